From an optimization exercise on the open Yosys and OpenROAD flow, aimed at small area; shortcuts taken in it are not production practice.
RTL that was checked went through simulation tests only; none was proved equivalent to the original.
Runs are listed by start time; runs that overlapped did not see each other's results, and the first one shown may already differ from the original design.
The series may have gaps, and a smaller design here may also do less where the tests do not look.
The RTL of runs 4 to 9, 14 and 15 was laid out without a check of its function.
Power figures rest on the tool's default switching activity, not on a simulated workload. The flow treats the clock pin as an ideal source, which a real chip does not have.

==> design/flow/config.mk <==
export PLATFORM = sky130hd
export DESIGN_NAME = sigma_delta_adc8
export DESIGN_NICKNAME = sigma_delta_adc8
export VERILOG_FILES = /design/flow/design.v
export SDC_FILE = /design/flow/constraint.sdc
export NUM_CORES = 4
export LEC_CHECK = 0
export CAP_MARGIN = 20
export CORE_MARGIN = 2
export CORE_UTILIZATION = 40
export SLEW_MARGIN = 20
==> design/flow/constraint.sdc <==
create_clock -name core_clock -period 10.0 [get_ports {clk}]
set_input_delay 2.0000 -clock core_clock [delete_from_list [all_inputs] [get_ports {clk}]]
set_output_delay 2.0000 -clock core_clock [all_outputs]
set_load 0.01 [all_outputs]
==> design/flow/design.v <==
package sigma_delta_pkg;
   typedef enum logic {IDLE, SEND} out_state_t;
   localparam int CH_MIN     = 1;
   localparam int CH_MAX     = 8;
   localparam int STAGES_MIN = 1;
   localparam int STAGES_MAX = 4;
   localparam int BOSR_MIN   = 4;
   localparam int BOSR_MAX   = 4096;
   function automatic integer cic_width(input integer bosr, input integer stages);
      cic_width = stages * $clog2(bosr) + 1;
   endfunction
endpackage
module sigma_delta_cic
#(
   parameter int BOSR    = 1024,
   parameter int STAGES  = 2,
   parameter int WDTH    = 21,
   parameter int BOX_AVG = 8
) (
   input  logic            clk,
   input  logic            rst,
   input  logic            tick,
   input  logic            lvds,
   output logic [WDTH-1:0] sample,
   output logic            sample_valid
);
   localparam int WI = STAGES * $clog2(BOSR) + 1;    
   localparam int LB = $clog2(BOX_AVG);
   localparam int SW = WDTH + LB;
   logic [WI-1:0]   integ  [STAGES];
   logic [WI-1:0]   comb_q [STAGES+1];    
   logic [WI-1:0]   comb_d [STAGES];      
   logic [STAGES:0] strobe;               
   logic [WDTH-1:0] hist   [BOX_AVG];
   logic [SW-1:0]   sum;
   logic [WDTH-1:0] clamped;
   logic            box_valid;
   always_ff @(posedge clk or posedge rst) begin
      if (rst) begin
         for (int k = 0; k < STAGES; k++) integ[k] <= '0;
      end else begin
         integ[0] <= integ[0] + WI'(lvds);
         for (int k = 1; k < STAGES; k++) integ[k] <= integ[k] + integ[k-1];
      end
   end
   always_ff @(posedge clk or posedge rst) begin
      if (rst) begin
         strobe <= '0;
         for (int k = 0; k <= STAGES; k++) comb_q[k] <= '0;
         for (int k = 0; k < STAGES; k++)  comb_d[k] <= '0;
      end else begin
         strobe <= {strobe[STAGES-1:0], tick};
         if (tick) comb_q[0] <= integ[STAGES-1];
         for (int k = 0; k < STAGES; k++) begin
            if (strobe[k]) begin
               comb_q[k+1] <= comb_q[k] - comb_d[k];
               comb_d[k]   <= comb_q[k];
            end
         end
      end
   end
   if (WI > WDTH) begin : g_clamp
      assign clamped = (|comb_q[STAGES][WI-1:WDTH]) ? {WDTH{1'b1}} : comb_q[STAGES][WDTH-1:0];
   end else begin : g_extend
      assign clamped = WDTH'(comb_q[STAGES]);
   end
   always_ff @(posedge clk or posedge rst) begin
      if (rst) begin
         for (int k = 0; k < BOX_AVG; k++) hist[k] <= '0;
         sum       <= '0;
         box_valid <= 1'b0;
      end else begin
         box_valid <= strobe[STAGES];
         if (strobe[STAGES]) begin
            hist[0] <= clamped;
            for (int k = 1; k < BOX_AVG; k++) hist[k] <= hist[k-1];
            sum <= sum + SW'(clamped) - SW'(hist[BOX_AVG-1]);
         end
      end
   end
   assign sample       = sum[SW-1:LB];
   assign sample_valid = box_valid;
endmodule
module sigma_delta_adc_mc
#(
   parameter  int CH      = 2,
   parameter  int BOSR    = 1024,
   parameter  int STAGES  = 2,
   parameter  int WDTH    = 21,
   parameter  int BOX_AVG = 8,
   localparam int CHW     = (CH > 1) ? $clog2(CH) : 1
) (
   input  logic            clk,
   input  logic            rst,
   input  logic [CH-1:0]   adc_lvds_pin,
   output logic [CH-1:0]   adc_fb_pin,
   output logic [WDTH-1:0] adc_output,
   output logic [CHW-1:0]  adc_channel,
   output logic            adc_valid,
   input  logic            adc_ready,
   output logic            adc_overrun
);
   localparam int CW     = $clog2(BOSR);
   localparam int SETTLE = STAGES + BOX_AVG - 1;
   localparam int SCW    = $clog2(SETTLE + 1);
   if (CH < sigma_delta_pkg::CH_MIN || CH > sigma_delta_pkg::CH_MAX || STAGES < sigma_delta_pkg::STAGES_MIN || STAGES > sigma_delta_pkg::STAGES_MAX ||
       BOSR < sigma_delta_pkg::BOSR_MIN || BOSR > sigma_delta_pkg::BOSR_MAX || (BOSR & (BOSR - 1)) != 0 ||
       CH > BOSR - STAGES - 3) begin : g_bad_cfg
      $error("sigma_delta_adc_mc: illegal parameter combination");
   end
   logic [CW-1:0]   count;
   logic            tick;
   logic [SCW-1:0]  settle_cnt;
   logic            settled;
   logic            load;
   logic [WDTH-1:0] sample [CH];
   logic [CH-1:0]   sample_valid;
   logic [WDTH-1:0] bank   [CH];
   sigma_delta_pkg::out_state_t state, state_n;
   logic [CHW-1:0]  idx, idx_n;
   logic            overrun_n;
   always_ff @(posedge clk or posedge rst) begin
      if (rst) adc_fb_pin <= '0;
      else     adc_fb_pin <= adc_lvds_pin;
   end
   always_ff @(posedge clk or posedge rst) begin
      if (rst) count <= '0;
      else     count <= count + 1'b1;
   end
   assign tick = (count == CW'(BOSR - 1));
   for (genvar i = 0; i < CH; i++) begin : g_ch
      sigma_delta_cic #(
         .BOSR(BOSR), .STAGES(STAGES), .WDTH(WDTH), .BOX_AVG(BOX_AVG)
      ) u_cic (
         .clk(clk), .rst(rst), .tick(tick), .lvds(adc_lvds_pin[i]),
         .sample(sample[i]), .sample_valid(sample_valid[i])
      );
   end
   assign settled = (settle_cnt == SCW'(SETTLE));
   assign load    = (&sample_valid) && settled;
   always_ff @(posedge clk or posedge rst) begin
      if (rst) begin
         settle_cnt <= '0;
         for (int i = 0; i < CH; i++) bank[i] <= '0;
      end else begin
         if ((&sample_valid) && !settled) settle_cnt <= settle_cnt + 1'b1;
         if (load) begin
            for (int i = 0; i < CH; i++) bank[i] <= sample[i];
         end
      end
   end
   always_ff @(posedge clk or posedge rst) begin
      if (rst) begin
         state       <= sigma_delta_pkg::IDLE;
         idx         <= '0;
         adc_overrun <= 1'b0;
      end else begin
         state       <= state_n;
         idx         <= idx_n;
         adc_overrun <= overrun_n;
      end
   end
   always_comb begin
      state_n     = state;
      idx_n       = idx;
      overrun_n   = adc_overrun;
      adc_valid   = (state == sigma_delta_pkg::SEND);
      adc_output  = bank[idx];
      adc_channel = idx;
      case (state)
         sigma_delta_pkg::IDLE: begin
            if (load) begin
               state_n = sigma_delta_pkg::SEND;
               idx_n   = '0;
            end
         end
         sigma_delta_pkg::SEND: begin
            if (load) begin
               idx_n = '0;
               if (!(adc_ready && idx == CHW'(CH - 1))) overrun_n = 1'b1;
            end else if (adc_ready) begin
               if (idx == CHW'(CH - 1)) begin
                  state_n = sigma_delta_pkg::IDLE;
                  idx_n   = '0;
               end else begin
                  idx_n = idx + 1'b1;
               end
            end
         end
         default: state_n = sigma_delta_pkg::IDLE;
      endcase
   end
endmodule
module sigma_delta_adc8 (
   input  logic        clk,
   input  logic        rst,
   input  logic [7:0]  adc_lvds_pin,
   output logic [7:0]  adc_fb_pin,
   output logic [20:0] adc_output,
   output logic [2:0]  adc_channel,
   output logic        adc_valid,
   input  logic        adc_ready,
   output logic        adc_overrun
);
   sigma_delta_adc_mc #(
      .CH(8), .BOSR(1024), .STAGES(2), .WDTH(21), .BOX_AVG(8)
   ) u_adc (
      .clk(clk), .rst(rst), .adc_lvds_pin(adc_lvds_pin), .adc_fb_pin(adc_fb_pin),
      .adc_output(adc_output), .adc_channel(adc_channel), .adc_valid(adc_valid),
      .adc_ready(adc_ready), .adc_overrun(adc_overrun)
   );
endmodule
==> design/flow/run.sh <==
#!/bin/bash
# synth_recipe.tcl (not shown) runs the flow's synth.tcl, then flattens the netlist and writes it again
# the make line also repeats each setting of config.mk as NAME=value (left out here)
make -C /OpenROAD-flow-scripts/flow DESIGN_CONFIG=/design/flow/config.mk WORK_HOME=/design/flow/orfs CLKGATE_MAP_FILE= SYNTH_SCRIPT=/design/flow/synth_recipe.tcl finish
==> results of run 1 <==
[kinds of logic (layout without fill, tap and decap cells)]
group                    after synthesis  after routing  synth area share [%]
buffers and inverters               1603           1867                 4.262
multiplexers                        1617           1617                 12.81
AO/OA/AOI/OAI                       2242           2242                 9.759
other                                  0              5                     0
flip-flops                          2911           2911                 51.59
AND/OR/NAND/NOR                     2635           2635                 8.281
XOR/XNOR                             709            709                 4.398
adder cells (fa/ha/maj)              889            889                 8.898
[final cells by class]
| type | instances | area, sq um |
|---|---|---|
| Tap cell | 4620 | 5781 |
| Fill cell | 32630 | 194000 |
| Timing Repair Buffer | 113 | 1300 |
| Clock buffer | 453 | 9457 |
| Antenna cell | 5 | 12.51 |
| Inverter | 1173 | 4408 |
| Multi-Input combinational cell | 8092 | 62360 |
| Clock inverter | 128 | 1639 |
| Sequential cell | 2911 | 72860 |
[routing by layer]
metal  routed length [um]  up-vias
met5                    0        -
met3                10880      368
met1               142000    42610
met4                 5595        0
li1                     -    43070
met2               121000     1040
[cells in the final DEF, fill, tap and decap left out, drive strengths merged, types with 60 or more instances in the layout]
master / instances
fa: 192
inv: 1185
a21oi: 492
buf: 69
nor3: 124
nand3: 205
xor2: 225
clkinv: 64
nor2: 363
nand2b: 77
dfrtp: 2911
o21ai: 922
nand2: 1461
nor2b: 72
o21bai: 90
a21o: 235
mux2i: 92
xnor2: 484
clkbuf: 453
ha: 697
and3: 80
mux2: 1525
o21a: 60
[state kept, by name, indices dropped and copies added, names as in the netlist]
| signal | count |
|---|---|
| u_adc.count | 10 |
| u_adc.g_ch.u_cic.hist | 1344 |
| u_adc.g_ch.u_cic.sum | 192 |
| u_adc.state | 1 |
| u_adc.g_ch.u_cic.comb_q | 504 |
| u_adc.settle_cnt | 4 |
| u_adc.idx | 3 |
| u_adc.bank | 168 |
| u_adc.g_ch.u_cic.strobe | 3 |
| u_adc.g_ch.u_cic.integ | 336 |
| u_adc.adc_overrun | 1 |
| u_adc.g_ch.u_cic.box_valid | 1 |
| u_adc.adc_fb_pin | 8 |
| u_adc.g_ch.u_cic.comb_d | 336 |
[per-stage QoR]
step                instances  worst slack, ps  area (sq um)
floorplan               12610           -32510        141200
global placement        16910             4100        146700
detailed placement      16910             4260        146700
CTS                     17490             3228        157800
global route            17490             2928        157800
finish                  17500             3169        157800
[worst min path at each step]
stage | slack, ps | cells after the start | from | to
2_1_floorplan | 350 | 0 | u_adc.g_ch[0].u_cic.strobe[2] | u_adc.g_ch[0].u_cic.box_valid
3_3_place_gp | 450 | 1 | u_adc.count[5] | u_adc.count[5]
3_5_place_dp | 450 | 1 | u_adc.count[5] | u_adc.count[5]
4_1_cts | 450 | 1 | u_adc.g_ch[5].u_cic.hist[3][4] | u_adc.g_ch[5].u_cic.hist[4][4]
5_1_grt | 480 | 1 | u_adc.g_ch[5].u_cic.hist[3][4] | u_adc.g_ch[5].u_cic.hist[4][4]
6_report | 460 | 1 | u_adc.g_ch[5].u_cic.hist[3][4] | u_adc.g_ch[5].u_cic.hist[4][4]
[power breakdown]
| part | internal (mW) | leakage, nW | total (mW) | switching [mW] |
|---|---|---|---|---|
| Clock | 7.38 | 5.41 | 12.3 | 4.92 |
| Sequential | 12.1 | 40.4 | 12.4 | 0.303 |
| Combinational | 1.01 | 31.4 | 2.36 | 1.36 |
| Total | 20.5 | 77.2 | 27.1 | 6.58 |
==> results.tsv, run 1 <==
metric	value	unit
dieHeight	598.1	um
ir_drop	0.1492	mV
ys_top_cells_by_count	dfrtp_1 (2911), mux2_2 (1525), nand2_1 (1461)	
fin_setup_tns	0	ps
timing.final.crit_share	68.31	%
clock_skew	65.98	ps
reg2reg_depth	14	
cpPeakStageDelay	1020	ps
leakagePower	77.16	nW
route.detailed.drc	0	
outcome	finished clean	
cts_inserted_buffers	324	
boundaryPins	45	
crit_path_end	adc_output[18]	
die-area	357800	sq um
hold_ws	459.7	ps
max_freq	146.4	MHz
netlist_area	141200	sq um
finalHoldViolations	0	
cts_hold_buffers	0	
synth_top_area_share	51.59	%
critPathMaxFanout	48	
hold_path_class	reg -> reg	
period_needed	6831	ps
p_per_area	171.6	nW/um^2
core_area	351900	sq um
wl_per_cell	15.98	um
grt_pass1_vias	85010	
drive_above_1_share	17.09	%
htreeDepth	5	
path_delay_family	buffers and inverters	
synth.distinct_cells	88	
antenna_found_initial	22	
cp.required	8000	ps
grt-busiest-layer	met2	
async_reset_ff_share	100.0	%
start_util	40.13	%
synthCells	12610	
cts.repair.resized	0	
cts_tree	built	
grt_pass1_wl	461.8	mm
finalSetupViolations	0	
worstReg2RegEnd	u_adc.g_ch[0].u_cic.sum[23]	
use_met2	23.75	%
yosysMostFrequentCell	dfrtp_1	
crit_start	u_adc.idx[2]	
area_growth	11.77	%
rows	218	
rsz0062_at_grt	false	
slew_viol_final	0	
synth_nets	13510	
syn_area_per_cell	11.20	sq um
cp.arrival	4830	ps
worstPathCellList	ha_1 > nor3_1 > nand2_1 > buf_4 > nor2_1 > a41oi_1 > clkdlybuf4s50_1	
cp_slowest_cell	dfrtp_2	
critPathKind	reg -> out	
ys_seq_elements	2911	
cts_root_buf	clkbuf_16	
worst_pin_slew	1121	ps
avgViaCountPerCell	4.978	
drtPass1Iterations	7	
crit_buf_inv	2	
crit_cells	7	
num_vias	87090	
port_buffers	44	
yosysTopAreaCell	dfrtp_1	
synth-edff-count	0	
place.gp.congestion	0.8647	
totalPowerFinal	27.08	mW
drv_cap	0	
cp-start-kind	flip-flop	
yosys_warnings	9	
cts_setup_buffers	0	
nets	13520	
grt_use_met3	2.311	%
fin_util	44.85	%
crit-reg2reg-launch	u_adc.g_ch[0].u_cic.comb_q[2][1]	
grt_remaining_overflow	0	
ys.flop_type	dfrtp_1	
yosys-top-cells-area	dfrtp_1 (52%), mux2_2 (12%), ha_1 (6.2%)	
cts_num_sinks	2911	
final_antenna_net_count	0	
relSlewSlack	25.28	%
routed_wirelength	279.5	mm
drtIter0Drc	5721	
setup.reg_to_reg.worst_slack	5820	ps
hpwl	194.2	mm
worst_skew_pair.late_latency	930	ps
grtUsageMet1	23.62	%
grt_start_max_net_pins	198	
die_x	598.1	um
path_clk_slew	60	ps
clk_path_buf_depth	4	
crit_path_end_kind	output pin	
track_usage	15.67	%
seq_area_frac_synth	51.59	%
==> run 2, diff against run 1 <==
==> design/flow/design.v (replaced) <==
package sigma_delta_pkg;
   typedef enum logic {IDLE, SEND} out_state_t;
endpackage
module sigma_delta_cic (
   input  logic        clk,
   input  logic        tick,       
   input  logic        bit_i,      
   input  logic [10:0] w_own,      
   input  logic [9:0]  w_next,     
   input  logic        upd,        
   input  logic        first,      
   input  logic        nosub,      
   output logic [20:0] sample
);
   logic [20:0] a;
   logic [18:0] b;
   logic [20:0] ring [9];
   logic [23:0] sum;
   always_ff @(posedge clk) begin
      a <= (tick ? {2'b00, b} : a) + (bit_i ? {10'd0, w_own} : 21'd0);
      b <= (tick ? 19'd0 : b + (bit_i ? {9'd0, w_next} : 19'd0));
   end
   always_ff @(posedge clk) begin
      ring[0] <= tick ? a : ring[8];
      for (int k = 1; k < 9; k++) ring[k] <= ring[k-1];
   end
   always_ff @(posedge clk) begin
      if (upd) sum <= (first ? 24'd0 : sum) + {3'd0, ring[3]} - (nosub ? 24'd0 : {3'd0, ring[5]});
   end
   assign sample = sum[23:3];
endmodule
module sigma_delta_adc_mc (
   input  logic        clk,
   input  logic        rst,
   input  logic [7:0]  adc_lvds_pin,
   output logic [7:0]  adc_fb_pin,
   output logic [20:0] adc_output,
   output logic [2:0]  adc_channel,
   output logic        adc_valid,
   input  logic        adc_ready,
   output logic        adc_overrun
);
   logic [9:0]  count;
   logic [3:0]  nfr;           
   logic        tick, upd, load;
   logic [20:0] sample [8];
   logic        state;
   logic [2:0]  idx;
   always_ff @(posedge clk or posedge rst) begin
      if (rst) adc_fb_pin <= '0;
      else     adc_fb_pin <= adc_lvds_pin;
   end
   always_ff @(posedge clk or posedge rst) begin
      if (rst) count <= '0;
      else     count <= count + 1'b1;
   end
   assign tick = (count == 10'd1023);
   assign upd  = (count == 10'd3);
   always_ff @(posedge clk or posedge rst) begin
      if (rst)                      nfr <= '0;
      else if (tick && nfr != 4'd10) nfr <= nfr + 1'b1;
   end
   for (genvar i = 0; i < 8; i++) begin : g_ch
      sigma_delta_cic u_cic (
         .clk(clk), .tick(tick), .bit_i(adc_fb_pin[i]),
         .w_own(tick ? 11'd1024 : {1'b0, ~count}), .w_next(count + 1'b1),
         .upd(upd), .first(nfr == 4'd1), .nosub(nfr <= 4'd8),
         .sample(sample[i])
      );
   end
   assign load = upd && (nfr == 4'd10);
   always_ff @(posedge clk or posedge rst) begin
      if (rst) begin
         state       <= 1'b0;
         idx         <= '0;
         adc_overrun <= 1'b0;
      end else if (load) begin
         state <= 1'b1;
         idx   <= '0;
         if (state && !(adc_ready && idx == 3'd7)) adc_overrun <= 1'b1;
      end else if (state && adc_ready) begin
         if (idx == 3'd7) state <= 1'b0;
         idx <= idx + 1'b1;
      end
   end
   assign adc_valid   = state;
   assign adc_channel = idx;
   assign adc_output  = sample[idx];
endmodule
module sigma_delta_adc8 (
   input  logic        clk,
   input  logic        rst,
   input  logic [7:0]  adc_lvds_pin,
   output logic [7:0]  adc_fb_pin,
   output logic [20:0] adc_output,
   output logic [2:0]  adc_channel,
   output logic        adc_valid,
   input  logic        adc_ready,
   output logic        adc_overrun
);
   sigma_delta_adc_mc u_adc (
      .clk(clk), .rst(rst), .adc_lvds_pin(adc_lvds_pin), .adc_fb_pin(adc_fb_pin),
      .adc_output(adc_output), .adc_channel(adc_channel), .adc_valid(adc_valid),
      .adc_ready(adc_ready), .adc_overrun(adc_overrun)
   );
endmodule
==> results.tsv, run 2 <==
metric	value	unit
final_antenna_net_count	0	
hpwl	136.0	mm
ys.flop_type	dfxtp_1	
regMostFlops	u_adc.g_ch.u_cic.ring	
antenna_found_initial	6	
grt_start_max_net_pins	163	
cp.required	8000	ps
period_needed	6610	ps
clock_skew	32.02	ps
cts_tree	built	
routed_wirelength	190.3	mm
cp-start-kind	flip-flop	
yosysTopAreaCell	dfxtp_1	
cts_num_sinks	2051	
fin_ws	3390	ps
seq_area_frac_synth	56.35	%
syn_area_per_cell	10.50	sq um
synth_nets	7850	
cp.arrival	4610	ps
track_usage	19.58	%
synth-edff-count	192	
boundaryPins	45	
synthCells	7284	
max_freq	151.3	MHz
yosys_warnings	4	
yosys-top-cells-area	dfxtp_1 (48%), edfxtp_1 (7.5%), ha_1 (6.1%)	
worst_skew_pair.late_latency	850	ps
fin_util	45.79	%
timing.final.crit_share	66.10	%
p_per_area	227.5	nW/um^2
drtIter0Drc	3767	
drive_above_1_share	6.262	%
mostFrequentLayoutCells	dfxtp_1 (1832), nand2_1 (1153), inv_1 (661)	
fill_cells	17550	
wl_per_cell	18.93	um
num_vias	49650	
async_reset_ff_share	1.316	%
dieHeight	441.4	um
rsz0062_at_grt	false	
ff_latch_area	43120	sq um
cts_root_buf	clkbuf_16	
core_area	190200	sq um
netlist_area	76510	sq um
cts_inserted_buffers	205	
placed_cells	9659	
multiInputGateArea	30090	sq um
path_clk_slew	70	ps
place.gp.congestion	0.8982	
hold_path_class	reg -> reg	
ys_top_cells_by_count	dfxtp_1 (1832), nand2_1 (1154), inv_1 (663)	
stdcell_count	10050	
largest_reg_flops	1512	
critPathKind	reg -> out	
nets	7921	
finalSetupViolations	0	
route.detailed.drc	0	
avgViaCountPerCell	4.939	
leakagePower	38.07	nW
rows	160	
drtPass1Iterations	6	
area_growth	13.82	%
fin_setup_tns	0	ps
layout_commonest_cell	dfxtp_1	
post-place-ws	4006	ps
synth.distinct_cells	82	
die_x	441.4	um
crit_path_end_kind	output pin	
drv_cap	0	
relSlewSlack	26.95	%
cts.repair.resized	0	
outcome	finished clean	
ir_drop	0.1879	mV
totalPowerFinal	19.81	mW
reg_top3	u_adc.g_ch.u_cic.ring: 1512 flops, u_adc.g_ch.u_cic.sum: 192 flops, u_adc.g_ch.u_cic.a: 168 flops	
htreeDepth	4	
worst_pin_slew	1092	ps
cts_setup_buffers	0	
die-area	194800	sq um
grt_pass1_wl	292.9	mm
port_buffers	44	
slew_viol_final	0	
grt_remaining_overflow	0	
yosysMostFrequentCell	dfxtp_1	
grt_pass1_vias	49200	
start_util	40.23	%
ys_seq_elements	2051	
cts_hold_buffers	0	
synth_top_area_share	47.93	%
clk_path_buf_depth	3	
critPathMaxFanout	14	
finalHoldViolations	0	
==> run 2: path summary, 6_finish.rpt <==
check                                                startpoint                              end  slack (ps)  cells past startpoint
worst max-delay path                               u_adc.idx[1]                    adc_output[1]        3390                      7
worst min-delay path            u_adc.g_ch[6].u_cic.ring[4][17]  u_adc.g_ch[6].u_cic.ring[5][17]         300                      0
worst max register to register                     u_adc.nfr[1]      u_adc.g_ch[4].u_cic.sum[22]        4060                     18
worst min register to register  u_adc.g_ch[6].u_cic.ring[4][17]  u_adc.g_ch[6].u_cic.ring[5][17]         300                      0
max in group asynchronous                                   rst              u_adc.adc_fb_pin[1]        7740                      3
min in group asynchronous                                   rst                      u_adc.state        1650                      3
==> run 2: per-layer routing <==
metal  part of all wire, %  vias up  track usage (%)
li1                      -    24150                -
met1                    47    24100            27.15
met2                    45     1081            31.54
met3                   4.4      316            2.561
met4                   3.0        0            6.528
met5                     0        -                0
==> run 2: logic make-up (layout without fill, tap and decap cells) <==
logic type / after synthesis / in the layout / synth area share, %
fa+ha+maj: 555 / 555 / 10.88
other cells: 0 / 4 / 0
flops: 2051 / 2051 / 56.35
compound gates: 1054 / 1054 / 9.120
xor+xnor: 388 / 388 / 4.442
buf+inv: 886 / 1140 / 4.409
simple gates: 2267 / 2267 / 13.68
mux: 83 / 83 / 1.110
==> run 2: power breakdown <==
group	total [mW]	internal [mW]	leakage, nW	switching [mW]
registers	9.14	8.78	16.2	0.357
logic	2.44	1.05	18.2	1.39
clock network	8.23	4.87	3.68	3.36
==> run 2: critical path, stage by stage (launching register included) <==
cell and delay, ps:
dfrtp_1 440, inv_1 100, ha_1 660, and2_0 930
a22o_1 350, a221oi_1 140, a31oi_1 470, clkdlybuf4s50_1 640
==> run 2: final cells by class <==
type / count / share of cell area, %
flip-flops and latches: 2051 / 49.51
multi-input cells: 4347 / 34.56
clock buffers: 290 / 7.187
well taps: 2511 / 3.608
inverters: 663 / 2.866
clock inverters: 100 / 1.358
repair buffers: 87 / 0.9051
diodes: 4 / 0.01149
==> run 2: metrics by stage <==
stage | hold WS (ps) | area, sq um
detailed placement | 312.1 | 79640
floorplan | 309.6 | 76510
CTS | 307.6 | 87080
finish | 300.4 | 87090
global route | 312.0 | 87080
global placement | 309.6 | 79640
==> run 3, diff against run 2 <==
==> design/flow/design.v (replaced) <==
package sigma_delta_pkg;
   typedef enum logic {IDLE, SEND} out_state_t;
endpackage
module sigma_delta_cic (
   input  logic [6:0]  m,          
   input  logic [7:0]  bits,       
   input  logic [20:0] a_i,
   input  logic [18:0] b_i,
   output logic [20:0] a_o,
   output logic [18:0] b_o
);
   logic [3:0]  p;       
   logic [4:0]  w;       
   logic [12:0] binc;    
   logic        start;
   always_comb begin
      p = '0;
      w = '0;
      for (int i = 0; i < 8; i++) begin
         p = p + 4'(bits[i]);
         w = w + (bits[i] ? 5'(i) : 5'd0);
      end
   end
   assign binc  = {10'(p) * 10'(m), 3'b000} + 13'(w);
   assign start = (m == 7'd0);
   assign a_o = (start ? {2'b00, b_i} : a_i) + {7'd0, p, 10'd0} - {8'd0, binc};
   assign b_o = (start ? 19'd0 : b_i) + {6'd0, binc};
endmodule
module sigma_delta_adc_mc (
   input  logic        clk,
   input  logic        rst,
   input  logic [7:0]  adc_lvds_pin,
   output logic [7:0]  adc_fb_pin,
   output logic [20:0] adc_output,
   output logic [2:0]  adc_channel,
   output logic        adc_valid,
   input  logic        adc_ready,
   output logic        adc_overrun
);
   logic [9:0]  count;
   logic [3:0]  nfr;           
   logic        tick, win, load;
   logic [14:0] dl [8];        
   logic [2:0]  ch;            
   logic [9:0]  cm;
   logic [7:0]  bits;
   logic [20:0] ca [8];
   logic [18:0] cb [8];
   logic [20:0] ca_n;
   logic [18:0] cb_n;
   logic [20:0] hist [72];
   logic [23:0] sum [8];
   logic [20:0] y, y_old;
   logic [23:0] sum_in;
   logic        state;
   logic [2:0]  idx;
   always_ff @(posedge clk or posedge rst) begin
      if (rst) adc_fb_pin <= '0;
      else     adc_fb_pin <= adc_lvds_pin;
   end
   always_ff @(posedge clk or posedge rst) begin
      if (rst) count <= '0;
      else     count <= count + 1'b1;
   end
   assign tick = (count == 10'd1023);
   assign win  = (count >= 10'd3) && (count <= 10'd10);
   always_ff @(posedge clk or posedge rst) begin
      if (rst)                       nfr <= '0;
      else if (tick && nfr != 4'd10) nfr <= nfr + 1'b1;
   end
   always_ff @(posedge clk) begin
      for (int c = 0; c < 8; c++) dl[c] <= {dl[c][13:0], adc_fb_pin[c]};
   end
   assign ch = count[2:0] + 3'd2;
   assign cm = count - 10'd6;
   always_comb begin
      for (int i = 0; i < 8; i++) begin
         bits[i] = 1'b0;
         for (int c = 0; c < 8; c++) begin
            if (ch == 3'(c)) begin
               if (7 + c - i == 0) bits[i] = adc_fb_pin[c];
               else                bits[i] = dl[c][6 + c - i];
            end
         end
      end
   end
   sigma_delta_cic u_cic (
      .m(cm[9:3]), .bits(bits), .a_i(ca[7]), .b_i(cb[7]), .a_o(ca_n), .b_o(cb_n)
   );
   always_ff @(posedge clk) begin
      ca[0] <= ca_n;
      cb[0] <= cb_n;
      for (int k = 1; k < 8; k++) begin
         ca[k] <= ca[k-1];
         cb[k] <= cb[k-1];
      end
   end
   assign y     = ca[4];
   assign y_old = hist[55];
   always_ff @(posedge clk) begin
      hist[0] <= win ? y : hist[71];
      for (int k = 1; k < 72; k++) hist[k] <= hist[k-1];
   end
   assign sum_in = (win && nfr == 4'd1) ? 24'd0 : sum[7];
   always_ff @(posedge clk) begin
      sum[0] <= sum_in + (win ? {3'd0, y} : 24'd0) - ((win && nfr > 4'd8) ? {3'd0, y_old} : 24'd0);
      for (int k = 1; k < 8; k++) sum[k] <= sum[k-1];
   end
   assign load = (count == 10'd3) && (nfr == 4'd10);
   always_ff @(posedge clk or posedge rst) begin
      if (rst) begin
         state       <= 1'b0;
         idx         <= '0;
         adc_overrun <= 1'b0;
      end else if (load) begin
         state <= 1'b1;
         idx   <= '0;
         if (state && !(adc_ready && idx == 3'd7)) adc_overrun <= 1'b1;
      end else if (state && adc_ready) begin
         if (idx == 3'd7) state <= 1'b0;
         idx <= idx + 1'b1;
      end
   end
   assign adc_valid   = state;
   assign adc_channel = idx;
   assign adc_output  = sum[3'(count[2:0] - 3'd4 - idx)][23:3];
endmodule
module sigma_delta_adc8 (
   input  logic        clk,
   input  logic        rst,
   input  logic [7:0]  adc_lvds_pin,
   output logic [7:0]  adc_fb_pin,
   output logic [20:0] adc_output,
   output logic [2:0]  adc_channel,
   output logic        adc_valid,
   input  logic        adc_ready,
   output logic        adc_overrun
);
   sigma_delta_adc_mc u_adc (
      .clk(clk), .rst(rst), .adc_lvds_pin(adc_lvds_pin), .adc_fb_pin(adc_fb_pin),
      .adc_output(adc_output), .adc_channel(adc_channel), .adc_valid(adc_valid),
      .adc_ready(adc_ready), .adc_overrun(adc_overrun)
   );
endmodule
==> results.tsv, run 3 <==
metric	value	unit
outcome	finished clean	
cts.repair.resized	0	
p_int	14.35	mW
dieHeight	361.4	um
cp_slowest_cell	fa_1	
drtIter0Drc	1014	
htreeDepth	4	
synth-edff-count	0	
critPathKind	reg -> reg	
grt_remaining_overflow	0	
start_util	40.16	%
relSlewSlack	30.01	%
power.share.clock	41.3	%
antenna_found_initial	2	
synth.distinct_cells	70	
cts_hold_buffers	0	
post-place-ws	358.7	ps
sw_frac_of_total	22.47	%
setup.reg_to_reg.worst_slack	640	ps
wl_per_cell	13.24	um
cts_tree	built	
holdPathEnd	u_adc.ca[1][20]	
grt_use_met3	2.944	%
hold_path_class	reg -> reg	
hold_depth	0	
reg2reg_depth	37	
grt_pass1_vias	21510	
slew_viol_final	0	
use_met2	15.14	%
grtUsageMet1	16.30	%
seq_power_share	50.0	%
async_reset_ff_share	1.265	%
layout_commonest_cell	dfxtp_1	
grt-busiest-layer	met1	
p_switching	4.158	mW
cp-start-kind	flip-flop	
num_vias	21340	
syn_area_per_cell	15.63	sq um
cts_num_sinks	2135	
synth_top_area_share	82.62	%
worstReg2RegEnd	u_adc.ca[0][20]	
die_x	361.4	um
boundaryPins	45	
ir_drop	0.1598	mV
max_freq	106.8	MHz
ys_top_cells_by_count	dfxtp_1 (2108), nand2_1 (163), inv_1 (115)	
clk_path_buf_depth	3	
mostFrequentLayoutCells	dfxtp_1 (2108), clkbuf_16 (191), nand2_1 (163)	
ys_seq_elements	2135	
fin_util	47.52	%
reg_top3	u_adc.hist: 1512 flops, u_adc.sum: 192 flops, u_adc.ca: 168 flops	
drtPass1Iterations	7	
yosys-top-cells-area	dfxtp_1 (83%), ha_1 (2.5%), fa_1 (1.8%)	
combPwrFrac	8.7	%
finalInstanceArea	60440	sq um
routed_wirelength	70.08	mm
timing.final.crit_share	93.59	%
path_clk_slew	70	ps
avgViaCountPerCell	4.032	
leakagePower	24.87	nW
core_area	127200	sq um
grt_pass1_wl	114.7	mm
seq_area_frac_synth	83.94	%
rows	131	
detailed_place.area	53530	sq um
cts_root_buf	clkbuf_16	
nets	3629	
period_needed	9359	ps
synth_nets	3428	
yosys_warnings	12	
regMostFlops	u_adc.hist	
largest_reg_flops	1512	
area_growth	18.33	%
place.gp.congestion	0.7770	
yosysMostFrequentCell	dfxtp_1	
drv_cap	0	
port_buffers	44	
cp.arrival	10050	ps
rsz0062_at_grt	false	
cts_inserted_buffers	191	
hpwl	40.89	mm
path_common_cell	fa_1	
grt_start_max_net_pins	57	
track_usage	11.10	%
crit-reg2reg-launch	u_adc.count[0]	
die-area	130600	sq um
final_antenna_net_count	0	
fin_setup_tns	0	ps
cpPeakStageDelay	550	ps
route.detailed.drc	0	
crit_path_end_kind	flip-flop	
netlist_area	51080	sq um
worst_pin_slew	1044	ps
cp.required	10690	ps
drive_above_1_share	11.33	%
finalSetupViolations	0	
critPathMaxFanout	17	
finalHoldViolations	0	
p_per_area	306.2	nW/um^2
worst_skew_pair.late_latency	800	ps
clock_skew	56.20	ps
synthCells	3268	
yosysTopAreaCell	dfxtp_1	
cts_setup_buffers	0	
fin_ws	640.5	ps
min-delay-start	u_adc.ca[0][20]	
ys.flop_type	dfxtp_1	
[run 3: cell count changes after synthesis, sizes merged, moves of 141 or more]
cell,previous run,this run
o21ai,193,52
nand2,1154,163
ha,371,103
edfxtp,192,0
and2,233,28
xnor2,232,57
clkbuf,188,42
a21oi,317,82
inv,663,115
nor2,260,101
nor2b,171,20
dfxtp,1832,2108
[run 3: critical path, delay by kind of cell, from the launching register on]
kind / cells / cell delay [ps]
multiplexers: 1 / 540
flip-flops: 1 / 440
AO/OA/AOI/OAI: 9 / 1360
XOR/XNOR: 5 / 1230
buffers and inverters: 5 / 370
AND/OR/NAND/NOR: 6 / 1120
adder cells (fa/ha/maj): 11 / 4190
[run 3: kinds of logic after synthesis]
kind of cell	synth area share, %
compound gates	2.961
xor+xnor	1.519
fa+ha+maj	4.367
buf+inv	1.254
flops	83.94
mux	2.178
simple gates	3.782
[run 3: power groups by stage]
stage | registers, mW | clock network, mW | logic (mW)
2_1_floorplan | 9.36 | 0 | 1.19
3_3_place_gp | 9.43 | 0 | 1.59
3_5_place_dp | 9.44 | 0 | 1.58
4_1_cts | 9.26 | 7.87 | 1.61
5_1_grt | 9.30 | 8.23 | 1.82
6_report | 9.25 | 7.65 | 1.60
[run 3: how the worst max path moves through the flow]
stage / startpoint / to / slack, ps / cells after the start
3_5_place_dp: u_adc.count[0] / u_adc.ca[0][20] / 360 / 36
3_3_place_gp: u_adc.count[0] / u_adc.ca[0][20] / 530 / 36
6_report: u_adc.count[0] / u_adc.ca[0][20] / 640 / 37
5_1_grt: u_adc.count[0] / u_adc.ca[0][20] / 10 / 37
4_1_cts: u_adc.count[0] / u_adc.ca[0][20] / 280 / 36
2_1_floorplan: u_adc.count[1] / u_adc.ca[0][20] / 890 / 37
[run 3: final cells by class]
cell class	instances	area (sq um)
fillers	10770	66750
flip-flops and latches	2135	42880
multi-input cells	966	7610
clock buffers	273	5528
well taps	1662	2079
clock inverters	78	1349
repair buffers	60	560.5
inverters	115	431.7
diodes	3	7.507
[run 3: layer usage]
layer	vias up	wire length, um
met5	-	0
met4	0	1996
met3	143	2867
met2	303	27490
met1	9947	37730
li1	10950	-
[run 3: metrics by stage]
| stage | power (mW) | hold WS (ps) | instances |
|---|---|---|---|
| after CTS | 18.74 | 289.5 | 5289 |
| final | 18.50 | 288.9 | 5292 |
| after detailed placement | 11.02 | 312.1 | 4938 |
| after global routing | 19.35 | 309.2 | 5289 |
| after global placement | 11.02 | 309.7 | 4938 |
| after floorplan | 10.56 | 309.6 | 3268 |
==> run 4, diff against run 3 <==
--- a/design/flow/design.v
+++ b/design/flow/design.v
@@ -37,23 +37,25 @@
    input  logic        adc_ready,
    output logic        adc_overrun
 );
-   logic [9:0]  count;
-   logic [3:0]  nfr;           
-   logic        tick, win, load;
-   logic [14:0] dl [8];        
-   logic [2:0]  ch;            
-   logic [9:0]  cm;
-   logic [7:0]  bits;
-   logic [20:0] ca [8];
-   logic [18:0] cb [8];
-   logic [20:0] ca_n;
-   logic [18:0] cb_n;
-   logic [20:0] hist [72];
-   logic [23:0] sum [8];
-   logic [20:0] y, y_old;
-   logic [23:0] sum_in;
-   logic        state;
-   logic [2:0]  idx;
+   logic [9:0]         count;
+   logic [3:0]         nfr;        
+   logic               tick, win, load;
+   logic [63:0]        chunks;     
+   logic [2:0]         ch;         
+   logic [9:0]         cm;
+   logic [7:0]         bits;
+   logic [7:0][20:0]   ca;
+   logic [7:0][18:0]   cb;
+   logic [20:0]        ca_n;
+   logic [18:0]        cb_n;
+   logic [64:0][20:0]  hist;
+   logic               wr_even, wr_odd;
+   logic [7:0][23:0]   sum;
+   logic [2:0]         sel;
+   logic [20:0]        y, y_old;
+   logic [23:0]        sum_in, sum_n;
+   logic               state;
+   logic [2:0]         idx;
    always_ff @(posedge clk or posedge rst) begin
       if (rst) adc_fb_pin <= '0;
       else     adc_fb_pin <= adc_lvds_pin;
@@ -68,43 +70,39 @@
       if (rst)                       nfr <= '0;
       else if (tick && nfr != 4'd10) nfr <= nfr + 1'b1;
    end
-   always_ff @(posedge clk) begin
-      for (int c = 0; c < 8; c++) dl[c] <= {dl[c][13:0], adc_fb_pin[c]};
+   for (genvar c = 0; c < 8; c++) begin : g_dl
+      logic [6+c:0] dl;
+      always_ff @(posedge clk) dl <= {dl[5+c:0], adc_fb_pin[c]};
+      for (genvar i = 0; i < 8; i++) begin : g_bit
+         if (7 + c - i == 0) begin : g_now
+            assign chunks[8*c+i] = adc_fb_pin[c];
+         end else begin : g_old
+            assign chunks[8*c+i] = dl[6+c-i];
+         end
+      end
    end
    assign ch = count[2:0] + 3'd2;
    assign cm = count - 10'd6;
-   always_comb begin
-      for (int i = 0; i < 8; i++) begin
-         bits[i] = 1'b0;
-         for (int c = 0; c < 8; c++) begin
-            if (ch == 3'(c)) begin
-               if (7 + c - i == 0) bits[i] = adc_fb_pin[c];
-               else                bits[i] = dl[c][6 + c - i];
-            end
-         end
-      end
-   end
+   assign bits = chunks[8*ch +: 8];
    sigma_delta_cic u_cic (
       .m(cm[9:3]), .bits(bits), .a_i(ca[7]), .b_i(cb[7]), .a_o(ca_n), .b_o(cb_n)
    );
    always_ff @(posedge clk) begin
-      ca[0] <= ca_n;
-      cb[0] <= cb_n;
-      for (int k = 1; k < 8; k++) begin
-         ca[k] <= ca[k-1];
-         cb[k] <= cb[k-1];
-      end
+      ca <= {ca[6:0], ca_n};
+      cb <= {cb[6:0], cb_n};
    end
    assign y     = ca[4];
-   assign y_old = hist[55];
+   assign y_old = count[0] ? hist[64] : hist[8];
+   assign wr_even = (count >= 10'd5) && (count <= 10'd11) &&  count[0];
+   assign wr_odd  = (count >= 10'd6) && (count <= 10'd12) && !count[0];
    always_ff @(posedge clk) begin
-      hist[0] <= win ? y : hist[71];
-      for (int k = 1; k < 72; k++) hist[k] <= hist[k-1];
+      hist <= {hist[63:9], wr_odd ? ca[6] : hist[8], hist[7:0], wr_even ? ca[6] : hist[64]};
    end
-   assign sum_in = (win && nfr == 4'd1) ? 24'd0 : sum[7];
+   assign sum_in = (win && nfr == 4'd2) ? 24'd0 : sum[7];
+   assign sum_n  = sum_in + (win ? {3'd0, y} : 24'd0)
+                   - ((win && nfr == 4'd10) ? {3'd0, y_old} : 24'd0);
    always_ff @(posedge clk) begin
-      sum[0] <= sum_in + (win ? {3'd0, y} : 24'd0) - ((win && nfr > 4'd8) ? {3'd0, y_old} : 24'd0);
-      for (int k = 1; k < 8; k++) sum[k] <= sum[k-1];
+      sum <= {sum[6:0], sum_n};
    end
    assign load = (count == 10'd3) && (nfr == 4'd10);
    always_ff @(posedge clk or posedge rst) begin
@@ -123,7 +121,19 @@
    end
    assign adc_valid   = state;
    assign adc_channel = idx;
-   assign adc_output  = sum[3'(count[2:0] - 3'd4 - idx)][23:3];
+   assign sel         = count[2:0] - 3'd4 - idx;
+   always_comb begin
+      case (sel)
+         3'd0:    adc_output = sum[0][23:3];
+         3'd1:    adc_output = sum[1][23:3];
+         3'd2:    adc_output = sum[2][23:3];
+         3'd3:    adc_output = sum[3][23:3];
+         3'd4:    adc_output = sum[4][23:3];
+         3'd5:    adc_output = sum[5][23:3];
+         3'd6:    adc_output = sum[6][23:3];
+         default: adc_output = sum[7][23:3];
+      endcase
+   end
 endmodule
 module sigma_delta_adc8 (
    input  logic        clk,
--- a/design/flow/config.mk
+++ b/design/flow/config.mk
@@ -8,4 +8,7 @@
 export CAP_MARGIN = 20
 export CORE_MARGIN = 2
 export CORE_UTILIZATION = 40
+export CTS_BUF_LIST = sky130_fd_sc_hd__clkbuf_16
+export CTS_CLUSTER_DIAMETER = 60
+export CTS_CLUSTER_SIZE = 30
 export SLEW_MARGIN = 20
==> results.tsv, run 4 <==
metric	value	unit
track_usage	10.71	%
yosys_warnings	2	
cts_root_buf	clkbuf_16	
regMostFlops	u_adc.hist	
place.gp.congestion	0.7941	
antenna_found_initial	1	
hold_path_class	reg -> reg	
finalSetupViolations	0	
seq_power_share	57.6	%
leakagePower	22.19	nW
cpPeakStageDelay	560	ps
drtPass1Iterations	5	
cts_tree	built	
clk_path_buf_depth	3	
grt_remaining_overflow	0	
critPathKind	reg -> reg	
crit_path_end_kind	flip-flop	
cts_hold_buffers	0	
yosys-top-cells-area	dfxtp_1 (81%), ha_1 (2.6%), mux4_2 (2.2%)	
yosysTopAreaCell	dfxtp_1	
num_vias	20000	
cts_inserted_buffers	96	
drtIter0Drc	1018	
avgViaCountPerCell	4.115	
cts_num_sinks	1988	
ir_drop	0.1979	mV
grt_pass1_vias	19570	
core_area	120300	sq um
boundaryPins	45	
detailed_place.area	51010	sq um
path_clk_slew	110	ps
clock_skew	40.61	ps
drive_above_1_share	8.377	%
cp_slowest_cell	dfrtp_1	
cp-start-kind	flip-flop	
timing.final.crit_share	92.59	%
p_int	11.34	mW
combPwrFrac	11.2	%
worst_skew_pair.late_latency	710	ps
ys.flop_type	dfxtp_1	
synth-edff-count	0	
rows	127	
p_switching	3.810	mW
power.share.clock	31.3	%
grt_start_max_net_pins	48	
nets	3332	
sw_frac_of_total	25.15	%
route.detailed.drc	0	
seq_area_frac_synth	82.10	%
ys_top_cells_by_count	dfxtp_1 (1961), inv_1 (120), ha_1 (102)	
critPathMaxFanout	13	
relSlewSlack	32.80	%
synth_top_area_share	80.71	%
placed_cells	4686	
drv_cap	0	
hpwl	41.15	mm
fin_setup_tns	0	ps
routed_wirelength	66.10	mm
fill_cells	10560	
die-area	124400	sq um
diodes	0	
path_common_cell	fa_1	
syn_area_per_cell	15.86	sq um
wl_per_cell	13.60	um
ys_seq_elements	1988	
die_x	352.7	um
multiInputGateArea	8092	sq um
async_reset_ff_share	1.358	%
dieHeight	352.7	um
ff_latch_area	39940	sq um
cp.arrival	9840	ps
p_per_area	277.8	nW/um^2
finalInstanceArea	54550	sq um
rsz0062_at_grt	false	
slew_viol_final	0	
final_antenna_net_count	0	
cp.required	10580	ps
outcome	finished clean	
mostFrequentLayoutCells	dfxtp_1 (1961), inv_1 (122), ha_1 (100)	
worst_pin_slew	1008	ps
reg_top3	u_adc.hist: 1365 flops, u_adc.sum: 192 flops, u_adc.ca: 168 flops	
area_growth	12.14	%
port_buffers	44	
max_freq	108.0	MHz
layout_commonest_cell	dfxtp_1	
grt_pass1_wl	106.6	mm
htreeDepth	3	
netlist_area	48640	sq um
stdcell_count	4859	
finalHoldViolations	0	
period_needed	9259	ps
synth_nets	3225	
yosysMostFrequentCell	dfxtp_1	
start_util	40.44	%
largest_reg_flops	1365	
synthCells	3066	
synth.distinct_cells	73	
hold_ws	307.7	ps
[run 4: cell types whose count changed after synthesis, sizes merged, moves of 11 or more]
| cell | change |
|---|---|
| mux2 | +42 |
| nor2 | -14 |
| clkbuf | -15 |
| mux2i | +22 |
| buf | +11 |
| mux4 | +20 |
| and2 | -17 |
| a21oi | -34 |
| nand2 | -66 |
| dfxtp | -147 |
[run 4: final timing paths]
path	to	from	slack, ps	cells after the start
max	u_adc.ca[20]	u_adc.count[2]	740	33
min reg2reg	u_adc.hist[1081]	u_adc.hist[1060]	310	0
min	u_adc.hist[1081]	u_adc.hist[1060]	310	0
min in group asynchronous	u_adc.count[0]	rst	1670	3
max in group asynchronous	u_adc.count[0]	rst	8010	3
max reg2reg	u_adc.ca[20]	u_adc.count[2]	740	33
[run 4: worst max-delay path: cells and delay by family, from the launching register on]
family                   cells  cell delay (ps)
adder cells (fa/ha/maj)     11             4680
AND/OR/NAND/NOR              6             1210
AO/OA/AOI/OAI                4              930
XOR/XNOR                     4              920
flip-flops                   1              560
buffers and inverters        6              470
multiplexers                 2              320
[run 4: cells by family after synthesis]
kind of cell | Yosys count | synth area share, %
xor+xnor | 84 | 1.543
flops | 1988 | 82.10
buf+inv | 168 | 1.358
mux | 158 | 4.646
fa+ha+maj | 150 | 4.568
simple gates | 321 | 3.151
compound gates | 197 | 2.637
[run 4: what timing repair did]
action                                  4_1_cts  5_1_grt
endpoints found under the setup margin        0        1
setup buffers                                 0        1
resized for setup                             0        4
[run 4: per-stage QoR]
step / setup slack, ps / total power [mW] / utilization (%)
2_1_floorplan: 720.7 / 10.03 / -
3_3_place_gp: 706.8 / 10.57 / 42.41
3_5_place_dp: 419.2 / 10.59 / 42.41
4_1_cts: 359.1 / 15.34 / 45.32
5_1_grt: 31.33 / 15.88 / 45.35
6_report: 741.1 / 15.15 / 45.35
[run 4: cell type report]
class	count	share of cell area [%]
Tap cell	1612	3.698
Clock inverter	74	1.931
Inverter	120	0.8258
Multi-Input combinational cell	910	14.83
Sequential cell	1988	73.22
Timing Repair Buffer	57	1.000
Clock buffer	98	4.496
[run 4: routing by layer]
metal / wire length, um / vias up / global-route usage [%] / share of wire [%]
met4: 1849 / 0 / 3.726 / 2.8
met1: 34990 / 9493 / 15.94 / 53
met5: 0 / - / 0 / 0
met3: 2285 / 118 / 2.272 / 3.5
li1: - / 10160 / - / -
met2: 26970 / 227 / 15.32 / 41
[run 4: power groups by stage]
stage	registers [mW]	logic (mW)	clock network [mW]
6_report	8.72	1.69	4.74
3_3_place_gp	8.91	1.66	0
2_1_floorplan	8.77	1.26	0
3_5_place_dp	8.91	1.68	0
4_1_cts	8.74	1.70	4.91
5_1_grt	8.78	1.90	5.20
==> run 5, diff against run 4 <==
--- a/design/flow/config.mk
+++ b/design/flow/config.mk
@@ -8,7 +8,7 @@
 export CAP_MARGIN = 20
 export CORE_MARGIN = 2
 export CORE_UTILIZATION = 40
-export CTS_BUF_LIST = sky130_fd_sc_hd__clkbuf_16
-export CTS_CLUSTER_DIAMETER = 60
-export CTS_CLUSTER_SIZE = 30
+export CTS_BUF_LIST = sky130_fd_sc_hd__clkbuf_8
+export CTS_CLUSTER_DIAMETER = 50
+export CTS_CLUSTER_SIZE = 18
 export SLEW_MARGIN = 20
==> results.tsv, run 5 <==
metric	value	unit
cts_inserted_buffers	138	
ys_top_cells_by_count	dfxtp_1 (1961), inv_1 (120), ha_1 (102)	
ys_seq_elements	1988	
p_per_area	266.1	nW/um^2
timing.final.crit_share	93.10	%
hpwl	41.15	mm
seq_area_frac_synth	82.10	%
finalInstanceArea	53540	sq um
crit-reg2reg-launch	u_adc.count[2]	
yosysTopAreaCell	dfxtp_1	
cp.required	10690	ps
path_common_cell	fa_1	
detailed_place.area	51010	sq um
muxShareOfSynthArea	4.646	%
cp-start-kind	flip-flop	
cp_slowest_cell	dfrtp_1	
drv_cap	0	
finalHoldViolations	0	
leakagePower	21.82	nW
layout_commonest_cell	dfxtp_1	
reg_top3	u_adc.hist: 1365 flops, u_adc.sum: 192 flops, u_adc.ca: 168 flops	
synthCells	3066	
synth-edff-count	0	
hold_path_class	reg -> reg	
synth.distinct_cells	73	
die-area	124400	sq um
mostFrequentLayoutCells	dfxtp_1 (1961), clkbuf_8 (147), inv_1 (130)	
cts_num_sinks	1988	
finalSetupViolations	0	
crit_start	u_adc.count[2]	
rsz0062_at_grt	false	
combPwrFrac	11.9	%
yosysMostFrequentCell	dfxtp_1	
worstReg2RegEnd	u_adc.ca[20]	
power.share.clock	26.9	%
ff_latch_area	39940	sq um
synth_xor_area_share	1.543	%
async_reset_ff_share	1.358	%
syn_area_per_cell	15.86	sq um
cpPeakStageDelay	560	ps
largest_reg_flops	1365	
setup.reg_to_reg.worst_slack	690	ps
grt_remaining_overflow	0	
avgViaCountPerCell	4.126	
critPathMaxFanout	13	
cp.arrival	10000	ps
cts_root_buf	clkbuf_8	
synth_comb_area_leader	multiplexers	
regMostFlops	u_adc.hist	
sw_frac_of_total	24.83	%
track_usage	10.86	%
crit_path_end	u_adc.ca[20]	
hold_ws	297.6	ps
synth_nets	3225	
relSlewSlack	32.25	%
fin_setup_tns	0	ps
ys.flop_type	dfxtp_1	
synth_top_area_share	80.71	%
clk_path_buf_depth	3	
boundaryPins	45	
place.gp.congestion	0.7941	
rows	127	
p_switching	3.537	mW
nets	3374	
synth_adder_area_share	4.568	%
drtPass1Iterations	6	
worst_pin_slew	1016	ps
crit_path_end_kind	flip-flop	
fill_cells	10710	
htreeDepth	4	
grt_pass1_vias	19920	
seq_power_share	61.2	%
port_buffers	44	
route.detailed.drc	0	
grt_pass1_wl	107.3	mm
p_int	10.71	mW
drive_above_1_share	8.874	%
critPathKind	reg -> reg	
path_clk_slew	100	ps
period_needed	9310	ps
ir_drop	0.1902	mV
worst_skew_pair.late_latency	840	ps
grt_start_max_net_pins	48	
num_vias	20140	
synthSimpleGateAreaFrac	3.151	%
drtIter0Drc	1006	
cts_hold_buffers	0	
yosys-top-cells-area	dfxtp_1 (81%), ha_1 (2.6%), mux4_2 (2.2%)	
netlist_area	48640	sq um
clock_skew	46.14	ps
multiInputGateArea	8092	sq um
outcome	finished clean	
antenna_found_initial	2	
die_x	352.7	um
area_growth	10.06	%
final_antenna_net_count	0	
yosys_warnings	2	
max_freq	107.4	MHz
wl_per_cell	13.63	um
start_util	40.44	%
dieHeight	352.7	um
cts_tree	built	
routed_wirelength	66.54	mm
reg2reg_depth	33	
synth_compound_area_share	2.637	%
core_area	120300	sq um
slew_viol_final	0	
-- run 5: final cells by class --
| class | count | share of cell area, % |
|---|---|---|
| diodes | 1 | 0.004674 |
| clock buffers | 147 | 3.779 |
| clock inverters | 46 | 0.8764 |
| inverters | 120 | 0.8414 |
| multi-input cells | 910 | 15.11 |
| flip-flops and latches | 1988 | 74.60 |
| well taps | 1612 | 3.767 |
| repair buffers | 57 | 1.019 |
-- run 5: worst max-delay path: cells and delay by family (launching register included) --
kind / cells / cell delay, ps
fa+ha+maj: 11 / 4680
simple gates: 6 / 1220
compound gates: 4 / 950
xor+xnor: 4 / 940
flops: 1 / 560
buf+inv: 6 / 470
mux: 2 / 320
-- run 5: worst min path at each step --
| stage | startpoint | endpoint | slack [ps] | cells after the start |
|---|---|---|---|---|
| floorplan | u_adc.ca[79] | u_adc.ca[100] | 310 | 0 |
| global placement | u_adc.ca[31] | u_adc.ca[52] | 310 | 0 |
| detailed placement | u_adc.hist[1027] | u_adc.hist[1048] | 310 | 0 |
| CTS | u_adc.ca[13] | u_adc.ca[34] | 300 | 0 |
| global route | u_adc.ca[13] | u_adc.ca[34] | 300 | 0 |
| finish | u_adc.ca[13] | u_adc.ca[34] | 300 | 0 |
-- run 5: what timing repair did --
action                     CTS  global route
setup endpoints to repair    0             1
gates resized for setup      0             4
setup buffers                0             1
-- run 5: cell families (layout without fill, tap and decap cells) --
kind of cell,Yosys count,count (layout)
XOR/XNOR,84,84
multiplexers,158,158
AO/OA/AOI/OAI,197,197
adder cells (fa/ha/maj),150,150
AND/OR/NAND/NOR,321,321
buffers and inverters,168,370
other,0,1
flip-flops,1988,1988
-- run 5: routing by layer --
metal | up-vias | GRT usage, % | wire, um | part of all wire, %
met5 | - | 0 | 0 | 0
met4 | 0 | 4.701 | 1917 | 2.9
met3 | 138 | 2.624 | 2766 | 4.2
met2 | 289 | 15.26 | 27080 | 41
met1 | 9522 | 15.85 | 34770 | 52
li1 | 10190 | - | - | -
-- run 5: power groups by stage --
stage	clock network (mW)	logic, mW	registers (mW)
final	3.83	1.69	8.72
after global routing	4.32	1.90	8.78
after CTS	4.02	1.70	8.73
after detailed placement	0	1.68	8.91
after global placement	0	1.66	8.91
after floorplan	0	1.26	8.77
-- run 5: through the flow --
step | instances | util (%) | power [mW] | setup slack [ps]
after floorplan | 3066 | - | 10.03 | 720.7
after global placement | 4686 | 42.41 | 10.57 | 706.8
after detailed placement | 4686 | 42.41 | 10.59 | 419.2
after CTS | 4879 | 44.48 | 14.45 | 339.9
after global routing | 4881 | 44.51 | 15.00 | 12.37
final | 4881 | 44.51 | 14.25 | 690.2
==> run 6, diff against run 5 <==
--- a/design/flow/config.mk
+++ b/design/flow/config.mk
@@ -7,8 +7,8 @@
 export LEC_CHECK = 0
 export CAP_MARGIN = 20
 export CORE_MARGIN = 2
-export CORE_UTILIZATION = 40
-export CTS_BUF_LIST = sky130_fd_sc_hd__clkbuf_8
+export CORE_UTILIZATION = 70
+export CTS_BUF_LIST = sky130_fd_sc_hd__clkbuf_16
 export CTS_CLUSTER_DIAMETER = 50
-export CTS_CLUSTER_SIZE = 18
+export CTS_CLUSTER_SIZE = 40
 export SLEW_MARGIN = 20
==> results.tsv, run 6 <==
metric	value	unit
outcome	finished clean	
cp.required	10560	ps
yosysMostFrequentCell	dfxtp_1	
hpwl	46.12	mm
synth.distinct_cells	73	
totalPowerFinal	16.08	mW
grt_pass1_vias	23540	
async_reset_ff_share	1.358	%
synth-edff-count	0	
worst_skew_pair.late_latency	710	ps
diodes	0	
yosysTopAreaCell	dfxtp_1	
final_antenna_net_count	0	
drive_above_1_share	9.488	%
cts_root_buf	clkbuf_16	
seq_area_frac_synth	82.10	%
yosys-top-cells-area	dfxtp_1 (81%), ha_1 (2.6%), mux4_2 (2.2%)	
crit_buf_inv	6	
cp.arrival	9870	ps
ir_drop	0.2231	mV
post-place-ws	427.8	ps
grt_remaining_overflow	0	
drtPass1Iterations	5	
fill_cells	3514	
ys_top_cells_by_count	dfxtp_1 (1961), inv_1 (120), ha_1 (102)	
timing.final.crit_share	93.10	%
drtIter0Drc	1137	
cp-start-kind	flip-flop	
hold_path_class	reg -> reg	
synthCells	3066	
cp_slowest_cell	dfrtp_4	
routed_wirelength	86.94	mm
synth_top_area_share	80.71	%
path_common_cell	fa_1	
period_needed	9310	ps
slew_viol_final	0	
grt_pass1_wl	136.4	mm
core_area	68710	sq um
worst_pin_slew	1052	ps
start_util	70.80	%
ys_seq_elements	1988	
finalSetupViolations	0	
stdcell_count	4230	
cts_num_sinks	1988	
die_x	267.6	um
p_per_area	294.9	nW/um^2
placed_cells	4004	
critPathKind	reg -> reg	
cts_inserted_buffers	119	
reg_top3	u_adc.hist: 1365 flops, u_adc.sum: 192 flops, u_adc.ca: 168 flops	
rows	96	
area_growth	12.12	%
fin_setup_tns	0	ps
rsz0062_at_grt	false	
drv_cap	0	
netlist_area	48640	sq um
fin_util	79.38	%
place.gp.congestion	0.8375	
mostFrequentLayoutCells	dfxtp_1 (1961), inv_1 (127), clkbuf_16 (120)	
cts_hold_buffers	0	
dieHeight	267.6	um
clk_path_buf_depth	3	
cpPeakStageDelay	590	ps
largest_reg_flops	1365	
ys.flop_type	dfxtp_1	
fin_ws	690.1	ps
htreeDepth	3	
grt_start_max_net_pins	50	
cts_tree	built	
antenna_found_initial	3	
regMostFlops	u_adc.hist	
avgViaCountPerCell	5.059	
boundaryPins	45	
critPathMaxFanout	12	
nets	3354	
track_usage	25.21	%
route.detailed.drc	0	
path_delay_family	adder cells	
synth_nets	3225	
crit_path_end_kind	flip-flop	
leakagePower	22.63	nW
finalHoldViolations	0	
syn_area_per_cell	15.86	sq um
port_buffers	44	
relSlewSlack	29.73	%
layout_commonest_cell	dfxtp_1	
die-area	71610	sq um
clock_skew	53.56	ps
max_freq	107.4	MHz
path_clk_slew	80	ps
yosys_warnings	2	
wl_per_cell	20.55	um
num_vias	21400	
run 6: cell types whose count changed in the layout (fill, tap and decap cells not counted), moves of 4 or more:
| cell | previous run | this run |
|---|---|---|
| clkbuf_8 | 147 | 0 |
| clkbuf_16 | 0 | 120 |
| inv_8 | 1 | 15 |
| clkinv_1 | 0 | 9 |
| inv_16 | 0 | 9 |
| clkinv_16 | 0 | 7 |
| inv_6 | 11 | 16 |
| clkinv_8 | 5 | 9 |
run 6: what timing repair did:
item	CTS	global route
gates resized for setup	0	3
setup buffers	0	1
endpoints found under the setup margin	0	1
run 6: area by class of cell:
type | instances | area [sq um] | share of cell area [%]
Tap cell | 931 | 1165 | 2.136
Timing Repair Buffer | 56 | 538.0 | 0.9865
Inverter | 120 | 450.4 | 0.8259
Multi-Input combinational cell | 910 | 8098 | 14.85
Sequential cell | 1988 | 39940 | 73.23
Clock buffer | 120 | 3003 | 5.506
Clock inverter | 105 | 1345 | 2.466
run 6: cells by family (layout without fill, tap and decap cells):
family,Yosys count,count (layout),synth area share [%]
flops,1988,1988,82.10
buf+inv,168,401,1.358
fa+ha+maj,150,150,4.568
compound gates,197,197,2.637
mux,158,158,4.646
xor+xnor,84,84,1.543
simple gates,321,321,3.151
run 6: power breakdown:
part           switching, mW  total (mW)  internal (mW)
Combinational           1.05        1.78          0.729
Clock                   2.95        5.53           2.58
Sequential             0.277        8.78           8.50
Total                   4.28        16.1           11.8
run 6: per-stage QoR:
stage / hold WS (ps) / instance area [sq um]
3_5_place_dp: 312.1 / 50150
5_1_grt: 301.8 / 54540
6_report: 297.0 / 54540
2_1_floorplan: 309.6 / 48640
4_1_cts: 296.3 / 54500
3_3_place_gp: 309.6 / 50150
run 6: final timing paths:
check | start | endpoint | slack [ps] | cells past startpoint
setup / recovery | u_adc.count[0] | u_adc.ca[20] | 690 | 33
hold / removal | u_adc.cb[126] | u_adc.cb[145] | 300 | 0
setup reg to reg | u_adc.count[0] | u_adc.ca[20] | 690 | 33
hold reg to reg | u_adc.cb[126] | u_adc.cb[145] | 300 | 0
max in group asynchronous | rst | u_adc.count[0] | 7780 | 2
min in group asynchronous | rst | u_adc.adc_fb_pin[1] | 1730 | 2
run 6: metal layers:
layer  wire (um)  track usage [%]  vias up
met1       35670            30.84    10510
met3        3377            4.634      218
met2       43930            43.78      443
met5          13                0        -
met4        3945            11.10        2
li1            -                -    10230
==> run 7, diff against run 6 <==
--- a/design/flow/config.mk
+++ b/design/flow/config.mk
@@ -8,7 +8,7 @@
 export CAP_MARGIN = 20
 export CORE_MARGIN = 2
 export CORE_UTILIZATION = 70
-export CTS_BUF_LIST = sky130_fd_sc_hd__clkbuf_16
-export CTS_CLUSTER_DIAMETER = 50
-export CTS_CLUSTER_SIZE = 40
+export CTS_BUF_LIST = sky130_fd_sc_hd__clkbuf_8
+export CTS_CLUSTER_DIAMETER = 40
+export CTS_CLUSTER_SIZE = 22
 export SLEW_MARGIN = 20
==> results.tsv, run 7 <==
metric	value	unit
outcome	finished clean	
start_util	70.80	%
period_needed	9354	ps
ir_drop	0.2316	mV
critPathMaxFanout	12	
port_buffers	44	
cts_hold_buffers	0	
cp.arrival	10020	ps
fin_ws	646.5	ps
reg_top3	u_adc.hist: 1365 flops, u_adc.sum: 192 flops, u_adc.ca: 168 flops	
cp-start-kind	flip-flop	
clk_path_buf_depth	3	
ys.flop_type	dfxtp_1	
num_vias	20740	
p_int	11.06	mW
fin_setup_tns	0	ps
cpPeakStageDelay	590	ps
drive_above_1_share	10.62	%
cp_slowest_cell	dfrtp_4	
grt_start_max_net_pins	50	
yosysTopAreaCell	dfxtp_1	
synth_top_area_share	80.71	%
seq_power_share	58.6	%
async_reset_ff_share	1.358	%
avgViaCountPerCell	4.872	
crit_path_end_kind	flip-flop	
grt_remaining_overflow	0	
routed_wirelength	76.33	mm
drtPass1Iterations	5	
final_antenna_net_count	0	
place.gp.congestion	0.8375	
path_clk_slew	120	ps
syn_area_per_cell	15.86	sq um
grt_pass1_wl	122.1	mm
die-area	71610	sq um
die_x	267.6	um
rows	96	
hold_depth	0	
detailed_place.area	50150	sq um
reg2reg_depth	33	
critPathKind	reg -> reg	
power.share.clock	30.1	%
cts_num_sinks	1988	
cp.required	10670	ps
sw_frac_of_total	25.94	%
grt_pass1_vias	22460	
boundaryPins	45	
ys_seq_elements	1988	
finalSetupViolations	0	
finalHoldViolations	0	
post-place-ws	427.8	ps
rsz0062_at_grt	false	
layout_commonest_cell	dfxtp_1	
timing.final.crit_share	93.54	%
path_common_cell	fa_1	
worst_pin_slew	1048	ps
cts_tree	built	
seq_area_frac_synth	82.10	%
hpwl	46.12	mm
worst_skew_pair.late_latency	820	ps
max_freq	106.9	MHz
slew_viol_final	0	
holdPathEnd	u_adc.ca[68]	
track_usage	22.20	%
hold_path_class	reg -> reg	
synth-edff-count	0	
dieHeight	267.6	um
area_growth	9.901	%
nets	3379	
drv_cap	0	
leakagePower	22.15	nW
crit-reg2reg-launch	u_adc.count[0]	
cts_inserted_buffers	144	
netlist_area	48640	sq um
core_area	68710	sq um
cts_root_buf	clkbuf_8	
min-delay-start	u_adc.ca[47]	
ys_top_cells_by_count	dfxtp_1 (1961), inv_1 (120), ha_1 (102)	
route.detailed.drc	0	
worstReg2RegEnd	u_adc.ca[20]	
synth.distinct_cells	73	
p_per_area	279.4	nW/um^2
yosys_warnings	2	
antenna_found_initial	1	
yosysMostFrequentCell	dfxtp_1	
synth_nets	3225	
largest_reg_flops	1365	
wl_per_cell	17.93	um
p_switching	3.875	mW
finalInstanceArea	53460	sq um
drtIter0Drc	978	
mostFrequentLayoutCells	dfxtp_1 (1961), clkbuf_8 (151), inv_1 (122)	
regMostFlops	u_adc.hist	
relSlewSlack	30.01	%
combPwrFrac	11.3	%
htreeDepth	4	
setup.reg_to_reg.worst_slack	650	ps
synthCells	3066	
clock_skew	64.05	ps
yosys-top-cells-area	dfxtp_1 (81%), ha_1 (2.6%), mux4_2 (2.2%)	
## run 7: changes by cell type in the layout (fill, tap and decap cells not counted), sizes merged
cell      delta
inv         -10
clkbuf      +31
diode        +1
clkinv       -4
bufinv       +4
clkinvlp     +5
## run 7: logic make-up after synthesis
family / Yosys count / share of synthesized area [%]
flip-flops: 1988 / 82.10
AND/OR/NAND/NOR: 321 / 3.151
AO/OA/AOI/OAI: 197 / 2.637
buffers and inverters: 168 / 1.358
multiplexers: 158 / 4.646
adder cells (fa/ha/maj): 150 / 4.568
XOR/XNOR: 84 / 1.543
## run 7: cell type report
type	count	area (sq um)
Antenna cell	1	2.502
Clock buffer	151	2078
Clock inverter	100	1189
Fill cell	3759	15250
Inverter	120	450.4
Multi-Input combinational cell	910	8098
Sequential cell	1988	39940
Tap cell	931	1165
Timing Repair Buffer	56	538.0
## run 7: through the flow
step	utilization [%]	hold WS, ps	cells	power [mW]
floorplan	-	309.6	3066	10.03
global placement	72.99	309.6	4004	10.50
detailed placement	72.99	312.1	4004	10.58
CTS	77.74	289.5	4255	15.04
global route	77.81	297.5	4257	15.55
finish	77.81	293.1	4257	14.94
## run 7: power groups by stage
stage	Combinational (mW)	Sequential, mW	Clock, mW
after detailed placement	1.65	8.93	0
after floorplan	1.26	8.77	0
after global placement	1.60	8.90	0
final	1.68	8.75	4.50
after CTS	1.67	8.76	4.61
after global routing	1.87	8.80	4.88
## run 7: routing by layer
layer | routed length, um | part of all wire, % | vias up | GRT usage [%]
met5 | 0 | 0 | - | 0
met4 | 1589 | 2.1 | 0 | 7.232
met3 | 2394 | 3.1 | 117 | 3.779
met2 | 37490 | 49 | 307 | 37.62
met1 | 34850 | 46 | 10070 | 29.28
li1 | - | - | 10250 | -
## run 7: how the worst max path moves through the flow
stage | from | to | slack, ps | cells after the start
after floorplan | u_adc.count[1] | u_adc.ca[20] | 720 | 35
after global placement | u_adc.count[0] | u_adc.ca[20] | 740 | 33
after detailed placement | u_adc.count[0] | u_adc.ca[20] | 430 | 33
after CTS | u_adc.count[0] | u_adc.ca[20] | 420 | 33
after global routing | u_adc.count[0] | u_adc.ca[20] | 60 | 34
final | u_adc.count[0] | u_adc.ca[20] | 650 | 33
## run 7: worst max-delay path, delay by kind of cell (launching register included)
kind	cells	cell delay (ps)
adder cells (fa/ha/maj)	10	3900
AO/OA/AOI/OAI	5	1360
flip-flops	1	590
AND/OR/NAND/NOR	5	880
XOR/XNOR	4	930
multiplexers	3	1040
buffers and inverters	6	510
## run 7: what timing repair did
item	CTS	global route
setup buffers	0	1
endpoints found under the setup margin	0	1
resized for setup	0	3
==> run 8, diff against run 7 <==
==> design/flow/flow/run.sh (new file) <==
#!/bin/bash
# Standard layout, with clock tree synthesis told not to add dummy load cells.
set -o pipefail
export CTS_ARGS="-sink_clustering_enable -repair_clock_nets -dont_use_dummy_load -sink_clustering_size 40 -sink_clustering_max_diameter 60 -buf_list sky130_fd_sc_hd__clkbuf_16"
bash standard.sh > standard.log 2>&1
==> design/flow/standard.sh (new file) <==
#!/bin/bash
# synth_recipe.tcl (not shown) runs the flow's synth.tcl, then flattens the netlist and writes it again
# the make line also repeats each setting of config.mk as NAME=value (left out here)
make -C /OpenROAD-flow-scripts/flow DESIGN_CONFIG=/design/flow/config.mk WORK_HOME=/design/flow/orfs CLKGATE_MAP_FILE= SYNTH_SCRIPT=/design/flow/synth_recipe.tcl "${@:-finish}"
==> design/flow/config.mk (replaced) <==
export PLATFORM = sky130hd
export DESIGN_NAME = sigma_delta_adc8
export DESIGN_NICKNAME = sigma_delta_adc8
export VERILOG_FILES = /design/flow/design.v
export SDC_FILE = /design/flow/constraint.sdc
export NUM_CORES = 4
export LEC_CHECK = 0
export CAP_MARGIN = 20
export CORE_MARGIN = 2
export CORE_UTILIZATION = 40
export SLEW_MARGIN = 20
removed: design/flow/run.sh
==> results.tsv, run 8 <==
metric	value	unit
core_area	120300	sq um
num_vias	19850	
drive_above_1_share	6.313	%
slew_viol_final	0	
grt_pass1_vias	19470	
fin_setup_tns	0	ps
boundaryPins	45	
htreeDepth	3	
grt_start_max_net_pins	48	
path_clk_slew	120	ps
max_freq	108.3	MHz
period_needed	9232	ps
p_per_area	266.9	nW/um^2
timing.final.crit_share	92.32	%
hold_path_class	reg -> reg	
area_growth	9.718	%
nets	3329	
critPathKind	reg -> reg	
ys.flop_type	dfxtp_1	
fin_util	44.37	%
ir_drop	0.1892	mV
synth_nets	3225	
avgViaCountPerCell	4.153	
p_int	10.87	mW
seq_power_share	61.2	%
power.share.clock	26.9	%
synth_top_area_share	80.71	%
wl_per_cell	13.74	um
grt_pass1_wl	105.8	mm
crit_path_end_kind	flip-flop	
regMostFlops	u_adc.hist	
cts_inserted_buffers	93	
cts_num_sinks	1988	
worst_skew_pair.late_latency	720	ps
hpwl	41.15	mm
layout_commonest_cell	dfxtp_1	
worst_pin_slew	1005	ps
outcome	finished clean	
synth.distinct_cells	73	
place.gp.congestion	0.7941	
synthCells	3066	
cp.required	10560	ps
seq_area_frac_synth	82.10	%
cp.arrival	9800	ps
synth-edff-count	0	
route.detailed.drc	0	
drv_cap	0	
fill_cells	10650	
path_common_cell	fa_1	
yosysMostFrequentCell	dfxtp_1	
post-place-ws	419.2	ps
reg_top3	u_adc.hist: 1365 flops, u_adc.sum: 192 flops, u_adc.ca: 168 flops	
clock_skew	103.5	ps
clk_path_buf_depth	3	
drtPass1Iterations	6	
cp-start-kind	flip-flop	
die-area	124400	sq um
cts_root_buf	clkbuf_16	
finalHoldViolations	0	
ys_seq_elements	1988	
combPwrFrac	11.9	%
syn_area_per_cell	15.86	sq um
cpPeakStageDelay	560	ps
async_reset_ff_share	1.358	%
routed_wirelength	65.67	mm
netlist_area	48640	sq um
yosys-top-cells-area	dfxtp_1 (81%), ha_1 (2.6%), mux4_2 (2.2%)	
die_x	352.7	um
critPathMaxFanout	13	
ys_top_cells_by_count	dfxtp_1 (1961), inv_1 (120), ha_1 (102)	
final_antenna_net_count	0	
yosysTopAreaCell	dfxtp_1	
port_buffers	44	
rows	127	
yosys_warnings	2	
cts_tree	built	
finalSetupViolations	0	
track_usage	10.64	%
mostFrequentLayoutCells	dfxtp_1 (1961), inv_1 (120), ha_1 (100)	
start_util	40.44	%
grt_remaining_overflow	0	
relSlewSlack	32.98	%
leakagePower	21.66	nW
drtIter0Drc	1057	
cp_slowest_cell	dfrtp_1	
diodes	0	
largest_reg_flops	1365	
p_switching	3.371	mW
antenna_found_initial	1	
sw_frac_of_total	23.67	%
fin_ws	768.0	ps
rsz0062_at_grt	false	
dieHeight	352.7	um
-- run 8: changes by cell type in the layout (fill, tap and decap cells not counted), moves of 2 or more --
| cell | delta |
|---|---|
| inv_8 | -14 |
| clkinvlp_4 | -13 |
| clkinv_8 | -8 |
| inv_1 | -2 |
| clkbuf_16 | +93 |
| inv_12 | -5 |
| bufinv_16 | -11 |
| inv_6 | -22 |
| clkbuf_8 | -151 |
| clkinv_4 | -14 |
| clkinv_2 | -9 |
-- run 8: path summary, 6_finish.rpt --
check | to | slack (ps) | from | cells past startpoint
max | u_adc.ca[20] | 770 | u_adc.count[2] | 33
min reg2reg | u_adc.hist[530] | 240 | u_adc.hist[509] | 0
min | u_adc.hist[530] | 240 | u_adc.hist[509] | 0
max reg2reg | u_adc.ca[20] | 770 | u_adc.count[2] | 33
max in group asynchronous | u_adc.nfr[3] | 7940 | rst | 3
min in group asynchronous | u_adc.adc_fb_pin[2] | 1680 | rst | 3
-- run 8: metrics by stage --
stage	std cells	instance area, sq um	power (mW)	hold slack (ps)
detailed placement	4686	51010	10.59	312.1
finish	4780	53370	14.24	242.0
CTS	4779	53340	14.43	234.4
floorplan	3066	48640	10.03	309.6
global placement	4686	51010	10.57	309.7
global route	4780	53370	14.96	238.8
-- run 8: critical path: cells and delay by family (launching register included) --
family | cells | cell delay (ps)
buf+inv | 6 | 470
mux | 2 | 310
xor+xnor | 4 | 930
flops | 1 | 560
fa+ha+maj | 11 | 4680
compound gates | 4 | 940
simple gates | 6 | 1210
-- run 8: what timing repair did --
| item | CTS | global route |
|---|---|---|
| endpoints found under the setup margin | 0 | 1 |
| hold buffers | 0 | 0 |
| setup buffers | 0 | 1 |
| gates resized for setup | 0 | 4 |
-- run 8: cells by family after synthesis --
logic type / count (synthesis) / synth area share, %
flops: 1988 / 82.10
xor+xnor: 84 / 1.543
fa+ha+maj: 150 / 4.568
buf+inv: 168 / 1.358
mux: 158 / 4.646
compound gates: 197 / 2.637
simple gates: 321 / 3.151
-- run 8: routing by layer --
layer,wire length [um],share of wire (%),GRT usage [%]
met4,1863,2.8,3.598
met2,26710,41,15.28
met3,2431,3.7,2.318
met1,34670,53,15.78
met5,0,0,0
-- run 8: power groups by stage --
| stage | combinational (mW) | clock, mW | sequential, mW |
|---|---|---|---|
| after floorplan | 1.26 | 0 | 8.77 |
| after global placement | 1.66 | 0 | 8.91 |
| after detailed placement | 1.68 | 0 | 8.91 |
| after CTS | 1.70 | 4.00 | 8.74 |
| after global routing | 1.90 | 4.28 | 8.78 |
| final | 1.69 | 3.83 | 8.72 |
-- run 8: layout make-up --
class	count	area (sq um)	share of cell area, %
flip-flops and latches	1988	39940	74.83
repair buffers	57	545.5	1.022
clock buffers	93	2327	4.361
well taps	1612	2017	3.779
multi-input cells	910	8092	15.16
inverters	120	450.4	0.8440
==> run 9, diff against run 8 <==
==> design/flow/flow/run.sh (replaced) <==
#!/bin/bash
# Standard layout, with clock tree synthesis told not to add dummy load cells.
set -o pipefail
export CTS_ARGS="-sink_clustering_enable -repair_clock_nets -dont_use_dummy_load -sink_clustering_size 21 -sink_clustering_max_diameter 50 -buf_list sky130_fd_sc_hd__clkbuf_8"
bash standard.sh > standard.log 2>&1
==> results.tsv, run 9 <==
metric	value	unit
nets	3356	
cp_slowest_cell	fa_1	
ys_top_cells_by_count	dfxtp_1 (1961), inv_1 (120), ha_1 (102)	
cts_root_buf	clkbuf_8	
worst_skew_pair.late_latency	810	ps
rows	127	
leakagePower	21.38	nW
slew_viol_final	0	
cts_num_sinks	1988	
layout_commonest_cell	dfxtp_1	
syn_area_per_cell	15.86	sq um
relSlewSlack	32.32	%
drtPass1Iterations	5	
ir_drop	0.1872	mV
yosysTopAreaCell	dfxtp_1	
critPathMaxFanout	13	
drive_above_1_share	7.105	%
avgViaCountPerCell	4.150	
timing.final.crit_share	92.60	%
synth_top_area_share	80.71	%
routed_wirelength	65.78	mm
final_antenna_net_count	0	
route.detailed.drc	0	
cts_tree	built	
hpwl	41.15	mm
synth-edff-count	0	
p_per_area	258.1	nW/um^2
outcome	finished clean	
fin_setup_tns	0	ps
grt_pass1_wl	105.8	mm
cpPeakStageDelay	560	ps
hold_path_class	reg -> reg	
boundaryPins	45	
cts_hold_buffers	0	
synth.distinct_cells	73	
synth_nets	3225	
yosys-top-cells-area	dfxtp_1 (81%), ha_1 (2.6%), mux4_2 (2.2%)	
netlist_area	48640	sq um
async_reset_ff_share	1.358	%
cts_inserted_buffers	120	
mostFrequentLayoutCells	dfxtp_1 (1961), inv_1 (120), clkbuf_8 (120)	
grt_pass1_vias	19610	
path_clk_slew	110	ps
yosys_warnings	2	
reg_top3	u_adc.hist: 1365 flops, u_adc.sum: 192 flops, u_adc.ca: 168 flops	
antenna_found_initial	2	
finalHoldViolations	0	
clock_skew	132.2	ps
drtIter0Drc	1070	
area_growth	8.332	%
fill_cells	10770	
crit_path_end_kind	flip-flop	
ys.flop_type	dfxtp_1	
ys_seq_elements	1988	
rsz0062_at_grt	false	
period_needed	9260	ps
wl_per_cell	13.68	um
yosysMostFrequentCell	dfxtp_1	
synthCells	3066	
stdcell_count	4808	
die-area	124400	sq um
max_freq	108.0	MHz
num_vias	19950	
cp.required	10660	ps
largest_reg_flops	1365	
path_common_cell	fa_1	
track_usage	10.62	%
cp-start-kind	flip-flop	
regMostFlops	u_adc.hist	
core_area	120300	sq um
grt_start_max_net_pins	48	
port_buffers	44	
clk_path_buf_depth	3	
worst_pin_slew	1015	ps
drv_cap	0	
finalSetupViolations	0	
placed_cells	4686	
seq_area_frac_synth	82.10	%
place.gp.congestion	0.7941	
cp.arrival	9920	ps
multiInputGateArea	8090	sq um
ff_latch_area	39940	sq um
htreeDepth	3	
start_util	40.44	%
grt_remaining_overflow	0	
dieHeight	352.7	um
critPathKind	reg -> reg	
die_x	352.7	um
[run 9: cell counts after synthesis]
No cell type changed its count.
[run 9: routing by layer]
metal	global-route usage (%)	vias up	share of wire, %
met5	0	-	0
li1	-	10090	-
met3	2.111	139	3.5
met1	15.72	9461	53
met2	15.23	264	41
met4	4.043	0	3.3
[run 9: cells by family (layout without fill, tap and decap cells)]
logic type               Yosys count  count (layout)  synth area share (%)
XOR/XNOR                          84              84                 1.543
adder cells (fa/ha/maj)          150             150                 4.568
other                              0               1                     0
multiplexers                     158             158                 4.646
buffers and inverters            168             297                 1.358
AND/OR/NAND/NOR                  321             321                 3.151
AO/OA/AOI/OAI                    197             197                 2.637
flip-flops                      1988            1988                 82.10
[run 9: cell type report]
cell class | instances | area share, %
multi-input combinational | 910 | 15.35
timing repair buffer | 57 | 1.035
tap | 1612 | 3.828
clock buffer | 120 | 3.134
inverter | 120 | 0.8548
sequential | 1988 | 75.79
antenna | 1 | 0.004749
[run 9: report_power, final]
group | leakage, nW | switching (mW) | internal, mW
logic | 4.26 | 0.973 | 0.713
registers | 16.3 | 0.223 | 8.50
clock network | 0.863 | 2.12 | 1.07
total | 21.4 | 3.31 | 10.3
[run 9: critical path: cells and delay by family, from the launching register on]
kind	cells	cell delay (ps)
buf+inv	6	470
flops	1	550
simple gates	6	1210
compound gates	4	980
mux	2	320
xor+xnor	4	950
fa+ha+maj	11	4680
[run 9: path summary, 6_finish.rpt]
| check | startpoint | to | slack (ps) | depth (start not counted) |
|---|---|---|---|---|
| worst max-delay path | u_adc.count[2] | u_adc.ca[20] | 740 | 33 |
| worst min-delay path | u_adc.cb[31] | u_adc.cb[50] | 220 | 0 |
| worst max register to register | u_adc.count[2] | u_adc.ca[20] | 740 | 33 |
| worst min register to register | u_adc.cb[31] | u_adc.cb[50] | 220 | 0 |
| max in group asynchronous | rst | u_adc.count[0] | 8030 | 3 |
| min in group asynchronous | rst | u_adc.adc_fb_pin[2] | 1570 | 3 |
[run 9: timing repair]
item | 4_1_cts | 5_1_grt
setup endpoints to repair | 0 | 1
setup buffers | 0 | 1
gates resized for setup | 0 | 3
hold endpoints to repair | 0 | 0
[run 9: per-stage QoR]
| stage | area (sq um) | setup WS, ps | hold WS [ps] | total power, mW | util [%] |
|---|---|---|---|---|---|
| after detailed placement | 51010 | 419.2 | 312.1 | 10.59 | 42.41 |
| after floorplan | 48640 | 720.7 | 309.6 | 10.03 | - |
| final | 52690 | 740.0 | 217.7 | 13.60 | 43.81 |
| after global placement | 51010 | 706.8 | 309.7 | 10.57 | 42.41 |
| after CTS | 52660 | 422.5 | 214.8 | 13.79 | 43.78 |
| after global routing | 52690 | 22.90 | 218.6 | 14.31 | 43.81 |
==> run 10, diff against run 9 <==
--- a/design/flow/design.v
+++ b/design/flow/design.v
@@ -21,7 +21,7 @@
          w = w + (bits[i] ? 5'(i) : 5'd0);
       end
    end
-   assign binc  = {10'(p) * 10'(m), 3'b000} + 13'(w);
+   assign binc  = {(p[3] ? {m, 3'b000} : 10'd0) | (10'(p[2:0]) * 10'(m)), 3'b000} + 13'(w);
    assign start = (m == 7'd0);
    assign a_o = (start ? {2'b00, b_i} : a_i) + {7'd0, p, 10'd0} - {8'd0, binc};
    assign b_o = (start ? 19'd0 : b_i) + {6'd0, binc};
@@ -52,6 +52,7 @@
    logic               wr_even, wr_odd;
    logic [7:0][23:0]   sum;
    logic [2:0]         sel;
+   logic [7:0]         oh;
    logic [20:0]        y, y_old;
    logic [23:0]        sum_in, sum_n;
    logic               state;
@@ -75,15 +76,15 @@
       always_ff @(posedge clk) dl <= {dl[5+c:0], adc_fb_pin[c]};
       for (genvar i = 0; i < 8; i++) begin : g_bit
          if (7 + c - i == 0) begin : g_now
-            assign chunks[8*c+i] = adc_fb_pin[c];
+            assign chunks[8*((c+6)%8)+i] = adc_fb_pin[c];
          end else begin : g_old
-            assign chunks[8*c+i] = dl[6+c-i];
+            assign chunks[8*((c+6)%8)+i] = dl[6+c-i];
          end
       end
    end
    assign ch = count[2:0] + 3'd2;
    assign cm = count - 10'd6;
-   assign bits = chunks[8*ch +: 8];
+   assign bits = chunks[8*count[2:0] +: 8];
    sigma_delta_cic u_cic (
       .m(cm[9:3]), .bits(bits), .a_i(ca[7]), .b_i(cb[7]), .a_o(ca_n), .b_o(cb_n)
    );
@@ -123,17 +124,12 @@
    assign adc_channel = idx;
    assign sel         = count[2:0] - 3'd4 - idx;
    always_comb begin
-      case (sel)
-         3'd0:    adc_output = sum[0][23:3];
-         3'd1:    adc_output = sum[1][23:3];
-         3'd2:    adc_output = sum[2][23:3];
-         3'd3:    adc_output = sum[3][23:3];
-         3'd4:    adc_output = sum[4][23:3];
-         3'd5:    adc_output = sum[5][23:3];
-         3'd6:    adc_output = sum[6][23:3];
-         default: adc_output = sum[7][23:3];
-      endcase
+      for (int k = 0; k < 8; k++) oh[k] = (sel == 3'(k));
    end
+   assign adc_output = ({21{oh[0]}} & sum[0][23:3]) | ({21{oh[1]}} & sum[1][23:3])
+                     | ({21{oh[2]}} & sum[2][23:3]) | ({21{oh[3]}} & sum[3][23:3])
+                     | ({21{oh[4]}} & sum[4][23:3]) | ({21{oh[5]}} & sum[5][23:3])
+                     | ({21{oh[6]}} & sum[6][23:3]) | ({21{oh[7]}} & sum[7][23:3]);
 endmodule
 module sigma_delta_adc8 (
    input  logic        clk,
==> design/flow/run.sh (new file) <==
#!/bin/bash
# synth_recipe.tcl (not shown) runs the flow's synth.tcl, then flattens the netlist and writes it again
# the make line also repeats each setting of config.mk as NAME=value (left out here)
make -C /OpenROAD-flow-scripts/flow DESIGN_CONFIG=/design/flow/config.mk WORK_HOME=/design/flow/orfs CLKGATE_MAP_FILE= SYNTH_SCRIPT=/design/flow/synth_recipe.tcl finish
--- a/design/flow/config.mk
+++ b/design/flow/config.mk
@@ -8,4 +8,7 @@
 export CAP_MARGIN = 20
 export CORE_MARGIN = 2
 export CORE_UTILIZATION = 40
+export CTS_BUF_LIST = sky130_fd_sc_hd__clkbuf_8
+export CTS_CLUSTER_DIAMETER = 50
+export CTS_CLUSTER_SIZE = 18
 export SLEW_MARGIN = 20
removed: design/flow/flow/run.sh
removed: design/flow/standard.sh
==> results.tsv, run 10 <==
metric	value	unit
outcome	finished clean	
period_needed	9389	ps
mostFrequentLayoutCells	dfxtp_1 (1961), clkbuf_8 (150), inv_1 (117)	
worst_pin_slew	900.6	ps
synth_nets	3203	
core_area	119500	sq um
drtIter0Drc	1120	
num_vias	20320	
grt_pass1_vias	20200	
drive_above_1_share	10.12	%
synth_compound_area_share	3.878	%
ys_seq_elements	1988	
drv_cap	0	
cts_setup_buffers	0	
clk_path_buf_depth	3	
cts_tree	built	
synth_adder_area_share	4.253	%
ys_top_cells_by_count	dfxtp_1 (1961), inv_1 (108), nand2_1 (104)	
leakagePower	21.88	nW
place.gp.congestion	0.8205	
cp-start-kind	flip-flop	
path_common_cell	fa_1	
port_buffers	44	
cts_num_sinks	1988	
cts_root_buf	clkbuf_8	
fin_setup_tns	0	ps
grt_start_max_net_pins	35	
rows	127	
clock_skew	51.87	ps
finalHoldViolations	0	
layout_commonest_cell	dfxtp_1	
antenna_found_initial	1	
synth_comb_area_leader	adder cells	
cp.arrival	10180	ps
seq_area_frac_synth	83.18	%
timing.final.crit_share	93.89	%
synth_xor_area_share	1.402	%
crit_path_end_kind	flip-flop	
route.detailed.drc	0	
start_util	40.18	%
drtPass1Iterations	5	
critPathMaxFanout	14	
cp.required	10790	ps
relSlewSlack	39.89	%
cts_hold_buffers	0	
synth.distinct_cells	75	
track_usage	11.26	%
boundaryPins	45	
syn_area_per_cell	15.72	sq um
finalSetupViolations	0	
yosysMostFrequentCell	dfxtp_1	
hold_path_class	reg -> reg	
synthSimpleGateAreaFrac	3.284	%
synth-edff-count	0	
yosys_warnings	2	
hpwl	41.59	mm
htreeDepth	4	
async_reset_ff_share	1.358	%
routed_wirelength	67.56	mm
dieHeight	350.4	um
area_growth	11.41	%
yosysTopAreaCell	dfxtp_1	
detailed_place.area	50520	sq um
fill_cells	10620	
path_clk_slew	100	ps
yosys-top-cells-area	dfxtp_1 (82%), ha_1 (2.5%), fa_1 (1.8%)	
fin_util	44.76	%
cts_inserted_buffers	142	
avgViaCountPerCell	4.143	
cp_slowest_cell	or4b_2	
ir_drop	0.1704	mV
worst_skew_pair.late_latency	880	ps
nets	3371	
max_freq	106.5	MHz
netlist_area	48010	sq um
die-area	122800	sq um
slew_viol_final	0	
grt_remaining_overflow	0	
wl_per_cell	13.77	um
critPathKind	reg -> reg	
p_per_area	272.6	nW/um^2
reg_top3	u_adc.hist: 1365 flops, u_adc.sum: 192 flops, u_adc.ca: 168 flops	
largest_reg_flops	1365	
finalInstanceArea	53490	sq um
regMostFlops	u_adc.hist	
final_antenna_net_count	0	
grt_pass1_wl	109.1	mm
muxShareOfSynthArea	2.773	%
cpPeakStageDelay	650	ps
synthCells	3054	
synth_top_area_share	81.77	%
ys.flop_type	dfxtp_1	
rsz0062_at_grt	false	
die_x	350.4	um
-- run 10: cell count changes after synthesis, moves of 13 or more --
cell	before	now
nand4_1	11	24
a22oi_1	1	84
mux2_2	26	56
mux4_2	47	16
o21ai_1	15	1
mux2_1	42	0
nor2b_1	28	10
a21oi_1	47	60
-- run 10: area by class of cell --
cell class | count | area (sq um) | share of cell area (%)
clock buffer | 150 | 2064 | 3.860
sequential | 1988 | 39940 | 74.67
antenna | 1 | 2.502 | 0.004679
multi-input combinational | 911 | 7527 | 14.07
tap | 1612 | 2017 | 3.771
inverter | 109 | 409.1 | 0.7650
clock inverter | 64 | 892.1 | 1.668
timing repair buffer | 70 | 635.6 | 1.188
-- run 10: worst max-delay path, delay by kind of cell (launching register included) --
family                   cells  cell delay, ps
AO/OA/AOI/OAI                5            1050
adder cells (fa/ha/maj)     10            3930
buffers and inverters        2             180
AND/OR/NAND/NOR              8            2120
flip-flops                   1             610
XOR/XNOR                     2             660
multiplexers                 2             800
-- run 10: logic make-up after synthesis --
kind of cell,after synthesis
DFF,1988
buffers and inverters,155
AOI/OAI and AO/OA,269
and+or+nand+nor,322
xor gates and xnor gates,76
muxes,106
adders and majority gates,138
-- run 10: stage by stage --
step,power (mW),hold WS [ps],std cells,worst slack [ps]
after global routing,15.34,271.0,4905,25.62
after CTS,14.79,280.3,4904,491.3
after detailed placement,10.52,312.1,4690,529.2
after global placement,10.50,309.6,4690,574.5
after floorplan,10.02,309.6,3054,753.9
final,14.58,289.4,4905,610.8
-- run 10: path summary, 6_finish.rpt --
| path | startpoint | to | slack, ps | depth (start not counted) |
|---|---|---|---|---|
| worst min register to register | u_adc.hist[772] | u_adc.hist[793] | 290 | 0 |
| worst min-delay path | u_adc.hist[772] | u_adc.hist[793] | 290 | 0 |
| worst max-delay path | u_adc.count[0] | u_adc.ca[19] | 610 | 29 |
| min in group asynchronous | rst | u_adc.adc_fb_pin[2] | 1530 | 3 |
| max in group asynchronous | rst | u_adc.count[0] | 8080 | 3 |
| worst max register to register | u_adc.count[0] | u_adc.ca[19] | 610 | 29 |
-- run 10: timing repair --
action / 4_1_cts / 5_1_grt
hold endpoints to repair: 0 / 0
gates resized for setup: 0 / 2
endpoints found under the setup margin: 0 / 3
-- run 10: metal layers --
metal	GRT usage (%)	wire, um	part of all wire [%]
met4	4.931	1950	2.9
met1	16.70	36400	54
met2	15.48	26260	39
met5	0	0	0
met3	2.667	2954	4.4
-- run 10: power by group --
group	switching, mW	internal, mW
combinational	0.907	0.724
sequential	0.207	8.49
clock	2.45	1.80
==> run 11, diff against run 10 <==
==> design/flow/flow/run.sh (new file) <==
#!/bin/bash
# Standard layout (standard.sh, standard synthesis included), except that clock tree
# synthesis adds no dummy load cells and uses clkbuf_8 with sink clusters of at most 21 flops.
set -o pipefail
export CTS_ARGS="-sink_clustering_enable -repair_clock_nets -dont_use_dummy_load -sink_clustering_size 21 -sink_clustering_max_diameter 50 -buf_list sky130_fd_sc_hd__clkbuf_8"
bash standard.sh > standard.log 2>&1
==> design/flow/standard.sh (new file) <==
#!/bin/bash
# synth_recipe.tcl (not shown) runs the flow's synth.tcl, then flattens the netlist and writes it again
# the make line also repeats each setting of config.mk as NAME=value (left out here)
make -C /OpenROAD-flow-scripts/flow DESIGN_CONFIG=/design/flow/config.mk WORK_HOME=/design/flow/orfs CLKGATE_MAP_FILE= SYNTH_SCRIPT=/design/flow/synth_recipe.tcl "${@:-finish}"
--- a/design/flow/config.mk
+++ b/design/flow/config.mk
@@ -8,7 +8,4 @@
 export CAP_MARGIN = 20
 export CORE_MARGIN = 2
 export CORE_UTILIZATION = 40
-export CTS_BUF_LIST = sky130_fd_sc_hd__clkbuf_8
-export CTS_CLUSTER_DIAMETER = 50
-export CTS_CLUSTER_SIZE = 18
 export SLEW_MARGIN = 20
removed: design/flow/run.sh
==> results.tsv, run 11 <==
metric	value	unit
period_needed	9351	ps
synthSimpleGateAreaFrac	3.284	%
detailed_place.area	50520	sq um
rows	127	
p_int	10.39	mW
layout_commonest_cell	dfxtp_1	
post-place-ws	529.2	ps
wl_per_cell	13.86	um
dieHeight	350.4	um
cp.arrival	10050	ps
area_growth	8.981	%
drtIter0Drc	1110	
finalSetupViolations	0	
stdcell_count	4822	
synth-edff-count	0	
final_antenna_net_count	0	
die_x	350.4	um
fin_setup_tns	0	ps
drtPass1Iterations	4	
max_freq	106.9	MHz
finalInstanceArea	52320	sq um
port_buffers	44	
ys_top_cells_by_count	dfxtp_1 (1961), inv_1 (108), nand2_1 (104)	
ys.flop_type	dfxtp_1	
htreeDepth	4	
fill_cells	10730	
synth_comb_area_leader	adder cells	
synth_xor_area_share	1.402	%
die-area	122800	sq um
synth.distinct_cells	75	
grt_remaining_overflow	0	
routed_wirelength	66.82	mm
cpPeakStageDelay	650	ps
rsz0062_at_grt	false	
synth_top_area_share	81.77	%
reg2reg_depth	29	
slew_viol_final	0	
drive_above_1_share	8.042	%
synth_nets	3203	
boundaryPins	45	
seq_area_frac_synth	83.18	%
syn_area_per_cell	15.72	sq um
crit_path_end_kind	flip-flop	
placed_cells	4690	
critPathKind	reg -> reg	
p_switching	3.260	mW
start_util	40.18	%
cp.required	10700	ps
yosys_warnings	2	
synth_adder_area_share	4.253	%
ir_drop	0.1655	mV
fin_ws	648.9	ps
ff_latch_area	39940	sq um
path_common_cell	fa_1	
sw_frac_of_total	23.88	%
seq_power_share	63.7	%
hold_path_class	reg -> reg	
grt_pass1_vias	19910	
synth_compound_area_share	3.878	%
synthCells	3054	
reg_top3	u_adc.hist: 1365 flops, u_adc.sum: 192 flops, u_adc.ca: 168 flops	
cts_inserted_buffers	130	
nets	3359	
outcome	finished clean	
hold_depth	0	
worst_pin_slew	933.8	ps
setup.reg_to_reg.worst_slack	650	ps
timing.final.crit_share	93.51	%
netlist_area	48010	sq um
worst_skew_pair.late_latency	820	ps
num_vias	20180	
route.detailed.drc	0	
cts_root_buf	clkbuf_8	
grt_start_max_net_pins	35	
yosys-top-cells-area	dfxtp_1 (82%), ha_1 (2.5%), fa_1 (1.8%)	
relSlewSlack	37.67	%
cts_hold_buffers	0	
cts_tree	built	
grt_pass1_wl	107.8	mm
cts_num_sinks	1988	
drv_cap	0	
finalHoldViolations	0	
muxShareOfSynthArea	2.773	%
core_area	119500	sq um
multiInputGateArea	7527	sq um
clk_path_buf_depth	3	
cp-start-kind	flip-flop	
ys_seq_elements	1988	
regMostFlops	u_adc.hist	
mostFrequentLayoutCells	dfxtp_1 (1961), clkbuf_8 (130), inv_1 (108)	
async_reset_ff_share	1.358	%
power.share.clock	24.3	%
largest_reg_flops	1365	
path_clk_slew	100	ps
clock_skew	85.23	ps
cp_slowest_cell	or4b_2	
antenna_found_initial	1	
p_per_area	261.0	nW/um^2
yosysMostFrequentCell	dfxtp_1	
leakagePower	21.30	nW
combPwrFrac	11.9	%
avgViaCountPerCell	4.186	
cts_setup_buffers	0	
critPathMaxFanout	14	
track_usage	11.13	%
yosysTopAreaCell	dfxtp_1	
hpwl	41.59	mm
place.gp.congestion	0.8205	
## run 11: cell counts after synthesis
No cell type changed its count.
## run 11: cells by family after synthesis
kind of cell               Yosys count
AOI/OAI and AO/OA                  269
xor gates and xnor gates            76
adders and majority gates          138
buffers and inverters              155
DFF                               1988
muxes                              106
and+or+nand+nor                    322
## run 11: repair_timing
action                     in CTS  in global routing
hold endpoints to repair        0                  0
setup endpoints to repair       0                  2
gates resized for setup         0                  2
## run 11: through the flow
stage                     utilization [%]  power, mW  hold WS (ps)
final                               43.78      13.65         249.2
after CTS                           43.77      13.85         245.8
after global routing                43.78      14.39         243.3
after detailed placement            42.28      10.52         312.1
after floorplan                         -      10.02         309.6
after global placement              42.28      10.50         309.6
## run 11: layout make-up
cell class,count,share of cell area (%)
sequential,1988,76.33
inverter,109,0.7820
clock buffer,130,3.420
tap,1612,3.855
antenna,2,0.009566
timing repair buffer,70,1.215
multi-input combinational,911,14.39
## run 11: path summary, 6_finish.rpt
| check | start | end |
|---|---|---|
| worst max-delay path | u_adc.count[0] | u_adc.ca[19] |
| worst min-delay path | u_adc.g_dl[3].dl[0] | u_adc.g_dl[3].dl[1] |
| worst max register to register | u_adc.count[0] | u_adc.ca[19] |
| worst min register to register | u_adc.g_dl[3].dl[0] | u_adc.g_dl[3].dl[1] |
| max in group asynchronous | rst | u_adc.count[0] |
| min in group asynchronous | rst | u_adc.adc_fb_pin[7] |
## run 11: per-layer routing
metal / vias to the layer above / part of all wire (%) / GRT usage [%] / wire [um]
li1: 10190 / - / - / -
met4: 0 / 2.6 / 4.064 / 1729
met5: - / 0 / 0 / 0
met1: 9529 / 54 / 16.73 / 36080
met3: 127 / 4.8 / 2.852 / 3240
met2: 339 / 39 / 15.24 / 25780
## run 11: worst max-delay path, delay by kind of cell, from the launching register on
kind	cells	cell delay, ps
buffers and inverters	2	180
DFF	1	590
xor gates and xnor gates	2	660
muxes	2	800
AOI/OAI and AO/OA	5	1040
adders and majority gates	10	3920
and+or+nand+nor	8	2130
## run 11: power groups by stage
stage / Sequential (mW) / Clock [mW] / Combinational (mW)
2_1_floorplan: 8.77 / 0 / 1.24
5_1_grt: 8.77 / 3.78 / 1.85
6_report: 8.70 / 3.32 / 1.63
3_5_place_dp: 8.89 / 0 / 1.63
3_3_place_gp: 8.88 / 0 / 1.62
4_1_cts: 8.72 / 3.49 / 1.64
==> run 12, diff against run 11 <==
--- a/design/flow/design.v
+++ b/design/flow/design.v
@@ -1,6 +1,21 @@
 package sigma_delta_pkg;
    typedef enum logic {IDLE, SEND} out_state_t;
 endpackage
+module sigma_delta_rca #(
+   parameter int W = 8
+) (
+   input  logic [W-1:0] a,
+   input  logic [W-1:0] b,
+   input  logic         cin,
+   output logic [W-1:0] s
+);
+   logic [W:0] c;
+   assign c[0] = cin;
+   for (genvar k = 0; k < W; k++) begin : g_bit
+      assign s[k]   = a[k] ^ b[k] ^ c[k];
+      assign c[k+1] = (a[k] & b[k]) | (a[k] & c[k]) | (b[k] & c[k]);
+   end
+endmodule
 module sigma_delta_cic (
    input  logic [6:0]  m,          
    input  logic [7:0]  bits,       
@@ -11,20 +26,56 @@
 );
    logic [3:0]  p;       
    logic [4:0]  w;       
+   logic [9:0]  pm;      
+   logic [9:0]  pm01;
    logic [12:0] binc;    
    logic        start;
-   always_comb begin
-      p = '0;
-      w = '0;
-      for (int i = 0; i < 8; i++) begin
-         p = p + 4'(bits[i]);
-         w = w + (bits[i] ? 5'(i) : 5'd0);
-      end
-   end
-   assign binc  = {(p[3] ? {m, 3'b000} : 10'd0) | (10'(p[2:0]) * 10'(m)), 3'b000} + 13'(w);
+   logic [20:0] a_sel;
+   logic [18:0] b_sel;
+   function automatic logic [1:0] fa(input logic x, input logic y, input logic z);
+      fa = {(x & y) | (x & z) | (y & z), x ^ y ^ z};
+   endfunction
+   logic [1:0] f1, f2, f3, f4, f5, f6, f7;
+   always_comb begin
+      f1 = fa(bits[0], bits[1], bits[2]);
+      f2 = fa(bits[3], bits[4], bits[5]);
+      f3 = fa(bits[6], bits[7], 1'b0);
+      f4 = fa(f1[0], f2[0], f3[0]);           
+      f5 = fa(f1[1], f2[1], f3[1]);           
+      f6 = fa(f5[0], f4[1], 1'b0);            
+      f7 = fa(f5[1], f6[1], 1'b0);            
+      p  = {f7[1], f7[0], f6[0], f4[0]};
+   end
+   logic [1:0] g1, g2, g3, g4, g5, g6, g7, g8;
+   always_comb begin
+      g1 = fa(bits[1], bits[3], bits[5]);     
+      g2 = fa(g1[0], bits[7], 1'b0);          
+      g3 = fa(bits[2], bits[3], bits[6]);     
+      g4 = fa(g3[0], bits[7], g1[1]);
+      g5 = fa(g4[0], g2[1], 1'b0);            
+      g6 = fa(bits[4], bits[5], bits[6]);     
+      g7 = fa(g6[0], bits[7], g3[1]);
+      g8 = fa(g7[0], g4[1], g5[1]);           
+      w  = {2'b00, g8[0], g5[0], g2[0]} + {((g6[1] & g7[1]) | (g6[1] & g8[1]) | (g7[1] & g8[1])),
+                                           g6[1] ^ g7[1] ^ g8[1], 3'b000};
+   end
+   sigma_delta_rca #(.W(10)) u_pm01 (
+      .a({3'd0, m & {7{p[0]}}}), .b({2'd0, m & {7{p[1]}}, 1'b0}), .cin(1'b0), .s(pm01)
+   );
+   sigma_delta_rca #(.W(10)) u_pm (
+      .a(pm01), .b({1'b0, m & {7{p[2]}}, 2'b00} | {m & {7{p[3]}}, 3'b000}), .cin(1'b0), .s(pm)
+   );
+   sigma_delta_rca #(.W(10)) u_binc (
+      .a(pm), .b({8'd0, w[4:3]}), .cin(1'b0), .s(binc[12:3])
+   );
+   assign binc[2:0] = w[2:0];
    assign start = (m == 7'd0);
-   assign a_o = (start ? {2'b00, b_i} : a_i) + {7'd0, p, 10'd0} - {8'd0, binc};
-   assign b_o = (start ? 19'd0 : b_i) + {6'd0, binc};
+   assign a_sel = start ? {2'b00, b_i} : a_i;
+   assign b_sel = start ? 19'd0 : b_i;
+   logic [13:0] ainc;
+   sigma_delta_rca #(.W(14)) u_ainc (.a({p, 10'd0}), .b(~{1'b0, binc}), .cin(1'b1), .s(ainc));
+   sigma_delta_rca #(.W(21)) u_a (.a(a_sel), .b({7'd0, ainc}), .cin(1'b0), .s(a_o));
+   sigma_delta_rca #(.W(19)) u_b (.a(b_sel), .b({6'd0, binc}), .cin(1'b0), .s(b_o));
 endmodule
 module sigma_delta_adc_mc (
    input  logic        clk,
@@ -55,6 +106,8 @@
    logic [7:0]         oh;
    logic [20:0]        y, y_old;
    logic [23:0]        sum_in, sum_n;
+   logic [23:0]        op1, op2, cs_s, cs_c;
+   logic               sub;
    logic               state;
    logic [2:0]         idx;
    always_ff @(posedge clk or posedge rst) begin
@@ -100,8 +153,16 @@
       hist <= {hist[63:9], wr_odd ? ca[6] : hist[8], hist[7:0], wr_even ? ca[6] : hist[64]};
    end
    assign sum_in = (win && nfr == 4'd2) ? 24'd0 : sum[7];
-   assign sum_n  = sum_in + (win ? {3'd0, y} : 24'd0)
-                   - ((win && nfr == 4'd10) ? {3'd0, y_old} : 24'd0);
+   assign sub = win && nfr == 4'd10;
+   assign op1 = {3'd0, y & {21{win}}};
+   assign op2 = ~{3'd0, y_old & {21{sub}}};
+   always_comb begin
+      for (int k = 0; k < 24; k++) begin
+         cs_s[k] = sum_in[k] ^ op1[k] ^ op2[k];
+         cs_c[k] = (sum_in[k] & op1[k]) | (sum_in[k] & op2[k]) | (op1[k] & op2[k]);
+      end
+   end
+   sigma_delta_rca #(.W(24)) u_sum (.a(cs_s), .b({cs_c[22:0], 1'b1}), .cin(1'b0), .s(sum_n));
    always_ff @(posedge clk) begin
       sum <= {sum[6:0], sum_n};
    end
==> results.tsv, run 12 <==
metric	value	unit
clk_path_buf_depth	3	
largest_reg_flops	1365	
p_per_area	245.8	nW/um^2
cpPeakStageDelay	480	ps
outcome	finished clean	
hold_path_class	reg -> reg	
drtIter0Drc	865	
drtPass1Iterations	5	
route.detailed.drc	0	
wl_met3	3.044	mm
critPathMaxFanout	3	
start_util	40.41	%
yosys-top-cells-area	dfxtp_1 (83%), fa_1 (4.0%), mux4_2 (1.5%)	
reg_top3	u_adc.hist: 1365 flops, u_adc.sum: 192 flops, u_adc.ca: 168 flops	
hpwl	37.81	mm
dieHeight	346.9	um
crit_path_end_kind	flip-flop	
synth_nets	2948	
num_vias	18070	
cp.arrival	10480	ps
final_antenna_net_count	0	
crit_path_end	u_adc.sum[22]	
slew_viol_final	0	
critPathKind	reg -> reg	
cts_inserted_buffers	130	
rows	125	
worst_pin_slew	960.6	ps
mostFrequentLayoutCells	dfxtp_1 (1961), inv_1 (130), clkbuf_8 (130)	
crit_start	u_adc.count[8]	
routed_wirelength	61.46	mm
grt_remaining_overflow	0	
detailed_place.area	49400	sq um
grt_pass1_vias	17840	
track_usage	10.36	%
layout_commonest_cell	dfxtp_1	
path_common_cell	fa_2	
fin_util	44.04	%
regMostFlops	u_adc.hist	
relSlewSlack	35.89	%
boundaryPins	45	
core_area	116400	sq um
setup.reg_to_reg.worst_slack	260	ps
rsz0062_at_grt	true	
cts_tree	built	
antenna_found_initial	4	
avgViaCountPerCell	4.030	
seq_area_frac_synth	84.93	%
ys_top_cells_by_count	dfxtp_1 (1961), inv_1 (132), nand2_1 (112)	
yosys_warnings	2	
syn_area_per_cell	16.83	sq um
wl_met1	32.99	mm
top_layer	met4	
yosysMostFrequentCell	dfxtp_1	
finalInstanceArea	51240	sq um
synth.distinct_cells	62	
worst_skew_pair.late_latency	860	ps
worstReg2RegEnd	u_adc.sum[22]	
path_clk_slew	110	ps
reg2reg_depth	31	
area_growth	8.983	%
port_buffers	44	
cp_slowest_cell	fa_1	
ys.flop_type	dfxtp_1	
grt_pass1_wl	97.52	mm
ys_seq_elements	1988	
cp-start-kind	flip-flop	
synth-edff-count	0	
cts_hold_buffers	0	
synth_top_area_share	83.49	%
max_freq	102.7	MHz
wl_per_cell	13.71	um
nets	3111	
cts_root_buf	clkbuf_8	
finalHoldViolations	0	
finalSetupViolations	0	
period_needed	9737	ps
die-area	120300	sq um
ir_drop	0.1403	mV
yosysTopAreaCell	dfxtp_1	
die_x	346.9	um
htreeDepth	4	
async_reset_ff_share	1.358	%
netlist_area	47020	sq um
min-delay-start	u_adc.ca[11]	
drv_cap	0	
clock_skew	109.8	ps
cts_num_sinks	1988	
synthCells	2794	
drive_above_1_share	9.306	%
grt_start_max_net_pins	52	
place.gp.congestion	0.7743	
leakagePower	20.84	nW
timing.final.crit_share	97.37	%
crit-reg2reg-launch	u_adc.count[8]	
cp.required	10740	ps
met2_length	23.46	mm
==> run 12: logic make-up after synthesis <==
kind of cell / after synthesis / share of synthesized area [%]
AND/OR/NAND/NOR: 234 / 2.310
AO/OA/AOI/OAI: 75 / 1.176
multiplexers: 140 / 4.010
adder cells (fa/ha/maj): 143 / 5.306
buffers and inverters: 185 / 1.698
flip-flops: 1988 / 84.93
XOR/XNOR: 29 / 0.5721
==> run 12: what timing repair did <==
item | 4_1_cts | 5_1_grt
endpoints found under the setup margin | 1 | 4
gates resized for setup | 4 | 8
endpoints found under the hold margin | 0 | 0
setup buffers | 1 | 1
pin swaps | 2 | 5
==> run 12: power by group <==
part | leakage, nW | total (mW) | switching [mW] | internal (mW)
clock network | 0.935 | 3.31 | 2.14 | 1.17
registers | 16.2 | 8.61 | 0.199 | 8.41
logic | 3.66 | 0.676 | 0.376 | 0.300
==> run 12: per-layer routing <==
| layer | global-route usage [%] | vias to the layer above |
|---|---|---|
| met4 | 4.543 | 0 |
| met3 | 2.797 | 131 |
| met1 | 15.56 | 8615 |
| met5 | 0 | - |
| li1 | - | 9041 |
| met2 | 13.80 | 283 |
==> run 12: worst min-delay path by stage <==
stage / end / depth (start not counted)
after floorplan: u_adc.ca[100] / 0
after global placement: u_adc.cb[99] / 0
after detailed placement: u_adc.hist[1080] / 0
after CTS: u_adc.ca[32] / 0
after global routing: u_adc.ca[32] / 0
final: u_adc.ca[32] / 0
==> run 12: worst max-delay path: cells and delay by family, from the launching register on <==
family	cells	cell delay, ps
buffers and inverters	4	290
AND/OR/NAND/NOR	4	1010
adder cells (fa/ha/maj)	23	8020
flip-flops	1	390
==> run 12: layout make-up <==
cell class	instances	area, sq um
Antenna cell	5	12.51
Clock buffer	130	1789
Fill cell	10330	65120
Inverter	133	500.5
Multi-Input combinational cell	621	6360
Sequential cell	1988	39930
Tap cell	1524	1907
Timing Repair Buffer	83	740.7
==> run 12: through the flow <==
step	total power, mW	hold WS, ps	cells	setup TNS (ps)	setup WS, ps
floorplan	9.130	309.6	2794	0	7.242
global placement	9.489	309.6	4347	0	41.96
detailed placement	9.484	312.1	4347	-59.31	-59.31
CTS	12.82	227.9	4478	0	11.53
global route	13.25	221.8	4482	-24.86	-24.86
finish	12.60	235.1	4484	0	263.2
==> run 13, diff against run 12 <==
--- a/design/flow/config.mk
+++ b/design/flow/config.mk
@@ -7,5 +7,5 @@
 export LEC_CHECK = 0
 export CAP_MARGIN = 20
 export CORE_MARGIN = 2
-export CORE_UTILIZATION = 40
+export CORE_UTILIZATION = 60
 export SLEW_MARGIN = 20
==> results.tsv, run 13 <==
metric	value	unit
outcome	finished clean	
worst_skew_pair.late_latency	800	ps
boundaryPins	45	
hpwl	38.78	mm
nets	3111	
crit_path_end_kind	flip-flop	
route.detailed.drc	0	
leakagePower	20.86	nW
rsz0062_at_grt	true	
drtPass1Iterations	5	
htreeDepth	4	
drv_cap	0	
crit_buf_inv	4	
clock_skew	109.8	ps
cts_root_buf	clkbuf_8	
largest_reg_flops	1365	
finalHoldViolations	0	
post-place-ws	-120.6	ps
layout_commonest_cell	dfxtp_1	
detailed_place.area	48720	sq um
mostFrequentLayoutCells	dfxtp_1 (1961), clkbuf_8 (134), inv_1 (126)	
cp.required	10720	ps
yosys_warnings	2	
critPathMaxFanout	5	
grt_pass1_vias	19030	
num_vias	18340	
p_per_area	248.8	nW/um^2
yosysTopAreaCell	dfxtp_1	
worst_pin_slew	934.8	ps
reg_top3	u_adc.hist: 1365 flops, u_adc.sum: 192 flops, u_adc.ca: 168 flops	
async_reset_ff_share	1.358	%
cts_num_sinks	1988	
routed_wirelength	62.91	mm
core_area	77470	sq um
path_common_cell	fa_2	
synth_top_area_share	83.49	%
cts_tree	built	
fill_cells	5575	
ys.flop_type	dfxtp_1	
ir_drop	0.1590	mV
grt_pass1_wl	102.1	mm
drive_above_1_share	9.882	%
rows	102	
synthCells	2794	
regMostFlops	u_adc.hist	
area_growth	7.959	%
relSlewSlack	37.61	%
netlist_area	47020	sq um
critPathKind	reg -> reg	
fin_ws	224.3	ps
drtIter0Drc	695	
finalSetupViolations	0	
antenna_found_initial	3	
dieHeight	283.9	um
cpPeakStageDelay	530	ps
avgViaCountPerCell	4.587	
cts_hold_buffers	0	
synth-edff-count	0	
die-area	80620	sq um
port_buffers	44	
clk_path_buf_depth	3	
die_x	283.9	um
yosys-top-cells-area	dfxtp_1 (83%), fa_1 (4.0%), mux4_2 (1.5%)	
cp-start-kind	flip-flop	
synth.distinct_cells	62	
track_usage	16.16	%
path_delay_family	adder cells	
yosysMostFrequentCell	dfxtp_1	
cp_slowest_cell	fa_1	
path_clk_slew	120	ps
grt_start_max_net_pins	52	
start_util	60.70	%
finalInstanceArea	50760	sq um
final_antenna_net_count	0	
cts_inserted_buffers	134	
grt_remaining_overflow	0	
synth_nets	2948	
ys_top_cells_by_count	dfxtp_1 (1961), inv_1 (132), nand2_1 (112)	
place.gp.congestion	0.8033	
cp.arrival	10500	ps
slew_viol_final	0	
timing.final.crit_share	97.76	%
seq_area_frac_synth	84.93	%
hold_path_class	reg -> reg	
ys_seq_elements	1988	
max_freq	102.3	MHz
syn_area_per_cell	16.83	sq um
wl_per_cell	15.74	um
period_needed	9776	ps
## run 13: cells by family after synthesis
family	count (synthesis)	share of synthesized area, %
xor+xnor	29	0.5721
mux	140	4.010
buf+inv	185	1.698
flops	1988	84.93
simple gates	234	2.310
fa+ha+maj	143	5.306
compound gates	75	1.176
## run 13: layout make-up
| cell class | instances | area [sq um] | area share, % |
|---|---|---|---|
| Multi-Input combinational cell | 621 | 6410 | 12.63 |
| Tap cell | 1040 | 1301 | 2.563 |
| Antenna cell | 2 | 5.005 | 0.009859 |
| Inverter | 133 | 500.5 | 0.9859 |
| Timing Repair Buffer | 79 | 767.0 | 1.511 |
| Clock buffer | 134 | 1844 | 3.633 |
| Sequential cell | 1988 | 39930 | 78.67 |
## run 13: worst paths after layout
kind                                       end      startpoint  slack (ps)  depth (start not counted)
worst max-delay path             u_adc.sum[22]  u_adc.count[0]         220                         33
worst min-delay path              u_adc.ca[32]    u_adc.ca[11]         240                          0
worst max register to register   u_adc.sum[22]  u_adc.count[0]         220                         33
worst min register to register    u_adc.ca[32]    u_adc.ca[11]         240                          0
max in group asynchronous         u_adc.idx[0]             rst        8070                          3
min in group asynchronous       u_adc.count[1]             rst        1580                          3
## run 13: power breakdown
group | leakage (nW) | switching (mW) | total (mW) | internal, mW
registers | 16.2 | 0.211 | 8.62 | 8.41
logic | 3.65 | 0.382 | 0.677 | 0.295
clock network | 0.963 | 2.12 | 3.33 | 1.21
total | 20.9 | 2.71 | 12.6 | 9.92
## run 13: timing repair
item / CTS / global route
pin swaps: 2 / 4
resized for setup: 6 / 28
gates cloned: 0 / 2
setup endpoints to repair: 2 / 6
setup buffers: 0 / 5
## run 13: layer usage
layer | GRT usage, % | up-vias | share of wire [%] | wire length [um]
met4 | 6.270 | 2 | 2.8 | 1792
met5 | 0 | - | 0.021 | 13
li1 | - | 9027 | - | -
met1 | 23.65 | 8901 | 51 | 31830
met3 | 3.457 | 129 | 4.0 | 2507
met2 | 23.73 | 277 | 43 | 26770
## run 13: stage by stage
step                      hold WS [ps]  setup TNS (ps)  utilization, %  std cells  power [mW]
after floorplan                  309.6               0               -       2794       9.130
after global placement           309.6               0           62.90       3854       9.484
after detailed placement         312.1          -120.6           62.90       3854       9.479
after CTS                        234.6               0           65.30       3988       12.80
after global routing             237.3          -42.44           65.52       3996       13.28
final                            238.8               0           65.53       3997       12.63
==> run 14, diff against run 13 <==
--- a/design/flow/design.v
+++ b/design/flow/design.v
@@ -136,7 +136,7 @@
       end
    end
    assign ch = count[2:0] + 3'd2;
-   assign cm = count - 10'd6;
+   assign cm = {count[9:3] - 7'(count[2:0] < 3'd6), 3'b000};
    assign bits = chunks[8*count[2:0] +: 8];
    sigma_delta_cic u_cic (
       .m(cm[9:3]), .bits(bits), .a_i(ca[7]), .b_i(cb[7]), .a_o(ca_n), .b_o(cb_n)
==> design/flow/flow/run.sh (replaced) <==
#!/bin/bash
# Standard layout (standard.sh, standard synthesis included), except that clock tree
# synthesis adds no dummy load cells and uses the buffer and sink clusters given below.
set -o pipefail
export CTS_ARGS="-sink_clustering_enable -repair_clock_nets -dont_use_dummy_load -sink_clustering_size 11 -sink_clustering_max_diameter 30 -buf_list sky130_fd_sc_hd__clkbuf_4"
bash standard.sh > standard.log 2>&1
--- a/design/flow/config.mk
+++ b/design/flow/config.mk
@@ -7,5 +7,5 @@
 export LEC_CHECK = 0
 export CAP_MARGIN = 20
 export CORE_MARGIN = 2
-export CORE_UTILIZATION = 60
+export CORE_UTILIZATION = 40
 export SLEW_MARGIN = 20
==> results.tsv, run 14 <==
metric	value	unit
grt_pass1_wl	98.66	mm
relSlewSlack	36.85	%
p_per_area	250.1	nW/um^2
grt_remaining_overflow	0	
routed_wirelength	60.25	mm
min-delay-start	u_adc.hist[728]	
seq_area_frac_synth	85.27	%
yosys-top-cells-area	dfxtp_1 (84%), fa_1 (4.0%), mux4_2 (2.2%)	
cts_hold_buffers	0	
antenna_found_initial	3	
max_freq	101.9	MHz
grt-busiest-layer	met1	
nets	3214	
path_clk_slew	100	ps
synth-edff-count	0	
track_usage	10.44	%
place.gp.congestion	0.7542	
fin_util	44.42	%
largest_reg_flops	1365	
reg_top3	u_adc.hist: 1365 flops, u_adc.sum: 192 flops, u_adc.ca: 168 flops	
ir_drop	0.1087	mV
stdcell_count	4586	
grtUsageMet1	15.16	%
fill_cells	10250	
yosysMostFrequentCell	dfxtp_1	
reg2reg_depth	33	
cts_inserted_buffers	294	
setup.reg_to_reg.worst_slack	180	ps
finalSetupViolations	0	
crit_path_end_kind	flip-flop	
outcome	finished clean	
cts_tree	built	
post-place-ws	-46.44	ps
grt_start_max_net_pins	59	
cp-start-kind	flip-flop	
yosysTopAreaCell	dfxtp_1	
die_x	346.2	um
cts_num_sinks	1988	
grt_use_met3	3.062	%
yosys_warnings	2	
slew_viol_final	0	
drive_above_1_share	15.77	%
crit-reg2reg-launch	u_adc.count[0]	
path_common_cell	fa_2	
num_vias	18330	
cp.required	11060	ps
start_util	40.30	%
worstReg2RegEnd	u_adc.sum[22]	
wl_per_cell	13.14	um
port_buffers	44	
rsz0062_at_grt	true	
drtPass1Iterations	6	
fin_setup_tns	0	ps
cp.arrival	10870	ps
ys.flop_type	dfxtp_1	
synthCells	2731	
period_needed	9816	ps
dieHeight	346.2	um
core_area	116200	sq um
placed_cells	4281	
netlist_area	46830	sq um
holdPathEnd	u_adc.hist[749]	
synth_nets	2887	
use_met2	13.79	%
regMostFlops	u_adc.hist	
ys_seq_elements	1988	
cpPeakStageDelay	450	ps
worst_pin_slew	946.1	ps
syn_area_per_cell	17.15	sq um
rows	125	
clock_skew	137.6	ps
die-area	119800	sq um
cts_root_buf	clkbuf_4	
boundaryPins	45	
timing.final.crit_share	98.16	%
hold_path_class	reg -> reg	
fin_ws	183.8	ps
layout_commonest_cell	dfxtp_1	
clk_path_buf_depth	4	
drtIter0Drc	735	
critPathMaxFanout	5	
critPathKind	reg -> reg	
worst_skew_pair.late_latency	1180	ps
synth_top_area_share	83.83	%
async_reset_ff_share	1.358	%
ys_top_cells_by_count	dfxtp_1 (1961), inv_1 (129), fa_1 (94)	
mostFrequentLayoutCells	dfxtp_1 (1961), clkbuf_4 (294), inv_1 (125)	
drv_cap	0	
avgViaCountPerCell	3.998	
finalHoldViolations	0	
grt_pass1_vias	19020	
cp_slowest_cell	fa_1	
final_antenna_net_count	0	
synth.distinct_cells	52	
leakagePower	21.16	nW
htreeDepth	5	
hold_depth	0	
area_growth	10.21	%
hpwl	35.38	mm
route.detailed.drc	0	
==> run 14: cell types whose count changed after synthesis, moves of 7 or more <==
cell,delta
nand3_1,-11
mux4_2,+14
nor2_1,-9
mux2_1,-26
nand2_1,-20
mux2_2,+25
a21oi_1,-7
o211ai_1,-8
==> run 14: worst max-delay path by stage <==
stage,from,end,slack [ps],cells past startpoint
after CTS,u_adc.count[0],u_adc.ca[20],50,33
final,u_adc.count[0],u_adc.sum[22],180,33
after floorplan,u_adc.count[0],u_adc.sum[22],8,36
after detailed placement,u_adc.count[7],u_adc.sum[22],-50,31
after global placement,u_adc.count[7],u_adc.sum[22],30,31
after global routing,u_adc.count[0],u_adc.sum[22],-30,34
==> run 14: logic make-up (layout without fill, tap and decap cells) <==
group	count (synthesis)	in the layout	share of synthesized area, %
and+or+nand+nor	198	198	1.964
AOI/OAI and AO/OA	38	38	0.5664
muxes	154	154	4.662
other	0	6	0
adders and majority gates	145	145	5.381
buffers and inverters	179	504	1.544
xor gates and xnor gates	29	29	0.6145
DFF	1988	1988	85.27
==> run 14: repair_timing <==
| action | in CTS | in global routing |
|---|---|---|
| gates resized for setup | 1 | 24 |
| setup buffers | 0 | 4 |
| pin swaps | 0 | 1 |
| setup endpoints to repair | 1 | 6 |
| gates cloned | 0 | 1 |
==> run 14: report_power, final <==
group          internal (mW)  total [mW]  switching (mW)
clock network           1.36        3.61            2.25
registers               8.41        8.58           0.171
logic                  0.311       0.717           0.406
==> run 14: worst max-delay path: cells and delay by family, from the launching register on <==
| family | cells | cell delay (ps) |
|---|---|---|
| AND/OR/NAND/NOR | 3 | 710 |
| flip-flops | 1 | 440 |
| buffers and inverters | 5 | 340 |
| AO/OA/AOI/OAI | 1 | 240 |
| adder cells (fa/ha/maj) | 24 | 8080 |
==> run 14: through the flow <==
stage	power (mW)	area, sq um	hold WS [ps]
after floorplan	9.127	46910	309.6
after global placement	9.480	49240	309.5
after detailed placement	9.470	49240	312.1
after CTS	13.15	51460	219.1
after global routing	13.63	51610	229.6
final	12.91	51610	235.1
==> run 14: cell type report <==
cell class | count | area (sq um) | area share, %
sequential | 1988 | 39930 | 77.37
multi-input combinational | 564 | 6319 | 12.24
clock buffer | 294 | 2207 | 4.276
tap | 1524 | 1907 | 3.694
timing repair buffer | 79 | 740.7 | 1.435
inverter | 131 | 491.7 | 0.9527
antenna | 6 | 15.01 | 0.02909
==> run 14: layer usage <==
| layer | up-vias | routed length [um] | share of wire, % |
|---|---|---|---|
| met1 | 8610 | 32080 | 53 |
| met5 | - | 0 | 0 |
| met4 | 0 | 1764 | 2.9 |
| met2 | 328 | 23580 | 39 |
| met3 | 150 | 2827 | 4.7 |
| li1 | 9246 | - | - |
==> run 15, diff against run 14 <==
==> design/flow/flow/run.sh (replaced) <==
#!/bin/bash
# Standard layout (standard.sh, standard synthesis included), except that clock tree
# synthesis adds no dummy load cells and uses the buffer and sink clusters given below.
set -o pipefail
export CTS_ARGS="-sink_clustering_enable -repair_clock_nets -dont_use_dummy_load -sink_clustering_size 36 -sink_clustering_max_diameter 40 -buf_list sky130_fd_sc_hd__clkbuf_16"
bash standard.sh > standard.log 2>&1
==> results.tsv, run 15 <==
metric	value	unit
avgViaCountPerCell	3.996	
drtIter0Drc	854	
largest_reg_flops	1365	
cts_root_buf	clkbuf_16	
yosysMostFrequentCell	dfxtp_1	
seq_area_frac_synth	85.27	%
crit_buf_inv	5	
num_vias	17720	
finalSetupViolations	0	
worst_skew_pair.late_latency	750	ps
cp.arrival	10480	ps
layout_commonest_cell	dfxtp_1	
combPwrFrac	5.0	%
cts_tree	built	
reg2reg_depth	33	
yosys_warnings	2	
power.share.clock	35.1	%
fin_setup_tns	0	ps
use_met2	13.85	%
htreeDepth	4	
area_growth	13.49	%
hpwl	35.38	mm
synth_top_area_share	83.83	%
grt_start_max_net_pins	59	
die-area	119800	sq um
finalHoldViolations	0	
hold_depth	0	
p_int	11.40	mW
cp-start-kind	flip-flop	
antenna_found_initial	1	
ir_drop	0.1626	mV
path_common_cell	fa_2	
hold_ws	225.3	ps
track_usage	10.26	%
regMostFlops	u_adc.hist	
fin_ws	181.0	ps
seq_power_share	59.9	%
synth_nets	2887	
grt-busiest-layer	met1	
p_switching	2.950	mW
cp.required	10660	ps
async_reset_ff_share	1.358	%
drv_cap	0	
grt_pass1_vias	17890	
path_clk_slew	90	ps
syn_area_per_cell	17.15	sq um
port_buffers	44	
min-delay-start	u_adc.hist[318]	
boundaryPins	45	
netlist_area	46830	sq um
detailed_place.area	49240	sq um
grt_pass1_wl	96.88	mm
route.detailed.drc	0	
relSlewSlack	35.61	%
ys.flop_type	dfxtp_1	
cts_hold_buffers	0	
critPathKind	reg -> reg	
max_freq	101.8	MHz
clk_path_buf_depth	3	
grtUsageMet1	15.34	%
grt_use_met3	2.831	%
post-place-ws	-46.44	ps
path_delay_family	adder cells	
worst_pin_slew	964.8	ps
wl_per_cell	13.51	um
synth.distinct_cells	52	
drtPass1Iterations	4	
fin_util	45.74	%
nets	3069	
outcome	finished clean	
synth-edff-count	0	
grt_remaining_overflow	0	
mostFrequentLayoutCells	dfxtp_1 (1961), clkbuf_16 (152), inv_1 (125)	
timing.final.crit_share	98.19	%
sw_frac_of_total	20.56	%
place.gp.congestion	0.7542	
final_antenna_net_count	0	
leakagePower	21.66	nW
clock_skew	104.4	ps
cts_inserted_buffers	152	
drive_above_1_share	11.61	%
die_x	346.2	um
synthCells	2731	
p_per_area	269.9	nW/um^2
holdPathEnd	u_adc.hist[339]	
critPathMaxFanout	4	
rows	125	
cts_num_sinks	1988	
start_util	40.30	%
rsz0062_at_grt	true	
core_area	116200	sq um
crit_path_end_kind	flip-flop	
cp_slowest_cell	fa_1	
slew_viol_final	0	
finalInstanceArea	53150	sq um
diodes	0	
setup.reg_to_reg.worst_slack	180	ps
reg_top3	u_adc.hist: 1365 flops, u_adc.sum: 192 flops, u_adc.ca: 168 flops	
routed_wirelength	59.92	mm
crit-reg2reg-launch	u_adc.count[0]	
ys_top_cells_by_count	dfxtp_1 (1961), inv_1 (129), fa_1 (94)	
hold_path_class	reg -> reg	
dieHeight	346.2	um
yosys-top-cells-area	dfxtp_1 (84%), fa_1 (4.0%), mux4_2 (2.2%)	
ys_seq_elements	1988	
period_needed	9819	ps
yosysTopAreaCell	dfxtp_1	
fill_cells	9986	
cpPeakStageDelay	450	ps
worstReg2RegEnd	u_adc.sum[22]	
==> run 15: repair_timing <==
item,4_1_cts,5_1_grt
pin swaps,0,1
setup buffers,0,2
gates resized for setup,1,24
setup endpoints to repair,1,6
==> run 15: layout make-up <==
class | count | area, sq um | share of cell area (%)
Clock buffer | 152 | 3804 | 7.157
Inverter | 131 | 491.7 | 0.9252
Multi-Input combinational cell | 564 | 6310 | 11.87
Sequential cell | 1988 | 39940 | 75.14
Tap cell | 1524 | 1907 | 3.588
Timing Repair Buffer | 76 | 700.7 | 1.318
==> run 15: metrics by stage <==
| step | cells | power [mW] |
|---|---|---|
| 2_1_floorplan | 2731 | 9.127 |
| 3_3_place_gp | 4281 | 9.480 |
| 3_5_place_dp | 4281 | 9.470 |
| 4_1_cts | 4433 | 14.55 |
| 5_1_grt | 4435 | 15.00 |
| 6_report | 4435 | 14.35 |
==> run 15: cells by family after synthesis <==
family / synth area share, %
AOI/OAI and AO/OA: 0.5664
buffers and inverters: 1.544
muxes: 4.662
xor gates and xnor gates: 0.6145
and+or+nand+nor: 1.964
adders and majority gates: 5.381
DFF: 85.27
==> run 15: worst reg2reg max path, delay by kind of cell (launching register included) <==
kind	cells	cell delay, ps
buffers and inverters	5	350
DFF	1	430
adders and majority gates	24	8100
AOI/OAI and AO/OA	1	240
and+or+nand+nor	3	710
==> run 15: how the worst max path moves through the flow <==
stage | from | endpoint | slack (ps) | cells past startpoint
2_1_floorplan | u_adc.count[0] | u_adc.sum[22] | 8 | 36
5_1_grt | u_adc.count[0] | u_adc.sum[22] | -20 | 33
3_3_place_gp | u_adc.count[7] | u_adc.sum[22] | 30 | 31
3_5_place_dp | u_adc.count[7] | u_adc.sum[22] | -50 | 31
6_report | u_adc.count[0] | u_adc.sum[22] | 180 | 33
4_1_cts | u_adc.count[0] | u_adc.ca[20] | 40 | 33
==> run 15: power by group through the flow <==
stage,sequential [mW],combinational [mW],clock (mW)
after floorplan,8.68,0.450,0
after global placement,8.76,0.716,0
after detailed placement,8.77,0.699,0
after CTS,8.60,0.725,5.23
after global routing,8.64,0.840,5.52
final,8.59,0.716,5.04
==> run 15: per-layer routing <==
metal  part of all wire (%)  wire (um)
met5                      0          0
met4                    2.8       1662
met3                    4.7       2837
met2                     39      23270
met1                     54      32150
==> run 16, diff against run 15 <==
--- a/design/flow/design.v
+++ b/design/flow/design.v
@@ -107,7 +107,8 @@
    logic [20:0]        y, y_old;
    logic [23:0]        sum_in, sum_n;
    logic [23:0]        op1, op2, cs_s, cs_c;
-   logic               sub;
+   logic               sub, clr;
+   logic [9:0]         count_n;
    logic               state;
    logic [2:0]         idx;
    always_ff @(posedge clk or posedge rst) begin
@@ -116,10 +117,15 @@
    end
    always_ff @(posedge clk or posedge rst) begin
       if (rst) count <= '0;
-      else     count <= count + 1'b1;
-   end
-   assign tick = (count == 10'd1023);
-   assign win  = (count >= 10'd3) && (count <= 10'd10);
+      else     count <= count_n;
+   end
+   assign count_n = count + 1'b1;
+   assign tick    = (count == 10'd1023);
+   always_ff @(posedge clk) begin
+      win <= (count_n >= 10'd3) && (count_n <= 10'd10);
+      clr <= (count_n >= 10'd3) && (count_n <= 10'd10) && (nfr == 4'd2);
+      sub <= (count_n >= 10'd3) && (count_n <= 10'd10) && (nfr == 4'd10);
+   end
    always_ff @(posedge clk or posedge rst) begin
       if (rst)                       nfr <= '0;
       else if (tick && nfr != 4'd10) nfr <= nfr + 1'b1;
@@ -152,8 +158,7 @@
    always_ff @(posedge clk) begin
       hist <= {hist[63:9], wr_odd ? ca[6] : hist[8], hist[7:0], wr_even ? ca[6] : hist[64]};
    end
-   assign sum_in = (win && nfr == 4'd2) ? 24'd0 : sum[7];
-   assign sub = win && nfr == 4'd10;
+   assign sum_in = clr ? 24'd0 : sum[7];
    assign op1 = {3'd0, y & {21{win}}};
    assign op2 = ~{3'd0, y_old & {21{sub}}};
    always_comb begin
==> design/flow/flow/run.sh (replaced) <==
#!/bin/bash
# Standard layout (standard.sh, standard synthesis included), except that clock tree
# synthesis adds no dummy load cells and uses clkbuf_8 with sink clusters of at most 21 flops.
set -o pipefail
export CTS_ARGS="-sink_clustering_enable -repair_clock_nets -dont_use_dummy_load -sink_clustering_size 21 -sink_clustering_max_diameter 50 -buf_list sky130_fd_sc_hd__clkbuf_8"
bash standard.sh > standard.log 2>&1
==> results.tsv, run 16 <==
metric	value	unit
hold_ws	207.6	ps
synth_compound_area_share	1.618	%
cp.arrival	10440	ps
synth_nets	2893	
port_buffers	44	
worst_pin_slew	807.3	ps
critPathKind	reg -> reg	
synth.distinct_cells	46	
fin_util	43.98	%
leakagePower	20.60	nW
power.share.clock	26.6	%
synth-edff-count	0	
cts_inserted_buffers	135	
synth_xor_area_share	0.5958	%
hold_depth	0	
ys_top_cells_by_count	dfxtp_1 (1964), inv_1 (130), fa_1 (94)	
syn_area_per_cell	17.03	sq um
ir_drop	0.1275	mV
htreeDepth	4	
synthSimpleGateAreaFrac	2.177	%
worstReg2RegEnd	u_adc.sum[22]	
largest_reg_flops	1365	
boundaryPins	45	
crit_path_end_kind	flip-flop	
drv_cap	0	
mostFrequentLayoutCells	dfxtp_1 (1964), clkbuf_8 (135), inv_1 (130)	
worst_skew_pair.late_latency	830	ps
grt_remaining_overflow	0	
drtPass1Iterations	4	
reg2reg_depth	29	
max_freq	103.3	MHz
p_int	9.927	mW
seq_power_share	68.1	%
async_reset_ff_share	1.356	%
finalSetupViolations	0	
final_antenna_net_count	0	
path_clk_slew	110	ps
layout_commonest_cell	dfxtp_1	
die-area	119300	sq um
seq_area_frac_synth	85.79	%
avgViaCountPerCell	3.983	
min-delay-start	u_adc.ca[12]	
outcome	finished clean	
drtIter0Drc	768	
grt_pass1_wl	97.64	mm
crit-reg2reg-launch	u_adc.count[0]	
ys.flop_type	dfxtp_1	
grt_pass1_vias	17880	
yosys-top-cells-area	dfxtp_1 (84%), fa_1 (4.0%), dfrtp_1 (1.4%)	
antenna_found_initial	1	
slew_viol_final	0	
num_vias	17630	
totalPowerFinal	12.62	mW
yosysTopAreaCell	dfxtp_1	
dieHeight	345.4	um
track_usage	10.37	%
yosys_warnings	2	
timing.final.crit_share	96.78	%
cp_slowest_cell	fa_1	
die_x	345.4	um
synth_comb_area_leader	adder cells	
drive_above_1_share	8.655	%
reg_top3	u_adc.hist: 1365 flops, u_adc.sum: 192 flops, u_adc.ca: 168 flops	
cp.required	10760	ps
muxShareOfSynthArea	2.917	%
route.detailed.drc	0	
regMostFlops	u_adc.hist	
synth_top_area_share	84.34	%
synth_adder_area_share	5.405	%
finalHoldViolations	0	
p_per_area	247.7	nW/um^2
area_growth	9.318	%
synthCells	2737	
grt_start_max_net_pins	28	
p_switching	2.697	mW
start_util	40.23	%
path_common_cell	fa_1	
cts_tree	built	
rows	125	
clk_path_buf_depth	3	
period_needed	9678	ps
critPathMaxFanout	3	
core_area	115900	sq um
wl_per_cell	13.62	um
hold_path_class	reg -> reg	
setup.reg_to_reg.worst_slack	320	ps
nets	3058	
cp-start-kind	flip-flop	
clock_skew	109.4	ps
cts_num_sinks	1991	
cts_root_buf	clkbuf_8	
holdPathEnd	u_adc.ca[33]	
sw_frac_of_total	21.37	%
relSlewSlack	45.68	%
combPwrFrac	5.3	%
netlist_area	46620	sq um
cpPeakStageDelay	530	ps
place.gp.congestion	0.7879	
hpwl	36.90	mm
routed_wirelength	60.27	mm
yosysMostFrequentCell	dfxtp_1	
ys_seq_elements	1991	
run 16: layout make-up:
type	count	area, sq um
fill	10090	64930
sequential	1991	39990
multi-input combinational	571	6002
tap	1524	1907
clock buffer	135	1858
timing repair buffer	73	709.4
inverter	130	488.0
antenna	2	5.005
run 16: logic make-up (layout without fill, tap and decap cells):
kind of cell	count (synthesis)	after routing
compound gates	102	102
fa+ha+maj	145	145
mux	109	109
buf+inv	175	338
simple gates	185	185
flops	1991	1991
xor+xnor	30	30
other cells	0	2
run 16: critical path: cells and delay by family, from the launching register on:
| kind | cells | cell delay [ps] |
|---|---|---|
| buffers and inverters | 4 | 330 |
| adder cells (fa/ha/maj) | 23 | 8630 |
| multiplexers | 1 | 160 |
| AND/OR/NAND/NOR | 1 | 80 |
| flip-flops | 1 | 430 |
run 16: worst max path at each step:
stage	start	slack [ps]	endpoint
after global placement	u_adc.count[0]	-10	u_adc.sum[22]
final	u_adc.count[0]	320	u_adc.sum[22]
after global routing	u_adc.count[0]	-30	u_adc.ca[20]
after CTS	u_adc.count[0]	0.08	u_adc.sum[22]
after floorplan	u_adc.count[0]	70	u_adc.sum[22]
after detailed placement	u_adc.count[0]	-40	u_adc.sum[22]
run 16: metrics by stage:
stage | setup slack, ps | cell area (sq um) | TNS [ps] | instances
6_report | 322.5 | 50960 | 0 | 4426
3_3_place_gp | -9.679 | 48940 | -9.679 | 4282
3_5_place_dp | -43.36 | 48940 | -43.36 | 4282
5_1_grt | -28.01 | 50960 | -32.34 | 4425
2_1_floorplan | 71.26 | 46630 | 0 | 2737
4_1_cts | 0.08349 | 50800 | 0 | 4417
run 16: per-layer routing:
| metal | vias up | global-route usage (%) | part of all wire [%] |
|---|---|---|---|
| li1 | 8883 | - | - |
| met1 | 8386 | 15.33 | 53 |
| met2 | 222 | 14.43 | 40 |
| met3 | 136 | 2.792 | 4.1 |
| met4 | 0 | 3.849 | 2.8 |
| met5 | - | 0 | 0 |
run 16: power by group through the flow:
stage	sequential, mW	clock [mW]	combinational [mW]
floorplan	8.69	0	0.446
global placement	8.78	0	0.694
detailed placement	8.79	0	0.678
CTS	8.61	3.54	0.688
global route	8.66	3.83	0.809
finish	8.60	3.36	0.664
run 16: what timing repair did:
item / in CTS / in global routing
setup buffers: 0 / 5
cloned: 0 / 2
resized for setup: 1 / 18
endpoints found under the setup margin: 1 / 5
hold buffers: 0 / 0
==> run 17, diff against run 16 <==
--- a/design/flow/config.mk
+++ b/design/flow/config.mk
@@ -5,7 +5,7 @@
 export SDC_FILE = /design/flow/constraint.sdc
 export NUM_CORES = 4
 export LEC_CHECK = 0
-export CAP_MARGIN = 20
+export CAP_MARGIN = 0
 export CORE_MARGIN = 2
 export CORE_UTILIZATION = 40
-export SLEW_MARGIN = 20
+export SLEW_MARGIN = 0
==> results.tsv, run 17 <==
metric	value	unit
route.detailed.drc	0	
synth-edff-count	0	
post-place-ws	-43.36	ps
path_clk_slew	110	ps
cp_slowest_cell	fa_1	
area_growth	9.318	%
yosys-top-cells-area	dfxtp_1 (84%), fa_1 (4.0%), dfrtp_1 (1.4%)	
largest_reg_flops	1365	
critPathKind	reg -> reg	
leakagePower	20.60	nW
synth_top_area_share	84.34	%
finalHoldViolations	0	
path_delay_family	adder cells	
nets	3058	
timing.final.crit_share	96.78	%
seq_area_frac_synth	85.79	%
finalSetupViolations	0	
final_antenna_net_count	0	
hpwl	36.90	mm
critPathMaxFanout	3	
clock_skew	109.4	ps
ys_top_cells_by_count	dfxtp_1 (1964), inv_1 (130), fa_1 (94)	
reg2reg_depth	29	
placed_cells	4282	
cp.arrival	10440	ps
max_freq	103.3	MHz
period_needed	9678	ps
hold_depth	0	
mostFrequentLayoutCells	dfxtp_1 (1964), clkbuf_8 (135), inv_1 (130)	
drv_cap	0	
worst_skew_pair.late_latency	830	ps
finalInstanceArea	50960	sq um
cp.required	10760	ps
crit_path_end_kind	flip-flop	
drtIter0Drc	768	
cpPeakStageDelay	530	ps
yosysMostFrequentCell	dfxtp_1	
yosys_warnings	2	
cts_root_buf	clkbuf_8	
fill_cells	10090	
layout_commonest_cell	dfxtp_1	
grt_remaining_overflow	0	
netlist_area	46620	sq um
drtPass1Iterations	4	
totalPowerFinal	12.62	mW
crit_cells	29	
rows	125	
die_x	345.4	um
slew_viol_final	0	
fin_setup_tns	0	ps
place.gp.congestion	0.7879	
path_common_cell	fa_1	
grt_pass1_wl	97.64	mm
num_vias	17630	
grt_pass1_vias	17880	
cts_num_sinks	1991	
avgViaCountPerCell	3.983	
antenna_found_initial	1	
drive_above_1_share	8.655	%
crit_buf_inv	4	
ys_seq_elements	1991	
async_reset_ff_share	1.356	%
cts_hold_buffers	0	
detailed_place.area	48940	sq um
hold_path_class	reg -> reg	
dieHeight	345.4	um
grt_start_max_net_pins	28	
cts_inserted_buffers	135	
synthCells	2737	
worst_pin_slew	807.3	ps
p_per_area	247.7	nW/um^2
ys.flop_type	dfxtp_1	
wl_per_cell	13.62	um
die-area	119300	sq um
worstReg2RegEnd	u_adc.sum[22]	
holdPathEnd	u_adc.ca[33]	
synth.distinct_cells	46	
routed_wirelength	60.27	mm
ir_drop	0.1275	mV
setup.reg_to_reg.worst_slack	320	ps
start_util	40.23	%
yosysTopAreaCell	dfxtp_1	
synth_nets	2893	
htreeDepth	4	
cp-start-kind	flip-flop	
crit-reg2reg-launch	u_adc.count[0]	
min-delay-start	u_adc.ca[12]	
outcome	finished clean	
fin_ws	322.5	ps
reg_top3	u_adc.hist: 1365 flops, u_adc.sum: 192 flops, u_adc.ca: 168 flops	
crit_start	u_adc.count[0]	
core_area	115900	sq um
stdcell_count	4426	
cts_tree	built	
clk_path_buf_depth	3	
syn_area_per_cell	17.03	sq um
regMostFlops	u_adc.hist	
port_buffers	44	
relSlewSlack	45.68	%
boundaryPins	45	
track_usage	10.37	%
-- run 17: cell counts after synthesis --
Identical to the previous run, type by type.
-- run 17: worst register-to-register path, delay by kind of cell (launching register included) --
family | cells | cell delay [ps]
muxes | 1 | 160
DFF | 1 | 430
buffers and inverters | 4 | 330
and+or+nand+nor | 1 | 80
adders and majority gates | 23 | 8650
-- run 17: layout make-up --
type | instances | area [sq um] | share of cell area [%]
antenna | 2 | 5.005 | 0.009820
clock buffer | 135 | 1858 | 3.646
inverter | 130 | 488.0 | 0.9575
multi-input combinational | 571 | 6002 | 11.78
tap | 1524 | 1907 | 3.742
timing repair buffer | 73 | 709.4 | 1.392
sequential | 1991 | 39990 | 78.48
-- run 17: cell families (layout without fill, tap and decap cells) --
group | after synthesis | in the layout | share of synthesized area (%)
AO/OA/AOI/OAI | 102 | 102 | 1.618
adder cells (fa/ha/maj) | 145 | 145 | 5.405
AND/OR/NAND/NOR | 185 | 185 | 2.177
buffers and inverters | 175 | 338 | 1.500
flip-flops | 1991 | 1991 | 85.79
other | 0 | 2 | 0
XOR/XNOR | 30 | 30 | 0.5958
multiplexers | 109 | 109 | 2.917
-- run 17: where the power goes --
| part | internal, mW | switching [mW] |
|---|---|---|
| clock | 1.22 | 2.14 |
| sequential | 8.42 | 0.179 |
| combinational | 0.287 | 0.377 |
| total | 9.93 | 2.70 |
-- run 17: metal layers --
layer / wire, um / track usage (%)
met1: 32190 / 15.33
met2: 23950 / 14.43
met3: 2458 / 2.792
met4: 1671 / 3.849
met5: 0 / 0
-- run 17: timing repair --
item | CTS | global route
cloned | 0 | 2
resized for setup | 1 | 18
pin swaps | 0 | 0
setup buffers | 0 | 5
endpoints found under the setup margin | 1 | 5
-- run 17: worst max-delay path by stage --
stage | to
CTS | u_adc.sum[22]
global route | u_adc.ca[20]
detailed placement | u_adc.sum[22]
floorplan | u_adc.sum[22]
global placement | u_adc.sum[22]
finish | u_adc.sum[22]
-- run 17: through the flow --
step / util [%] / hold WS, ps
finish: 43.98 / 207.6
global route: 43.97 / 189.8
CTS: 43.84 / 199.2
detailed placement: 42.23 / 312.1
global placement: 42.23 / 309.6
floorplan: - / 309.6
==> run 18, diff against run 17 <==
==> design/flow/flow/run.sh (replaced) <==
#!/bin/bash
# Standard layout (standard.sh, standard synthesis included), except:
#  - clock tree synthesis adds no dummy load cells and uses the buffer and sink clusters below;
#  - the port buffers are buf_1 (the loads here are one cell or a 10 fF output pin).
set -o pipefail
export CTS_ARGS="-sink_clustering_enable -repair_clock_nets -dont_use_dummy_load -sink_clustering_size 34 -sink_clustering_max_diameter 80 -buf_list sky130_fd_sc_hd__clkbuf_16"
export BUFFER_PORTS_ARGS="-buffer_cell sky130_fd_sc_hd__buf_1"
bash standard.sh > standard.log 2>&1
--- a/design/flow/config.mk
+++ b/design/flow/config.mk
@@ -5,7 +5,7 @@
 export SDC_FILE = /design/flow/constraint.sdc
 export NUM_CORES = 4
 export LEC_CHECK = 0
-export CAP_MARGIN = 0
+export CAP_MARGIN = 20
 export CORE_MARGIN = 2
 export CORE_UTILIZATION = 40
-export SLEW_MARGIN = 0
+export SLEW_MARGIN = 20
==> results.tsv, run 18 <==
metric	value	unit
port_buffers	44	
cts_num_sinks	1991	
grt_pass1_wl	94.76	mm
totalPowerFinal	12.69	mW
hold_ws	250.4	ps
path_common_cell	fa_2	
largest_reg_flops	1365	
outcome	finished clean	
ir_drop	0.1571	mV
worst_pin_slew	777.3	ps
dieHeight	345.4	um
avgViaCountPerCell	3.980	
hold_path_class	reg -> reg	
track_usage	9.978	%
setup.reg_to_reg.worst_slack	390	ps
mostFrequentLayoutCells	dfxtp_1 (1964), inv_1 (130), a22oi_1 (87)	
die-area	119300	sq um
route.detailed.drc	0	
clk_path_buf_depth	3	
synthCells	2737	
max_freq	104.1	MHz
ys.flop_type	dfxtp_1	
rows	125	
crit-reg2reg-launch	u_adc.count[0]	
drtIter0Drc	931	
p_switching	2.671	mW
ys_seq_elements	1991	
layout_commonest_cell	dfxtp_1	
start_util	40.23	%
worst_skew_pair.late_latency	670	ps
cp.required	10590	ps
period_needed	9610	ps
cts_inserted_buffers	71	
ys_top_cells_by_count	dfxtp_1 (1964), inv_1 (130), fa_1 (94)	
drive_above_1_share	6.977	%
power.share.clock	26.8	%
combPwrFrac	5.4	%
cpPeakStageDelay	550	ps
hpwl	36.94	mm
crit_path_end	u_adc.sum[22]	
yosysTopAreaCell	dfxtp_1	
antenna_found_initial	1	
grt_start_max_net_pins	35	
diodes	0	
htreeDepth	3	
worstReg2RegEnd	u_adc.sum[22]	
synth_top_area_share	84.34	%
cts_root_buf	clkbuf_16	
crit_path_end_kind	flip-flop	
p_per_area	250.5	nW/um^2
crit_start	u_adc.count[0]	
yosysMostFrequentCell	dfxtp_1	
grt_pass1_vias	17200	
synth_nets	2893	
cts_tree	built	
place.gp.congestion	0.7570	
synth.distinct_cells	46	
p_int	10.01	mW
rsz0062_at_grt	false	
drtPass1Iterations	4	
timing.final.crit_share	96.10	%
yosys_warnings	2	
nets	2996	
critPathMaxFanout	6	
seq_area_frac_synth	85.79	%
reg2reg_depth	28	
sw_frac_of_total	21.06	%
syn_area_per_cell	17.03	sq um
synth-edff-count	0	
cp_slowest_cell	dfrtp_2	
clock_skew	67.80	ps
wl_per_cell	13.60	um
slew_viol_final	0	
boundaryPins	45	
fin_util	43.69	%
yosys-top-cells-area	dfxtp_1 (84%), fa_1 (4.0%), dfrtp_1 (1.4%)	
routed_wirelength	59.33	mm
drv_cap	0	
netlist_area	46620	sq um
relSlewSlack	47.71	%
leakagePower	20.40	nW
grt_remaining_overflow	0	
core_area	115900	sq um
reg_top3	u_adc.hist: 1365 flops, u_adc.sum: 192 flops, u_adc.ca: 168 flops	
path_clk_slew	120	ps
cp-start-kind	flip-flop	
cp.arrival	10200	ps
num_vias	17360	
seq_power_share	67.8	%
finalHoldViolations	0	
area_growth	8.612	%
regMostFlops	u_adc.hist	
critPathKind	reg -> reg	
async_reset_ff_share	1.356	%
die_x	345.4	um
final_antenna_net_count	0	
finalSetupViolations	0	
cts_hold_buffers	0	
[run 18: cell counts after synthesis]
Identical to the previous run, type by type.
[run 18: final cells by class]
class / instances / area (sq um)
clock buffer: 71 / 1777
fill: 10140 / 65260
inverter: 130 / 488.0
multi-input combinational: 571 / 6023
sequential: 1991 / 39990
tap: 1524 / 1907
timing repair buffer: 75 / 445.4
[run 18: how the worst min path moves through the flow]
stage,endpoint,cells after the start,slack (ps),start
2_1_floorplan,u_adc.ca[100],0,310,u_adc.ca[79]
3_3_place_gp,u_adc.hist[1262],0,310,u_adc.hist[1241]
3_5_place_dp,u_adc.hist[235],0,310,u_adc.hist[214]
4_1_cts,u_adc.hist[544],0,250,u_adc.hist[523]
5_1_grt,u_adc.hist[586],0,240,u_adc.hist[565]
6_report,u_adc.hist[544],0,250,u_adc.hist[523]
[run 18: repair_timing]
action	in CTS	in global routing
setup buffers	1	3
pin swaps	1	1
gates cloned	0	2
setup endpoints to repair	1	5
endpoints found under the hold margin	0	0
gates resized for setup	3	25
[run 18: per-stage QoR]
| step | setup WS, ps | TNS [ps] | area, sq um | instances |
|---|---|---|---|---|
| after detailed placement | -25.02 | -25.02 | 48690 | 4285 |
| after CTS | 10.26 | 0 | 50480 | 4357 |
| after global routing | 7.688 | 0 | 50630 | 4362 |
| after floorplan | 71.26 | 0 | 46630 | 2737 |
| after global placement | -7.641 | -7.641 | 48690 | 4285 |
| final | 390.1 | 0 | 50630 | 4362 |
[run 18: layer usage]
| metal | vias up | part of all wire [%] | global-route usage [%] | routed length, um |
|---|---|---|---|---|
| li1 | 8779 | - | - | - |
| met1 | 8345 | 55 | 15.33 | 32690 |
| met2 | 155 | 39 | 14.14 | 23370 |
| met3 | 82 | 3.5 | 1.834 | 2070 |
| met4 | 0 | 2.0 | 3.115 | 1195 |
| met5 | - | 0 | 0 | 0 |
[run 18: cells by family after synthesis]
group	synth area share, %
muxes	2.917
xor gates and xnor gates	0.5958
DFF	85.79
AOI/OAI and AO/OA	1.618
and+or+nand+nor	2.177
buffers and inverters	1.500
adders and majority gates	5.405
[run 18: power groups by stage]
stage                     combinational [mW]  sequential, mW  clock [mW]
after detailed placement               0.692            8.79           0
after CTS                              0.708            8.62        3.55
final                                  0.689            8.60        3.39
after floorplan                        0.446            8.69           0
after global placement                 0.714            8.78           0
after global routing                   0.832            8.66        3.81
[run 18: critical path: cells and delay by family (launching register included)]
family,cells,cell delay [ps]
adders and majority gates,23,8490
buffers and inverters,3,180
DFF,1,550
and+or+nand+nor,1,100
muxes,1,260
==> run 19, diff against run 18 <==
==> design/flow/flow/run.sh (replaced) <==
#!/bin/bash
# Standard layout (standard.sh, standard synthesis included), except:
#  - clock tree synthesis adds no dummy load cells and uses the buffer and sink clusters below;
#  - the port buffers are buf_1 (the loads here are one cell or a 10 fF output pin).
set -o pipefail
export CTS_ARGS="-sink_clustering_enable -repair_clock_nets -dont_use_dummy_load -sink_clustering_size 40 -sink_clustering_max_diameter 60 -buf_list sky130_fd_sc_hd__clkbuf_16"
export BUFFER_PORTS_ARGS="-buffer_cell sky130_fd_sc_hd__buf_1"
bash standard.sh > standard.log 2>&1
==> results.tsv, run 19 <==
metric	value	unit
outcome	finished clean	
yosysTopAreaCell	dfxtp_1	
reg2reg_depth	28	
drv_cap	0	
drive_above_1_share	7.537	%
p_per_area	259.4	nW/um^2
worstReg2RegEnd	u_adc.sum[22]	
critPathKind	reg -> reg	
core_area	115900	sq um
routed_wirelength	59.74	mm
async_reset_ff_share	1.356	%
htreeDepth	3	
worst_skew_pair.late_latency	690	ps
cts_num_sinks	1991	
path_common_cell	fa_1	
synth_nets	2893	
crit-reg2reg-launch	u_adc.count[0]	
synthCells	2737	
path_clk_slew	80	ps
p_switching	2.775	mW
rsz0062_at_grt	false	
synth.distinct_cells	46	
ys.flop_type	dfxtp_1	
seq_power_share	64.6	%
cp-start-kind	flip-flop	
max_freq	104.0	MHz
port_buffers	44	
cpPeakStageDelay	560	ps
hold_ws	267.3	ps
grt_pass1_wl	96.45	mm
netlist_area	46620	sq um
cts_root_buf	clkbuf_16	
crit_path_end_kind	flip-flop	
place.gp.congestion	0.7570	
synth_top_area_share	84.34	%
period_needed	9616	ps
yosys-top-cells-area	dfxtp_1 (84%), fa_1 (4.0%), dfrtp_1 (1.4%)	
cp.arrival	10220	ps
grt_pass1_vias	17600	
hold_depth	0	
reg_top3	u_adc.hist: 1365 flops, u_adc.sum: 192 flops, u_adc.ca: 168 flops	
num_vias	17520	
grt_remaining_overflow	0	
syn_area_per_cell	17.03	sq um
synth-edff-count	0	
cts_inserted_buffers	103	
track_usage	10.15	%
regMostFlops	u_adc.hist	
nets	3024	
rows	125	
combPwrFrac	5.1	%
finalSetupViolations	0	
p_int	10.54	mW
clock_skew	66.53	ps
grt_start_max_net_pins	41	
route.detailed.drc	0	
final_antenna_net_count	0	
cts_hold_buffers	0	
die-area	119300	sq um
dieHeight	345.4	um
hpwl	36.94	mm
slew_viol_final	0	
finalHoldViolations	0	
sw_frac_of_total	20.84	%
critPathMaxFanout	5	
yosysMostFrequentCell	dfxtp_1	
worst_pin_slew	767.1	ps
cts_tree	built	
drtPass1Iterations	4	
fin_util	44.31	%
post-place-ws	-25.02	ps
start_util	40.23	%
hold_path_class	reg -> reg	
ys_seq_elements	1991	
layout_commonest_cell	dfxtp_1	
ys_top_cells_by_count	dfxtp_1 (1964), inv_1 (130), fa_1 (94)	
placed_cells	4285	
holdPathEnd	u_adc.hist[740]	
boundaryPins	45	
largest_reg_flops	1365	
cp_slowest_cell	fa_1	
leakagePower	20.76	nW
relSlewSlack	48.39	%
drtIter0Drc	880	
min-delay-start	u_adc.hist[719]	
power.share.clock	30.3	%
seq_area_frac_synth	85.79	%
yosys_warnings	2	
timing.final.crit_share	96.16	%
ir_drop	0.1330	mV
area_growth	10.14	%
setup.reg_to_reg.worst_slack	380	ps
clk_path_buf_depth	3	
wl_per_cell	13.60	um
stdcell_count	4392	
cp.required	10610	ps
antenna_found_initial	1	
fin_ws	384.1	ps
die_x	345.4	um
avgViaCountPerCell	3.990	
mostFrequentLayoutCells	dfxtp_1 (1964), inv_1 (130), clkbuf_16 (104)	
-- run 19: worst max-delay path: cells and delay by family, from the launching register on --
family / cells / cell delay, ps
DFF: 1 / 460
buffers and inverters: 3 / 180
and+or+nand+nor: 1 / 90
muxes: 1 / 210
adders and majority gates: 23 / 8640
-- run 19: through the flow --
step / setup TNS (ps) / power [mW] / instance area (sq um)
final: 0 / 13.32 / 51350
after global routing: 0 / 13.96 / 51340
after CTS: 0 / 13.52 / 51270
after detailed placement: -25.02 / 9.485 / 48690
after global placement: -7.641 / 9.497 / 48690
after floorplan: 0 / 9.136 / 46630
-- run 19: worst max-delay path by stage --
stage                    endpoint  cells after the start  slack [ps]           start
floorplan           u_adc.sum[22]                     30          70  u_adc.count[0]
global placement    u_adc.sum[22]                     28          -8  u_adc.count[0]
detailed placement  u_adc.sum[22]                     28         -30  u_adc.count[0]
CTS                 u_adc.sum[22]                     28          20  u_adc.count[0]
global route         u_adc.ca[20]                     35           9  u_adc.count[0]
finish              u_adc.sum[22]                     28         380  u_adc.count[0]
-- run 19: logic make-up after synthesis --
logic type	synth area share, %
flip-flops	85.79
adder cells (fa/ha/maj)	5.405
AO/OA/AOI/OAI	1.618
AND/OR/NAND/NOR	2.177
buffers and inverters	1.500
XOR/XNOR	0.5958
multiplexers	2.917
-- run 19: layout make-up --
type / instances / area [sq um]
Clock buffer: 103 / 2577
Antenna cell: 2 / 5.005
Inverter: 130 / 488.0
Timing Repair Buffer: 71 / 397.9
Fill cell: 10060 / 64550
Multi-Input combinational cell: 571 / 5977
Sequential cell: 1991 / 39990
Tap cell: 1524 / 1907
-- run 19: repair_timing --
item                       CTS  global route
pin swaps                    0             1
setup endpoints to repair    1             5
gates cloned                 0             1
setup buffers                0             1
resized for setup            1            13
-- run 19: routing by layer --
metal	vias up	global-route usage, %	share of wire [%]
met5	-	0	0
met2	204	14.33	40
met4	0	3.437	2.2
met1	8391	15.40	54
li1	8830	-	-
met3	98	2.076	4.3
-- run 19: power groups by stage --
stage	combinational [mW]	sequential, mW	clock [mW]
global placement	0.714	8.78	0
CTS	0.708	8.62	4.19
finish	0.683	8.60	4.03
detailed placement	0.692	8.79	0
global route	0.824	8.66	4.48
floorplan	0.446	8.69	0
==> run 20, diff against run 19 <==
==> design/flow/flow/run.sh (replaced) <==
#!/bin/bash
# Standard layout (standard.sh, standard synthesis included), except that clock tree
# synthesis adds no dummy load cells and uses the buffer and sink clusters given below.
set -o pipefail
export CTS_ARGS="-sink_clustering_enable -repair_clock_nets -dont_use_dummy_load -sink_clustering_size 21 -sink_clustering_max_diameter 50 -buf_list sky130_fd_sc_hd__clkbuf_8"
export BUFFER_PORTS_ARGS="-buffer_cell sky130_fd_sc_hd__buf_1"
bash standard.sh > standard.log 2>&1
==> results.tsv, run 20 <==
metric	value	unit
die-area	119300	sq um
ys.flop_type	dfxtp_1	
finalInstanceArea	50620	sq um
ys_top_cells_by_count	dfxtp_1 (1964), inv_1 (130), fa_1 (94)	
cts_tree	built	
fin_setup_tns	0	ps
hold_depth	0	
hold_path_class	reg -> reg	
track_usage	10.27	%
largest_reg_flops	1365	
synth_nets	2893	
placed_cells	4285	
hpwl	36.94	mm
min-delay-start	u_adc.cb[107]	
reg2reg_depth	29	
antenna_found_initial	4	
yosysMostFrequentCell	dfxtp_1	
cp_slowest_cell	dfrtp_2	
p_int	9.909	mW
nets	3056	
synth-edff-count	0	
synth_xor_area_share	0.5958	%
p_per_area	249.3	nW/um^2
port_buffers	44	
regMostFlops	u_adc.hist	
fin_ws	389.2	ps
period_needed	9611	ps
async_reset_ff_share	1.356	%
num_vias	17630	
worstReg2RegEnd	u_adc.sum[22]	
synth_compound_area_share	1.618	%
synth_comb_area_leader	adder cells	
ir_drop	0.1366	mV
slew_viol_final	0	
relSlewSlack	47.99	%
boundaryPins	45	
synthSimpleGateAreaFrac	2.177	%
critPathKind	reg -> reg	
syn_area_per_cell	17.03	sq um
outcome	finished clean	
fin_util	43.68	%
timing.final.crit_share	96.11	%
seq_area_frac_synth	85.79	%
clock_skew	99.16	ps
crit_buf_inv	5	
totalPowerFinal	12.62	mW
netlist_area	46620	sq um
drive_above_1_share	8.592	%
finalHoldViolations	0	
avgViaCountPerCell	3.986	
combPwrFrac	5.4	%
crit-reg2reg-launch	u_adc.count[0]	
grt_pass1_vias	17760	
path_clk_slew	110	ps
max_freq	104.1	MHz
core_area	115900	sq um
grt_pass1_wl	96.48	mm
cts_root_buf	clkbuf_8	
drtIter0Drc	834	
wl_per_cell	13.54	um
cts_num_sinks	1991	
clk_path_buf_depth	3	
setup.reg_to_reg.worst_slack	390	ps
power.share.clock	26.4	%
path_common_cell	fa_1	
worst_skew_pair.late_latency	820	ps
place.gp.congestion	0.7570	
mostFrequentLayoutCells	dfxtp_1 (1964), clkbuf_8 (132), inv_1 (130)	
start_util	40.23	%
seq_power_share	68.2	%
cp.required	10730	ps
routed_wirelength	59.91	mm
holdPathEnd	u_adc.cb[126]	
cts_inserted_buffers	132	
stdcell_count	4424	
synth_top_area_share	84.34	%
htreeDepth	4	
grt_start_max_net_pins	28	
yosys_warnings	2	
ys_seq_elements	1991	
sw_frac_of_total	21.47	%
cp.arrival	10340	ps
grt_remaining_overflow	0	
finalSetupViolations	0	
dieHeight	345.4	um
leakagePower	20.46	nW
final_antenna_net_count	0	
cts_hold_buffers	0	
muxShareOfSynthArea	2.917	%
detailed_place.area	48690	sq um
drtPass1Iterations	5	
post-place-ws	-25.02	ps
crit_path_end_kind	flip-flop	
route.detailed.drc	0	
synth_adder_area_share	5.405	%
path_delay_family	adder cells	
yosysTopAreaCell	dfxtp_1	
hold_ws	238.0	ps
yosys-top-cells-area	dfxtp_1 (84%), fa_1 (4.0%), dfrtp_1 (1.4%)	
layout_commonest_cell	dfxtp_1	
worst_pin_slew	773.0	ps
die_x	345.4	um
drv_cap	0	
reg_top3	u_adc.hist: 1365 flops, u_adc.sum: 192 flops, u_adc.ca: 168 flops	
p_switching	2.709	mW
critPathMaxFanout	5	
area_growth	8.588	%
synth.distinct_cells	46	
cp-start-kind	flip-flop	
rows	125	
synthCells	2737	
cpPeakStageDelay	470	ps
run 20: changes by cell type in the layout (fill, tap and decap cells not counted), sizes merged:
cell,previous run,this run
buf,70,73
clkbuf,104,133
run 20: area by class of cell:
class | count | area (sq um)
Inverter | 130 | 488.0
Timing Repair Buffer | 74 | 420.4
Tap cell | 1524 | 1907
Multi-Input combinational cell | 571 | 5992
Sequential cell | 1991 | 39990
Antenna cell | 2 | 5.005
Fill cell | 10170 | 65270
Clock buffer | 132 | 1817
run 20: per-layer routing:
layer	up-vias	GRT usage, %	wire (um)
met5	-	0	0
met4	0	3.849	1504
met1	8380	15.20	32110
met2	248	14.17	23520
li1	8873	-	-
met3	131	2.851	2769
run 20: how the worst max path moves through the flow:
stage | startpoint | end | cells after the start
4_1_cts | u_adc.count[0] | u_adc.ca[20] | 33
2_1_floorplan | u_adc.count[0] | u_adc.sum[22] | 30
5_1_grt | u_adc.count[0] | u_adc.ca[20] | 38
3_3_place_gp | u_adc.count[0] | u_adc.sum[22] | 28
6_report | u_adc.count[0] | u_adc.sum[22] | 29
3_5_place_dp | u_adc.count[0] | u_adc.sum[22] | 28
run 20: worst register-to-register path, delay by kind of cell (launching register included):
| family | cells | cell delay (ps) |
|---|---|---|
| adders and majority gates | 22 | 8440 |
| buffers and inverters | 5 | 470 |
| DFF | 1 | 470 |
| muxes | 1 | 140 |
| and+or+nand+nor | 1 | 80 |
run 20: power by group through the flow:
stage / Sequential (mW) / Clock [mW] / Combinational [mW]
finish: 8.60 / 3.33 / 0.686
global route: 8.66 / 3.79 / 0.821
CTS: 8.62 / 3.50 / 0.707
detailed placement: 8.79 / 0 / 0.692
global placement: 8.78 / 0 / 0.714
floorplan: 8.69 / 0 / 0.446
run 20: cell families (layout without fill, tap and decap cells):
family          Yosys count  count (layout)
xor+xnor                 30              30
flops                  1991            1991
mux                     109             109
other cells               0               2
fa+ha+maj               145             145
buf+inv                 175             336
compound gates          102             102
simple gates            185             185
run 20: repair_timing:
action,CTS,global route
setup buffers,0,4
pin swaps,0,1
resized for setup,1,16
endpoints found under the setup margin,1,5
gates cloned,0,1
==> run 21, diff against run 20 <==
==> design/flow/flow/run.sh (replaced) <==
#!/bin/bash
# Standard layout (standard.sh, standard synthesis included), except:
#  - clock tree synthesis adds no dummy load cells and uses the buffer and sink clusters below;
#  - the port buffers are buf_1 (the loads here are one cell or a 10 fF output pin).
set -o pipefail
export CTS_ARGS="-sink_clustering_enable -repair_clock_nets -dont_use_dummy_load -sink_clustering_size 21 -sink_clustering_max_diameter 50 -buf_list sky130_fd_sc_hd__clkbuf_8 -balance_levels"
export BUFFER_PORTS_ARGS="-buffer_cell sky130_fd_sc_hd__buf_1"
bash standard.sh > standard.log 2>&1
==> results.tsv, run 21 <==
metric	value	unit
outcome	finished clean	
layout_commonest_cell	dfxtp_1	
largest_reg_flops	1365	
antenna_found_initial	4	
hpwl	36.94	mm
cp_slowest_cell	dfrtp_2	
critPathMaxFanout	5	
route.detailed.drc	0	
syn_area_per_cell	17.03	sq um
path_common_cell	fa_1	
cp.arrival	10340	ps
netlist_area	46620	sq um
cts_root_buf	clkbuf_8	
avgViaCountPerCell	3.986	
ys.flop_type	dfxtp_1	
worst_pin_slew	773.0	ps
cp.required	10730	ps
synthSimpleGateAreaFrac	2.177	%
seq_area_frac_synth	85.79	%
seq_power_share	68.2	%
die-area	119300	sq um
cp-start-kind	flip-flop	
crit_path_end_kind	flip-flop	
num_vias	17630	
grt_pass1_wl	96.48	mm
fill_cells	10170	
power.share.clock	26.4	%
slew_viol_final	0	
stdcell_count	4424	
synth_compound_area_share	1.618	%
die_x	345.4	um
ys_top_cells_by_count	dfxtp_1 (1964), inv_1 (130), fa_1 (94)	
yosys-top-cells-area	dfxtp_1 (84%), fa_1 (4.0%), dfrtp_1 (1.4%)	
path_clk_slew	110	ps
combPwrFrac	5.4	%
core_area	115900	sq um
p_int	9.909	mW
grt_remaining_overflow	0	
boundaryPins	45	
drtIter0Drc	834	
reg_top3	u_adc.hist: 1365 flops, u_adc.sum: 192 flops, u_adc.ca: 168 flops	
leakagePower	20.46	nW
mostFrequentLayoutCells	dfxtp_1 (1964), clkbuf_8 (132), inv_1 (130)	
final_antenna_net_count	0	
drv_cap	0	
muxShareOfSynthArea	2.917	%
port_buffers	44	
dieHeight	345.4	um
grt_start_max_net_pins	28	
ys_seq_elements	1991	
synth_adder_area_share	5.405	%
p_per_area	249.3	nW/um^2
routed_wirelength	59.91	mm
grt_pass1_vias	17760	
start_util	40.23	%
cts_hold_buffers	0	
relSlewSlack	47.99	%
sw_frac_of_total	21.47	%
finalSetupViolations	0	
track_usage	10.27	%
worst_skew_pair.late_latency	820	ps
synth_nets	2893	
max_freq	104.1	MHz
yosys_warnings	2	
drtPass1Iterations	5	
clk_path_buf_depth	3	
synth.distinct_cells	46	
synth_xor_area_share	0.5958	%
placed_cells	4285	
cts_inserted_buffers	132	
fin_util	43.68	%
cpPeakStageDelay	470	ps
drive_above_1_share	8.592	%
clock_skew	99.16	ps
synth_comb_area_leader	adder cells	
period_needed	9611	ps
cts_num_sinks	1991	
yosysTopAreaCell	dfxtp_1	
area_growth	8.588	%
htreeDepth	4	
place.gp.congestion	0.7570	
finalHoldViolations	0	
synth_top_area_share	84.34	%
wl_per_cell	13.54	um
timing.final.crit_share	96.11	%
synth-edff-count	0	
hold_path_class	reg -> reg	
synthCells	2737	
regMostFlops	u_adc.hist	
ir_drop	0.1366	mV
nets	3056	
cts_tree	built	
yosysMostFrequentCell	dfxtp_1	
async_reset_ff_share	1.356	%
p_switching	2.709	mW
critPathKind	reg -> reg	
rows	125	
-- run 21: cell counts in the layout (fill, tap and decap cells not counted) --
Identical to the previous run, type by type.
-- run 21: cells by family after synthesis --
| group | Yosys count |
|---|---|
| AO/OA/AOI/OAI | 102 |
| buffers and inverters | 175 |
| adder cells (fa/ha/maj) | 145 |
| XOR/XNOR | 30 |
| multiplexers | 109 |
| AND/OR/NAND/NOR | 185 |
| flip-flops | 1991 |
-- run 21: area by class of cell --
| class | count | area, sq um | share of cell area (%) |
|---|---|---|---|
| Multi-Input combinational cell | 571 | 5992 | 11.84 |
| Tap cell | 1524 | 1907 | 3.767 |
| Antenna cell | 2 | 5.005 | 0.009886 |
| Clock buffer | 132 | 1817 | 3.589 |
| Timing Repair Buffer | 74 | 420.4 | 0.8304 |
| Inverter | 130 | 488.0 | 0.9639 |
| Sequential cell | 1991 | 39990 | 79.00 |
-- run 21: timing repair --
action	4_1_cts	5_1_grt
resized for setup	1	16
endpoints found under the setup margin	1	5
setup buffers	0	4
pin swaps	0	1
cloned	0	1
-- run 21: layer usage --
metal,share of wire (%),GRT usage [%]
met1,54,15.20
met2,39,14.17
met3,4.6,2.851
met4,2.5,3.849
met5,0,0
-- run 21: power groups by stage --
stage | logic (mW) | registers [mW] | clock network (mW)
after floorplan | 0.446 | 8.69 | 0
after CTS | 0.707 | 8.62 | 3.50
after global placement | 0.714 | 8.78 | 0
after global routing | 0.821 | 8.66 | 3.79
after detailed placement | 0.692 | 8.79 | 0
final | 0.686 | 8.60 | 3.33
-- run 21: final timing paths --
path	startpoint	end	slack [ps]	depth (start not counted)
worst max register to register	u_adc.count[0]	u_adc.sum[22]	390	29
worst min-delay path	u_adc.cb[107]	u_adc.cb[126]	240	0
worst min register to register	u_adc.cb[107]	u_adc.cb[126]	240	0
min in group asynchronous	rst	u_adc.adc_fb_pin[6]	1210	3
max in group asynchronous	rst	u_adc.count[4]	8390	3
worst max-delay path	u_adc.count[0]	u_adc.sum[22]	390	29
-- run 21: metrics by stage --
stage          TNS [ps]  power, mW  cell area (sq um)  hold WS [ps]  worst slack, ps
3_3_place_gp     -7.641      9.497              48690         309.5           -7.641
2_1_floorplan         0      9.136              46630         309.6            71.26
6_report              0      12.62              50620         238.0            389.2
4_1_cts               0      12.83              50510         228.0            6.571
5_1_grt          -28.60      13.27              50620         227.7           -28.60
3_5_place_dp     -25.02      9.485              48690         312.1           -25.02
-- run 21: critical path: cells and delay by family (launching register included) --
kind	cells	cell delay, ps
adders and majority gates	22	8430
DFF	1	470
buffers and inverters	5	460
and+or+nand+nor	1	80
muxes	1	140
==> run 22, diff against run 21 <==
==> design/flow/flow/run.sh (replaced) <==
#!/bin/bash
# Standard layout (standard.sh, standard synthesis included), except:
#  - clock tree synthesis adds no dummy load cells and uses the buffer and sink clusters below;
#  - the port buffers are buf_1 (the loads here are one cell or a 10 fF output pin).
set -o pipefail
export CTS_ARGS="-sink_clustering_enable -repair_clock_nets -dont_use_dummy_load -sink_clustering_size 21 -sink_clustering_max_diameter 50 -buf_list sky130_fd_sc_hd__clkbuf_8"
export BUFFER_PORTS_ARGS="-buffer_cell sky130_fd_sc_hd__buf_1"
bash standard.sh > standard.log 2>&1
--- a/design/flow/config.mk
+++ b/design/flow/config.mk
@@ -7,5 +7,5 @@
 export LEC_CHECK = 0
 export CAP_MARGIN = 20
 export CORE_MARGIN = 2
-export CORE_UTILIZATION = 40
+export CORE_UTILIZATION = 50
 export SLEW_MARGIN = 20
==> results.tsv, run 22 <==
metric	value	unit
drive_above_1_share	8.814	%
cts_hold_buffers	0	
nets	3051	
cp.arrival	10460	ps
totalPowerFinal	12.61	mW
outcome	finished clean	
layout_commonest_cell	dfxtp_1	
drtIter0Drc	958	
ys.flop_type	dfxtp_1	
yosys_warnings	2	
critPathKind	reg -> reg	
fin_ws	300.2	ps
regMostFlops	u_adc.hist	
grt_remaining_overflow	0	
relSlewSlack	26.07	%
drtPass1Iterations	5	
boundaryPins	45	
crit_start	u_adc.count[0]	
p_per_area	250.7	nW/um^2
track_usage	13.68	%
ys_seq_elements	1991	
hpwl	39.30	mm
synth_comb_area_leader	adder cells	
reg_top3	u_adc.hist: 1365 flops, u_adc.sum: 192 flops, u_adc.ca: 168 flops	
clock_skew	94.41	ps
area_growth	7.952	%
path_clk_slew	110	ps
synthSimpleGateAreaFrac	2.177	%
mostFrequentLayoutCells	dfxtp_1 (1964), clkbuf_8 (131), inv_1 (129)	
wl_per_cell	15.24	um
htreeDepth	4	
synth.distinct_cells	46	
rows	111	
use_met2	19.77	%
async_reset_ff_share	1.356	%
grt_pass1_wl	101.4	mm
drv_cap	0	
post-place-ws	-69.11	ps
num_vias	17920	
cts_tree	built	
muxShareOfSynthArea	2.917	%
syn_area_per_cell	17.03	sq um
place.gp.congestion	0.7678	
ys_top_cells_by_count	dfxtp_1 (1964), inv_1 (130), fa_1 (94)	
largest_reg_flops	1365	
synthCells	2737	
synth_adder_area_share	5.405	%
cp.required	10760	ps
cp_slowest_cell	fa_1	
ir_drop	0.1290	mV
seq_area_frac_synth	85.79	%
grt_start_max_net_pins	28	
detailed_place.area	48330	sq um
period_needed	9700	ps
synth_top_area_share	84.34	%
critPathMaxFanout	4	
finalInstanceArea	50330	sq um
min-delay-start	u_adc.ca[16]	
dieHeight	309.4	um
hold_ws	234.7	ps
grt_pass1_vias	18980	
path_common_cell	fa_1	
grtUsageMet1	19.97	%
multiInputGateArea	6055	sq um
start_util	50.63	%
synth_xor_area_share	0.5958	%
routed_wirelength	63.11	mm
die-area	95700	sq um
synth-edff-count	0	
avgViaCountPerCell	4.327	
cp-start-kind	flip-flop	
slew_viol_final	0	
hold_path_class	reg -> reg	
max_freq	103.1	MHz
core_area	92080	sq um
crit_path_end_kind	flip-flop	
finalSetupViolations	0	
leakagePower	20.44	nW
port_buffers	44	
route.detailed.drc	0	
netlist_area	46620	sq um
yosysMostFrequentCell	dfxtp_1	
grt-busiest-layer	met1	
cts_num_sinks	1991	
ff_latch_area	40000	sq um
yosys-top-cells-area	dfxtp_1 (84%), fa_1 (4.0%), dfrtp_1 (1.4%)	
cpPeakStageDelay	470	ps
worst_skew_pair.late_latency	810	ps
synth_nets	2893	
antenna_found_initial	1	
clk_path_buf_depth	3	
cts_root_buf	clkbuf_8	
timing.final.crit_share	97.00	%
cts_inserted_buffers	131	
worst_pin_slew	1105	ps
finalHoldViolations	0	
yosysTopAreaCell	dfxtp_1	
fill_cells	7251	
grt_use_met3	3.211	%
crit-reg2reg-launch	u_adc.count[0]	
final_antenna_net_count	0	
synth_compound_area_share	1.618	%
die_x	309.4	um
-- run 22: cell count changes in the layout (fill, tap and decap cells not counted), sizes merged --
cell	change
buf	-5
diode	+2
-- run 22: kinds of logic after synthesis --
| family | after synthesis |
|---|---|
| mux | 109 |
| fa+ha+maj | 145 |
| flops | 1991 |
| xor+xnor | 30 |
| simple gates | 185 |
| compound gates | 102 |
| buf+inv | 175 |
-- run 22: path summary, 6_finish.rpt --
check                                      end  slack, ps  depth (start not counted)
setup / recovery                 u_adc.sum[22]        300                         30
hold / removal                    u_adc.ca[37]        230                          0
setup reg to reg                 u_adc.sum[22]        300                         30
hold reg to reg                   u_adc.ca[37]        230                          0
max in group asynchronous       u_adc.count[1]       8250                          2
min in group asynchronous  u_adc.adc_fb_pin[3]       1250                          2
-- run 22: timing repair --
item / 4_1_cts / 5_1_grt
resized for setup: 1 / 23
endpoints found under the setup margin: 1 / 6
pin swaps: 0 / 2
gates cloned: 0 / 2
setup buffers: 0 / 5
-- run 22: layout make-up --
class / count / area share [%]
Timing Repair Buffer: 70 / 0.8353
Inverter: 130 / 0.9696
Antenna cell: 4 / 0.01989
Tap cell: 1243 / 3.090
Multi-Input combinational cell: 571 / 12.03
Sequential cell: 1991 / 79.47
Clock buffer: 131 / 3.583
-- run 22: worst max-delay path, delay by kind of cell, from the launching register on --
family                   cells  cell delay [ps]
buffers and inverters        6              600
AND/OR/NAND/NOR              1               80
flip-flops                   1              450
adder cells (fa/ha/maj)     22             8420
multiplexers                 1              150
-- run 22: where the power goes --
group | switching (mW) | internal, mW | leakage, nW
combinational | 0.398 | 0.288 | 3.20
clock | 2.13 | 1.18 | 0.942
sequential | 0.190 | 8.43 | 16.3
total | 2.72 | 9.89 | 20.4
-- run 22: stage by stage --
stage | std cells | util [%] | setup TNS [ps]
6_report | 4140 | 54.66 | 0
5_1_grt | 4137 | 54.65 | -14.75
2_1_floorplan | 2737 | - | 0
4_1_cts | 4129 | 54.44 | 0
3_3_place_gp | 3998 | 52.47 | -50.13
3_5_place_dp | 3998 | 52.48 | -69.11
-- run 22: layer usage --
layer / vias to the layer above / share of wire (%)
li1: 8877 / -
met1: 8643 / 53
met2: 260 / 41
met3: 135 / 4.0
met4: 0 / 2.7
met5: - / 0
==> run 23, diff against run 22 <==
--- a/design/flow/design.v
+++ b/design/flow/design.v
@@ -99,8 +99,8 @@
    logic [7:0][18:0]   cb;
    logic [20:0]        ca_n;
    logic [18:0]        cb_n;
-   logic [64:0][20:0]  hist;
-   logic               wr_even, wr_odd;
+   logic [7:0][20:0]   hist1;
+   logic [55:0][20:0]  hist7;
    logic [7:0][23:0]   sum;
    logic [2:0]         sel;
    logic [7:0]         oh;
@@ -152,11 +152,10 @@
       cb <= {cb[6:0], cb_n};
    end
    assign y     = ca[4];
-   assign y_old = count[0] ? hist[64] : hist[8];
-   assign wr_even = (count >= 10'd5) && (count <= 10'd11) &&  count[0];
-   assign wr_odd  = (count >= 10'd6) && (count <= 10'd12) && !count[0];
-   always_ff @(posedge clk) begin
-      hist <= {hist[63:9], wr_odd ? ca[6] : hist[8], hist[7:0], wr_even ? ca[6] : hist[64]};
+   assign y_old = hist7[55];
+   always_ff @(posedge clk) begin
+      hist1 <= {hist1[6:0], win ? y : hist1[7]};
+      hist7 <= {hist7[54:0], win ? hist1[7] : hist7[55]};
    end
    assign sum_in = clr ? 24'd0 : sum[7];
    assign op1 = {3'd0, y & {21{win}}};
==> design/flow/flow/run.sh (replaced) <==
#!/bin/bash
# Standard layout (standard.sh, standard synthesis included), except that clock tree
# synthesis adds no dummy load cells and uses the buffer and sink clusters given below.
set -o pipefail
export CTS_ARGS="-sink_clustering_enable -repair_clock_nets -dont_use_dummy_load -sink_clustering_size 21 -sink_clustering_max_diameter 50 -buf_list sky130_fd_sc_hd__clkbuf_8"
export BUFFER_PORTS_ARGS="-buffer_cell sky130_fd_sc_hd__buf_1"
bash standard.sh > standard.log 2>&1
--- a/design/flow/config.mk
+++ b/design/flow/config.mk
@@ -7,5 +7,5 @@
 export LEC_CHECK = 0
 export CAP_MARGIN = 20
 export CORE_MARGIN = 2
-export CORE_UTILIZATION = 50
+export CORE_UTILIZATION = 40
 export SLEW_MARGIN = 20
==> results.tsv, run 23 <==
metric	value	unit
boundaryPins	45	
mostFrequentLayoutCells	dfxtp_1 (1942), inv_1 (148), clkbuf_8 (131)	
worst_skew_pair.late_latency	820	ps
seq_area_frac_synth	85.22	%
hold_depth	0	
cp.arrival	10300	ps
drtPass1Iterations	4	
grt_start_max_net_pins	60	
htreeDepth	4	
ys_top_cells_by_count	dfxtp_1 (1943), inv_1 (149), fa_1 (94)	
cpPeakStageDelay	570	ps
drv_cap	0	
hold_path_class	reg -> reg	
critPathKind	reg -> reg	
outcome	finished clean	
yosysTopAreaCell	dfxtp_1	
cts_num_sinks	1970	
fin_ws	421.0	ps
layout_commonest_cell	dfxtp_1	
rsz0062_at_grt	false	
yosys-top-cells-area	dfxtp_1 (84%), fa_1 (4.1%), dfrtp_1 (1.5%)	
path_common_cell	fa_1	
cp-start-kind	flip-flop	
yosys_warnings	2	
ir_drop	0.1345	mV
synth.distinct_cells	58	
cp_slowest_cell	fa_1	
leakagePower	20.19	nW
timing.final.crit_share	95.79	%
cts_root_buf	clkbuf_8	
synth_top_area_share	83.77	%
start_util	40.12	%
reg2reg_depth	33	
grt_pass1_wl	96.32	mm
nets	3079	
drtIter0Drc	914	
fin_setup_tns	0	ps
totalPowerFinal	12.48	mW
finalInstanceArea	50320	sq um
syn_area_per_cell	16.68	sq um
period_needed	9579	ps
cts_setup_buffers	0	
yosysMostFrequentCell	dfxtp_1	
slew_viol_final	0	
placed_cells	4314	
regMostFlops	u_adc.hist7	
clk_path_buf_depth	3	
critPathMaxFanout	11	
dieHeight	344.7	um
wl_per_cell	13.09	um
reg_top3	u_adc.hist7: 1176 flops, u_adc.sum: 192 flops	
die_x	344.7	um
num_vias	17770	
rows	125	
detailed_place.area	48430	sq um
synthCells	2784	
netlist_area	46440	sq um
route.detailed.drc	0	
fin_util	43.48	%
clock_skew	109.8	ps
p_per_area	248.0	nW/um^2
track_usage	10.25	%
max_freq	104.4	MHz
cts_inserted_buffers	131	
antenna_found_initial	4	
area_growth	8.358	%
synth_nets	2939	
drive_above_1_share	8.111	%
core_area	115700	sq um
crit_path_end_kind	flip-flop	
path_clk_slew	120	ps
cp.required	10720	ps
stdcell_count	4453	
post-place-ws	146.2	ps
grt_pass1_vias	18110	
grt_remaining_overflow	0	
place.gp.congestion	0.7354	
synth-edff-count	0	
async_reset_ff_share	1.371	%
routed_wirelength	58.29	mm
die-area	118800	sq um
relSlewSlack	39.60	%
worst_pin_slew	900.4	ps
port_buffers	44	
finalSetupViolations	0	
ys_seq_elements	1970	
finalHoldViolations	0	
hold_ws	236.7	ps
hpwl	34.67	mm
cts_tree	built	
avgViaCountPerCell	3.990	
largest_reg_flops	1176	
ys.flop_type	dfxtp_1	
final_antenna_net_count	0	
-- run 23: cell types whose count changed after synthesis, sizes merged, moves of 17 or more --
cell / delta
a22oi: -79
dfxtp: -21
inv: +20
nand3: +25
nand4: -17
nor2: +20
o21ai: +28
-- run 23: where the power goes --
| group | internal (mW) | switching, mW |
|---|---|---|
| clock | 1.18 | 2.13 |
| combinational | 0.288 | 0.391 |
| sequential | 8.34 | 0.150 |
| total | 9.81 | 2.67 |
-- run 23: final timing paths --
path	startpoint	end	slack [ps]
setup / recovery	u_adc.count[0]	u_adc.ca[20]	420
max in group asynchronous	rst	u_adc.count[0]	8350
setup reg to reg	u_adc.count[0]	u_adc.ca[20]	420
min in group asynchronous	rst	u_adc.adc_fb_pin[5]	1260
hold / removal	u_adc.ca[67]	u_adc.ca[88]	240
hold reg to reg	u_adc.ca[67]	u_adc.ca[88]	240
-- run 23: cell type report --
| class | instances | area [sq um] |
|---|---|---|
| antenna | 7 | 17.52 |
| clock buffer | 131 | 1803 |
| fill | 10190 | 65420 |
| inverter | 151 | 566.8 |
| multi-input combinational | 610 | 6128 |
| sequential | 1970 | 39580 |
| tap | 1524 | 1907 |
| timing repair buffer | 60 | 315.3 |
-- run 23: kinds of logic after synthesis --
logic type	count (synthesis)	synth area share [%]
simple gates	231	2.549
mux	103	2.961
flops	1970	85.22
fa+ha+maj	144	5.400
buf+inv	204	1.751
xor+xnor	29	0.6197
compound gates	103	1.498
-- run 23: what timing repair did --
action,CTS,global route
hold buffers,0,0
setup endpoints to repair,0,5
resized for setup,0,15
-- run 23: critical path, delay by kind of cell (launching register included) --
family	cells	cell delay, ps
adders and majority gates	24	7630
xor gates and xnor gates	1	120
buffers and inverters	6	560
DFF	1	410
muxes	2	820
-- run 23: routing by layer --
layer / routed length (um) / vias up / GRT usage [%]
li1: - / 8952 / -
met3: 2767 / 134 / 2.589
met4: 1598 / 0 / 4.284
met1: 32290 / 8437 / 15.86
met2: 21640 / 244 / 13.38
met5: 0 / - / 0
==> run 24, diff against run 23 <==
--- a/design/flow/design.v
+++ b/design/flow/design.v
@@ -110,7 +110,7 @@
    logic               sub, clr;
    logic [9:0]         count_n;
    logic               state;
-   logic [2:0]         idx;
+   logic [2:0]         idx, idx_n;
    always_ff @(posedge clk or posedge rst) begin
       if (rst) adc_fb_pin <= '0;
       else     adc_fb_pin <= adc_lvds_pin;
@@ -174,22 +174,24 @@
    always_ff @(posedge clk or posedge rst) begin
       if (rst) begin
          state       <= 1'b0;
-         idx         <= '0;
          adc_overrun <= 1'b0;
       end else if (load) begin
          state <= 1'b1;
-         idx   <= '0;
          if (state && !(adc_ready && idx == 3'd7)) adc_overrun <= 1'b1;
       end else if (state && adc_ready) begin
          if (idx == 3'd7) state <= 1'b0;
-         idx <= idx + 1'b1;
       end
+   end
+   assign idx_n = load ? 3'd0 : (state && adc_ready) ? idx + 1'b1 : idx;
+   always_ff @(posedge clk or posedge rst) begin
+      if (rst) idx <= '0;
+      else     idx <= idx_n;
    end
    assign adc_valid   = state;
    assign adc_channel = idx;
-   assign sel         = count[2:0] - 3'd4 - idx;
-   always_comb begin
-      for (int k = 0; k < 8; k++) oh[k] = (sel == 3'(k));
+   assign sel         = count_n[2:0] - 3'd4 - idx_n;
+   always_ff @(posedge clk) begin
+      for (int k = 0; k < 8; k++) oh[k] <= (sel == 3'(k));
    end
    assign adc_output = ({21{oh[0]}} & sum[0][23:3]) | ({21{oh[1]}} & sum[1][23:3])
                      | ({21{oh[2]}} & sum[2][23:3]) | ({21{oh[3]}} & sum[3][23:3])
==> results.tsv, run 24 <==
metric	value	unit
synth.distinct_cells	51	
reg_top3	u_adc.hist7: 1176 flops, u_adc.sum: 192 flops	
synth_nets	2870	
syn_area_per_cell	16.97	sq um
fin_ws	459.3	ps
wl_per_cell	13.03	um
synth_top_area_share	84.76	%
synthCells	2715	
hold_depth	0	
period_needed	9541	ps
hold_path_class	reg -> reg	
crit_path_end_kind	flip-flop	
finalSetupViolations	0	
worst_pin_slew	1126	ps
reg2reg_depth	27	
grt_pass1_wl	93.86	mm
crit-reg2reg-launch	u_adc.win	
yosys_warnings	2	
grt_remaining_overflow	0	
cts_inserted_buffers	134	
placed_cells	4242	
start_util	40.30	%
ys_seq_elements	1978	
ys_top_cells_by_count	dfxtp_1 (1951), inv_1 (152), fa_1 (94)	
mostFrequentLayoutCells	dfxtp_1 (1945), inv_1 (152), clkbuf_8 (134)	
grt_pass1_vias	17620	
die-area	117900	sq um
cts_num_sinks	1978	
regMostFlops	u_adc.hist7	
drv_cap	0	
antenna_found_initial	3	
drtPass1Iterations	5	
stdcell_count	4380	
yosysTopAreaCell	dfxtp_1	
min-delay-start	u_adc.hist7[527]	
worst_skew_pair.late_latency	830	ps
die_x	343.4	um
worstReg2RegEnd	u_adc.sum[22]	
async_reset_ff_share	1.365	%
setup.reg_to_reg.worst_slack	460	ps
totalPowerFinal	12.47	mW
drtIter0Drc	851	
rsz0062_at_grt	false	
clock_skew	94.50	ps
track_usage	10.09	%
max_freq	104.8	MHz
fin_setup_tns	0	ps
cp-start-kind	flip-flop	
yosys-top-cells-area	dfxtp_1 (85%), fa_1 (4.1%), dfrtp_1 (1.5%)	
seq_area_frac_synth	86.23	%
htreeDepth	4	
grt_start_max_net_pins	34	
synth-edff-count	0	
finalHoldViolations	0	
ys.flop_type	dfxtp_1	
clk_path_buf_depth	3	
cts_tree	built	
cp.arrival	10310	ps
holdPathEnd	u_adc.hist7[548]	
outcome	finished clean	
area_growth	8.352	%
cp.required	10770	ps
cts_root_buf	clkbuf_8	
hpwl	33.65	mm
post-place-ws	246.9	ps
core_area	114300	sq um
path_clk_slew	110	ps
num_vias	17410	
cts_hold_buffers	0	
final_antenna_net_count	0	
leakagePower	20.04	nW
largest_reg_flops	1176	
ir_drop	0.1479	mV
route.detailed.drc	0	
relSlewSlack	24.86	%
port_buffers	44	
place.gp.congestion	0.7355	
p_per_area	249.7	nW/um^2
crit_start	u_adc.win	
drive_above_1_share	7.469	%
netlist_area	46080	sq um
layout_commonest_cell	dfxtp_1	
timing.final.crit_share	95.41	%
yosysMostFrequentCell	dfxtp_1	
avgViaCountPerCell	3.974	
critPathMaxFanout	10	
rows	124	
critPathKind	reg -> reg	
nets	3022	
boundaryPins	45	
dieHeight	343.4	um
slew_viol_final	0	
routed_wirelength	57.07	mm
[run 24: cell types whose count changed after synthesis, moves of 11 or more]
cell / change
a22oi_1: +79
a311oi_1: -12
buf_2: -11
mux2_2: -12
mux2i_1: -18
nand2_1: -11
nand3_1: -27
nand4_1: +16
nor2_1: -20
[run 24: where the power goes]
group / switching [mW] / leakage (nW) / internal, mW / total (mW)
Combinational: 0.346 / 2.88 / 0.268 / 0.614
Clock: 2.13 / 0.963 / 1.21 / 3.33
Sequential: 0.145 / 16.2 / 8.37 / 8.52
[run 24: cells by family after synthesis]
group / synth area share, %
AOI/OAI and AO/OA: 1.876
xor gates and xnor gates: 0.5539
adders and majority gates: 5.441
buffers and inverters: 1.689
DFF: 86.23
muxes: 2.007
and+or+nand+nor: 2.207
[run 24: per-layer routing]
layer | track usage, % | vias to the layer above | routed length, um
met3 | 2.465 | 131 | 2700
met5 | 0 | - | 0
met2 | 14.08 | 224 | 22610
met1 | 14.98 | 8301 | 30220
met4 | 4.021 | 0 | 1549
li1 | - | 8750 | -
[run 24: worst max path at each step]
stage               endpoint  slack [ps]  depth (start not counted)
2_1_floorplan  u_adc.sum[22]         360                         29
3_3_place_gp    u_adc.ca[20]         420                         34
3_5_place_dp    u_adc.ca[20]         250                         34
4_1_cts         u_adc.ca[20]         300                         34
5_1_grt         u_adc.ca[20]           9                         34
6_report       u_adc.sum[22]         460                         27
[run 24: repair_timing]
item                                    in CTS  in global routing
setup buffers                                0                  1
resized for setup                            0                  4
endpoints found under the setup margin       0                  4
[run 24: final cells by class]
type	count	area [sq um]
antenna	3	7.507
multi-input combinational	543	5582
inverter	152	570.5
fill	10120	64420
timing repair buffer	58	290.3
clock buffer	134	1844
sequential	1978	39740
tap	1512	1892
[run 24: critical path, stage by stage (launching register included)]
cell     delay [ps]
dfxtp_2         450
nand2_1         120
fa_1            570
fa_1            200
fa_1            160
inv_1            50
fa_1            380
fa_1            380
fa_1            400
fa_1            400
fa_1            390
fa_1            390
fa_1            390
fa_1            410
fa_1            400
fa_1            390
fa_1            390
fa_1            390
fa_1            390
fa_1            390
fa_1            390
fa_1            390
fa_1            390
fa_1            390
fa_1            370
inv_1            70
fa_1            400
inv_1            60
[run 24: per-stage QoR]
step / area, sq um / utilization (%) / hold slack (ps)
after CTS: 49900 / 43.64 / 249.7
after global routing: 49930 / 43.66 / 250.2
after detailed placement: 48050 / 42.02 / 312.1
after global placement: 48030 / 42.01 / 309.6
final: 49930 / 43.67 / 248.9
after floorplan: 46080 / - / 309.6
==> run 25, diff against run 24 <==
--- a/design/flow/design.v
+++ b/design/flow/design.v
@@ -106,7 +106,7 @@
    logic [7:0]         oh;
    logic [20:0]        y, y_old;
    logic [23:0]        sum_in, sum_n;
-   logic [23:0]        op1, op2, cs_s, cs_c;
+   logic [23:0]        op1, op2;
    logic               sub, clr;
    logic [9:0]         count_n;
    logic               state;
@@ -158,15 +158,11 @@
       hist7 <= {hist7[54:0], win ? hist1[7] : hist7[55]};
    end
    assign sum_in = clr ? 24'd0 : sum[7];
+   logic [21:0] dlt;
    assign op1 = {3'd0, y & {21{win}}};
    assign op2 = ~{3'd0, y_old & {21{sub}}};
-   always_comb begin
-      for (int k = 0; k < 24; k++) begin
-         cs_s[k] = sum_in[k] ^ op1[k] ^ op2[k];
-         cs_c[k] = (sum_in[k] & op1[k]) | (sum_in[k] & op2[k]) | (op1[k] & op2[k]);
-      end
-   end
-   sigma_delta_rca #(.W(24)) u_sum (.a(cs_s), .b({cs_c[22:0], 1'b1}), .cin(1'b0), .s(sum_n));
+   sigma_delta_rca #(.W(22)) u_dlt (.a(op1[21:0]), .b(op2[21:0]), .cin(1'b1), .s(dlt));
+   sigma_delta_rca #(.W(24)) u_sum (.a(sum_in), .b({{2{dlt[21]}}, dlt}), .cin(1'b0), .s(sum_n));
    always_ff @(posedge clk) begin
       sum <= {sum[6:0], sum_n};
    end
==> results.tsv, run 25 <==
metric	value	unit
outcome	finished clean	
crit_path_end_kind	flip-flop	
period_needed	9643	ps
hold_depth	0	
fill_cells	10130	
placed_cells	4217	
dieHeight	343.0	um
route.detailed.drc	0	
hpwl	34.64	mm
grt_use_met3	2.565	%
cts_tree	built	
detailed_place.area	47960	sq um
yosysTopAreaCell	dfxtp_1	
yosys-top-cells-area	dfxtp_1 (85%), fa_1 (4.0%), dfrtp_1 (1.5%)	
cts_hold_buffers	0	
track_usage	10.06	%
cp_slowest_cell	fa_1	
area_growth	8.297	%
crit-reg2reg-launch	u_adc.hist7[1155]	
cp.arrival	10380	ps
fin_ws	356.8	ps
critPathMaxFanout	2	
yosys_warnings	2	
cp-start-kind	flip-flop	
min-delay-start	u_adc.sum[62]	
regMostFlops	u_adc.hist7	
start_util	40.27	%
use_met2	13.28	%
timing.final.crit_share	96.43	%
holdPathEnd	u_adc.sum[86]	
layout_commonest_cell	dfxtp_1	
leakagePower	20.12	nW
htreeDepth	4	
cts_root_buf	clkbuf_8	
core_area	114200	sq um
post-place-ws	184.0	ps
die-area	117700	sq um
yosysMostFrequentCell	dfxtp_1	
netlist_area	45980	sq um
worst_pin_slew	1138	ps
nets	2995	
slew_viol_final	0	
ff_latch_area	39740	sq um
clock_skew	87.70	ps
boundaryPins	45	
cpPeakStageDelay	430	ps
drtIter0Drc	820	
grtUsageMet1	15.21	%
setup.reg_to_reg.worst_slack	360	ps
largest_reg_flops	1176	
clk_path_buf_depth	3	
relSlewSlack	24.01	%
synthCells	2688	
place.gp.congestion	0.7378	
num_vias	17370	
seq_area_frac_synth	86.41	%
cts_inserted_buffers	132	
drtPass1Iterations	5	
syn_area_per_cell	17.11	sq um
avgViaCountPerCell	3.991	
port_buffers	44	
antenna_found_initial	3	
final_antenna_net_count	0	
grt_start_max_net_pins	58	
grt_remaining_overflow	0	
ir_drop	0.1320	mV
cts_setup_buffers	0	
grt-busiest-layer	met1	
critPathKind	reg -> reg	
synth-edff-count	0	
rsz0062_at_grt	false	
wl_per_cell	13.23	um
die_x	343.0	um
synth.distinct_cells	51	
async_reset_ff_share	1.365	%
mostFrequentLayoutCells	dfxtp_1 (1950), clkbuf_8 (132), inv_1 (129)	
ys_top_cells_by_count	dfxtp_1 (1951), inv_1 (129), fa_1 (93)	
reg_top3	u_adc.hist7: 1176 flops, u_adc.sum: 192 flops	
routed_wirelength	57.57	mm
hold_path_class	reg -> reg	
cts_num_sinks	1978	
path_clk_slew	120	ps
worst_skew_pair.late_latency	830	ps
p_per_area	250.3	nW/um^2
ys_seq_elements	1978	
fin_setup_tns	0	ps
grt_pass1_vias	17250	
finalHoldViolations	0	
cp.required	10740	ps
stdcell_count	4352	
finalSetupViolations	0	
multiInputGateArea	5573	sq um
drive_above_1_share	7.473	%
max_freq	103.7	MHz
synth_nets	2844	
finalInstanceArea	49800	sq um
drv_cap	0	
ys.flop_type	dfxtp_1	
reg2reg_depth	28	
synth_top_area_share	84.94	%
path_common_cell	fa_1	
grt_pass1_wl	92.27	mm
rows	124	
worstReg2RegEnd	u_adc.sum[22]	
[run 25: changes by cell type after synthesis, moves of 3 or more]
| cell | change |
|---|---|
| inv_1 | -23 |
| nor2_1 | -3 |
| mux2_2 | +3 |
| nand2b_1 | -18 |
| nor2b_1 | +19 |
[run 25: worst max-delay path, delay by kind of cell, from the launching register on]
family | cells | cell delay, ps
adder cells (fa/ha/maj) | 24 | 8970
buffers and inverters | 3 | 190
flip-flops | 1 | 310
AND/OR/NAND/NOR | 1 | 150
[run 25: worst max-delay path by stage]
stage / slack (ps) / start / cells past startpoint / to
5_1_grt: 10 / u_adc.sub / 29 / u_adc.sum[23]
3_3_place_gp: 240 / u_adc.hist7[1155] / 28 / u_adc.sum[22]
3_5_place_dp: 180 / u_adc.sub / 28 / u_adc.sum[23]
4_1_cts: 190 / u_adc.sub / 27 / u_adc.sum[22]
2_1_floorplan: 50 / u_adc.win / 30 / u_adc.sum[22]
6_report: 360 / u_adc.hist7[1155] / 28 / u_adc.sum[22]
[run 25: layer usage]
metal | up-vias | wire length, um
met5 | - | 7
met2 | 265 | 21830
met3 | 138 | 2505
li1 | 8685 | -
met4 | 2 | 1886
met1 | 8281 | 31340
[run 25: kinds of logic (layout without fill, tap and decap cells)]
group | count (synthesis) | in the layout | synth area share, %
other cells | 0 | 3 | 0
simple gates | 179 | 179 | 2.180
flops | 1978 | 1978 | 86.41
buf+inv | 170 | 319 | 1.486
mux | 71 | 71 | 2.079
compound gates | 117 | 117 | 1.829
xor+xnor | 28 | 28 | 0.5497
fa+ha+maj | 145 | 145 | 5.464
[run 25: area by class of cell]
type | count | share of cell area (%)
diodes | 3 | 0.01508
clock buffers | 132 | 3.648
flip-flops and latches | 1978 | 79.80
repair buffers | 58 | 0.5754
inverters | 129 | 0.9724
multi-input cells | 540 | 11.19
well taps | 1512 | 3.799
[run 25: metrics by stage]
stage | utilization (%) | hold WS [ps] | total power, mW
6_report | 43.61 | 249.0 | 12.46
5_1_grt | 43.60 | 242.3 | 13.09
4_1_cts | 43.59 | 244.3 | 12.68
3_5_place_dp | 42.00 | 312.1 | 9.354
3_3_place_gp | 42.00 | 309.5 | 9.348
2_1_floorplan | - | 309.6 | 9.074
[run 25: report_power, final]
group	switching, mW	internal [mW]
registers	0.143	8.37
logic	0.365	0.269
clock network	2.13	1.19
total	2.63	9.83
[run 25: repair_timing]
item / in CTS / in global routing
hold endpoints to repair: 0 / 0
resized for setup: 0 / 5
endpoints found under the setup margin: 0 / 4
==> run 26, diff against run 25 <==
==> design/flow/flow/run.sh (replaced) <==
#!/bin/bash
# Standard layout (standard.sh, standard synthesis included), except that clock tree
# synthesis adds no dummy load cells and uses the buffer and sink clusters given below.
set -o pipefail
export CTS_ARGS="-sink_clustering_enable -repair_clock_nets -dont_use_dummy_load -sink_clustering_size 21 -sink_clustering_max_diameter 70 -buf_list sky130_fd_sc_hd__clkbuf_8"
export BUFFER_PORTS_ARGS="-buffer_cell sky130_fd_sc_hd__buf_1"
bash standard.sh > standard.log 2>&1
==> results.tsv, run 26 <==
metric	value	unit
regMostFlops	u_adc.hist7	
synthCells	2688	
finalSetupViolations	0	
worst_pin_slew	1135	ps
slew_viol_final	0	
port_buffers	44	
ys_seq_elements	1978	
area_growth	7.551	%
cts_hold_buffers	0	
critPathKind	reg -> reg	
async_reset_ff_share	1.365	%
grt_start_max_net_pins	58	
fin_setup_tns	0	ps
syn_area_per_cell	17.11	sq um
cts_num_sinks	1978	
cts_root_buf	clkbuf_8	
reg_top3	u_adc.hist7: 1176 flops, u_adc.sum: 192 flops	
layout_commonest_cell	dfxtp_1	
cts.repair.resized	0	
ys_top_cells_by_count	dfxtp_1 (1951), inv_1 (129), fa_1 (93)	
p_per_area	246.6	nW/um^2
boundaryPins	45	
cp.required	10710	ps
largest_reg_flops	1176	
synth_nets	2844	
yosys-top-cells-area	dfxtp_1 (85%), fa_1 (4.0%), dfrtp_1 (1.5%)	
rows	124	
critPathMaxFanout	2	
totalPowerFinal	12.19	mW
drtIter0Drc	892	
clk_path_buf_depth	3	
final_antenna_net_count	0	
routed_wirelength	57.24	mm
drv_cap	0	
route.detailed.drc	0	
path_clk_slew	120	ps
htreeDepth	3	
yosys_warnings	2	
worst_skew_pair.late_latency	770	ps
grt_remaining_overflow	0	
rsz0062_at_grt	false	
grt_pass1_vias	17060	
cpPeakStageDelay	440	ps
timing.final.crit_share	96.02	%
grt_pass1_wl	91.83	mm
hold_path_class	reg -> reg	
relSlewSlack	24.24	%
track_usage	9.886	%
period_needed	9602	ps
synth-edff-count	0	
synth_top_area_share	84.94	%
finalHoldViolations	0	
num_vias	17240	
dieHeight	343.0	um
cts_tree	built	
nets	2970	
ir_drop	0.09811	mV
ys.flop_type	dfxtp_1	
cp_slowest_cell	fa_1	
yosysTopAreaCell	dfxtp_1	
antenna_found_initial	3	
drive_above_1_share	6.686	%
path_common_cell	fa_1	
yosysMostFrequentCell	dfxtp_1	
clock_skew	86.94	ps
die_x	343.0	um
core_area	114200	sq um
max_freq	104.1	MHz
seq_area_frac_synth	86.41	%
cp.arrival	10310	ps
cts_setup_buffers	0	
netlist_area	45980	sq um
cp-start-kind	flip-flop	
die-area	117700	sq um
place.gp.congestion	0.7378	
cts_inserted_buffers	107	
avgViaCountPerCell	3.983	
outcome	finished clean	
start_util	40.27	%
crit_path_end_kind	flip-flop	
wl_per_cell	13.23	um
leakagePower	19.93	nW
synth.distinct_cells	51	
drtPass1Iterations	5	
hpwl	34.64	mm
mostFrequentLayoutCells	dfxtp_1 (1950), inv_1 (129), clkbuf_8 (107)	
==> run 26: kinds of logic (layout without fill, tap and decap cells) <==
logic type                 Yosys count  in the layout  share of synthesized area, %
and+or+nand+nor                    179            179                         2.180
adders and majority gates          145            145                         5.464
other                                0              3                             0
xor gates and xnor gates            28             28                        0.5497
buffers and inverters              170            294                         1.486
muxes                               71             71                         2.079
DFF                               1978           1978                         86.41
AOI/OAI and AO/OA                  117            117                         1.829
==> run 26: final cells by class <==
class | instances | area, sq um
multi-input cells | 540 | 5574
diodes | 3 | 7.507
flip-flops and latches | 1978 | 39740
repair buffers | 58 | 286.5
inverters | 129 | 484.2
well taps | 1512 | 1892
clock buffers | 107 | 1473
fillers | 10160 | 64740
==> run 26: through the flow <==
stage | util (%) | hold WS, ps | cells | area, sq um | worst slack (ps)
floorplan | - | 309.6 | 2688 | 45980 | 52.51
global placement | 42.00 | 309.5 | 4217 | 47960 | 239.4
detailed placement | 42.00 | 312.1 | 4217 | 47960 | 184.0
CTS | 43.29 | 229.8 | 4324 | 49430 | 159.2
global route | 43.30 | 234.2 | 4325 | 49450 | 13.43
finish | 43.31 | 234.3 | 4327 | 49450 | 397.7
==> run 26: per-layer routing <==
layer,vias to the layer above,GRT usage [%],wire [um]
met5,-,0,7
met4,2,3.730,1492
met3,109,2.250,2728
met2,241,13.34,21930
met1,8239,15.24,31080
li1,8644,-,-
==> run 26: final timing paths <==
path / start / end / slack [ps] / cells past startpoint
max: u_adc.hist7[1155] / u_adc.sum[22] / 400 / 28
min: u_adc.hist7[97] / u_adc.hist7[118] / 230 / 0
min reg2reg: u_adc.hist7[97] / u_adc.hist7[118] / 230 / 0
min in group asynchronous: rst / u_adc.adc_overrun / 1310 / 3
max reg2reg: u_adc.hist7[1155] / u_adc.sum[22] / 400 / 28
max in group asynchronous: rst / u_adc.count[1] / 8360 / 3
==> run 26: where the power goes <==
| part | internal, mW | switching (mW) | total, mW |
|---|---|---|---|
| sequential | 8.37 | 0.142 | 8.51 |
| clock | 0.965 | 2.08 | 3.05 |
| combinational | 0.269 | 0.365 | 0.634 |
==> run 26: worst max-delay path: cells and delay by family (launching register included) <==
kind,cells,cell delay [ps]
adder cells (fa/ha/maj),24,8870
AND/OR/NAND/NOR,1,150
flip-flops,1,340
buffers and inverters,3,190
==> run 27, diff against run 26 <==
--- a/design/flow/config.mk
+++ b/design/flow/config.mk
@@ -8,4 +8,5 @@
 export CAP_MARGIN = 20
 export CORE_MARGIN = 2
 export CORE_UTILIZATION = 40
+export PLACE_DENSITY = 0.75
 export SLEW_MARGIN = 20
==> results.tsv, run 27 <==
metric	value	unit
outcome	finished clean	
worst_skew_pair.late_latency	780	ps
hpwl	36.58	mm
dieHeight	343.0	um
reg_top3	u_adc.hist7: 1176 flops, u_adc.sum: 192 flops	
ys_top_cells_by_count	dfxtp_1 (1951), inv_1 (129), fa_1 (93)	
yosysTopAreaCell	dfxtp_1	
p_per_area	245.5	nW/um^2
avgViaCountPerCell	4.017	
cpPeakStageDelay	440	ps
fin_ws	365.7	ps
antenna_found_initial	4	
cts_setup_buffers	0	
ir_drop	0.1456	mV
p_int	9.587	mW
crit_path_end_kind	flip-flop	
synth_top_area_share	84.94	%
cts_tree	built	
fin_setup_tns	0	ps
hold_ws	247.4	ps
wl_per_cell	13.51	um
htreeDepth	3	
netlist_area	45980	sq um
cp_slowest_cell	fa_1	
power.share.clock	24.8	%
path_common_cell	fa_1	
slew_viol_final	0	
mostFrequentLayoutCells	dfxtp_1 (1948), inv_1 (129), clkbuf_8 (105)	
post-place-ws	129.4	ps
num_vias	17380	
finalHoldViolations	0	
setup.reg_to_reg.worst_slack	370	ps
sw_frac_of_total	21.04	%
layout_commonest_cell	dfxtp_1	
seq_power_share	70.2	%
seq_area_frac_synth	86.41	%
yosysMostFrequentCell	dfxtp_1	
area_growth	7.562	%
synth-edff-count	0	
drtIter0Drc	980	
rsz0062_at_grt	false	
cts_num_sinks	1978	
core_area	114200	sq um
nets	2971	
path_clk_slew	120	ps
synth_nets	2844	
cp-start-kind	flip-flop	
synth.distinct_cells	51	
path_delay_family	adder cells	
drtPass1Iterations	5	
critPathMaxFanout	5	
grt_start_max_net_pins	37	
rows	124	
syn_area_per_cell	17.11	sq um
route.detailed.drc	0	
yosys-top-cells-area	dfxtp_1 (85%), fa_1 (4.0%), dfrtp_1 (1.5%)	
largest_reg_flops	1176	
clk_path_buf_depth	3	
port_buffers	44	
drive_above_1_share	6.897	%
drv_cap	0	
grt_pass1_wl	93.72	mm
clock_skew	111.2	ps
finalSetupViolations	0	
cts_inserted_buffers	105	
cts_root_buf	clkbuf_8	
boundaryPins	45	
fill_cells	9895	
track_usage	10.05	%
die_x	343.0	um
cts_hold_buffers	0	
die-area	117700	sq um
cp.required	10690	ps
fin_util	43.31	%
cp.arrival	10320	ps
yosys_warnings	2	
async_reset_ff_share	1.365	%
combPwrFrac	5.0	%
worst_pin_slew	1125	ps
start_util	40.27	%
synthCells	2688	
regMostFlops	u_adc.hist7	
final_antenna_net_count	0	
timing.final.crit_share	96.34	%
p_switching	2.555	mW
grt_pass1_vias	17730	
cts.repair.resized	0	
grt_remaining_overflow	0	
ys.flop_type	dfxtp_1	
max_freq	103.8	MHz
leakagePower	19.94	nW
period_needed	9634	ps
ys_seq_elements	1978	
relSlewSlack	24.91	%
hold_path_class	reg -> reg	
routed_wirelength	58.46	mm
crit_buf_inv	3	
place.gp.congestion	0.7976	
critPathKind	reg -> reg	
[run 27: cell families (layout without fill, tap and decap cells)]
logic type,count (synthesis),count (layout),synth area share (%)
flops,1978,1978,86.41
mux,71,71,2.079
compound gates,117,117,1.829
buf+inv,170,295,1.486
simple gates,179,179,2.180
xor+xnor,28,28,0.5497
other cells,0,1,0
fa+ha+maj,145,145,5.464
[run 27: stage by stage]
| stage | instances | total power [mW] | cell area, sq um |
|---|---|---|---|
| 2_1_floorplan | 2688 | 9.074 | 45980 |
| 3_3_place_gp | 4219 | 9.305 | 47970 |
| 3_5_place_dp | 4220 | 9.339 | 47990 |
| 4_1_cts | 4325 | 12.30 | 49430 |
| 5_1_grt | 4326 | 12.71 | 49460 |
| 6_report | 4326 | 12.14 | 49460 |
[run 27: power groups by stage]
stage          clock (mW)  combinational (mW)  sequential [mW]
6_report             3.01               0.608             8.53
5_1_grt              3.40               0.730             8.57
4_1_cts              3.13               0.633             8.54
3_5_place_dp            0               0.626             8.71
3_3_place_gp            0               0.611             8.69
2_1_floorplan           0               0.447             8.63
[run 27: final cells by class]
| class | instances | area [sq um] | share of cell area, % |
|---|---|---|---|
| sequential | 1978 | 39740 | 80.35 |
| multi-input combinational | 540 | 5584 | 11.29 |
| tap | 1512 | 1892 | 3.825 |
| clock buffer | 105 | 1445 | 2.922 |
| inverter | 129 | 484.2 | 0.9791 |
| timing repair buffer | 61 | 312.8 | 0.6325 |
| antenna | 1 | 2.502 | 0.005060 |
[run 27: worst register-to-register path: cells and delay by family, from the launching register on]
| family | cells | cell delay, ps |
|---|---|---|
| buf+inv | 3 | 210 |
| flops | 1 | 370 |
| simple gates | 1 | 90 |
| fa+ha+maj | 24 | 8920 |
[run 27: per-layer routing]
layer / routed length (um) / up-vias / share of wire, % / global-route usage [%]
met5: 0 / - / 0 / 0
met4: 1570 / 0 / 2.7 / 3.730
met3: 2984 / 115 / 5.1 / 2.178
met2: 24090 / 295 / 41 / 14.75
met1: 29820 / 8330 / 51 / 14.57
li1: - / 8638 / - / -
[run 27: worst paths after layout]
path / startpoint / end / depth (start not counted)
max in group asynchronous: rst / u_adc.nfr[3] / 3
worst min register to register: u_adc.hist7[462] / u_adc.hist7[483] / 0
worst min-delay path: u_adc.hist7[462] / u_adc.hist7[483] / 0
worst max register to register: u_adc.win / u_adc.sum[22] / 28
min in group asynchronous: rst / u_adc.count[1] / 2
worst max-delay path: u_adc.win / u_adc.sum[22] / 28
==> run 28, diff against run 27 <==
==> design/flow/flow/run.sh (replaced) <==
#!/bin/bash
# Standard layout (standard.sh, standard synthesis included), except that clock tree
# synthesis adds no dummy load cells and uses the buffer and sink clusters given below.
set -o pipefail
export CTS_ARGS="-sink_clustering_enable -repair_clock_nets -dont_use_dummy_load -sink_clustering_size 19 -sink_clustering_max_diameter 80 -buf_list sky130_fd_sc_hd__clkbuf_8"
export BUFFER_PORTS_ARGS="-buffer_cell sky130_fd_sc_hd__buf_1"
bash standard.sh > standard.log 2>&1
--- a/design/flow/config.mk
+++ b/design/flow/config.mk
@@ -8,5 +8,4 @@
 export CAP_MARGIN = 20
 export CORE_MARGIN = 2
 export CORE_UTILIZATION = 40
-export PLACE_DENSITY = 0.75
 export SLEW_MARGIN = 20
==> results.tsv, run 28 <==
metric	value	unit
cp-start-kind	flip-flop	
max_freq	104.2	MHz
die_x	343.0	um
layout_commonest_cell	dfxtp_1	
core_area	114200	sq um
async_reset_ff_share	1.365	%
slew_viol_final	0	
fill_cells	10150	
drtIter0Drc	835	
place.gp.congestion	0.7378	
regMostFlops	u_adc.hist7	
cts_hold_buffers	0	
reg_top3	u_adc.hist7: 1176 flops, u_adc.sum: 192 flops	
cts_inserted_buffers	114	
p_per_area	247.5	nW/um^2
avgViaCountPerCell	3.977	
crit_path_end_kind	flip-flop	
ff_latch_area	39740	sq um
drv_cap	0	
drtPass1Iterations	5	
worst_pin_slew	1162	ps
finalHoldViolations	0	
area_growth	7.761	%
totalPowerFinal	12.26	mW
synth_xor_area_share	0.5497	%
leakagePower	19.99	nW
yosys_warnings	2	
rsz0062_at_grt	false	
nets	2977	
cts_num_sinks	1978	
synth-edff-count	0	
yosysTopAreaCell	dfxtp_1	
setup.reg_to_reg.worst_slack	410	ps
cts_root_buf	clkbuf_8	
stdcell_count	4334	
fin_setup_tns	0	ps
critPathKind	reg -> reg	
hold_ws	266.7	ps
yosys-top-cells-area	dfxtp_1 (85%), fa_1 (4.0%), dfrtp_1 (1.5%)	
synth.distinct_cells	51	
cts.repair.resized	0	
drive_above_1_share	6.917	%
boundaryPins	45	
grt_start_max_net_pins	58	
wl_per_cell	13.24	um
dieHeight	343.0	um
grt_pass1_vias	17190	
ys_top_cells_by_count	dfxtp_1 (1951), inv_1 (129), fa_1 (93)	
synthSimpleGateAreaFrac	2.180	%
critPathMaxFanout	2	
syn_area_per_cell	17.11	sq um
clk_path_buf_depth	3	
muxShareOfSynthArea	2.079	%
routed_wirelength	57.38	mm
track_usage	9.923	%
cp.required	10710	ps
yosysMostFrequentCell	dfxtp_1	
cts_setup_buffers	0	
period_needed	9595	ps
path_clk_slew	110	ps
multiInputGateArea	5574	sq um
synth_top_area_share	84.94	%
grt_remaining_overflow	0	
largest_reg_flops	1176	
route.detailed.drc	0	
port_buffers	44	
ys_seq_elements	1978	
clock_skew	89.28	ps
ys.flop_type	dfxtp_1	
synth_adder_area_share	5.464	%
relSlewSlack	22.42	%
finalInstanceArea	49550	sq um
antenna_found_initial	3	
synth_compound_area_share	1.829	%
netlist_area	45980	sq um
ir_drop	0.1212	mV
finalSetupViolations	0	
htreeDepth	3	
worst_skew_pair.late_latency	760	ps
die-area	117700	sq um
start_util	40.27	%
seq_area_frac_synth	86.41	%
cpPeakStageDelay	440	ps
cts_tree	built	
hpwl	34.64	mm
synth_nets	2844	
rows	124	
grt_pass1_wl	92.28	mm
cp.arrival	10310	ps
placed_cells	4217	
cp_slowest_cell	fa_1	
final_antenna_net_count	0	
num_vias	17240	
outcome	finished clean	
synth_comb_area_leader	adder cells	
synthCells	2688	
mostFrequentLayoutCells	dfxtp_1 (1950), inv_1 (129), clkbuf_8 (114)	
detailed_place.area	47960	sq um
hold_path_class	reg -> reg	
timing.final.crit_share	95.95	%
path_common_cell	fa_1	
-- run 28: cell types whose count changed in the layout (fill, tap and decap cells not counted), sizes merged --
cell	delta
clkbuf	+9
buf	-3
diode	+2
-- run 28: layer usage --
layer	vias to the layer above	global-route usage (%)	part of all wire [%]
li1	8642	-	-
met1	8223	15.26	54
met2	260	13.42	38
met3	110	2.178	4.7
met4	2	3.912	2.7
met5	-	0	0.012
-- run 28: worst paths after layout --
kind	start	depth (start not counted)	endpoint
hold reg to reg	u_adc.hist7[611]	0	u_adc.hist7[632]
min in group asynchronous	rst	3	u_adc.idx[2]
setup reg to reg	u_adc.hist7[1155]	28	u_adc.sum[22]
setup / recovery	u_adc.hist7[1155]	28	u_adc.sum[22]
max in group asynchronous	rst	3	u_adc.adc_fb_pin[0]
hold / removal	u_adc.hist7[611]	0	u_adc.hist7[632]
-- run 28: critical path: cells and delay by family (launching register included) --
kind	cells	cell delay [ps]
adders and majority gates	24	8870
DFF	1	330
buffers and inverters	3	200
and+or+nand+nor	1	150
-- run 28: stage by stage --
stage,util [%],worst slack [ps]
3_5_place_dp,42.00,184.0
5_1_grt,43.39,5.513
6_report,43.39,405.3
2_1_floorplan,-,52.51
3_3_place_gp,42.00,239.4
4_1_cts,43.37,147.1
-- run 28: cell type report --
| cell class | instances | share of cell area [%] |
|---|---|---|
| timing repair buffer | 58 | 0.5783 |
| multi-input combinational | 540 | 11.25 |
| tap | 1512 | 3.818 |
| inverter | 129 | 0.9772 |
| clock buffer | 114 | 3.167 |
| antenna | 3 | 0.01515 |
| sequential | 1978 | 80.19 |
-- run 28: logic make-up (layout without fill, tap and decap cells) --
kind of cell	count (synthesis)	count (layout)
xor+xnor	28	28
compound gates	117	117
buf+inv	170	301
other cells	0	3
fa+ha+maj	145	145
simple gates	179	179
mux	71	71
flops	1978	1978
-- run 28: report_power, final --
group | total [mW] | leakage (nW) | internal (mW) | switching, mW
clock network | 3.12 | 0.820 | 1.02 | 2.10
logic | 0.633 | 2.97 | 0.269 | 0.364
registers | 8.51 | 16.2 | 8.37 | 0.142
total | 12.3 | 20.0 | 9.66 | 2.60

==> separate check: timing with driven ports <==
The results above use ideal ports. As a check the final layouts listed here were re-extracted and re-timed, cells and wires unchanged. Step 1, drivers: a clkbuf_16 drives clk and a buf_2 each remaining input, both assumed. Step 2 adds t to the input delays and takes it off the output delays; t is the mean of the earliest and latest rising clock arrival at the registers after step 1. Input paths then give back, and output paths get back, about the clock's delay inside the block. Slacks: ideal / step 1 / step 2; pairs: ideal / step 1.
| run | t (ns) | slack for setup (ns) | worst hold slack (ns) | clock arrival spread, ns | cell pins on the clock port's net |
|---|---|---|---|---|---|
| run 1 | 1.002 | 3.169 / 3.060 / 4.062 | 0.460 / 0.460 / 0.460 | 0.072 / 0.072 | 1 |
| run 2 | 0.918 | 3.390 / 3.309 / 4.056 | 0.300 / 0.300 / 0.300 | 0.034 / 0.034 | 1 |
| run 3 | 0.847 | 0.641 / 0.641 / 0.641 | 0.289 / 0.289 / 0.289 | 0.059 / 0.059 | 1 |
| run 4 | 0.756 | 0.741 / 0.741 / 0.741 | 0.308 / 0.308 / 0.308 | 0.041 / 0.041 | 1 |
| run 5 | 0.878 | 0.690 / 0.690 / 0.690 | 0.298 / 0.298 / 0.298 | 0.046 / 0.046 | 1 |
| run 6 | 0.752 | 0.690 / 0.690 / 0.690 | 0.297 / 0.297 / 0.297 | 0.063 / 0.063 | 1 |
| run 7 | 0.857 | 0.646 / 0.646 / 0.646 | 0.293 / 0.293 / 0.293 | 0.075 / 0.074 | 1 |
| run 8 | 0.732 | 0.768 / 0.768 / 0.768 | 0.242 / 0.242 / 0.242 | 0.123 / 0.122 | 1 |
| run 9 | 0.813 | 0.740 / 0.740 / 0.740 | 0.218 / 0.218 / 0.218 | 0.146 / 0.146 | 1 |
| run 10 | 0.913 | 0.611 / 0.611 / 0.611 | 0.289 / 0.289 / 0.289 | 0.069 / 0.069 | 1 |
| run 11 | 0.846 | 0.649 / 0.649 / 0.649 | 0.249 / 0.249 / 0.249 | 0.114 / 0.114 | 1 |
| run 12 | 0.846 | 0.263 / 0.263 / 0.263 | 0.235 / 0.235 / 0.235 | 0.148 / 0.148 | 1 |
| run 13 | 0.806 | 0.224 / 0.224 / 0.224 | 0.239 / 0.239 / 0.239 | 0.111 / 0.111 | 1 |
| run 14 | 1.172 | 0.184 / 0.184 / 0.184 | 0.235 / 0.235 / 0.235 | 0.140 / 0.140 | 1 |
| run 15 | 0.763 | 0.181 / 0.181 / 0.181 | 0.225 / 0.225 / 0.225 | 0.124 / 0.124 | 1 |
| run 16 | 0.839 | 0.322 / 0.322 / 0.322 | 0.208 / 0.208 / 0.208 | 0.112 / 0.112 | 1 |
| run 17 | 0.839 | 0.322 / 0.322 / 0.322 | 0.208 / 0.208 / 0.208 | 0.112 / 0.112 | 1 |
| run 18 | 0.683 | 0.390 / 0.390 / 0.390 | 0.250 / 0.250 / 0.250 | 0.097 / 0.097 | 1 |
| run 19 | 0.710 | 0.384 / 0.384 / 0.384 | 0.267 / 0.267 / 0.267 | 0.096 / 0.096 | 1 |
| run 20 | 0.831 | 0.389 / 0.389 / 0.389 | 0.238 / 0.238 / 0.238 | 0.109 / 0.110 | 1 |
| run 21 | 0.831 | 0.389 / 0.389 / 0.389 | 0.238 / 0.238 / 0.238 | 0.109 / 0.110 | 1 |
| run 22 | 0.833 | 0.300 / 0.300 / 0.300 | 0.235 / 0.235 / 0.235 | 0.109 / 0.109 | 1 |
| run 23 | 0.829 | 0.421 / 0.421 / 0.421 | 0.237 / 0.237 / 0.237 | 0.118 / 0.118 | 1 |
| run 24 | 0.830 | 0.459 / 0.459 / 0.459 | 0.249 / 0.249 / 0.249 | 0.128 / 0.129 | 1 |
| run 25 | 0.828 | 0.357 / 0.357 / 0.357 | 0.249 / 0.249 / 0.249 | 0.121 / 0.120 | 1 |
| run 26 | 0.790 | 0.398 / 0.398 / 0.398 | 0.234 / 0.234 / 0.234 | 0.144 / 0.144 | 1 |
| run 27 | 0.773 | 0.366 / 0.366 / 0.366 | 0.247 / 0.247 / 0.247 | 0.140 / 0.140 | 1 |
| run 28 | 0.793 | 0.405 / 0.405 / 0.405 | 0.267 / 0.267 / 0.267 | 0.142 / 0.142 | 1 |
After both steps every run listed still meets setup and hold.
